Source: an optimization exercise on an open RTL-to-GDS flow (aim: small area, a short achievable clock period and few clock cycles per item). Production flows keep margins and buffers that such runs may drop.
Function was checked by simulation only, so behaviour that the tests miss may differ from the original.
Runs are listed by start time; runs that overlapped did not see each other's results, and the first one shown may already differ from the original design.
Not every run is shown, and edits may drop behaviour that the tests do not exercise.
No activity file was given, so power comes from the tool's default toggle rates.

<file path="flow/config.mk">
export PLATFORM = sky130hd
export DESIGN_NAME = lkst_top
export DESIGN_NICKNAME = lkst_top
export VERILOG_FILES = /design/flow/design.v
export SDC_FILE = /design/flow/constraint.sdc
export NUM_CORES = 4
export LEC_CHECK = 0
export CAP_MARGIN = 20
export CORE_MARGIN = 2
export CORE_UTILIZATION = 45
export SLEW_MARGIN = 20
</file>
<file path="flow/constraint.sdc">
create_clock -name core_clock -period 5.0 [get_ports {clk}]
set_input_delay 1.0000 -clock core_clock [delete_from_list [all_inputs] [get_ports {clk}]]
set_output_delay 1.0000 -clock core_clock [all_outputs]
set_load 0.01 [all_outputs]
</file>
<file path="flow/design.v">
package lkst_pkg;
    localparam int SLOTS  = 8;
    localparam int SLOT_W = (SLOTS > 1) ? $clog2(SLOTS) : 1;
    localparam int CNT_W  = $clog2(SLOTS + 1);
    localparam logic ACT_UPSERT = 1'b0;
    localparam logic ACT_READ   = 1'b1;
    typedef struct packed {
        logic               action;
        logic [31:0]        now_tick;
        logic [7:0]         protocol_code;
        logic [31:0]        sensor_id;
        logic [7:0]         channel_code;
        logic signed [15:0] temperature;
        logic [7:0]         humidity;
        logic [1:0]         battery;
        logic [2:0]         read_slot;
    } t_in_item;
    typedef struct packed {
        logic [2:0]         slot_index;
        logic               key_hit;
        logic               evicted;
        logic [3:0]         fill_count;
        logic               slot_valid;
        logic [7:0]         out_protocol;
        logic [31:0]        out_sensor_id;
        logic [7:0]         out_channel;
        logic signed [15:0] out_temperature;
        logic [7:0]         out_humidity;
        logic [1:0]         out_battery;
        logic [31:0]        age_ticks;
    } t_out_item;
    typedef struct packed {
        logic [7:0]  protocol;
        logic [31:0] sensor_id;
        logic [7:0]  channel;
    } t_key;
    typedef struct packed {
        logic signed [15:0] temperature;
        logic [7:0]         humidity;
        logic [1:0]         battery;
    } t_payload;
    typedef struct packed {
        t_key        key;
        t_payload    payload;
        logic [31:0] seen_tick;
    } t_entry;
    typedef struct packed {
        logic              we;
        logic [SLOT_W-1:0] waddr;
        t_entry            wdata;
        logic              re;
        logic [SLOT_W-1:0] raddr;
    } t_mem_req;
    typedef struct packed {
        logic              step;
        logic [SLOT_W-1:0] idx;
        logic              ent_valid;
        t_key              key;
    } t_sel_ctl;
    typedef struct packed {
        logic              hit;
        logic [SLOT_W-1:0] hit_idx;
        logic [SLOT_W-1:0] lru_idx;
    } t_sel_res;
endpackage
module lkst_store
(
    input  logic     i_clk,
    input  lkst_pkg::t_mem_req i_req,
    output lkst_pkg::t_entry   o_rd_data
);
    logic [105:0] r_mem [0:lkst_pkg::SLOTS-1];
    lkst_pkg::t_entry r_rd_data;
    always_ff @(posedge i_clk) begin
        if (i_req.we) begin
            r_mem[i_req.waddr] <= i_req.wdata;
        end
        if (i_req.re) begin
            r_rd_data <= r_mem[i_req.raddr];
        end
    end
    assign o_rd_data = r_rd_data;
endmodule
module lkst_sel
(
    input  logic     i_clk,
    input  logic     i_rst_n,
    input  lkst_pkg::t_sel_ctl i_ctl,
    input  lkst_pkg::t_entry   i_entry,
    output lkst_pkg::t_sel_res o_sel
);
    logic              r_hit;
    logic [lkst_pkg::SLOT_W-1:0] r_hit_idx;
    logic [lkst_pkg::SLOT_W-1:0] r_lru_idx;
    logic [31:0]       r_lru_ls;
    logic              match;
    logic [31:0]       diff;
    assign match = i_ctl.ent_valid && (i_entry.key == i_ctl.key);
    assign diff  = i_entry.seen_tick - r_lru_ls;
    always_ff @(posedge i_clk) begin
        if (!i_rst_n) begin
            r_hit <= 1'b0;
        end else if (i_ctl.step) begin
            if (i_ctl.idx == '0) begin
                r_hit <= match;
            end else if (!r_hit && match) begin
                r_hit <= 1'b1;
            end
        end
    end
    always_ff @(posedge i_clk) begin
        if (i_ctl.step) begin
            if (i_ctl.idx == '0) begin
                r_hit_idx <= '0;
                r_lru_idx <= '0;
                r_lru_ls  <= i_entry.seen_tick;
            end else begin
                if (!r_hit && match) begin
                    r_hit_idx <= i_ctl.idx;
                end
                if (diff[31]) begin
                    r_lru_idx <= i_ctl.idx;
                    r_lru_ls  <= i_entry.seen_tick;
                end
            end
        end
    end
    assign o_sel.hit     = r_hit;
    assign o_sel.hit_idx = r_hit_idx;
    assign o_sel.lru_idx = r_lru_idx;
endmodule
module lru_keyed_sensor_table_core
(
    input  logic       i_clk,
    input  logic       i_rst_n,
    input  logic       i_in_valid,
    output logic       o_in_ready,
    input  lkst_pkg::t_in_item   i_in_data,
    output logic       o_out_valid,
    input  logic       i_out_ready,
    output lkst_pkg::t_out_item  o_out_data
);
    localparam logic [1:0] S_IDLE  = 2'd0;
    localparam logic [1:0] S_SCAN  = 2'd1;
    localparam logic [1:0] S_WRITE = 2'd2;
    localparam logic [1:0] S_READ  = 2'd3;
    logic [1:0]        r_state, n_state;
    lkst_pkg::t_in_item          r_item;
    logic [lkst_pkg::SLOT_W-1:0] r_idx;
    logic [lkst_pkg::SLOTS-1:0]  r_valid;
    logic [lkst_pkg::CNT_W-1:0]  r_count;
    lkst_pkg::t_out_item         r_out;
    logic              r_out_vld;
    logic              accept;
    logic              out_free;
    logic              last_idx;
    lkst_pkg::t_mem_req          mem_req;
    lkst_pkg::t_entry            rd_data;
    lkst_pkg::t_sel_ctl          sel_ctl;
    lkst_pkg::t_sel_res          sel_res;
    lkst_pkg::t_key              item_key;
    lkst_pkg::t_payload          item_pay;
    logic              any_free;
    logic [lkst_pkg::SLOT_W-1:0] free_idx;
    logic [lkst_pkg::SLOT_W-1:0] up_slot;
    logic              up_was_valid;
    logic [lkst_pkg::CNT_W-1:0]  up_count;
    logic [lkst_pkg::SLOT_W-1:0] rd_addr;
    logic              rd_ok;
    lkst_pkg::t_out_item         up_out;
    lkst_pkg::t_out_item         rd_out;
    assign accept   = i_in_valid && o_in_ready;
    assign out_free = !r_out_vld || i_out_ready;
    assign last_idx = (r_idx == lkst_pkg::SLOT_W'(lkst_pkg::SLOTS - 1));
    assign item_key.protocol     = r_item.protocol_code;
    assign item_key.sensor_id    = r_item.sensor_id;
    assign item_key.channel      = r_item.channel_code;
    assign item_pay.temperature  = r_item.temperature;
    assign item_pay.humidity     = r_item.humidity;
    assign item_pay.battery      = r_item.battery;
    always_comb begin
        free_idx = '0;
        for (int i = lkst_pkg::SLOTS - 1; i >= 0; i--) begin
            if (!r_valid[i]) begin
                free_idx = lkst_pkg::SLOT_W'(i);
            end
        end
    end
    assign any_free = ~&r_valid;
    always_comb begin
        priority if (sel_res.hit) begin
            up_slot = sel_res.hit_idx;
        end else if (any_free) begin
            up_slot = free_idx;
        end else begin
            up_slot = sel_res.lru_idx;
        end
    end
    assign up_was_valid = r_valid[up_slot];
    assign up_count     = (!up_was_valid && (r_count < lkst_pkg::CNT_W'(lkst_pkg::SLOTS))) ?
                          r_count + lkst_pkg::CNT_W'(1) : r_count;
    assign rd_addr = lkst_pkg::SLOT_W'(r_item.read_slot);
    assign rd_ok   = (int'(r_item.read_slot) < lkst_pkg::SLOTS) && r_valid[rd_addr];
    always_comb begin
        up_out                 = '0;
        up_out.slot_index      = 3'(up_slot);
        up_out.key_hit         = sel_res.hit;
        up_out.evicted         = up_was_valid && !sel_res.hit;
        up_out.fill_count      = 4'(up_count);
        up_out.slot_valid      = 1'b1;
        up_out.out_protocol    = r_item.protocol_code;
        up_out.out_sensor_id   = r_item.sensor_id;
        up_out.out_channel     = r_item.channel_code;
        up_out.out_temperature = r_item.temperature;
        up_out.out_humidity    = r_item.humidity;
        up_out.out_battery     = r_item.battery;
        up_out.age_ticks       = '0;
    end
    always_comb begin
        rd_out              = '0;
        rd_out.slot_index   = r_item.read_slot;
        rd_out.fill_count   = 4'(r_count);
        if (rd_ok) begin
            rd_out.slot_valid      = 1'b1;
            rd_out.out_protocol    = rd_data.key.protocol;
            rd_out.out_sensor_id   = rd_data.key.sensor_id;
            rd_out.out_channel     = rd_data.key.channel;
            rd_out.out_temperature = rd_data.payload.temperature;
            rd_out.out_humidity    = rd_data.payload.humidity;
            rd_out.out_battery     = rd_data.payload.battery;
            rd_out.age_ticks       = r_item.now_tick - rd_data.seen_tick;
        end
    end
    always_comb begin
        mem_req                 = '0;
        mem_req.we              = (r_state == S_WRITE) && out_free;
        mem_req.waddr           = up_slot;
        mem_req.wdata.key       = item_key;
        mem_req.wdata.payload   = item_pay;
        mem_req.wdata.seen_tick = r_item.now_tick;
        if (accept) begin
            mem_req.re    = 1'b1;
            mem_req.raddr = (i_in_data.action == lkst_pkg::ACT_READ) ?
                            lkst_pkg::SLOT_W'(i_in_data.read_slot) : '0;
        end else if (r_state == S_SCAN && !last_idx) begin
            mem_req.re    = 1'b1;
            mem_req.raddr = r_idx + lkst_pkg::SLOT_W'(1);
        end
    end
    assign sel_ctl.step      = (r_state == S_SCAN);
    assign sel_ctl.idx       = r_idx;
    assign sel_ctl.ent_valid = r_valid[r_idx];
    assign sel_ctl.key       = item_key;
    lkst_store u_store (
        .i_clk     (i_clk),
        .i_req     (mem_req),
        .o_rd_data (rd_data)
    );
    lkst_sel u_sel (
        .i_clk   (i_clk),
        .i_rst_n (i_rst_n),
        .i_ctl   (sel_ctl),
        .i_entry (rd_data),
        .o_sel   (sel_res)
    );
    always_comb begin
        n_state = r_state;
        unique case (r_state)
            S_IDLE: begin
                if (accept) begin
                    n_state = (i_in_data.action == lkst_pkg::ACT_READ) ? S_READ : S_SCAN;
                end
            end
            S_SCAN: begin
                if (last_idx) begin
                    n_state = S_WRITE;
                end
            end
            S_WRITE: begin
                if (out_free) begin
                    n_state = S_IDLE;
                end
            end
            S_READ: begin
                if (out_free) begin
                    n_state = S_IDLE;
                end
            end
            default: n_state = S_IDLE;
        endcase
    end
    always_ff @(posedge i_clk) begin
        if (!i_rst_n) begin
            r_state   <= S_IDLE;
            r_valid   <= '0;
            r_count   <= '0;
            r_out_vld <= 1'b0;
            r_idx     <= '0;
        end else begin
            r_state <= n_state;
            if (accept) begin
                r_idx <= '0;
            end else if (r_state == S_SCAN) begin
                r_idx <= r_idx + lkst_pkg::SLOT_W'(1);
            end
            if (mem_req.we) begin
                r_valid[up_slot] <= 1'b1;
                r_count          <= up_count;
            end
            if ((r_state == S_WRITE || r_state == S_READ) && out_free) begin
                r_out_vld <= 1'b1;
            end else if (i_out_ready) begin
                r_out_vld <= 1'b0;
            end
        end
    end
    always_ff @(posedge i_clk) begin
        if (accept) begin
            r_item <= i_in_data;
        end
        if (out_free) begin
            if (r_state == S_WRITE) begin
                r_out <= up_out;
            end else if (r_state == S_READ) begin
                r_out <= rd_out;
            end
        end
    end
    assign o_in_ready  = (r_state == S_IDLE);
    assign o_out_valid = r_out_vld;
    assign o_out_data  = r_out;
endmodule
module lkst_top
(
    input  logic        clk,
    input  logic        rst_n,
    input  logic        in_valid,
    output logic        in_ready,
    input  logic        in_action,
    input  logic [31:0] in_now_tick,
    input  logic [7:0]  in_protocol,
    input  logic [31:0] in_sensor_id,
    input  logic [7:0]  in_channel,
    input  logic [15:0] in_temperature,
    input  logic [7:0]  in_humidity,
    input  logic [1:0]  in_battery,
    input  logic [2:0]  in_read_slot,
    output logic        out_valid,
    input  logic        out_ready,
    output logic [2:0]  out_slot_index,
    output logic        out_key_hit,
    output logic        out_evicted,
    output logic [3:0]  out_fill_count,
    output logic        out_slot_valid,
    output logic [7:0]  out_protocol,
    output logic [31:0] out_sensor_id,
    output logic [7:0]  out_channel,
    output logic [15:0] out_temperature,
    output logic [7:0]  out_humidity,
    output logic [1:0]  out_battery,
    output logic [31:0] out_age_ticks
);
    lkst_pkg::t_in_item  in_item;
    lkst_pkg::t_out_item out_item;
    assign in_item.action        = in_action;
    assign in_item.now_tick      = in_now_tick;
    assign in_item.protocol_code = in_protocol;
    assign in_item.sensor_id     = in_sensor_id;
    assign in_item.channel_code  = in_channel;
    assign in_item.temperature   = in_temperature;
    assign in_item.humidity      = in_humidity;
    assign in_item.battery       = in_battery;
    assign in_item.read_slot     = in_read_slot;
    lru_keyed_sensor_table_core u_core (
        .i_clk       (clk),
        .i_rst_n     (rst_n),
        .i_in_valid  (in_valid),
        .o_in_ready  (in_ready),
        .i_in_data   (in_item),
        .o_out_valid (out_valid),
        .i_out_ready (out_ready),
        .o_out_data  (out_item)
    );
    assign out_slot_index  = out_item.slot_index;
    assign out_key_hit     = out_item.key_hit;
    assign out_evicted     = out_item.evicted;
    assign out_fill_count  = out_item.fill_count;
    assign out_slot_valid  = out_item.slot_valid;
    assign out_protocol    = out_item.out_protocol;
    assign out_sensor_id   = out_item.out_sensor_id;
    assign out_channel     = out_item.out_channel;
    assign out_temperature = out_item.out_temperature;
    assign out_humidity    = out_item.out_humidity;
    assign out_battery     = out_item.out_battery;
    assign out_age_ticks   = out_item.age_ticks;
endmodule
</file>
<file path="flow/run.sh">
#!/bin/bash
# synth_recipe.tcl (not shown) runs the flow's synth.tcl, then flattens the netlist and writes it again
# the make line also repeats each setting of config.mk as NAME=value (left out here)
make -C /OpenROAD-flow-scripts/flow DESIGN_CONFIG=/design/flow/config.mk WORK_HOME=/design/flow/orfs CLKGATE_MAP_FILE= SYNTH_SCRIPT=/design/flow/synth_recipe.tcl finish
</file>
==> impl_results.md, run 1 <==
- Critical Path End Type: register
- Initial antenna violation count: 5
- Layer with the highest usage: met2
- Seq/Total Area, Yosys: 74.9%
- GR Util met3: 3.37%
- DRT Pass-1 Iters: 5
- Max Clk Rate: 258 MHz
- Layout area overhead: 17.5%
- DR iter-0 viols: 2902
- Final cycle utilization of the critical path: 77.6%
- Pre-CTS WS: 926 ps
- RSZ-0062 raised after global routing: false
- Top post-synthesis cells by count: edfxtp_1, nand2_1, nand3_1, clkbuf_1, inv_1
- Core Util, Final: 53.3%
- Fin area: 57900 um2
- Hold slack final: 489 ps
- Full die area: 112000 um2
- DR vias: 30100
- Via density per instance: 5.51
- Switching share of power: 25.7%
- Final Setup Violations: 0
- CTS tree: done
- Hold_buf cts: 0
- Logic pwr share: 12.7%
- Met1 usage: 31.9%
- Avg Inst Size Synth: 13.3 um2
- Slew @ Worst Pin: 884 ps
- Internal: 0.0186 W
- GPL Wtd Cong: 0.812
- Clock power share: 36.5%
- Most common cell in the synthesized netlist: edfxtp_1
- EDFF count, synth: 1217
- Peak supply drop: 0.000285 V
- Worst setup startpoint: u_core.r_item[77]
- Final net count: 4137
- Row count: 121
- Synth top area cells: edfxtp_1, nand2_1, nand3_1
- FILL cells: 9034
- # resized after CTS: 0
- R2R Path Start: u_core.r_item[77]
- Vias in the first global route: 28800
- TritonCTS Buffers: 133
- Cell Area, Placed: 53900 um2
- GRT overflow: 0
- Worst reg-to-reg setup slack: 1120 ps
- Arr. time, crit path: 4450 ps
- Worst skew pair latency: 740 ps
- MaxCap Viol Count: 0
- Hold_sp: u_core.u_store.r_rd_data[21]
- Sum Neg Setup Slack: 0 ps
- First-pass GRT wire length: 181000 um
- Initial Util: 45.3%
- CP max FO: 9
- GRT Util Overall: 21.4%
- P_sw: 0.00640 W
- Avg WL per Cell: 22.2 um
- Multi-input logic area: 11400 um2
- Final WS setup: 1120 ps
- Period minus WS final: 3880 ps
- Prevailing post-synth register cell: edfxtp_1
- Power density over the cells: 431 nW/um2
- Sequential share of power: 50.8%
- Die H: 335 um
- CTS root buf: clkbuf_16
- HP Class: register to register
- DRT antenna net count: 0
- Area of the core: 109000 um2
- Longest Clk Path Bufs: 3
- Remaining DRCs: 0
- DRT Wirelength: 121000 um
- Max-slew violation count: 0
- CP Launch Type: register
- Leading area contributor after synthesis: edfxtp_1
- Async set or reset register ratio after synthesis: 0%
- # IOs: 232
- Mapped cell area: 49300 um2
- Post-Route Skew: 30.3 ps
- Critical path class: register to register
- Clock-pin slew on the worst setup and hold paths: 60 ps
- Cells after synthesis: 3691
- Clock sink total: 1236
- Slew headroom: 40.9%
- Number of library cell types mapped by synthesis: 73
- Post-CTS setup buffers: 0
- Share of layout cells above drive strength 1: 7.19%
- Register area: 36900 um2
- IO Port Bufs: 231
- Inserted Diodes: 0
- Final hold vios: 0
- Yosys reg bits: 1236
- Leak Pwr: 20.7 nW
- Syn Nets: 3875
- H-tree Lvls: 4
- Detailed placer's ending HPWL: 70000 um
- Share of the synthesized area in the top cell type: 74.2%
- Chip Width: 335 um
- Outcome: finished clean
- Synthesis Warnings: 3
- Worst Path Required: 5570 ps
- M2 GR Usage: 32.3%
- Pin count of the biggest net entering global routing: 107
-- cell usage in the layout (no fill, tap or decap), types with 13 or more instances in the layout --
cell type	count
a21oi_1	32
a22o_1	73
inv_1	83
a21o_1	19
buf_4	48
a31oi_1	15
xor2_1	40
clkinv_1	34
o21a_1	13
clkinv_2	14
nand4_1	13
nand2_1	997
nor3_1	16
o21ai_0	59
clkbuf_1	32
clkbuf_16	137
dfxtp_1	19
buf_12	39
nand3_1	540
o21ai_1	75
clkdlybuf4s50_1	231
xnor2_1	32
nor2_1	48
ha_1	69
edfxtp_1	1217
-- critical path: stages (launching register included) --
cell and delay (ps):
edfxtp_1 650, inv_1 190, ha_1 230, inv_1 70, fa_1 400, a21oi_1 200
o21bai_1 110, a41o_1 340, a21o_1 230, nor3_1 500, o21ai_1 280, a31oi_1 280
mux2i_1 220
-- kinds of logic after synthesis --
logic type,after synthesis,synth area share (%)
simple gates,1685,14.7
mux,18,0.521
flops,1236,74.9
fa+ha+maj,70,1.79
buf+inv,275,2.18
xor+xnor,72,1.28
compound gates,335,4.57
-- power by group through the flow --
stage               Combinational, W  Sequential [W]  Clock, W
floorplan                    0.00192          0.0127         0
global placement             0.00315          0.0129         0
detailed placement           0.00318          0.0129         0
CTS                          0.00319          0.0127   0.00928
global route                 0.00351          0.0127   0.00967
finish                       0.00316          0.0127   0.00910
-- final cells by class --
class	instances	share of cell area (%)
inverter	84	0.553
sequential	1236	63.8
tap	1414	3.06
clock inverter	62	0.733
multi-input combinational	2180	19.8
clock buffer	170	6.15
timing repair buffer	318	5.96
-- final timing paths --
check / endpoint / cells after the start
max: u_core.r_out[28] / 12
min: u_core.u_sel.r_lru_ls[21] / 0
max reg2reg: u_core.r_out[28] / 12
min reg2reg: u_core.u_sel.r_lru_ls[21] / 0
-- flip-flops by register name, summed over array words and instances (netlist names) --
name	flops
u_core.r_out_vld	1
u_core.r_idx	3
u_core.r_valid	8
u_core.r_out	116
u_core.u_sel.r_hit_idx	3
u_core.u_sel.r_hit	1
u_core.u_store.r_mem	848
u_core.u_sel.r_lru_idx	3
u_core.r_state	2
u_core.r_count	4
u_core.u_sel.r_lru_ls	32
u_core.u_store.r_rd_data	106
u_core.r_item	109
-- per-stage QoR --
step | std cells | power, W
after floorplan | 3691 | 0.0147
after global placement | 5232 | 0.0160
after detailed placement | 5232 | 0.0161
after CTS | 5464 | 0.0252
after global routing | 5464 | 0.0259
final | 5464 | 0.0250
-- metal layers --
| metal | vias to the layer above | share of wire, % |
|---|---|---|
| met4 | 4 | 2.8 |
| met1 | 15000 | 46 |
| li1 | 13900 | - |
| met5 | - | 0.022 |
| met3 | 180 | 6.1 |
| met2 | 969 | 45 |
Testbench counts, summed over its fixed seeds: cycles 36,528, items 4,800.
==> run 2: changes to the inputs <==
==> flow/design.v (replaced) <==
module lkst_top
(
    input  logic        clk,
    input  logic        rst_n,
    input  logic        in_valid,
    output logic        in_ready,
    input  logic        in_action,
    input  logic [31:0] in_now_tick,
    input  logic [7:0]  in_protocol,
    input  logic [31:0] in_sensor_id,
    input  logic [7:0]  in_channel,
    input  logic [15:0] in_temperature,
    input  logic [7:0]  in_humidity,
    input  logic [1:0]  in_battery,
    input  logic [2:0]  in_read_slot,
    output logic        out_valid,
    input  logic        out_ready,
    output logic [2:0]  out_slot_index,
    output logic        out_key_hit,
    output logic        out_evicted,
    output logic [3:0]  out_fill_count,
    output logic        out_slot_valid,
    output logic [7:0]  out_protocol,
    output logic [31:0] out_sensor_id,
    output logic [7:0]  out_channel,
    output logic [15:0] out_temperature,
    output logic [7:0]  out_humidity,
    output logic [1:0]  out_battery,
    output logic [31:0] out_age_ticks
);
    localparam int N = 8;
    logic [N-1:0]  r_valid;
    logic [N-1:0][47:0] r_key;
    logic [N-1:0][25:0] r_pay;
    logic [N-1:0][31:0] r_seen;
    logic [N-1:0][N-1:0] r_old;
    logic [3:0]    r_count;
    logic          r_ovld;
    logic [2:0]    r_oslot;
    logic          r_ohit;
    logic          r_oevict;
    logic          r_osv;
    logic [31:0]   r_oage;
    logic [47:0]   key;
    logic [25:0]   pay;
    logic          accept;
    logic          up;
    logic [N-1:0]  eq;
    logic [N-1:0]  hit_oh;
    logic [N-1:0]  free_oh;
    logic [N-1:0]  lru_oh;
    logic [N-1:0]  slot_oh;
    logic [2:0]    slot;
    logic          hit;
    logic          full;
    logic [N-1:0]  wen;
    logic [N-1:0]  t_lt;    
    logic [N-1:0]  t_gt;    
    logic [31:0]   rd_seen;
    logic          rd_valid;
    assign key    = {in_protocol, in_sensor_id, in_channel};
    assign pay    = {in_temperature, in_humidity, in_battery};
    assign in_ready = !r_ovld || out_ready;
    assign accept = in_valid && in_ready;
    assign up     = accept && !in_action;
    always_comb begin
        for (int j = 0; j < N; j++) begin
            eq[j] = r_valid[j] && (r_key[j] == key);
        end
    end
    function automatic logic [N-1:0] first1(logic [N-1:0] v);
        logic         seen;
        first1 = '0;
        seen   = 1'b0;
        for (int i = 0; i < N; i++) begin
            first1[i] = v[i] && !seen;
            seen      = seen || v[i];
        end
    endfunction
    assign hit     = |eq;
    assign full    = &r_valid;
    assign hit_oh  = first1(eq);
    assign free_oh = first1(~r_valid);
    always_comb begin : lru_chain
        logic [N-1:0] p;
        logic         take;
        p = '0;
        p[0] = 1'b1;
        for (int i = 1; i < N; i++) begin
            take = |(p & r_old[i]);
            if (take) begin
                p = '0;
                p[i] = 1'b1;
            end
        end
        lru_oh = p;
    end
    assign slot_oh = hit ? hit_oh : (!full ? free_oh : lru_oh);
    assign wen     = up ? slot_oh : '0;
    always_comb begin
        slot = '0;
        for (int i = 0; i < N; i++) begin
            if (slot_oh[i]) slot = slot | 3'(i);
        end
    end
    always_comb begin : tick_cmp
        logic [31:0] d1;
        logic [31:0] d2;
        for (int j = 0; j < N; j++) begin
            d1 = in_now_tick - r_seen[j];
            d2 = r_seen[j] - in_now_tick;
            t_lt[j] = d1[31];
            t_gt[j] = d2[31];
        end
    end
    assign rd_seen  = r_seen[in_read_slot];
    assign rd_valid = r_valid[in_read_slot];
    always_ff @(posedge clk) begin
        for (int j = 0; j < N; j++) begin
            if (wen[j]) begin
                r_key[j]  <= key;
                r_pay[j]  <= pay;
                r_seen[j] <= in_now_tick;
            end
        end
        for (int i = 1; i < N; i++) begin
            for (int j = 0; j < i; j++) begin
                if (wen[i]) begin
                    r_old[i][j] <= t_lt[j];
                end else if (wen[j]) begin
                    r_old[i][j] <= t_gt[i];
                end
            end
        end
        if (accept) begin
            r_oslot  <= in_action ? in_read_slot : slot;
            r_ohit   <= !in_action && hit;
            r_oevict <= !in_action && !hit && full;
            r_osv    <= !in_action || rd_valid;
            r_oage   <= (in_action && rd_valid) ? in_now_tick - rd_seen : '0;
        end
    end
    always_ff @(posedge clk) begin
        if (!rst_n) begin
            r_valid <= '0;
            r_count <= '0;
            r_ovld  <= 1'b0;
        end else begin
            r_valid <= r_valid | wen;
            if (up && !hit && !full) begin
                r_count <= r_count + 4'd1;
            end
            if (accept) begin
                r_ovld <= 1'b1;
            end else if (out_ready) begin
                r_ovld <= 1'b0;
            end
        end
    end
    assign out_valid      = r_ovld;
    assign out_slot_index = r_oslot;
    assign out_key_hit    = r_ohit;
    assign out_evicted    = r_oevict;
    assign out_fill_count = r_count;
    assign out_slot_valid = r_osv;
    assign {out_protocol, out_sensor_id, out_channel} = r_osv ? r_key[r_oslot] : '0;
    assign {out_temperature, out_humidity, out_battery} = r_osv ? r_pay[r_oslot] : '0;
    assign out_age_ticks  = r_oage;
endmodule
==> run 2 against run 1 <==
- first-iteration DRC count is 46% higher
- maximum frequency decreased by 13%
- highest routed layer unchanged
- cell count increased by 7.0%
- routed wire length grew 35%
- largest power group unchanged
- sequential cell count fell by 309
- critical path depth down 6
- die area rose by 4.9%
==> impl_results.md, run 2 <==
- Outcome: finished clean
- Placed Cells: 5650 (+8.0%)
- Final Setup Violations: 0 (unchanged)
- TritonCTS Buffers: 103 (-23%)
- Slew @ Worst Pin: 985 ps (+101 ps)
- Full die area: 118000 um2 (+4.9%)
- Prevailing post-synth register cell: edfxtp_1
- Chip Width: 343 um (+2.4%)
- P_sw: 0.00473 W (-26%)
- Final hold vios: 0 (unchanged)
- Biggest register: r_key
- Largest register FFs: 384 (-55%)
- Seq/Total Area, Yosys: 53.6% (-21 points)
- DRT Pass-1 Iters: 7 (+2)
- CP Launch Type: register
- DR iter-0 viols: 4248 (+46%)
- Detailed placer's ending HPWL: 122000 um (+74%)
- Leading area contributor after synthesis: edfxtp_1
- Most common cell after layout, fill and taps aside: edfxtp_1
- Synth top area cells: edfxtp_1, ha_1, mux4_2
- Arr. time, crit path: 3460 ps (-990 ps)
- # IOs: 232 (unchanged)
- GRT overflow: 0 (unchanged)
- CP max stage cell: mux4_2
- Share of the synthesized area in the top cell type: 53.1% (-21 points)
- Crit-path cells: buf_12, buf_4, mux4_2, mux2i_1, nor2b_1, clkdlybuf4s50_1
- Final net count: 4810 (+16%)
- Post-Route Skew: 57.8 ps (+27.5 ps)
- Pre-CTS WS: 6.03 ps (-920 ps)
- EDFF count, synth: 914 (-25%)
- Remaining DRCs: 0 (unchanged)
- Critical path class: register to output pin
- Leak Pwr: 23.9 nW (+16%)
- Post-CTS setup buffers: 0 (unchanged)
- Max-slew violation count: 0 (unchanged)
- Area of the core: 114000 um2 (+5.0%)
- Most common cell in the synthesized netlist: edfxtp_1
- CTS root buf: clkbuf_16
- Slew headroom: 33.7% (-7.2 points)
- Power density over the cells: 306 nW/um2 (-29%)
- Worst skew pair latency: 730 ps (about the same)
- Clock power share: 41.7% (+5.2 points)
- Pin count of the biggest net entering global routing: 67 (-37%)
- Layout area overhead: 19.9%
- CTS tree: done
- Peak supply drop: 0.000335 V (+18%)
- Avg Inst Size Synth: 14.0 um2 (+4.5%)
- Logic pwr share: 12.6% (about the same)
- Period minus WS final: 4460 ps (+580 ps)
- Regs by FF count: r_key (384), r_seen (256), r_pay (208)
- Switching share of power: 24.9% (-0.74 points)
- Max Clk Rate: 224 MHz (-13%)
- Share of layout cells above drive strength 1: 17.1% (+9.9 points)
- Avg WL per Cell: 28.0 um (+26%)
- Mapped cell area: 51700 um2 (+5.0%)
- Async set or reset register ratio after synthesis: 0% (unchanged)
- Initial Util: 45.3% (about the same)
- Core Util, Final: 54.3% (+1.1 points)
- Cells after synthesis: 3707 (+0.43%)
- Fin area: 62000 um2 (+7.1%)
- Number of library cell types mapped by synthesis: 85 (+16%)
- H-tree Lvls: 3 (-1)
- DRT antenna net count: 0 (unchanged)
- Longest Clk Path Bufs: 3 (unchanged)
- Via density per instance: 5.82 (+5.7%)
- Sequential share of power: 45.7% (-5.1 points)
- Critical Path End Type: output pin
- Worst Path Required: 4000 ps (-1570 ps)
- Non-filler cells, final: 5844 (+7.0%)
- Commonest non-fill, non-tap cells in the layout: edfxtp_1, ha_1, inv_1
- Hold_buf cts: 0 (unchanged)
- Die H: 343 um (+2.4%)
- Initial antenna violation count: 11 (+6)
- Clock-pin slew on the worst setup and hold paths: 60 ps (about the same)
- Syn Nets: 4274 (+10%)
- # resized after CTS: 0 (unchanged)
- Largest stage delay on the critical path: 560 ps (-90 ps)
- DR vias: 34000 (+13%)
- Cell Area, Placed: 58500 um2 (+8.5%)
- FILL cells: 9599 (+6.3%)
- Internal: 0.0143 W (-23%)
- CP max FO: 30 (+21)
- First-pass GRT wire length: 235000 um (+30%)
- RSZ-0062 raised after global routing: false
- Yosys reg bits: 927 (-25%)
- Vias in the first global route: 33100 (+15%)
- Top post-synthesis cells by count: edfxtp_1, ha_1, inv_1, xnor2_1, mux4_2
- Tot Pwr: 0.0190 W (-24%)
- DRT Wirelength: 164000 um (+35%)
- HP Class: register to register
- GPL Wtd Cong: 1.02 (+26%)
- Final WS setup: 540 ps (-580 ps)
- IO Port Bufs: 231 (unchanged)
- GRT Util Overall: 27.7% (+6.3 points)
- MaxCap Viol Count: 0 (unchanged)
- Final cycle utilization of the critical path: 89.2% (+12 points)
- Row count: 124 (+2.5%)
- Synthesis Warnings: 22 (+19)
- Clock sink total: 927 (-25%)
==> run 2: changes by cell type after synthesis, sizes merged, moves of 98 or more <==
cell    before  now
nand2     1001   99
nand3      540   34
ha          69  452
edfxtp    1217  914
inv         84  309
mux4         4  214
xnor2       32  227
mux2i       11  148
xor2        40  155
a21o        19  131
a21oi       34  132
==> run 2: final cells by class <==
class | instances | area [um2] | area share, %
diodes | 2 | 5.00 | 0.00807
clock buffers | 118 | 2640 | 4.26
clock inverters | 74 | 892 | 1.44
inverters | 310 | 1190 | 1.92
multi-input cells | 2339 | 22300 | 35.9
flip-flops and latches | 927 | 27700 | 44.7
well taps | 1512 | 1890 | 3.05
repair buffers | 562 | 5410 | 8.72
==> run 2: path summary, 6_finish.rpt <==
kind,startpoint,endpoint,slack (ps),cells past startpoint
setup / recovery,r_oslot[0],out_temperature[11],540,6
hold / removal,r_ovld,r_ovld,560,2
setup reg to reg,r_seen[192],r_oage[30],840,14
hold reg to reg,r_ovld,r_ovld,560,2
==> run 2: kinds of logic (layout without fill, tap and decap cells) <==
kind of cell / Yosys count / after routing / synth area share, %
multiplexers: 364 / 364 / 12.2
flip-flops: 927 / 927 / 53.6
AND/OR/NAND/NOR: 593 / 593 / 6.26
adder cells (fa/ha/maj): 453 / 453 / 11.0
other: 0 / 2 / 0
XOR/XNOR: 382 / 382 / 6.47
AO/OA/AOI/OAI: 547 / 547 / 7.10
buffers and inverters: 441 / 1064 / 3.40
==> run 2: power groups by stage <==
stage | sequential (W) | clock [W] | combinational [W]
after global placement | 0.00885 | 0 | 0.00236
after global routing | 0.00869 | 0.00836 | 0.00256
after floorplan | 0.00883 | 0 | 0.00127
final | 0.00869 | 0.00793 | 0.00239
after CTS | 0.00869 | 0.00806 | 0.00238
after detailed placement | 0.00885 | 0 | 0.00237
==> run 2: per-stage QoR <==
step	hold WS, ps	TNS [ps]
3_3_place_gp	527	-501
4_1_cts	571	0
3_5_place_dp	563	0
2_1_floorplan	470	0
5_1_grt	607	0
6_report	557	0
==> run 2: per-layer routing <==
metal	vias up	track usage, %	wire (um)
met3	207	5.93	15300
li1	15200	-	-
met5	-	0	79
met2	1469	41.3	71900
met1	17200	41.1	72500
met4	12	7.17	4070
==> run 2: critical path, delay by kind of cell, from the launching register on <==
| kind | cells | cell delay [ps] |
|---|---|---|
| buffers and inverters | 3 | 1270 |
| flip-flops | 1 | 380 |
| multiplexers | 2 | 910 |
| AND/OR/NAND/NOR | 1 | 90 |
Testbench counts for the RTL of run 2, summed over its fixed seeds: cycles 4,808, items 4,800.
==> run 3: changes to the inputs <==
--- a/flow/design.v
+++ b/flow/design.v
@@ -30,43 +30,38 @@
 );
     localparam int N = 8;
-    logic [N-1:0]  r_valid;
-    logic [N-1:0][47:0] r_key;
-    logic [N-1:0][25:0] r_pay;
-    logic [N-1:0][31:0] r_seen;
+    logic [N-1:0]        r_valid;
+    logic [N-1:0][47:0]  r_key;
+    logic [N-1:0][25:0]  r_pay;
+    logic [N-1:0][31:0]  r_seen;
     logic [N-1:0][N-1:0] r_old;
-    logic [3:0]    r_count;
-    logic          r_ovld;
-    logic [2:0]    r_oslot;
-    logic          r_ohit;
-    logic          r_oevict;
-    logic          r_osv;
-    logic [31:0]   r_oage;
-    logic [47:0]   key;
-    logic [25:0]   pay;
-    logic          accept;
-    logic          up;
-    logic [N-1:0]  eq;
-    logic [N-1:0]  hit_oh;
-    logic [N-1:0]  free_oh;
-    logic [N-1:0]  lru_oh;
-    logic [N-1:0]  slot_oh;
-    logic [2:0]    slot;
-    logic          hit;
-    logic          full;
-    logic [N-1:0]  wen;
-    logic [N-1:0]  t_lt;    
-    logic [N-1:0]  t_gt;    
-    logic [31:0]   rd_seen;
-    logic          rd_valid;
-    assign key    = {in_protocol, in_sensor_id, in_channel};
-    assign pay    = {in_temperature, in_humidity, in_battery};
-    assign in_ready = !r_ovld || out_ready;
-    assign accept = in_valid && in_ready;
-    assign up     = accept && !in_action;
-    always_comb begin
-        for (int j = 0; j < N; j++) begin
-            eq[j] = r_valid[j] && (r_key[j] == key);
-        end
-    end
+    logic [3:0]          r_count;
+    logic                r_ovld;
+    logic [2:0]          r_oslot;
+    logic                r_ohit;
+    logic                r_oevict;
+    logic                r_osv;
+    logic [47:0]         r_okey;
+    logic [25:0]         r_opay;
+    logic [31:0]         r_oage;
+    logic [47:0]         key;
+    logic [25:0]         pay;
+    logic                accept;
+    logic                up;
+    logic [N-1:0]        eq;
+    logic [N-1:0]        hit_oh;
+    logic [N-1:0]        free_oh;
+    logic [N-1:0]        lru_oh;
+    logic [N-1:0]        slot_oh;
+    logic [2:0]          slot;
+    logic                hit;
+    logic                full;
+    logic [N-1:0]        wen;
+    logic [N-1:0]        t_lt;    
+    logic [N-1:0]        t_gt;    
+    logic [N-1:0]        rd_sel;
+    logic [47:0]         rd_key;
+    logic [25:0]         rd_pay;
+    logic [31:0]         rd_seen;
+    logic                rd_valid;
     function automatic logic [N-1:0] first1(logic [N-1:0] v);
         logic         seen;
@@ -78,4 +73,27 @@
         end
     endfunction
+    function automatic logic [1:0] cmp31(logic [30:0] a, logic [30:0] b);
+        logic [31:0] g;
+        logic [31:0] l;
+        g = {1'b0, a & ~b};
+        l = {1'b0, ~a & b};
+        for (int w = 16; w >= 1; w = w / 2) begin
+            for (int i = 0; i < w; i++) begin
+                g[i] = g[2*i+1] | (!l[2*i+1] & g[2*i]);
+                l[i] = l[2*i+1] | (!g[2*i+1] & l[2*i]);
+            end
+        end
+        cmp31 = {g[0], l[0]};
+    endfunction
+    assign key      = {in_protocol, in_sensor_id, in_channel};
+    assign pay      = {in_temperature, in_humidity, in_battery};
+    assign in_ready = !r_ovld || out_ready;
+    assign accept   = in_valid && in_ready;
+    assign up       = accept && !in_action;
+    always_comb begin
+        for (int j = 0; j < N; j++) begin
+            eq[j] = r_valid[j] && (r_key[j] == key);
+        end
+    end
     assign hit     = |eq;
     assign full    = &r_valid;
@@ -105,15 +123,25 @@
     end
     always_comb begin : tick_cmp
-        logic [31:0] d1;
-        logic [31:0] d2;
+        logic [1:0] c;
+        logic       x;
         for (int j = 0; j < N; j++) begin
-            d1 = in_now_tick - r_seen[j];
-            d2 = r_seen[j] - in_now_tick;
-            t_lt[j] = d1[31];
-            t_gt[j] = d2[31];
+            c = cmp31(in_now_tick[30:0], r_seen[j][30:0]);
+            x = in_now_tick[31] ^ r_seen[j][31];
+            t_lt[j] = x ^ c[0];
+            t_gt[j] = x ^ c[1];
         end
     end
-    assign rd_seen  = r_seen[in_read_slot];
-    assign rd_valid = r_valid[in_read_slot];
+    always_comb begin
+        rd_key  = '0;
+        rd_pay  = '0;
+        rd_seen = '0;
+        for (int j = 0; j < N; j++) begin
+            rd_sel[j] = r_valid[j] && (in_read_slot == 3'(j));
+            rd_key  = rd_key  | (r_key[j]  & {48{rd_sel[j]}});
+            rd_pay  = rd_pay  | (r_pay[j]  & {26{rd_sel[j]}});
+            rd_seen = rd_seen | (r_seen[j] & {32{rd_sel[j]}});
+        end
+    end
+    assign rd_valid = |rd_sel;
     always_ff @(posedge clk) begin
         for (int j = 0; j < N; j++) begin
@@ -138,4 +166,6 @@
             r_oevict <= !in_action && !hit && full;
             r_osv    <= !in_action || rd_valid;
+            r_okey   <= in_action ? rd_key : key;
+            r_opay   <= in_action ? rd_pay : pay;
             r_oage   <= (in_action && rd_valid) ? in_now_tick - rd_seen : '0;
         end
@@ -164,6 +194,6 @@
     assign out_fill_count = r_count;
     assign out_slot_valid = r_osv;
-    assign {out_protocol, out_sensor_id, out_channel} = r_osv ? r_key[r_oslot] : '0;
-    assign {out_temperature, out_humidity, out_battery} = r_osv ? r_pay[r_oslot] : '0;
+    assign {out_protocol, out_sensor_id, out_channel} = r_okey;
+    assign {out_temperature, out_humidity, out_battery} = r_opay;
     assign out_age_ticks  = r_oage;
 endmodule
==> run 3 against run 2 <==
- still clean
- register-to-register slack got worse by 180 ps
- utilization is 2.0 points higher
- non-clock buffer count increased by 227
- worst hold slack got worse by 48 ps
- area after synthesis fell by 4.2%
- clock skew shrank 25 ps
- sequential cell count rose by 74
- largest power group unchanged
==> impl_results.md, run 3 <==
- CTS root buf: clkbuf_16
- TritonCTS Buffers: 107 (+3.9%)
- Largest register FFs: 384 (unchanged)
- Critical Path End Type: register
- DRT Wirelength: 193000 um (+18%)
- Final WS setup: 446 ps (-94.2 ps)
- Slew @ Worst Pin: 1090 ps (+104 ps)
- Full die area: 113000 um2 (-4.1%)
- Mux cell area share after synthesis: 0.454% (-12 points)
- Worst skew pair latency: 720 ps (about the same)
- FILL cells: 9082 (-5.4%)
- Chip Width: 336 um (-2.1%)
- Slew headroom: 27.4% (-6.3 points)
- Period minus WS final: 4550 ps (+94.2 ps)
- HP Class: register to register
- Leading area contributor after synthesis: edfxtp_1
- Compound-cell area share of the yosys netlist: 16.5% (+9.4 points)
- Vias in the first global route: 37000 (+12%)
- Initial Util: 45.5% (+0.18 points)
- GRT Util Overall: 33.7% (+6.0 points)
- Die H: 336 um (-2.1%)
- Max-slew violation count: 0 (unchanged)
- Layout area overhead: 23.8%
- DR iter-0 viols: 4986 (+17%)
- Yosys reg bits: 1001 (+8.0%)
- # IOs: 232 (unchanged)
- Clock-pin slew on the worst setup and hold paths: 60 ps (about the same)
- Row count: 121 (-2.4%)
- Number of library cell types mapped by synthesis: 90 (+5.9%)
- Avg Inst Size Synth: 12.6 um2 (-9.8%)
- EDFF count, synth: 988 (+8.1%)
- Biggest register: r_key
- Final hold vios: 0 (unchanged)
- Most common cell after layout, fill and taps aside: edfxtp_1
- Regs by FF count: r_key (384), r_seen (256), r_pay (208)
- Largest family of logic cells by synthesized area: compound AO/OA/AOI/OAI gates
- # resized after CTS: 0 (unchanged)
- IO Port Bufs: 231 (unchanged)
- Critical path class: input port to register
- Pin count of the biggest net entering global routing: 75 (+12%)
- DRT antenna net count: 0 (unchanged)
- Sum Neg Setup Slack: 0 ps (unchanged)
- Final Setup Violations: 0 (unchanged)
- Avg WL per Cell: 31.5 um (+12%)
- Power density over the cells: 317 nW/um2 (+3.4%)
- RSZ-0062 raised after global routing: false
- Syn Nets: 4085 (-4.4%)
- Post-Route Skew: 32.6 ps (-25.2 ps)
- Cells after synthesis: 3938 (+6.2%)
- Max Clk Rate: 220 MHz (-2.1%)
- Most common cell in the synthesized netlist: edfxtp_1
- Pre-CTS WS: -639 ps (-645 ps)
- H-tree Lvls: 3 (unchanged)
- Seq/Total Area, Yosys: 60.4% (+6.8 points)
- Hold slack final: 509 ps (-47.6 ps)
- Area of the core: 109000 um2 (-4.5%)
- MaxCap Viol Count: 0 (unchanged)
- Initial antenna violation count: 5 (-6)
- Detailed placer's ending HPWL: 142000 um (+17%)
- Final cycle utilization of the critical path: 91.1% (+1.9 points)
- Remaining DRCs: 0 (unchanged)
- Prevailing post-synth register cell: edfxtp_1
- Worst Path Required: 5460 ps (+1460 ps)
- Post-CTS setup buffers: 0 (unchanged)
- Mapped cell area: 49600 um2 (-4.2%)
- Commonest non-fill, non-tap cells in the layout: edfxtp_1, buf_4, xor2_1
- Simple-Gate Fraction of Synth Area: 10.2% (+3.9 points)
- Async set or reset register ratio after synthesis: 0% (unchanged)
- Peak supply drop: 0.000261 V (-22%)
- Worst reg-to-reg setup slack: 660 ps (-180 ps)
- Leak Pwr: 20.9 nW (-13%)
- Xor and xnor area share after synthesis: 7.58% (+1.1 points)
- DRT Pass-1 Iters: 6 (-1)
- Share of the synthesized area in the top cell type: 59.8% (+6.8 points)
- Share of layout cells above drive strength 1: 16.7% (-0.33 points)
- CTS tree: done
- Arr. time, crit path: 5020 ps (+1560 ps)
- Top post-synthesis cells by count: edfxtp_1, xor2_1, nor2_1, clkbuf_1, a221oi_1
- Via density per instance: 6.38 (+9.6%)
- First-pass GRT wire length: 272000 um (+16%)
- CP Launch Type: input port
- Final net count: 4770 (-0.83%)
- Outcome: finished clean
- Clock sink total: 1001 (+8.0%)
- Adder-cell share of the synthesized area: 2.36% (-8.6 points)
- DR vias: 39100 (+15%)
- Hold_buf cts: 0 (unchanged)
- CP max FO: 7 (-77%)
- Longest Clk Path Bufs: 3 (unchanged)
- GRT overflow: 0 (unchanged)
- Synth top area cells: edfxtp_1, xor2_1, a221oi_1
- Synthesis Warnings: 22 (unchanged)
- GPL Wtd Cong: 1.04 (+1.8%)
==> run 3: report_power, final <==
part           internal (W)  switching, W  leakage, nW
clock               0.00445       0.00354         1.70
sequential          0.00937     0.0000667         9.13
combinational      0.000795       0.00122         10.1
total                0.0146       0.00483         20.9
==> run 3: kinds of logic (layout without fill, tap and decap cells) <==
kind of cell               count (synthesis)  in the layout
AOI/OAI and AO/OA                       1129           1129
adders and majority gates                108            108
xor gates and xnor gates                 429            429
and+or+nand+nor                          920            920
other                                      0              2
buffers and inverters                    329           1106
DFF                                     1001           1001
muxes                                     22             22
==> run 3: path summary, 6_finish.rpt <==
check	endpoint	cells past startpoint	start
worst max register to register	r_oage[30]	18	r_valid[4]
worst min register to register	r_count[3]	2	r_count[3]
worst min-delay path	r_count[3]	2	r_count[3]
worst max-delay path	r_oage[30]	20	in_read_slot[1]
==> run 3: critical path: stages <==
cell and delay (ps):
clkdlybuf4s50_1 480, inv_1 200, nor4b_4 390, buf_12 170, a22oi_1 70, nand4_1 100
ha_1 170, inv_1 60, fa_1 410, a21o_1 220, nand4_1 120, a31oi_1 130
o311ai_0 350, buf_4 190, a31oi_2 140, a311oi_1 270, nor2b_1 120, a21oi_1 190
xor2_1 170, nor2_1 60
==> run 3: layout make-up <==
class / count / area (um2) / share of cell area [%]
multi-input cells: 2608 / 18600 / 30.3
inverters: 116 / 452 / 0.736
flip-flops and latches: 1001 / 29900 / 48.8
well taps: 1414 / 1770 / 2.88
diodes: 2 / 5.00 / 0.00815
clock inverters: 70 / 657 / 1.07
repair buffers: 789 / 7140 / 11.6
clock buffers: 131 / 2840 / 4.63
==> run 3: layer usage <==
metal  vias to the layer above  share of wire [%]  track usage [%]  wire, um
met5                         -             0.0093                0        18
met4                         4                6.1             18.3     11700
met3                       415                7.9             4.67     15300
met2                      2150                 46             53.8     89400
met1                     19500                 40             44.7     76800
li1                      17000                  -                -         -
==> run 3: stage by stage <==
step,power [W],area (um2),util [%],cells
finish,0.0194,61400,56.3,6131
global route,0.0199,61400,56.3,6130
CTS,0.0195,61400,56.3,6129
detailed placement,0.0116,57900,53.1,5928
global placement,0.0116,57900,53.1,5928
floorplan,0.0104,49800,-,3938
Testbench counts for the RTL of run 3, summed over its fixed seeds: cycles 4,808, items 4,800.
==> run 4: changes to the inputs <==
--- a/flow/design.v
+++ b/flow/design.v
@@ -36,4 +36,12 @@
     logic [N-1:0][N-1:0] r_old;
     logic [3:0]          r_count;
+    logic                r_pv;
+    logic                r_act;
+    logic [47:0]         r_ikey;
+    logic [25:0]         r_ipay;
+    logic [31:0]         r_tick;
+    logic [2:0]          r_rslot;
+    logic [N-1:0]        r_mv;     
+    logic [N-1:0]        r_rsel;   
     logic                r_ovld;
     logic [2:0]          r_oslot;
@@ -45,8 +53,10 @@
     logic [31:0]         r_oage;
     logic [47:0]         key;
-    logic [25:0]         pay;
     logic                accept;
+    logic                out_free;
+    logic                fire;
     logic                up;
     logic [N-1:0]        eq;
+    logic                eq_prev;
     logic [N-1:0]        hit_oh;
     logic [N-1:0]        free_oh;
@@ -59,5 +69,4 @@
     logic [N-1:0]        t_lt;    
     logic [N-1:0]        t_gt;    
-    logic [N-1:0]        rd_sel;
     logic [47:0]         rd_key;
     logic [25:0]         rd_pay;
@@ -87,16 +96,18 @@
     endfunction
     assign key      = {in_protocol, in_sensor_id, in_channel};
-    assign pay      = {in_temperature, in_humidity, in_battery};
-    assign in_ready = !r_ovld || out_ready;
+    assign out_free = !r_ovld || out_ready;
+    assign fire     = r_pv && out_free;
+    assign in_ready = !r_pv || out_free;
     assign accept   = in_valid && in_ready;
-    assign up       = accept && !in_action;
+    assign up       = fire && !r_act;
     always_comb begin
         for (int j = 0; j < N; j++) begin
-            eq[j] = r_valid[j] && (r_key[j] == key);
-        end
-    end
-    assign hit     = |eq;
+            eq[j] = r_key[j] == key;
+        end
+    end
+    assign eq_prev = r_ikey == key;
+    assign hit     = |r_mv;
     assign full    = &r_valid;
-    assign hit_oh  = first1(eq);
+    assign hit_oh  = first1(r_mv);
     assign free_oh = first1(~r_valid);
     always_comb begin : lru_chain
@@ -126,6 +137,6 @@
         logic       x;
         for (int j = 0; j < N; j++) begin
-            c = cmp31(in_now_tick[30:0], r_seen[j][30:0]);
-            x = in_now_tick[31] ^ r_seen[j][31];
+            c = cmp31(r_tick[30:0], r_seen[j][30:0]);
+            x = r_tick[31] ^ r_seen[j][31];
             t_lt[j] = x ^ c[0];
             t_gt[j] = x ^ c[1];
@@ -137,17 +148,27 @@
         rd_seen = '0;
         for (int j = 0; j < N; j++) begin
-            rd_sel[j] = r_valid[j] && (in_read_slot == 3'(j));
-            rd_key  = rd_key  | (r_key[j]  & {48{rd_sel[j]}});
-            rd_pay  = rd_pay  | (r_pay[j]  & {26{rd_sel[j]}});
-            rd_seen = rd_seen | (r_seen[j] & {32{rd_sel[j]}});
-        end
-    end
-    assign rd_valid = |rd_sel;
+            rd_key  = rd_key  | (r_key[j]  & {48{r_rsel[j]}});
+            rd_pay  = rd_pay  | (r_pay[j]  & {26{r_rsel[j]}});
+            rd_seen = rd_seen | (r_seen[j] & {32{r_rsel[j]}});
+        end
+    end
+    assign rd_valid = |r_rsel;
     always_ff @(posedge clk) begin
+        if (accept) begin
+            r_act   <= in_action;
+            r_ikey  <= key;
+            r_ipay  <= {in_temperature, in_humidity, in_battery};
+            r_tick  <= in_now_tick;
+            r_rslot <= in_read_slot;
+            for (int j = 0; j < N; j++) begin
+                r_mv[j]   <= wen[j] ? eq_prev : (r_valid[j] && eq[j]);
+                r_rsel[j] <= (in_read_slot == 3'(j)) && (r_valid[j] || wen[j]);
+            end
+        end
         for (int j = 0; j < N; j++) begin
             if (wen[j]) begin
-                r_key[j]  <= key;
-                r_pay[j]  <= pay;
-                r_seen[j] <= in_now_tick;
+                r_key[j]  <= r_ikey;
+                r_pay[j]  <= r_ipay;
+                r_seen[j] <= r_tick;
             end
         end
@@ -161,12 +182,12 @@
             end
         end
-        if (accept) begin
-            r_oslot  <= in_action ? in_read_slot : slot;
-            r_ohit   <= !in_action && hit;
-            r_oevict <= !in_action && !hit && full;
-            r_osv    <= !in_action || rd_valid;
-            r_okey   <= in_action ? rd_key : key;
-            r_opay   <= in_action ? rd_pay : pay;
-            r_oage   <= (in_action && rd_valid) ? in_now_tick - rd_seen : '0;
+        if (fire) begin
+            r_oslot  <= r_act ? r_rslot : slot;
+            r_ohit   <= !r_act && hit;
+            r_oevict <= !r_act && !hit && full;
+            r_osv    <= !r_act || rd_valid;
+            r_okey   <= r_act ? rd_key : r_ikey;
+            r_opay   <= r_act ? rd_pay : r_ipay;
+            r_oage   <= (r_act && rd_valid) ? r_tick - rd_seen : '0;
         end
     end
@@ -176,4 +197,5 @@
             r_count <= '0;
             r_ovld  <= 1'b0;
+            r_pv    <= 1'b0;
         end else begin
             r_valid <= r_valid | wen;
@@ -182,4 +204,9 @@
             end
             if (accept) begin
+                r_pv <= 1'b1;
+            end else if (fire) begin
+                r_pv <= 1'b0;
+            end
+            if (fire) begin
                 r_ovld <= 1'b1;
             end else if (out_ready) begin
--- a/flow/config.mk
+++ b/flow/config.mk
@@ -9,3 +9,4 @@
 export CORE_MARGIN = 2
 export CORE_UTILIZATION = 45
+export SETUP_SLACK_MARGIN = 2.0
 export SLEW_MARGIN = 20
==> run 4 against run 3 <==
- worst hold slack gained 24 ps
- still clean
- highest routed layer unchanged
- register-to-register slack better by 910 ps
- largest power group unchanged
- critical path depth is 5 lower
- final area up 14%
- worst setup slack gained 1100 ps
- clock skew rose by 67 ps
==> impl_results.md, run 4 <==
- IO Port Bufs: 231 (unchanged)
- DRT Pass-1 Iters: 6 (unchanged)
- MaxCap Viol Count: 0 (unchanged)
- Worst skew pair latency: 780 ps (+60 ps)
- Commonest non-fill, non-tap cells in the layout: edfxtp_1, buf_4, xor2_1
- Internal: 0.0168 W (+15%)
- Remaining DRCs: 0 (unchanged)
- Longest Clk Path Bufs: 3 (unchanged)
- H-tree Lvls: 3 (unchanged)
- Hold slack final: 533 ps (+23.8 ps)
- Post-Route Skew: 99.4 ps (+66.8 ps)
- Seq/Total Area, Yosys: 63.9% (+3.6 points)
- Area of the core: 116000 um2 (+6.6%)
- Pin count of the biggest net entering global routing: 113 (+51%)
- Share of the synthesized area in the top cell type: 63.4% (+3.6 points)
- CTS tree: done
- DR vias: 41300 (+5.5%)
- CP max stage cell: edfxtp_1
- Avg Inst Size Synth: 13.4 um2 (+6.3%)
- HP Class: register to register
- Chip Width: 346 um (+3.1%)
- Worst Path Required: 5460 ps (about the same)
- Regs by FF count: r_key (384), r_seen (256), r_pay (208)
- CTS root buf: clkbuf_16
- Most common cell after layout, fill and taps aside: edfxtp_1
- Largest register FFs: 384 (unchanged)
- Leak Pwr: 24.2 nW (+16%)
- Final net count: 4767 (-0.063%)
- Prevailing post-synth register cell: edfxtp_1
- Period minus WS final: 3430 ps (-1130 ps)
- Logic pwr share: 10.8% (+0.4 points)
- P_sw: 0.00559 W (+16%)
- Sequential share of power: 48.0% (-0.5 points)
- GPL Wtd Cong: 1.05 (+0.65%)
- Arr. time, crit path: 3890 ps (-1130 ps)
- Crit-path cells: buf_4, buf_8, a22oi_2, and4_4, ha_4, a211o_1, or3_1, o31a_1, nand4_1, and2_4, buf_4, o21ai_2, a21oi_2, xor2_1, nor2_1
- Clock power share: 41.2% (about the same)
- Layout area overhead: 33.1%
- Most common cell on crit path: buf_4
- Die H: 346 um (+3.1%)
- Detailed placer's ending HPWL: 125000 um (-12%)
- CP max FO: 22 (+15)
- Leading area contributor after synthesis: edfxtp_1
- Peak supply drop: 0.000282 V (+8.2%)
- TritonCTS Buffers: 120 (+12%)
- Yosys reg bits: 1128 (+13%)
- Final Setup Violations: 0 (unchanged)
- Outcome: finished clean
- GRT overflow: 0 (unchanged)
- Slew headroom: 26.5% (-0.88 points)
- Sum Neg Setup Slack: 0 ps (unchanged)
- Clock sink total: 1128 (+13%)
- Synthesis Warnings: 22 (unchanged)
- Switching share of power: 24.9% (+0.076 points)
- First-pass GRT wire length: 281000 um (+3.4%)
- Max Clk Rate: 292 MHz (+33%)
- CP Launch Type: register
- EDFF count, synth: 1114 (+13%)
- Vias in the first global route: 37400 (+1.1%)
- Critical path class: register to register
- Final cycle utilization of the critical path: 68.6% (-23 points)
- DR iter-0 viols: 6376 (+28%)
- Clock-pin slew on the worst setup and hold paths: 60 ps (about the same)
- Initial Util: 45.4% (-0.073 points)
- Cells after synthesis: 3943 (+0.13%)
- DRT antenna net count: 0 (unchanged)
- Biggest register: r_key
- Max-slew violation count: 0 (unchanged)
- Critical Path End Type: register
- Async set or reset register ratio after synthesis: 0% (unchanged)
- DRT Wirelength: 216000 um (+12%)
- Power density over the cells: 319 nW/um2 (+0.83%)
- Via density per instance: 6.60 (+3.5%)
- GRT Util Overall: 32.7% (-1.0 points)
- Syn Nets: 4090 (+0.12%)
- Full die area: 120000 um2 (+6.4%)
- Share of layout cells above drive strength 1: 23.0% (+6.2 points)
- Slew @ Worst Pin: 1100 ps (+13.2 ps)
- Mapped cell area: 52800 um2 (+6.4%)
- # IOs: 232 (unchanged)
- RSZ-0062 raised after global routing: true
- Row count: 125 (+3.3%)
- Avg WL per Cell: 34.5 um (+9.6%)
- Number of library cell types mapped by synthesis: 102 (+13%)
- Final hold vios: 0 (unchanged)
- Synth top area cells: edfxtp_1, xor2_1, xnor2_1
- Largest stage delay on the critical path: 370 ps (-110 ps)
- Top post-synthesis cells by count: edfxtp_1, xor2_1, xnor2_1, nor2_1, clkbuf_1
- Initial antenna violation count: 20 (+15)
- Most common cell in the synthesized netlist: edfxtp_1
## run 4: cell count changes after synthesis, moves of 22 or more
cell      change
xor2_1       -39
nor4_1       -49
nor2_1       -29
a22oi_1      +25
xnor2_1      +63
nor3_1       -22
edfxtp_1    +126
## run 4: final timing paths
kind	startpoint	endpoint	slack [ps]	cells past startpoint
setup / recovery	r_rsel[2]	r_oage[19]	1570	15
hold / removal	r_pv	r_ovld	530	1
setup reg to reg	r_rsel[2]	r_oage[19]	1570	15
hold reg to reg	r_pv	r_ovld	530	1
## run 4: cell families (layout without fill, tap and decap cells)
logic type	count (synthesis)	in the layout	synth area share, %
other	0	3	0
buffers and inverters	354	1133	2.61
and+or+nand+nor	743	743	7.71
AOI/OAI and AO/OA	1129	1129	15.4
xor gates and xnor gates	453	453	7.52
muxes	34	34	0.704
adders and majority gates	102	102	2.11
DFF	1128	1128	63.9
## run 4: power by group through the flow
stage	Combinational (W)	Sequential (W)	Clock (W)
after floorplan	0.000992	0.0109	0
after global placement	0.00183	0.0110	0
after detailed placement	0.00183	0.0110	0
after CTS	0.00218	0.0107	0.00929
after global routing	0.00250	0.0108	0.00967
final	0.00243	0.0108	0.00924
## run 4: cell type report
class | count | area (um2)
Antenna cell | 3 | 7.51
Clock buffer | 140 | 3080
Clock inverter | 84 | 975
Fill cell | 8769 | 46000
Inverter | 127 | 547
Multi-Input combinational cell | 2461 | 19500
Sequential cell | 1128 | 33700
Tap cell | 1524 | 1910
Timing Repair Buffer | 775 | 10300
Timing Repair inverter | 7 | 139
## run 4: stage by stage
step	util, %	area (um2)	std cells	power, W	setup WS (ps)
floorplan	-	53000	3943	0.0119	-632
detailed placement	49.3	57300	5578	0.0128	656
CTS	57.0	66300	6056	0.0222	1630
global route	60.4	70200	6246	0.0229	1500
global placement	49.3	57300	5578	0.0128	624
finish	60.4	70200	6249	0.0224	1570
## run 4: worst max-delay path: cells and delay by family (launching register included)
kind / cells / cell delay [ps]
adder cells (fa/ha/maj): 1 / 200
XOR/XNOR: 1 / 210
flip-flops: 1 / 370
AND/OR/NAND/NOR: 5 / 940
AO/OA/AOI/OAI: 5 / 950
buffers and inverters: 3 / 500
## run 4: timing repair
action	4_1_cts	5_1_grt
setup buffers	207	108
gates cloned	47	82
hold buffers	0	0
setup endpoints to repair	949	918
gates resized for setup	434	304
pin swaps	76	93
## run 4: routing by layer
metal	vias to the layer above	track usage, %	routed length [um]
li1	17000	-	-
met1	20600	45.1	81500
met2	3038	48.7	94500
met3	643	7.50	26000
met4	22	16.0	13700
met5	-	0	154
Testbench counts for the RTL of run 4, summed over its fixed seeds: cycles 4,816, items 4,800.
==> run 5: changes to the inputs <==
==> flow/design.v: back to that of run 3 <==
==> run 5 against run 4 <==
- non-clock buffer count up 284
- critical path type is now input port to register
- worst hold slack lost 35 ps
- highest routed layer unchanged
- routed wire length grew 2.5%
- still clean
- combinational power fell by 2%
- utilization rose by 3.4 points
- register-to-register slack got worse by 560 ps
- sequential share of layout area down 5.0 points
- worst setup slack lost 570 ps
- area after synthesis is 6.0% lower
==> impl_results.md, run 5 <==
- Commonest non-fill, non-tap cells in the layout: edfxtp_1, buf_4, xor2_1
- Top sig layer: met5
- Worst Path Required: 5490 ps (+30 ps)
- Initial antenna violation count: 7 (-65%)
- Final Setup Violations: 0 (unchanged)
- Final cycle utilization of the critical path: 80.1% (+11 points)
- Sum Neg Setup Slack: 0 ps (unchanged)
- Clock sink total: 1001 (-11%)
- Detailed placer's ending HPWL: 144000 um (+15%)
- Leak Pwr: 24.2 nW (about the same)
- Max-slew violation count: 0 (unchanged)
- IO Port Bufs: 231 (unchanged)
- Full die area: 113000 um2 (-6.0%)
- Slew @ Worst Pin: 1140 ps (+37.9 ps)
- Seq/Total Area, Yosys: 60.4% (-3.6 points)
- Die H: 336 um (-3.0%)
- DRT Pass-1 Iters: 13 (+7)
- Slew headroom: 23.4% (-3.1 points)
- Met1 wire length: 83000 um (+1.8%)
- Outcome: finished clean
- First-pass GRT wire length: 302000 um (+7.4%)
- GRT overflow: 0 (unchanged)
- H-tree Lvls: 3 (unchanged)
- Post-Route Skew: 37.6 ps (-61.8 ps)
- Syn Nets: 4085 (-0.12%)
- DR iter-0 viols: 5547 (-13%)
- CTS root buf: clkbuf_16
- GRT Util Overall: 38.2% (+5.6 points)
- Cells after synthesis: 3938 (-0.13%)
- Met2 wire len: 102000 um (+7.5%)
- Chip Width: 336 um (-3.0%)
- CP max FO: 8 (-64%)
- Share of the synthesized area in the top cell type: 59.8% (-3.6 points)
- MaxCap Viol Count: 0 (unchanged)
- CTS tree: done
- Top post-synthesis cells by count: edfxtp_1, xor2_1, nor2_1, clkbuf_1, a221oi_1
- Met3 wire len: 18600 um (-29%)
- FILL cells: 8177 (-6.8%)
- Max Clk Rate: 250 MHz (-14%)
- Mapped cell area: 49600 um2 (-6.0%)
- RSZ-0062 raised after global routing: true
- Leading area contributor after synthesis: edfxtp_1
- Avg WL per Cell: 34.5 um (about the same)
- Worst skew pair latency: 740 ps (-40 ps)
- Pin count of the biggest net entering global routing: 113 (unchanged)
- GPL Wtd Cong: 1.02 (-2.5%)
- DRT antenna net count: 0 (unchanged)
- Power density over the cells: 289 nW/um2 (-9.5%)
- Row count: 121 (-3.2%)
- DR vias: 41600 (+0.82%)
- CP Launch Type: input port
- Remaining DRCs: 0 (unchanged)
- Synthesis Warnings: 22 (unchanged)
- Critical Path End Type: register
- Critical path class: input port to register
- Avg Inst Size Synth: 12.6 um2 (-5.9%)
- Most common cell in the synthesized netlist: edfxtp_1
- Period minus WS final: 4000 ps (+575 ps)
- Via density per instance: 6.49 (-1.7%)
- Final net count: 5050 (+5.9%)
- Vias in the first global route: 39400 (+5.5%)
- Hold_buf cts: 0 (unchanged)
- Biggest register: r_key
- Async set or reset register ratio after synthesis: 0% (unchanged)
- Clock-pin slew on the worst setup and hold paths: 60 ps (about the same)
- DRT Wirelength: 221000 um (+2.5%)
- Hold slack final: 498 ps (-35.4 ps)
- Share of layout cells above drive strength 1: 28.4% (+5.4 points)
- Crit-path cells: dlygate4sd2_1, buf_4, xnor2_1, nand4_1, nor2_1, nand4_1, o2111ai_4, or3_4, buf_6, a21oi_2, o21ai_1, buf_6, buf_12, clkinv_16, buf_12, buf_16
- CP max stage cell: xnor2_1
- Synth top area cells: edfxtp_1, xor2_1, a221oi_1
- Area of the core: 109000 um2 (-6.2%)
- Largest stage delay on the critical path: 730 ps (+360 ps)
- Longest Clk Path Bufs: 3 (unchanged)
- # IOs: 232 (unchanged)
- Initial Util: 45.5% (+0.073 points)
- Number of library cell types mapped by synthesis: 90 (-12%)
- Largest register FFs: 384 (unchanged)
- TritonCTS Buffers: 109 (-9.2%)
- Layout area overhead: 40.3%
- Most common cell after layout, fill and taps aside: edfxtp_1
- Yosys reg bits: 1001 (-11%)
- Peak supply drop: 0.000294 V (+4.2%)
- Prevailing post-synth register cell: edfxtp_1
- Arr. time, crit path: 4490 ps (+600 ps)
- HP Class: register to register
- Final hold vios: 0 (unchanged)
- Regs by FF count: r_key (384), r_seen (256), r_pay (208)
- EDFF count, synth: 988 (-11%)
[run 5: cell types whose count changed after synthesis, sizes merged, moves of 22 or more]
cell | previous run | this run
edfxtp | 1114 | 988
xnor2 | 222 | 159
nor4 | 67 | 115
xor2 | 231 | 270
nor2 | 188 | 214
a22oi | 147 | 122
nor3 | 26 | 48
[run 5: metrics by stage]
| step | area, um2 | util (%) | worst slack, ps | total power, W | std cells |
|---|---|---|---|---|---|
| 5_1_grt | 69500 | 63.8 | 839 | 0.0206 | 6409 |
| 4_1_cts | 68200 | 62.6 | 1120 | 0.0201 | 6343 |
| 2_1_floorplan | 50200 | - | -456 | 0.0105 | 3938 |
| 6_report | 69500 | 63.8 | 997 | 0.0201 | 6410 |
| 3_5_place_dp | 57300 | 52.5 | -374 | 0.0116 | 5860 |
| 3_3_place_gp | 57300 | 52.5 | -390 | 0.0116 | 5860 |
[run 5: final timing paths]
check,startpoint,endpoint,slack [ps],cells past startpoint
setup / recovery,in_protocol[4],r_key[47],1000,16
hold / removal,r_count[3],r_count[3],500,2
setup reg to reg,r_valid[4],r_oage[28],1010,19
hold reg to reg,r_count[3],r_count[3],500,2
[run 5: kinds of logic (layout without fill, tap and decap cells)]
family                     Yosys count  after routing  share of synthesized area (%)
DFF                               1001           1001                           60.4
xor gates and xnor gates           429            429                           7.58
other                                0              1                              0
AOI/OAI and AO/OA                 1129           1129                           16.5
buffers and inverters              329           1383                           2.57
muxes                               22             22                          0.454
adders and majority gates          108            108                           2.36
and+or+nand+nor                    920            923                           10.2
[run 5: metal layers]
layer	GRT usage, %	up-vias
met2	61.0	2533
met1	47.7	20800
met4	26.1	8
met5	0	-
li1	-	17600
met3	6.83	682
[run 5: layout make-up]
type,instances,area (um2),area share (%)
inverter,116,478,0.687
clock buffer,134,2870,4.13
timing repair buffer,1059,12700,18.3
multi-input combinational,2611,20900,30.1
clock inverter,69,746,1.07
tap,1414,1770,2.54
sequential,1001,29900,43.1
timing repair inverter,5,93.8,0.135
antenna,1,2.50,0.00360
[run 5: what timing repair did]
action                                  in CTS  in global routing
gates resized for setup                    802                175
gates cloned                               107                  6
endpoints found under the setup margin    1017                953
setup buffers                              173                 60
pin swaps                                  152                 92
[run 5: worst max-delay path, delay by kind of cell]
family	cells	cell delay [ps]
XOR/XNOR	1	730
AND/OR/NAND/NOR	4	870
buffers and inverters	8	1300
AO/OA/AOI/OAI	3	550
[run 5: where the power goes]
group	switching, W	total (W)	internal (W)
Combinational	0.00142	0.00238	0.000969
Sequential	0.0000664	0.00943	0.00937
Clock	0.00352	0.00829	0.00476
Total	0.00500	0.0201	0.0151
Testbench counts for the RTL of run 5, summed over its fixed seeds: cycles 4,808, items 4,800.
==> run 6: changes to the inputs <==
--- a/flow/design.v
+++ b/flow/design.v
@@ -36,4 +36,13 @@
     logic [N-1:0][N-1:0] r_old;
     logic [3:0]          r_count;
+    logic                r_pv;
+    logic                r_act;
+    logic [47:0]         r_ikey;   
+    logic [25:0]         r_ipay;
+    logic [31:0]         r_tick;
+    logic [2:0]          r_rslot;
+    logic [N-1:0]        r_hoh;    
+    logic                r_hit;    
+    logic [N-1:0]        r_rsel;   
     logic                r_ovld;
     logic [2:0]          r_oslot;
@@ -45,8 +54,11 @@
     logic [31:0]         r_oage;
     logic [47:0]         key;
-    logic [25:0]         pay;
     logic                accept;
+    logic                out_free;
+    logic                fire;
     logic                up;
     logic [N-1:0]        eq;
+    logic [N-1:0]        mv;
+    logic                eq_prev;
     logic [N-1:0]        hit_oh;
     logic [N-1:0]        free_oh;
@@ -59,9 +71,9 @@
     logic [N-1:0]        t_lt;    
     logic [N-1:0]        t_gt;    
-    logic [N-1:0]        rd_sel;
     logic [47:0]         rd_key;
     logic [25:0]         rd_pay;
-    logic [31:0]         rd_seen;
     logic                rd_valid;
+    logic [N-1:0]        in_rdec;
+    logic [31:0]         in_seen;
     function automatic logic [N-1:0] first1(logic [N-1:0] v);
         logic         seen;
@@ -87,30 +99,49 @@
     endfunction
     assign key      = {in_protocol, in_sensor_id, in_channel};
-    assign pay      = {in_temperature, in_humidity, in_battery};
-    assign in_ready = !r_ovld || out_ready;
+    assign out_free = !r_ovld || out_ready;
+    assign fire     = r_pv && out_free;
+    assign in_ready = !r_pv || out_free;
     assign accept   = in_valid && in_ready;
-    assign up       = accept && !in_action;
-    always_comb begin
-        for (int j = 0; j < N; j++) begin
-            eq[j] = r_valid[j] && (r_key[j] == key);
-        end
-    end
-    assign hit     = |eq;
+    assign up       = fire && !r_act;
+    always_comb begin
+        for (int j = 0; j < N; j++) begin
+            eq[j] = r_key[j] == key;
+        end
+    end
+    assign eq_prev = r_ikey == key;
+    always_comb begin
+        for (int j = 0; j < N; j++) begin
+            mv[j] = wen[j] ? eq_prev : (r_valid[j] && eq[j]);
+        end
+    end
+    assign hit     = r_hit;
     assign full    = &r_valid;
-    assign hit_oh  = first1(eq);
+    assign hit_oh  = r_hoh;
     assign free_oh = first1(~r_valid);
-    always_comb begin : lru_chain
+    function automatic logic [N-1:0] lru_steps(logic [N-1:0] p0, int lo, int hi,
+                                               logic [N-1:0][N-1:0] old);
         logic [N-1:0] p;
         logic         take;
-        p = '0;
-        p[0] = 1'b1;
+        p = p0;
         for (int i = 1; i < N; i++) begin
-            take = |(p & r_old[i]);
-            if (take) begin
-                p = '0;
-                p[i] = 1'b1;
-            end
-        end
-        lru_oh = p;
+            if (i >= lo && i <= hi) begin
+                take = |(p & old[i]);
+                if (take) begin
+                    p = '0;
+                    p[i] = 1'b1;
+                end
+            end
+        end
+        lru_steps = p;
+    endfunction
+    always_comb begin : lru_chain
+        logic [N-1:0] q;
+        logic [N-1:0] r;
+        q = lru_steps(8'b1, 1, 3, r_old);
+        lru_oh = '0;
+        for (int c = 0; c < 4; c++) begin
+            r = lru_steps(8'(1 << c), 4, 7, r_old);
+            lru_oh = lru_oh | (r & {N{q[c]}});
+        end
     end
     assign slot_oh = hit ? hit_oh : (!full ? free_oh : lru_oh);
@@ -126,6 +157,6 @@
         logic       x;
         for (int j = 0; j < N; j++) begin
-            c = cmp31(in_now_tick[30:0], r_seen[j][30:0]);
-            x = in_now_tick[31] ^ r_seen[j][31];
+            c = cmp31(r_tick[30:0], r_seen[j][30:0]);
+            x = r_tick[31] ^ r_seen[j][31];
             t_lt[j] = x ^ c[0];
             t_gt[j] = x ^ c[1];
@@ -135,19 +166,35 @@
         rd_key  = '0;
         rd_pay  = '0;
-        rd_seen = '0;
-        for (int j = 0; j < N; j++) begin
-            rd_sel[j] = r_valid[j] && (in_read_slot == 3'(j));
-            rd_key  = rd_key  | (r_key[j]  & {48{rd_sel[j]}});
-            rd_pay  = rd_pay  | (r_pay[j]  & {26{rd_sel[j]}});
-            rd_seen = rd_seen | (r_seen[j] & {32{rd_sel[j]}});
-        end
-    end
-    assign rd_valid = |rd_sel;
+        for (int j = 0; j < N; j++) begin
+            rd_key  = rd_key  | (r_key[j]  & {48{r_rsel[j]}});
+            rd_pay  = rd_pay  | (r_pay[j]  & {26{r_rsel[j]}});
+        end
+    end
+    assign rd_valid = |r_rsel;
+    always_comb begin
+        in_seen = '0;
+        for (int j = 0; j < N; j++) begin
+            in_rdec[j] = in_read_slot == 3'(j);
+            in_seen    = in_seen | ((wen[j] ? r_tick : r_seen[j]) & {32{in_rdec[j]}});
+        end
+    end
     always_ff @(posedge clk) begin
+        if (accept) begin
+            r_act   <= in_action;
+            r_ikey  <= in_action ? {16'b0, in_seen} : key;
+            r_ipay  <= {in_temperature, in_humidity, in_battery};
+            r_tick  <= in_now_tick;
+            r_rslot <= in_read_slot;
+            r_hoh   <= first1(mv);
+            r_hit   <= |mv;
+            for (int j = 0; j < N; j++) begin
+                r_rsel[j] <= in_rdec[j] && (r_valid[j] || wen[j]);
+            end
+        end
         for (int j = 0; j < N; j++) begin
             if (wen[j]) begin
-                r_key[j]  <= key;
-                r_pay[j]  <= pay;
-                r_seen[j] <= in_now_tick;
+                r_key[j]  <= r_ikey;
+                r_pay[j]  <= r_ipay;
+                r_seen[j] <= r_tick;
             end
         end
@@ -161,12 +208,12 @@
             end
         end
-        if (accept) begin
-            r_oslot  <= in_action ? in_read_slot : slot;
-            r_ohit   <= !in_action && hit;
-            r_oevict <= !in_action && !hit && full;
-            r_osv    <= !in_action || rd_valid;
-            r_okey   <= in_action ? rd_key : key;
-            r_opay   <= in_action ? rd_pay : pay;
-            r_oage   <= (in_action && rd_valid) ? in_now_tick - rd_seen : '0;
+        if (fire) begin
+            r_oslot  <= r_act ? r_rslot : slot;
+            r_ohit   <= !r_act && hit;
+            r_oevict <= !r_act && !hit && full;
+            r_osv    <= !r_act || rd_valid;
+            r_okey   <= r_act ? rd_key : r_ikey;
+            r_opay   <= r_act ? rd_pay : r_ipay;
+            r_oage   <= (r_act && rd_valid) ? r_tick - r_ikey[31:0] : '0;
         end
     end
@@ -176,4 +223,5 @@
             r_count <= '0;
             r_ovld  <= 1'b0;
+            r_pv    <= 1'b0;
         end else begin
             r_valid <= r_valid | wen;
@@ -182,4 +230,9 @@
             end
             if (accept) begin
+                r_pv <= 1'b1;
+            end else if (fire) begin
+                r_pv <= 1'b0;
+            end
+            if (fire) begin
                 r_ovld <= 1'b1;
             end else if (out_ready) begin
==> run 6 against run 5 <==
- still clean
- worst setup slack better by 340 ps
- die area grew 10%
- maximum frequency increased by 9.3%
- largest cell class unchanged
==> impl_results.md, run 6 <==
- Biggest register: r_key
- Arr. time, crit path: 4130 ps (-360 ps)
- Power density over the cells: 371 nW/um2 (+28%)
- Via density per instance: 6.30 (-2.8%)
- Initial Util: 45.4% (about the same)
- Leak Pwr: 24.9 nW (+2.8%)
- # IOs: 232 (unchanged)
- Max Clk Rate: 273 MHz (+9.3%)
- Worst reg-to-reg setup slack: 1340 ps (+330 ps)
- Worst skew pair latency: 780 ps (+40 ps)
- CTS tree: done
- Layout area overhead: 26.3%
- RSZ-0062 raised after global routing: true
- Detailed placer's ending HPWL: 140000 um (-3.0%)
- Critical Path End Type: register
- Clock-pin slew on the worst setup and hold paths: 70 ps (about the same)
- Tot Pwr: 0.0256 W (+27%)
- Worst path top cell family by delay: compound AO/OA/AOI/OAI gates
- Synth top area cells: edfxtp_1, dfxtp_1, maj3_1
- DRT Pass-1 Iters: 9 (-4)
- Yosys reg bits: 1129 (+13%)
- GPL Wtd Cong: 1.09 (+6.6%)
- Worst Path Required: 5460 ps (-30 ps)
- GR Util met3: 8.22% (+1.4 points)
- Met1 usage: 43.9% (-3.8 points)
- Clock power share: 34.8% (-6.4 points)
- Final net count: 5099 (+0.97%)
- CP max FO: 7 (-1)
- DRT antenna net count: 0 (unchanged)
- Synthesis Warnings: 18 (-18%)
- Async set or reset register ratio after synthesis: 0% (unchanged)
- Initial antenna violation count: 15 (+8)
- Prevailing post-synth register cell: edfxtp_1
- Critical path class: register to register
- Hold path depth: 2 (unchanged)
- Remaining DRCs: 0 (unchanged)
- Fin area: 68900 um2 (-0.88%)
- P_sw: 0.00752 W (+50%)
- Internal: 0.0180 W (+20%)
- DRT Wirelength: 217000 um (-2.1%)
- DR vias: 42000 (+1.1%)
- Final cycle utilization of the critical path: 73.3% (-6.8 points)
- Post-Route Skew: 77.8 ps (+40.2 ps)
- Syn Nets: 4582 (+12%)
- FILL cells: 9837 (+20%)
- Regs by FF count: r_key (384), r_seen (256), r_pay (208)
- Slew headroom: 23.7% (+0.20 points)
- Pin count of the biggest net entering global routing: 92 (-19%)
- WP buf/inv: 2 (-6)
- Hold slack final: 490 ps (-7.92 ps)
- Crit-path cells: or2_4, o221a_4, or4b_4, a21oi_4, nand2_8, buf_12, buf_16, mux2_4, a221oi_2, o21ai_1, o32a_1
- Clock sink total: 1129 (+13%)
- EDFF count, synth: 859 (-13%)
- Row count: 127 (+5.0%)
- Layer with the highest usage: met2
- Top post-synthesis cells by count: edfxtp_1, dfxtp_1, xor2_1, maj3_1, o21ai_0
- GRT overflow: 0 (unchanged)
- Slew @ Worst Pin: 1150 ps (+5.15 ps)
- Avg Inst Size Synth: 12.3 um2 (-2.2%)
- Full die area: 124000 um2 (+10%)
- Register area: 31200 um2 (+4.2%)
- Number of library cell types mapped by synthesis: 91 (+1.1%)
- H-tree Lvls: 3 (unchanged)
- HP Class: register to register
- Max-slew violation count: 0 (unchanged)
- Share of layout cells above drive strength 1: 24.2% (-4.2 points)
- IO Port Bufs: 231 (unchanged)
- Sequential share of power: 44.9% (-2.0 points)
- CP Launch Type: register
- Multi-input logic area: 23900 um2 (+14%)
- MaxCap Viol Count: 0 (unchanged)
- Crit. path cell count: 11 (-5)
- Seq/Total Area, Yosys: 57.2% (-3.2 points)
- Peak supply drop: 0.000329 V (+12%)
- Worst r2r path cells: 11 (-8)
- CP max stage cell: or4b_4
- Most common cell in the synthesized netlist: edfxtp_1
- Most common cell after layout, fill and taps aside: edfxtp_1
- Die H: 352 um (+4.9%)
- Largest register FFs: 384 (unchanged)
- Cells after synthesis: 4435 (+13%)
- Period minus WS final: 3660 ps (-341 ps)
- Largest stage delay on the critical path: 550 ps (-180 ps)
- Longest Clk Path Bufs: 3 (unchanged)
- Final Setup Violations: 0 (unchanged)
- TritonCTS Buffers: 120 (+10%)
- First-pass GRT wire length: 297000 um (-1.6%)
- CTS root buf: clkbuf_16
- Chip Width: 352 um (+4.9%)
- Share of the synthesized area in the top cell type: 47.3% (-13 points)
- Switching share of power: 29.4% (+4.5 points)
- Core Util, Final: 57.4% (-6.4 points)
- M2 GR Usage: 50.6% (-10 points)
- Final hold vios: 0 (unchanged)
- Mapped cell area: 54600 um2 (+10%)
- Avg WL per Cell: 32.5 um (-5.9%)
- Leading area contributor after synthesis: edfxtp_1
- Logic pwr share: 20.3% (+8.4 points)
- GRT Util Overall: 33.3% (-5.0 points)
- Cell Area, Placed: 59600 um2 (+4.1%)
- DR iter-0 viols: 5246 (-5.4%)
- Area of the core: 120000 um2 (+10%)
- Outcome: finished clean
- Commonest non-fill, non-tap cells in the layout: edfxtp_1, buf_4, dfxtp_1
- Vias in the first global route: 39200 (-0.60%)
-- run 6: changes by cell type in the layout (fill, tap and decap cells not counted), sizes merged, moves of 97 or more --
cell / delta
mux2: +153
maj3: +145
o21ai: +97
a22oi: -114
dfxtp: +257
edfxtp: -129
buf: -418
-- run 6: area by class of cell --
class / count / share of cell area (%)
Multi-Input combinational cell: 2858 / 34.6
Timing Repair inverter: 18 / 0.552
Tap cell: 1612 / 2.93
Inverter: 169 / 1.14
Antenna cell: 2 / 0.00726
Clock buffer: 148 / 4.57
Sequential cell: 1129 / 45.3
Clock inverter: 74 / 1.01
Timing Repair Buffer: 656 / 9.87
-- run 6: worst paths after layout --
path         startpoint          to
min reg2reg  r_seen[20]  r_seen[20]
max reg2reg   r_old[35]  r_ikey[17]
max           r_old[35]  r_ikey[17]
min          r_seen[20]  r_seen[20]
-- run 6: metrics by stage --
stage / worst slack [ps] / TNS (ps) / instances
finish: 1340 / 0 / 6666
floorplan: 74.3 / 0 / 4435
global route: 1290 / 0 / 6665
detailed placement: 14.3 / 0 / 6189
CTS: 1440 / 0 / 6566
global placement: -24.3 / -43.0 / 6189
-- run 6: kinds of logic (layout without fill, tap and decap cells) --
group	count (synthesis)	after routing	synth area share [%]
xor gates and xnor gates	437	437	7.04
adders and majority gates	253	253	4.80
and+or+nand+nor	870	871	8.61
muxes	224	224	4.65
buffers and inverters	450	1065	3.22
AOI/OAI and AO/OA	1072	1073	14.5
DFF	1129	1129	57.2
other	0	2	0
-- run 6: worst register-to-register path, stage by stage, from the launching register on --
cell	delay [ps]
edfxtp_1	530
or2_4	310
o221a_4	270
or4b_4	550
a21oi_4	260
nand2_8	90
buf_12	150
buf_16	150
mux2_4	320
a221oi_2	290
o21ai_1	140
o32a_1	330
-- run 6: repair_timing --
item,in CTS,in global routing
cloned,27,13
endpoints found under the setup margin,886,562
hold buffers,0,0
resized for setup,522,247
setup buffers,128,84
pin swaps,119,133
-- run 6: power groups by stage --
stage          clock (W)  sequential [W]  combinational [W]
2_1_floorplan          0          0.0115            0.00267
3_3_place_gp           0          0.0116            0.00417
3_5_place_dp           0          0.0117            0.00420
4_1_cts          0.00895          0.0115            0.00481
5_1_grt          0.00931          0.0116            0.00545
6_report         0.00890          0.0115            0.00518
-- run 6: metal layers --
layer | vias up | routed length (um)
met1 | 20900 | 82800
met4 | 6 | 15000
li1 | 17900 | -
met2 | 2666 | 94600
met5 | - | 70
met3 | 604 | 24000
Testbench counts for the RTL of run 6, summed over its fixed seeds: cycles 4,816, items 4,800.
==> run 7: changes to the inputs <==
==> flow/flow/run.sh (new file) <==
#!/bin/bash
# The standard layout, with a plain buffer on each port and CTS without
# dummy balancing loads.
set -euo pipefail
export BUFFER_PORTS_ARGS="-buffer_cell sky130_fd_sc_hd__buf_2"
export CTS_ARGS="-sink_clustering_enable -repair_clock_nets -dont_use_dummy_load"
bash standard.sh > standard.log 2>&1
==> flow/standard.sh (new file) <==
#!/bin/bash
# synth_recipe.tcl (not shown) runs the flow's synth.tcl, then flattens the netlist and writes it again
# the make line also repeats each setting of config.mk as NAME=value (left out here)
make -C /OpenROAD-flow-scripts/flow DESIGN_CONFIG=/design/flow/config.mk WORK_HOME=/design/flow/orfs CLKGATE_MAP_FILE= SYNTH_SCRIPT=/design/flow/synth_recipe.tcl "${@:-finish}"
removed: flow/run.sh
==> run 7 against run 6 <==
- still clean on timing, DRC and antenna
- combinational power down 2%
- synthesized cell count unchanged
- die area unchanged
- sequential power about the same
- count of clock-buffer cells in the layout down 17
- global-route usage up 0.47 points
- register-to-register slack worse by 50 ps
- clock skew up 18 ps
==> impl_results.md, run 7 <==
- Mux cell area share after synthesis: 4.65% (unchanged)
- GRT overflow: 0 (unchanged)
- IO Port Bufs: 231 (unchanged)
- Worst reg2reg endpoint: r_ikey[7]
- Slew @ Worst Pin: 1190 ps (+41.8 ps)
- Number of library cell types mapped by synthesis: 91 (unchanged)
- Final Setup Violations: 0 (unchanged)
- EDFF count, synth: 859 (unchanged)
- Compound-cell area share of the yosys netlist: 14.5% (unchanged)
- Most common cell after layout, fill and taps aside: edfxtp_1
- Switching share of power: 29.0% (-0.42 points)
- DR vias: 41600 (-1.0%)
- Syn Nets: 4582 (unchanged)
- Clock sink total: 1129 (unchanged)
- CP Launch Type: register
- # IOs: 232 (unchanged)
- DRT antenna net count: 0 (unchanged)
- Max Clk Rate: 269 MHz (-1.3%)
- Arr. time, crit path: 4210 ps (+80 ps)
- Largest family of logic cells by synthesized area: compound AO/OA/AOI/OAI gates
- Synth top area cells: edfxtp_1, dfxtp_1, maj3_1
- Biggest register: r_key
- Final hold vios: 0 (unchanged)
- MaxCap Viol Count: 0 (unchanged)
- Async set or reset register ratio after synthesis: 0% (unchanged)
- CP max stage cell: edfxtp_1
- Xor and xnor area share after synthesis: 7.04% (unchanged)
- Adder-cell share of the synthesized area: 4.80% (unchanged)
- First-pass GRT wire length: 298000 um (+0.37%)
- Share of the synthesized area in the top cell type: 47.3% (unchanged)
- Logic pwr share: 20.6% (+0.3 points)
- Longest Clk Path Bufs: 3 (unchanged)
- Hold path depth: 1 (-1)
- Cells after synthesis: 4435 (unchanged)
- Worst setup startpoint: r_old[35]
- Prevailing post-synth register cell: edfxtp_1
- Regs by FF count: r_key (384), r_seen (256), r_pay (208)
- CP max FO: 5 (-2)
- GRT Util Overall: 33.8% (+0.47 points)
- HP Class: input port to register
- Pin count of the biggest net entering global routing: 160 (+74%)
- Synthesis Warnings: 18 (unchanged)
- Power density over the cells: 372 nW/um2 (+0.41%)
- P_sw: 0.00718 W (-4.6%)
- CTS tree: done
- Hold EP: r_ipay[25]
- Sum Neg Setup Slack: 0 ps (unchanged)
- Remaining DRCs: 0 (unchanged)
- Final cycle utilization of the critical path: 74.2% (+0.99 points)
- Avg Inst Size Synth: 12.3 um2 (unchanged)
- Hold_sp: in_temperature[15]
- Worst reg-to-reg setup slack: 1290 ps (-50 ps)
- H-tree Lvls: 4 (+1)
- DRT Pass-1 Iters: 6 (-3)
- Die H: 352 um (unchanged)
- Clock-pin slew on the worst setup and hold paths: 60 ps (about the same)
- Largest register FFs: 384 (unchanged)
- Commonest non-fill, non-tap cells in the layout: edfxtp_1, dfxtp_1, buf_2
- DR iter-0 viols: 5932 (+13%)
- Mapped cell area: 54600 um2 (unchanged)
- Max-slew violation count: 0 (unchanged)
- Critical path class: register to register
- Peak supply drop: 0.000398 V (+21%)
- CTS root buf: clkbuf_16
- Final net count: 5029 (-1.4%)
- Simple-Gate Fraction of Synth Area: 8.61% (unchanged)
- DRT Wirelength: 220000 um (+1.5%)
- Yosys reg bits: 1129 (unchanged)
- Most common cell in the synthesized netlist: edfxtp_1
- Period minus WS final: 3710 ps (+49.3 ps)
- Leak Pwr: 24.0 nW (-3.3%)
- Area of the core: 120000 um2 (unchanged)
- RSZ-0062 raised after global routing: true
- Worst r2r path cells: 13 (+2)
- Post-Route Skew: 95.9 ps (+18.1 ps)
- Initial Util: 45.4% (unchanged)
- Sequential share of power: 46.4% (+1.5 points)
- Slew headroom: 20.9% (-2.8 points)
- Full die area: 124000 um2 (unchanged)
- Hold slack final: 382 ps (-108 ps)
- Critical Path End Type: register
- Seq/Total Area, Yosys: 57.2% (unchanged)
- Worst Path Required: 5500 ps (+40 ps)
- Layout area overhead: 21.6%
- Chip Width: 352 um (unchanged)
- Initial antenna violation count: 19 (+4)
- Largest stage delay on the critical path: 500 ps (-50 ps)
- Leading area contributor after synthesis: edfxtp_1
- Top post-synthesis cells by count: edfxtp_1, dfxtp_1, xor2_1, maj3_1, o21ai_0
- Detailed placer's ending HPWL: 137000 um (-1.8%)
- Outcome: finished clean
- Via density per instance: 6.41 (+1.6%)
- Vias in the first global route: 39300 (+0.16%)
- GPL Wtd Cong: 1.02 (-6.5%)
- TritonCTS Buffers: 131 (+9.2%)
- Clock power share: 33.0% (-1.8 points)
- Crit-path cells: or2_4, o221a_4, nor3_2, a21oi_2, a311oi_2, nand2_4, buf_16, buf_12, inv_16, mux2_4, and2_1, a221o_1, o32a_1
- Avg WL per Cell: 33.9 um (+4.2%)
- Internal: 0.0176 W (-2.7%)
- Worst skew pair latency: 790 ps (about the same)
- Share of layout cells above drive strength 1: 25.6% (+1.4 points)
- R2R Path Start: r_old[35]
- Row count: 127 (unchanged)
run 7: cell counts after synthesis:
Identical to the previous run, type by type.
run 7: layer usage:
layer | part of all wire (%) | routed length [um] | GRT usage (%) | vias up
met4 | 6.7 | 14700 | 19.5 | 12
met5 | 0.035 | 76 | 0 | -
met3 | 11 | 24000 | 7.41 | 591
met2 | 44 | 97400 | 51.6 | 2588
li1 | - | - | - | 17700
met1 | 38 | 83700 | 44.3 | 20800
run 7: worst max path at each step:
stage / to / slack [ps] / cells after the start
detailed placement: r_ikey[18] / 670 / 10
finish: r_ikey[7] / 1290 / 13
global route: r_ikey[29] / 1210 / 16
global placement: r_ikey[17] / 710 / 10
floorplan: r_hit / 70 / 10
CTS: r_ikey[18] / 1460 / 13
run 7: logic make-up (layout without fill, tap and decap cells):
group / after synthesis / in the layout
other cells: 0 / 3
fa+ha+maj: 253 / 253
compound gates: 1072 / 1073
mux: 224 / 224
buf+inv: 450 / 888
xor+xnor: 437 / 437
simple gates: 870 / 876
flops: 1129 / 1129
run 7: repair_timing:
item / CTS / global route
pin swaps: 98 / 109
hold buffers: 0 / 0
endpoints found under the setup margin: 820 / 387
hold endpoints to repair: 0 / 0
resized for setup: 353 / 280
gates cloned: 26 / 20
setup buffers: 133 / 75
run 7: stage by stage:
step,power (W),std cells,util (%),worst slack (ps),cell area (um2)
2_1_floorplan,0.0142,4435,-,74.3,54800
3_3_place_gp,0.0157,6107,48.1,707,57800
3_5_place_dp,0.0157,6107,48.1,672,57800
4_1_cts,0.0244,6397,53.3,1460,64100
5_1_grt,0.0254,6493,55.3,1210,66400
6_report,0.0247,6495,55.3,1290,66400
run 7: layout make-up:
class / instances / area [um2]
Timing Repair inverter: 14 / 322
Multi-Input combinational cell: 2863 / 23600
Clock buffer: 131 / 3280
Antenna cell: 3 / 7.51
Fill cell: 10100 / 53700
Sequential cell: 1129 / 31200
Timing Repair Buffer: 574 / 5180
Tap cell: 1612 / 2020
Inverter: 169 / 792
run 7: critical path, delay by kind of cell, from the launching register on:
| kind | cells | cell delay (ps) |
|---|---|---|
| AO/OA/AOI/OAI | 5 | 1380 |
| buffers and inverters | 3 | 430 |
| flip-flops | 1 | 500 |
| multiplexers | 1 | 310 |
| AND/OR/NAND/NOR | 4 | 840 |
run 7: power groups by stage:
stage,Clock [W],Sequential [W],Combinational (W)
2_1_floorplan,0,0.0115,0.00267
3_3_place_gp,0,0.0117,0.00397
3_5_place_dp,0,0.0117,0.00401
4_1_cts,0.00825,0.0115,0.00465
5_1_grt,0.00855,0.0116,0.00534
6_report,0.00815,0.0115,0.00510
==> run 8: changes to the inputs <==
--- a/flow/design.v
+++ b/flow/design.v
@@ -45,4 +45,7 @@
     logic                r_hit;    
     logic [N-1:0]        r_rsel;   
+    logic [N-1:0]        r_tlt;    
+    logic [N-1:0]        r_tgt;    
+    logic [N-1:0]        r_lru;    
     logic                r_ovld;
     logic [2:0]          r_oslot;
@@ -71,4 +74,7 @@
     logic [N-1:0]        t_lt;    
     logic [N-1:0]        t_gt;    
+    logic                f_lt;    
+    logic                f_gt;
+    logic [N-1:0]        lru_next;
     logic [47:0]         rd_key;
     logic [25:0]         rd_pay;
@@ -135,14 +141,25 @@
         lru_steps = p;
     endfunction
-    always_comb begin : lru_chain
+    function automatic logic [N-1:0] lru_pick(logic [N-1:0][N-1:0] old);
         logic [N-1:0] q;
         logic [N-1:0] r;
-        q = lru_steps(8'b1, 1, 3, r_old);
-        lru_oh = '0;
+        q = lru_steps(8'b1, 1, 3, old);
+        lru_pick = '0;
         for (int c = 0; c < 4; c++) begin
-            r = lru_steps(8'(1 << c), 4, 7, r_old);
-            lru_oh = lru_oh | (r & {N{q[c]}});
-        end
-    end
+            r = lru_steps(8'(1 << c), 4, 7, old);
+            lru_pick = lru_pick | (r & {N{q[c]}});
+        end
+    endfunction
+    always_comb begin : lru_after
+        logic [N*N-1:0] m;
+        lru_next = '0;
+        for (int k = 0; k < N; k++) begin
+            m = r_old;
+            for (int j = 0; j < k; j++) m[k*N+j] = r_tlt[j];
+            for (int i = k + 1; i < N; i++) m[i*N+k] = r_tgt[i];
+            lru_next = lru_next | (lru_pick(m) & {N{wen[k]}});
+        end
+    end
+    assign lru_oh = r_lru;
     assign slot_oh = hit ? hit_oh : (!full ? free_oh : lru_oh);
     assign wen     = up ? slot_oh : '0;
@@ -157,9 +174,13 @@
         logic       x;
         for (int j = 0; j < N; j++) begin
-            c = cmp31(r_tick[30:0], r_seen[j][30:0]);
-            x = r_tick[31] ^ r_seen[j][31];
+            c = cmp31(in_now_tick[30:0], r_seen[j][30:0]);
+            x = in_now_tick[31] ^ r_seen[j][31];
             t_lt[j] = x ^ c[0];
             t_gt[j] = x ^ c[1];
         end
+        c = cmp31(in_now_tick[30:0], r_tick[30:0]);
+        x = in_now_tick[31] ^ r_tick[31];
+        f_lt = x ^ c[0];
+        f_gt = x ^ c[1];
     end
     always_comb begin
@@ -190,4 +211,6 @@
             for (int j = 0; j < N; j++) begin
                 r_rsel[j] <= in_rdec[j] && (r_valid[j] || wen[j]);
+                r_tlt[j]  <= wen[j] ? f_lt : t_lt[j];
+                r_tgt[j]  <= wen[j] ? f_gt : t_gt[j];
             end
         end
@@ -202,9 +225,12 @@
             for (int j = 0; j < i; j++) begin
                 if (wen[i]) begin
-                    r_old[i][j] <= t_lt[j];
+                    r_old[i][j] <= r_tlt[j];
                 end else if (wen[j]) begin
-                    r_old[i][j] <= t_gt[i];
+                    r_old[i][j] <= r_tgt[i];
                 end
             end
+        end
+        if (|wen) begin
+            r_lru <= lru_next;
         end
         if (fire) begin
==> flow/run.sh (new file) <==
#!/bin/bash
# synth_recipe.tcl (not shown) runs the flow's synth.tcl, then flattens the netlist and writes it again
# the make line also repeats each setting of config.mk as NAME=value (left out here)
make -C /OpenROAD-flow-scripts/flow DESIGN_CONFIG=/design/flow/config.mk WORK_HOME=/design/flow/orfs CLKGATE_MAP_FILE= SYNTH_SCRIPT=/design/flow/synth_recipe.tcl finish
removed: flow/flow/run.sh
removed: flow/standard.sh
==> run 8 against run 7 <==
- still clean
- register-to-register slack better by 380 ps
- final area is 5.8% higher
- synthesized cell count is 24% higher
- critical path depth stayed put
- via count is 18% higher
- sequential power hardly changed
- worst hold slack better by 84 ps
- count of clock-buffer cells in the layout is 25 higher
- clock power is 22% higher
- global-route usage is 2.3 points higher
- largest power group unchanged
==> impl_results.md, run 8 <==
- Remaining DRCs: 0 (unchanged)
- Top post-synthesis cells by count: edfxtp_1, nand2_1, o21ai_0, nor2_1, dfxtp_1
- Hold slack final: 466 ps (+83.7 ps)
- GRT Util Overall: 36.0% (+2.3 points)
- Clock-pin slew on the worst setup and hold paths: 60 ps (about the same)
- Most common cell in the synthesized netlist: edfxtp_1
- Cell Area, Placed: 62200 um2 (+7.7%)
- Period minus WS final: 3330 ps (-380 ps)
- TritonCTS Buffers: 131 (unchanged)
- Prevailing post-synth register cell: edfxtp_1
- Async set or reset register ratio after synthesis: 0% (unchanged)
- Slew @ Worst Pin: 1170 ps (-12.1 ps)
- Final hold vios: 0 (unchanged)
- Chip Width: 361 um (+2.6%)
- Seq/Total Area, Yosys: 55.5% (-1.7 points)
- MaxCap Viol Count: 0 (unchanged)
- H-tree Lvls: 4 (unchanged)
- GRT overflow: 0 (unchanged)
- Mapped cell area: 57400 um2 (+5.2%)
- Regs by FF count: r_key (384), r_seen (256), r_pay (208)
- Critical path class: register to register
- Compound-cell area share of the yosys netlist: 17.6% (+3.1 points)
- Area of the core: 127000 um2 (+5.9%)
- Cells after synthesis: 5482 (+24%)
- DR iter-0 viols: 7015 (+18%)
- CP max FO: 4 (-1)
- EDFF count, synth: 881 (+2.6%)
- CTS tree: done
- Sequential share of power: 44.1% (-2.3 points)
- Die H: 361 um (+2.6%)
- Arr. time, crit path: 3900 ps (-310 ps)
- Final net count: 6036 (+20%)
- Leading area contributor after synthesis: edfxtp_1
- DRT antenna net count: 0 (unchanged)
- HP Class: register to register
- Power density over the cells: 374 nW/um2 (+0.34%)
- IO Port Bufs: 231 (unchanged)
- Largest family of logic cells by synthesized area: compound AO/OA/AOI/OAI gates
- Logic pwr share: 17.9% (-2.7 points)
- Final Setup Violations: 0 (unchanged)
- Internal: 0.0185 W (+5.2%)
- Switching share of power: 29.6% (+0.60 points)
- Via density per instance: 6.39 (-0.24%)
- Simple-Gate Fraction of Synth Area: 13.1% (+4.5 points)
- Peak supply drop: 0.000319 V (-20%)
- Post-Route Skew: 31.5 ps (-64.4 ps)
- First-pass GRT wire length: 336000 um (+13%)
- Hold_buf cts: 0 (unchanged)
- Crit-path cells: ha_4, fa_2, nor2b_4, o21ai_2, a21boi_2, o211ai_1, o21ai_2, o211ai_1, a21oi_2, buf_4, a31oi_2, xor2_1, nor2_2
- Yosys reg bits: 1151 (+1.9%)
- Synthesis Warnings: 18 (unchanged)
- Worst Path Required: 5570 ps (+70 ps)
- RSZ-0062 raised after global routing: true
- Initial Util: 45.2% (-0.28 points)
- CP max stage cell: edfxtp_1
- Tot Pwr: 0.0262 W (+6.1%)
- P_sw: 0.00777 W (+8.3%)
- Clock power share: 38.0% (+5.0 points)
- Clock sink total: 1151 (+1.9%)
- Avg Inst Size Synth: 10.5 um2 (-15%)
- Xor and xnor area share after synthesis: 6.47% (-0.57 points)
- Commonest non-fill, non-tap cells in the layout: edfxtp_1, nand2_1, buf_4
- Initial antenna violation count: 11 (-8)
- Pin count of the biggest net entering global routing: 160 (unchanged)
- Largest stage delay on the critical path: 470 ps (-30 ps)
- Worst skew pair latency: 800 ps (about the same)
- Worst reg-to-reg setup slack: 1670 ps (+380 ps)
- Mux cell area share after synthesis: 0.654% (-4.0 points)
- GPL Wtd Cong: 1.06 (+3.6%)
- DRT Wirelength: 244000 um (+11%)
- CTS root buf: clkbuf_16
- Fin area: 70200 um2 (+5.8%)
- Longest Clk Path Bufs: 3 (unchanged)
- Syn Nets: 5629 (+23%)
- Full die area: 131000 um2 (+5.2%)
- Final cycle utilization of the critical path: 66.6% (-7.6 points)
- Outcome: finished clean
- Biggest register: r_key
- Slew headroom: 21.6% (+0.72 points)
- Number of library cell types mapped by synthesis: 87 (-4.4%)
- Sum Neg Setup Slack: 0 ps (unchanged)
- DRT Pass-1 Iters: 8 (+2)
- Vias in the first global route: 44900 (+14%)
- Adder-cell share of the synthesized area: 2.68% (-2.1 points)
- Avg WL per Cell: 31.8 um (-5.9%)
- FILL cells: 10900 (+8.4%)
- Max Clk Rate: 300 MHz (+11%)
- Layout area overhead: 22.3%
- Largest register FFs: 384 (unchanged)
- CP Launch Type: register
- Max-slew violation count: 0 (unchanged)
- Detailed placer's ending HPWL: 165000 um (+21%)
- Row count: 131 (+3.1%)
- DR vias: 48900 (+18%)
- Share of layout cells above drive strength 1: 16.2% (-9.4 points)
- # IOs: 232 (unchanged)
- Leak Pwr: 25.6 nW (+6.4%)
- Most common cell after layout, fill and taps aside: edfxtp_1
- Synth top area cells: edfxtp_1, dfxtp_1, nand2_1
- Critical Path End Type: register
- Share of the synthesized area in the top cell type: 46.1% (-1.2 points)
## run 8: changes by cell type in the layout (fill, tap and decap cells not counted), moves of 98 or more
cell             before  now
nor2_1              152  250
o21ai_0             144  312
a21oi_1              80  232
buf_4               206  333
clkdlybuf4s50_1       0  158
buf_2               231    4
nand2_1             120  845
## run 8: path summary, 6_finish.rpt
check / start / to / cells past startpoint
max: r_ikey[0] / r_oage[26] / 13
min: r_seen[12] / r_seen[12] / 2
max reg2reg: r_ikey[0] / r_oage[26] / 13
min reg2reg: r_seen[12] / r_seen[12] / 2
## run 8: timing repair
action / 4_1_cts / 5_1_grt
gates cloned: 4 / 3
setup buffers: 129 / 75
gates resized for setup: 372 / 196
pin swaps: 52 / 68
setup endpoints to repair: 573 / 170
## run 8: cell families after synthesis
family / after synthesis
buffers and inverters: 588
adder cells (fa/ha/maj): 145
multiplexers: 36
XOR/XNOR: 424
AO/OA/AOI/OAI: 1483
flip-flops: 1151
AND/OR/NAND/NOR: 1655
## run 8: routing by layer
layer,part of all wire (%),track usage [%]
met1,39,48.1
met2,44,55.0
met3,11,7.89
met4,6.2,18.8
met5,0.029,0
## run 8: stage by stage
stage	std cells	setup slack (ps)	util, %
floorplan	5482	1150	-
global placement	7207	316	48.9
detailed placement	7207	373	48.9
CTS	7575	1660	54.2
global route	7658	1630	55.2
finish	7659	1670	55.2
## run 8: power groups by stage
stage	clock, W	combinational, W	sequential, W
2_1_floorplan	0	0.00254	0.0116
6_report	0.00997	0.00470	0.0116
4_1_cts	0.0100	0.00439	0.0116
3_3_place_gp	0	0.00391	0.0119
5_1_grt	0.0104	0.00498	0.0116
3_5_place_dp	0	0.00394	0.0119
## run 8: layout make-up
| class | count | area (um2) | share of cell area [%] |
|---|---|---|---|
| clock buffers | 156 | 3450 | 4.92 |
| repair inverters | 4 | 35.0 | 0.0499 |
| multi-input cells | 3743 | 24900 | 35.5 |
| clock inverters | 79 | 938 | 1.34 |
| flip-flops and latches | 1151 | 31900 | 45.4 |
| diodes | 6 | 15.0 | 0.0214 |
| well taps | 1662 | 2080 | 2.96 |
| inverters | 222 | 980 | 1.40 |
| repair buffers | 636 | 5920 | 8.44 |
## run 8: worst max-delay path: cells and delay by family, from the launching register on
kind            cells  cell delay (ps)
buf+inv             1              150
flops               1              470
compound gates      7             1320
xor+xnor            1              160
fa+ha+maj           2              570
simple gates        2              430
Testbench counts for the RTL of run 8, summed over its fixed seeds: cycles 4,816, items 4,800.
==> run 9: changes to the inputs <==
--- a/flow/design.v
+++ b/flow/design.v
@@ -104,4 +104,24 @@
         cmp31 = {g[0], l[0]};
     endfunction
+    function automatic logic [31:0] sub32(logic [31:0] a, logic [31:0] b);
+        logic [31:0] p;
+        logic [31:0] g;
+        logic [31:0] pn;
+        logic [31:0] gn;
+        p = a ^ ~b;
+        g = a & ~b;
+        g[0] = g[0] | p[0];
+        for (int d = 1; d < 32; d = d * 2) begin
+            pn = p;
+            gn = g;
+            for (int i = d; i < 32; i++) begin
+                gn[i] = g[i] | (p[i] & g[i-d]);
+                pn[i] = p[i] & p[i-d];
+            end
+            p = pn;
+            g = gn;
+        end
+        sub32 = (a ^ ~b) ^ {g[30:0], 1'b1};
+    endfunction
     assign key      = {in_protocol, in_sensor_id, in_channel};
     assign out_free = !r_ovld || out_ready;
@@ -241,5 +261,5 @@
             r_okey   <= r_act ? rd_key : r_ikey;
             r_opay   <= r_act ? rd_pay : r_ipay;
-            r_oage   <= (r_act && rd_valid) ? r_tick - r_ikey[31:0] : '0;
+            r_oage   <= (r_act && rd_valid) ? sub32(r_tick, r_ikey[31:0]) : '0;
         end
     end
==> run 9 against run 8 <==
- still clean
- maximum frequency decreased by 0.79%
- global-route usage decreased by 0.75 points
- via count decreased by 0.28%
- synthesized cell count decreased by 0.97%
- routed wire length decreased by 2.5%
- final area increased by 0.18%
- critical path type unchanged
- largest power group unchanged
- highest routed layer unchanged
==> impl_results.md, run 9 <==
- Outcome: finished clean
- Layout area overhead: 22.7%
- Pre-CTS WS: 347 ps (-26.8 ps)
- Die H: 361 um (-0.10%)
- Async set or reset register ratio after synthesis: 0% (unchanged)
- CP max stage cell: a311oi_2
- Longest Clk Path Bufs: 3 (unchanged)
- CTS tree: done
- Largest register FFs: 384 (unchanged)
- Regs by FF count: r_key (384), r_seen (256), r_pay (208)
- Final net count: 6014 (-0.36%)
- H-tree Lvls: 4 (unchanged)
- Full die area: 130000 um2 (-0.21%)
- Share of layout cells above drive strength 1: 16.8% (+0.59 points)
- # IOs: 232 (unchanged)
- CP Launch Type: register
- Sum Neg Setup Slack: 0 ps (unchanged)
- Commonest non-fill, non-tap cells in the layout: edfxtp_1, nand2_1, buf_4
- Register area: 31900 um2 (about the same)
- Hold_buf cts: 0 (unchanged)
- Worst skew pair latency: 790 ps (about the same)
- Share of the synthesized area in the top cell type: 46.2% (+0.097 points)
- DRT antenna net count: 0 (unchanged)
- Chip Width: 361 um (-0.10%)
- Period minus WS final: 3360 ps (+26.6 ps)
- Final cycle utilization of the critical path: 67.2% (+0.53 points)
- Arr. time, crit path: 3910 ps (about the same)
- Largest stage delay on the critical path: 420 ps (-50 ps)
- Most common cell on crit path: o21ai_2
- Clock-pin slew on the worst setup and hold paths: 60 ps (about the same)
- Critical Path End Type: register
- HP Class: register to register
- First-pass GRT wire length: 332000 um (-1.2%)
- Worst Path Required: 5550 ps (-20 ps)
- MaxCap Viol Count: 0 (unchanged)
- DR vias: 48800 (-0.28%)
- Seq/Total Area, Yosys: 55.6% (+0.12 points)
- Prevailing post-synth register cell: edfxtp_1
- Detailed placer's ending HPWL: 158000 um (-4.3%)
- Initial Util: 45.5% (+0.31 points)
- Number of library cell types mapped by synthesis: 88 (+1.1%)
- GRT Util Overall: 35.3% (-0.75 points)
- Yosys reg bits: 1151 (unchanged)
- GRT overflow: 0 (unchanged)
- Peak supply drop: 0.000339 V (+6.0%)
- Synthesis Warnings: 18 (unchanged)
- Area of the core: 126000 um2 (-0.89%)
- Max Clk Rate: 298 MHz (-0.79%)
- Initial antenna violation count: 18 (+7)
- Max-slew violation count: 0 (unchanged)
- Synth top area cells: edfxtp_1, dfxtp_1, nand2_1
- Final Setup Violations: 0 (unchanged)
- Remaining DRCs: 0 (unchanged)
- Post-Route Skew: 27.9 ps (-3.56 ps)
- Syn Nets: 5576 (-0.94%)
- Critical path class: register to register
- Most common cell after layout, fill and taps aside: edfxtp_1
- Top post-synthesis cells by count: edfxtp_1, nand2_1, o21ai_0, clkbuf_1, nor2_1
- Leak Pwr: 25.5 nW (-0.11%)
- Row count: 130 (-0.76%)
- FILL cells: 10800 (-1.4%)
- DRT Pass-1 Iters: 8 (unchanged)
- IO Port Bufs: 231 (unchanged)
- Vias in the first global route: 45600 (+1.5%)
- GPL Wtd Cong: 1.03 (-2.4%)
- Pin count of the biggest net entering global routing: 79 (-51%)
- Slew headroom: 26.9% (+5.3 points)
- Final hold vios: 0 (unchanged)
- DRT Wirelength: 238000 um (-2.5%)
- RSZ-0062 raised after global routing: true
- Crit-path cells: buf_8, inv_4, ha_4, nor2b_4, o21ai_4, a21boi_2, o21ai_2, a21oi_2, buf_4, a31o_4, a211oi_4, o21ai_2, a311oi_2, xnor2_1, nor2_2
- Biggest register: r_key
- EDFF count, synth: 881 (unchanged)
- Via density per instance: 6.40 (+0.13%)
- Power density over the cells: 371 nW/um2 (-0.82%)
- TritonCTS Buffers: 130 (-0.76%)
- Mapped cell area: 57300 um2 (-0.21%)
- Avg Inst Size Synth: 10.6 um2 (+0.77%)
- Multi-input logic area: 25000 um2 (+0.45%)
- Slew @ Worst Pin: 1100 ps (-78.6 ps)
- CP max FO: 3 (-1)
- Leading area contributor after synthesis: edfxtp_1
- Final WS setup: 1640 ps (-26.6 ps)
- Clock sink total: 1151 (unchanged)
- DR iter-0 viols: 7186 (+2.4%)
- Cells after synthesis: 5429 (-0.97%)
- CTS root buf: clkbuf_16
- Avg WL per Cell: 31.2 um (-2.1%)
- Most common cell in the synthesized netlist: edfxtp_1
run 9: metal layers:
metal,wire length (um),part of all wire (%),GRT usage [%]
met1,93300,39,48.0
met2,104000,44,53.4
met3,26800,11,7.24
met4,14000,5.9,17.8
met5,73,0.031,0
run 9: worst paths after layout:
kind,cells past startpoint,start,end,slack [ps]
max,15,r_ikey[1],r_oage[27],1640
min,2,r_seen[62],r_seen[62],480
max reg2reg,15,r_ikey[1],r_oage[27],1640
min reg2reg,2,r_seen[62],r_seen[62],480
run 9: power breakdown:
group	internal, W	leakage, nW	switching, W
logic	0.00191	13.2	0.00313
clock network	0.00518	1.99	0.00416
registers	0.0111	10.4	0.000632
run 9: critical path: cells and delay by family, from the launching register on:
kind | cells | cell delay (ps)
compound gates | 8 | 1610
buf+inv | 3 | 360
fa+ha+maj | 1 | 190
simple gates | 2 | 420
flops | 1 | 400
xor+xnor | 1 | 130
run 9: layout make-up:
cell class | count | share of cell area, %
flip-flops and latches | 1151 | 45.3
multi-input cells | 3694 | 35.6
repair buffers | 667 | 8.84
clock buffers | 167 | 4.94
well taps | 1650 | 2.93
inverters | 215 | 1.38
clock inverters | 68 | 0.855
repair inverters | 8 | 0.126
diodes | 8 | 0.0285
run 9: cell families after synthesis:
family | after synthesis | synth area share (%)
buffers and inverters | 584 | 3.91
and+or+nand+nor | 1543 | 12.2
muxes | 46 | 0.840
AOI/OAI and AO/OA | 1490 | 17.6
DFF | 1151 | 55.6
adders and majority gates | 156 | 2.88
xor gates and xnor gates | 459 | 7.01
run 9: what timing repair did:
action | 4_1_cts | 5_1_grt
endpoints found under the setup margin | 389 | 98
resized for setup | 504 | 157
gates cloned | 9 | 5
setup buffers | 154 | 34
pin swaps | 86 | 62
run 9: through the flow:
stage,area [um2],cells,hold WS (ps),power [W],util (%)
floorplan,57500,5429,441,0.0143,-
global placement,62400,7183,457,0.0161,49.5
detailed placement,62400,7183,464,0.0161,49.5
CTS,69400,7581,474,0.0258,55.0
global route,70300,7624,494,0.0269,55.8
finish,70400,7628,478,0.0261,55.8
Testbench counts for the RTL of run 9, summed over its fixed seeds: cycles 4,816, items 4,800.
==> run 10: changes to the inputs <==
==> flow/flow/run.sh (new file) <==
#!/bin/bash
# The standard layout, with a plain buffer on each port and CTS without
# dummy balancing loads.
set -euo pipefail
export BUFFER_PORTS_ARGS="-buffer_cell sky130_fd_sc_hd__buf_2"
export CTS_ARGS="-sink_clustering_enable -repair_clock_nets -dont_use_dummy_load"
bash standard.sh > standard.log 2>&1
==> flow/standard.sh (new file) <==
#!/bin/bash
# synth_recipe.tcl (not shown) runs the flow's synth.tcl, then flattens the netlist and writes it again
# the make line also repeats each setting of config.mk as NAME=value (left out here)
make -C /OpenROAD-flow-scripts/flow DESIGN_CONFIG=/design/flow/config.mk WORK_HOME=/design/flow/orfs CLKGATE_MAP_FILE= SYNTH_SCRIPT=/design/flow/synth_recipe.tcl "${@:-finish}"
--- a/flow/config.mk
+++ b/flow/config.mk
@@ -6,7 +6,8 @@
 export NUM_CORES = 4
 export LEC_CHECK = 0
+export ABC_CLOCK_PERIOD_IN_PS = 3000
 export CAP_MARGIN = 20
 export CORE_MARGIN = 2
 export CORE_UTILIZATION = 45
-export SETUP_SLACK_MARGIN = 2.0
+export SETUP_SLACK_MARGIN = 2.3
 export SLEW_MARGIN = 20
removed: flow/run.sh
==> run 10 against run 9 <==
- still clean
- critical path depth shrank 3
- global-route usage is 2.1 points higher
- utilization up 1.8 points
- first-iteration DRC count grew 11%
- via count increased by 3.8%
- maximum frequency grew 3.0%
- cell count rose by 0.87%
- register-to-register slack improved by 97 ps
- sequential share of layout area is 1.4 points lower
- critical path type unchanged
==> impl_results.md, run 10 <==
- Pre-CTS WS: 649 ps (+302 ps)
- CP Launch Type: register
- Longest Clk Path Bufs: 3 (unchanged)
- RSZ-0062 raised after global routing: true
- Cells after synthesis: 5429 (unchanged)
- Mapped cell area: 57300 um2 (unchanged)
- GRT overflow: 0 (unchanged)
- Syn Nets: 5576 (unchanged)
- Critical path class: register to register
- Clock power share: 32.8% (-3.0 points)
- CP max stage cell: edfxtp_1
- DRT antenna net count: 0 (unchanged)
- Tot Pwr: 0.0255 W (-2.1%)
- Layout area overhead: 26.8%
- Critical Path End Type: register
- Arr. time, crit path: 3750 ps (-160 ps)
- DRT Wirelength: 258000 um (+8.5%)
- Commonest non-fill, non-tap cells in the layout: edfxtp_1, nand2_1, buf_4
- Clock sink total: 1151 (unchanged)
- Die H: 361 um (unchanged)
- Yosys reg bits: 1151 (unchanged)
- Switching share of power: 30.6% (+0.21 points)
- Worst reg-to-reg setup slack: 1740 ps (+100 ps)
- Share of layout cells above drive strength 1: 25.6% (+8.8 points)
- Max-slew violation count: 0 (unchanged)
- MaxCap Viol Count: 0 (unchanged)
- Cell Area, Placed: 60500 um2 (-3.1%)
- CTS root buf: clkbuf_16
- Synth top area cells: edfxtp_1, dfxtp_1, nand2_1
- Power density over the cells: 351 nW/um2 (-5.3%)
- Hold slack final: 390 ps (-87.4 ps)
- Biggest register: r_key
- Worst path top cell family by delay: compound AO/OA/AOI/OAI gates
- Logic pwr share: 21.3% (+2.0 points)
- Avg WL per Cell: 33.5 um (+7.5%)
- GRT Util Overall: 37.4% (+2.1 points)
- GPL Wtd Cong: 1.04 (+0.39%)
- Avg Inst Size Synth: 10.6 um2 (unchanged)
- Most common cell in the synthesized netlist: edfxtp_1
- CTS tree: done
- Chip Width: 361 um (unchanged)
- Full die area: 130000 um2 (unchanged)
- IO Port Bufs: 231 (unchanged)
- Vias in the first global route: 46900 (+2.9%)
- Pin count of the biggest net entering global routing: 160 (+100%)
- Leading area contributor after synthesis: edfxtp_1
- Detailed placer's ending HPWL: 161000 um (+2.0%)
- Final WS setup: 1740 ps (+96.7 ps)
- P_sw: 0.00781 W (-1.5%)
- Leak Pwr: 26.8 nW (+5.0%)
- Largest register FFs: 384 (unchanged)
- Worst Path Required: 5490 ps (-60 ps)
- Remaining DRCs: 0 (unchanged)
- Row count: 130 (unchanged)
- Largest stage delay on the critical path: 450 ps (+30 ps)
- WP buf/inv: 1 (-2)
- Final cycle utilization of the critical path: 65.2% (-1.9 points)
- TritonCTS Buffers: 133 (+2.3%)
- Async set or reset register ratio after synthesis: 0% (unchanged)
- First-pass GRT wire length: 349000 um (+4.9%)
- Clock-pin slew on the worst setup and hold paths: 60 ps (about the same)
- Slew @ Worst Pin: 1220 ps (+126 ps)
- Initial Util: 45.5% (unchanged)
- Number of library cell types mapped by synthesis: 88 (unchanged)
- Peak supply drop: 0.000385 V (+14%)
- EDFF count, synth: 881 (unchanged)
- Sum Neg Setup Slack: 0 ps (unchanged)
- Crit-path cells: ha_4, fa_2, nor2b_4, o21ai_2, a21boi_2, o211a_1, o21ai_2, buf_4, a211oi_1, o21ai_0, nor3b_1, nor3_2
- Final net count: 6185 (+2.8%)
- Initial antenna violation count: 15 (-3)
- Seq/Total Area, Yosys: 55.6% (unchanged)
- Final hold vios: 0 (unchanged)
- # IOs: 232 (unchanged)
- Sequential share of power: 45.9% (+1.1 points)
- HP Class: input port to register
- Worst skew pair latency: 790 ps (about the same)
- DR vias: 50700 (+3.8%)
- Regs by FF count: r_key (384), r_seen (256), r_pay (208)
- CP max FO: 3 (unchanged)
- Prevailing post-synth register cell: edfxtp_1
- H-tree Lvls: 4 (unchanged)
- Fin area: 72700 um2 (+3.3%)
- Slew headroom: 17.9% (-9.0 points)
- Most common cell after layout, fill and taps aside: edfxtp_1
- DRT Pass-1 Iters: 7 (-1)
- Most common cell on crit path: o21ai_2
- Synthesis Warnings: 18 (unchanged)
- Internal: 0.0177 W (-2.4%)
- Period minus WS final: 3260 ps (-96.7 ps)
- Share of the synthesized area in the top cell type: 46.2% (unchanged)
- DR iter-0 viols: 7948 (+11%)
- Outcome: finished clean
- Hold_buf cts: 0 (unchanged)
- Post-Route Skew: 78.3 ps (+50.3 ps)
- Final Setup Violations: 0 (unchanged)
- Via density per instance: 6.59 (+3.0%)
- Area of the core: 126000 um2 (unchanged)
- Max Clk Rate: 307 MHz (+3.0%)
- Top post-synthesis cells by count: edfxtp_1, nand2_1, o21ai_0, clkbuf_1, nor2_1
## run 10: cell types whose count changed in the layout (fill, tap and decap cells not counted), sizes merged, moves of 17 or more
cell / delta
clkdlybuf4s50: -157
dlygate4sd2: -21
buf: +358
clkinv: -47
clkbuf: -17
clkdlybuf4s15: -37
## run 10: worst reg2reg max path, cell delays in order, from the launching register on
cell	delay, ps
edfxtp_1	450
ha_4	200
fa_2	370
nor2b_4	160
o21ai_2	90
a21boi_2	160
o211a_1	190
o21ai_2	70
buf_4	140
a211oi_1	360
o21ai_0	170
nor3b_1	180
nor3_2	430
## run 10: final cells by class
class | instances | area [um2]
diodes | 8 | 20.0
inverters | 215 | 1010
multi-input cells | 3695 | 26400
repair buffers | 822 | 7710
clock buffers | 133 | 3330
well taps | 1650 | 2060
flip-flops and latches | 1151 | 31900
fillers | 10500 | 53400
repair inverters | 20 | 295
## run 10: cell families after synthesis
logic type      count (synthesis)  synth area share (%)
flops                        1151                  55.6
mux                            46                 0.840
compound gates               1490                  17.6
buf+inv                       584                  3.91
simple gates                 1543                  12.2
fa+ha+maj                     156                  2.88
xor+xnor                      459                  7.01
## run 10: path summary, 6_finish.rpt
path,start,to,cells after the start
hold reg to reg,r_seen[157],r_seen[157],2
setup / recovery,r_ikey[0],r_oage[12],12
setup reg to reg,r_ikey[0],r_oage[12],12
hold / removal,in_temperature[10],r_ipay[20],1
## run 10: repair_timing
| action | in CTS | in global routing |
|---|---|---|
| gates cloned | 25 | 22 |
| pin swaps | 183 | 207 |
| setup endpoints to repair | 800 | 334 |
| setup buffers | 274 | 142 |
| resized for setup | 633 | 506 |
## run 10: power groups by stage
stage,combinational [W],clock (W),sequential (W)
2_1_floorplan,0.00270,0,0.0116
3_3_place_gp,0.00404,0,0.0120
3_5_place_dp,0.00407,0,0.0120
4_1_cts,0.00481,0.00838,0.0116
5_1_grt,0.00572,0.00873,0.0117
6_report,0.00544,0.00837,0.0117
## run 10: per-stage QoR
stage,utilization [%],cells
finish,57.7,7694
global route,57.6,7688
floorplan,-,5429
CTS,54.8,7522
detailed placement,48.0,7090
global placement,48.0,7090
## run 10: metal layers
layer | vias up | GRT usage, % | wire (um)
li1 | 21300 | - | -
met1 | 24700 | 48.9 | 94900
met2 | 3758 | 55.8 | 110000
met3 | 907 | 9.24 | 32700
met4 | 6 | 23.3 | 20400
met5 | - | 0 | 35
==> run 11: changes to the inputs <==
--- a/flow/design.v
+++ b/flow/design.v
@@ -104,24 +104,4 @@
         cmp31 = {g[0], l[0]};
     endfunction
-    function automatic logic [31:0] sub32(logic [31:0] a, logic [31:0] b);
-        logic [31:0] p;
-        logic [31:0] g;
-        logic [31:0] pn;
-        logic [31:0] gn;
-        p = a ^ ~b;
-        g = a & ~b;
-        g[0] = g[0] | p[0];
-        for (int d = 1; d < 32; d = d * 2) begin
-            pn = p;
-            gn = g;
-            for (int i = d; i < 32; i++) begin
-                gn[i] = g[i] | (p[i] & g[i-d]);
-                pn[i] = p[i] & p[i-d];
-            end
-            p = pn;
-            g = gn;
-        end
-        sub32 = (a ^ ~b) ^ {g[30:0], 1'b1};
-    endfunction
     assign key      = {in_protocol, in_sensor_id, in_channel};
     assign out_free = !r_ovld || out_ready;
@@ -261,5 +241,5 @@
             r_okey   <= r_act ? rd_key : r_ikey;
             r_opay   <= r_act ? rd_pay : r_ipay;
-            r_oage   <= (r_act && rd_valid) ? sub32(r_tick, r_ikey[31:0]) : '0;
+            r_oage   <= (r_act && rd_valid) ? r_tick - r_ikey[31:0] : '0;
         end
     end
--- a/flow/config.mk
+++ b/flow/config.mk
@@ -6,8 +6,8 @@
 export NUM_CORES = 4
 export LEC_CHECK = 0
-export ABC_CLOCK_PERIOD_IN_PS = 3000
 export CAP_MARGIN = 20
 export CORE_MARGIN = 2
 export CORE_UTILIZATION = 45
-export SETUP_SLACK_MARGIN = 2.3
+export SETUP_SLACK_MARGIN = 2.0
 export SLEW_MARGIN = 20
+export TNS_END_PERCENT = 5
==> run 11 against run 10 <==
- synthesized cell count rose by 0.98%
- area after synthesis up 0.21%
- sequential power barely moved
==> impl_results.md, run 11 <==
- Initial antenna violation count: 16 (+1)
- Chip Width: 361 um (+0.10%)
- Clock-pin slew on the worst setup and hold paths: 60 ps (about the same)
- Crit-path cells: buf_2, xor2_1, nor4_1, nand4_1, nor4_1, nand4_1, o21ai_0, or3_4, or3b_4, nor3_2
- Syn Nets: 5629 (+0.95%)
- GRT Util Overall: 34.7% (-2.7 points)
- Slew headroom: 26.7% (+8.8 points)
- Seq/Total Area, Yosys: 55.5% (-0.12 points)
- Die H: 361 um (+0.10%)
- Vias in the first global route: 44200 (-5.8%)
- Avg Inst Size Synth: 10.5 um2 (-0.76%)
- Share of layout cells above drive strength 1: 13.8% (-12 points)
- Mapped cell area: 57400 um2 (+0.21%)
- Remaining DRCs: 0 (unchanged)
- Initial Util: 45.2% (-0.31 points)
- MaxCap Viol Count: 0 (unchanged)
- Longest Clk Path Bufs: 3 (unchanged)
- First-pass GRT wire length: 327000 um (-6.3%)
- Async set or reset register ratio after synthesis: 0% (unchanged)
- Post-Route Skew: 72.9 ps (-5.35 ps)
- Max-slew violation count: 0 (unchanged)
- GRT overflow: 0 (unchanged)
- DRT Pass-1 Iters: 10 (+3)
- Via density per instance: 6.48 (-1.6%)
- Full die area: 131000 um2 (+0.21%)
- Largest stage delay on the critical path: 720 ps (+270 ps)
- Final net count: 5873 (-5.0%)
- TritonCTS Buffers: 133 (unchanged)
- Sum Neg Setup Slack: 0 ps (unchanged)
- Final hold vios: 0 (unchanged)
- Arr. time, crit path: 3700 ps (-50 ps)
- Peak supply drop: 0.000373 V (-3.2%)
- Clock sink total: 1151 (unchanged)
- CP max stage cell: nor4_1
- # IOs: 232 (unchanged)
- H-tree Lvls: 4 (unchanged)
- Critical path class: input port to register
- Yosys reg bits: 1151 (unchanged)
- Leading area contributor after synthesis: edfxtp_1
- Period minus WS final: 3200 ps (-63.6 ps)
- Commonest non-fill, non-tap cells in the layout: edfxtp_1, nand2_1, o21ai_0
- Tot Pwr: 0.0242 W (-5.1%)
- RSZ-0062 raised after global routing: true
- Layout area overhead: 14.1%
- Synthesis Warnings: 18 (unchanged)
- Most common cell in the synthesized netlist: edfxtp_1
- Most common cell after layout, fill and taps aside: edfxtp_1
- Max Clk Rate: 313 MHz (+2.0%)
- CP Launch Type: input port
- GPL Wtd Cong: 1.04 (+0.42%)
- EDFF count, synth: 881 (unchanged)
- Number of library cell types mapped by synthesis: 87 (-1.1%)
- DRT antenna net count: 0 (unchanged)
- DR vias: 47900 (-5.5%)
- CTS root buf: clkbuf_16
- HP Class: input port to register
- Final Setup Violations: 0 (unchanged)
- Row count: 131 (+0.77%)
- Worst skew pair latency: 770 ps (-20 ps)
- Final WS setup: 1800 ps (+63.6 ps)
- Biggest register: r_key
- IO Port Bufs: 231 (unchanged)
- Detailed placer's ending HPWL: 159000 um (-1.5%)
- Hold_buf cts: 0 (unchanged)
- Avg WL per Cell: 31.5 um (-6.1%)
- Final cycle utilization of the critical path: 64.0% (-1.3 points)
- Regs by FF count: r_key (384), r_seen (256), r_pay (208)
- Largest register FFs: 384 (unchanged)
- Share of the synthesized area in the top cell type: 46.1% (-0.097 points)
- CP max FO: 10 (+7)
- Prevailing post-synth register cell: edfxtp_1
- DR iter-0 viols: 7026 (-12%)
- Outcome: finished clean
- Power density over the cells: 369 nW/um2 (+5.2%)
- CTS tree: done
- Synth top area cells: edfxtp_1, dfxtp_1, nand2_1
- Pin count of the biggest net entering global routing: 113 (-29%)
- Slew @ Worst Pin: 1090 ps (-132 ps)
- Critical Path End Type: register
- Pre-CTS WS: 820 ps (+171 ps)
- Worst Path Required: 5500 ps (about the same)
- Top post-synthesis cells by count: edfxtp_1, nand2_1, o21ai_0, nor2_1, dfxtp_1
- Area of the core: 127000 um2 (+0.90%)
- Cells after synthesis: 5482 (+0.98%)
- DRT Wirelength: 233000 um (-9.7%)
- Leak Pwr: 23.8 nW (-11%)
run 11: changes by cell type in the layout (fill, tap and decap cells not counted), moves of 41 or more:
cell	previous run	this run
a21oi_1	202	244
a21oi_2	47	6
a32oi_1	4	52
buf_12	66	17
buf_4	396	210
buf_6	80	10
nand2_1	687	845
nand2_2	55	12
o21ai_0	224	330
o21ai_1	71	20
o21ai_2	55	3
run 11: routing by layer:
layer	up-vias	wire (um)	track usage, %
met5	-	55	0
met3	558	24300	7.45
li1	20700	-	-
met4	8	13100	17.0
met1	23600	94900	47.9
met2	3017	101000	51.8
run 11: cells by family (layout without fill, tap and decap cells):
group / count (synthesis) / after routing / share of synthesized area, %
and+or+nand+nor: 1655 / 1655 / 13.1
AOI/OAI and AO/OA: 1483 / 1483 / 17.6
DFF: 1151 / 1151 / 55.5
buffers and inverters: 588 / 830 / 4.01
xor gates and xnor gates: 424 / 424 / 6.47
adders and majority gates: 145 / 145 / 2.68
muxes: 36 / 36 / 0.654
other: 0 / 9 / 0
run 11: critical path, delay by kind of cell:
kind | cells | cell delay, ps
compound gates | 1 | 140
simple gates | 7 | 2080
buf+inv | 1 | 320
xor+xnor | 1 | 130
run 11: final timing paths:
| check | from | to | slack [ps] | cells past startpoint |
|---|---|---|---|---|
| min reg2reg | r_seen[179] | r_seen[179] | 470 | 2 |
| max reg2reg | r_valid[2] | r_ikey[18] | 1800 | 10 |
| max | in_channel[3] | r_hoh[7] | 1800 | 10 |
| min | in_temperature[13] | r_ipay[23] | 410 | 1 |
run 11: final cells by class:
type	count	area (um2)
Fill cell	11400	61700
Sequential cell	1151	31900
Timing Repair Buffer	471	3280
Timing Repair inverter	4	35.0
Clock buffer	133	3330
Multi-Input combinational cell	3743	24000
Antenna cell	9	22.5
Tap cell	1662	2080
Inverter	222	940
run 11: stage by stage:
stage / hold WS (ps) / instances / util [%] / cell area (um2)
2_1_floorplan: 436 / 5482 / - / 57500
3_3_place_gp: 454 / 7107 / 47.3 / 60200
3_5_place_dp: 457 / 7107 / 47.3 / 60200
4_1_cts: 353 / 7351 / 51.2 / 65100
5_1_grt: 374 / 7391 / 51.5 / 65500
6_report: 410 / 7395 / 51.5 / 65500
run 11: what timing repair did:
item	CTS	global route
cloned	5	0
endpoints found under the setup margin	513	94
gates resized for setup	145	44
setup buffers	106	35
pin swaps	38	6
run 11: where the power goes:
part	internal [W]	total (W)	switching, W
combinational	0.00154	0.00432	0.00279
clock	0.00464	0.00829	0.00364
sequential	0.0110	0.0116	0.000581
total	0.0172	0.0242	0.00701
Testbench counts for the RTL of run 11, summed over its fixed seeds: cycles 4,816, items 4,800.
==> run 12: changes to the inputs <==
==> flow/flow/run.sh (replaced) <==
#!/bin/bash
# The standard layout, with a plain buffer on each port and CTS with
# smaller clock buffers and without dummy balancing loads.
set -euo pipefail
export BUFFER_PORTS_ARGS="-buffer_cell sky130_fd_sc_hd__buf_2"
export CTS_ARGS="-sink_clustering_enable -repair_clock_nets -dont_use_dummy_load -buf_list sky130_fd_sc_hd__clkbuf_8"
bash standard.sh > standard.log 2>&1
==> run 12 against run 11 <==
- routed wire length rose by 0.62%
- cell count rose by 0.87%
- worst setup slack got worse by 52 ps
- final area fell by 1.2%
- largest cell class unchanged
- via count rose by 0.41%
- critical endpoint is now r_lru[5]
- combinational power fell by 1%
- power fell by 5.4%
- first-iteration DRC count fell by 1.6%
- still clean on timing, DRC and antenna
==> impl_results.md, run 12 <==
- Outcome: finished clean
- H-tree Lvls: 4 (unchanged)
- Via density per instance: 6.45 (-0.45%)
- Post-Route Skew: 90.6 ps (+17.6 ps)
- Max-slew violation count: 0 (unchanged)
- CP Launch Type: register
- Most common cell after layout, fill and taps aside: edfxtp_1
- Layout area overhead: 12.8%
- TritonCTS Buffers: 197 (+48%)
- IO Port Bufs: 231 (unchanged)
- Prevailing post-synth register cell: edfxtp_1
- P_sw: 0.00696 W (-0.81%)
- Max Clk Rate: 308 MHz (-1.6%)
- Final cycle utilization of the critical path: 65.0% (+1.0 points)
- Placed Cells: 7107 (unchanged)
- Hold_sp: in_temperature[14]
- Chip Width: 361 um (unchanged)
- Area of the core: 127000 um2 (unchanged)
- DRT Wirelength: 234000 um (+0.62%)
- Switching share of power: 30.4% (+1.4 points)
- Leading area contributor after synthesis: edfxtp_1
- Final Setup Violations: 0 (unchanged)
- Clock sink total: 1151 (unchanged)
- Final net count: 5933 (+1.0%)
- Final hold vios: 0 (unchanged)
- Number of library cell types mapped by synthesis: 87 (unchanged)
- DR iter-0 viols: 6912 (-1.6%)
- Worst Path Required: 5570 ps (+70 ps)
- Sequential share of power: 50.6% (+2.7 points)
- Most common cell in the synthesized netlist: edfxtp_1
- Power density over the cells: 353 nW/um2 (-4.3%)
- CP max stage cell: o41ai_1
- Slew @ Worst Pin: 1100 ps (+14.1 ps)
- Row count: 131 (unchanged)
- DRT Pass-1 Iters: 6 (-4)
- Crit-path cells: buf_4, o41ai_1, nor2_1, a222oi_1, o31a_1, o22ai_1, a2111oi_0, nand4_1
- # IOs: 232 (unchanged)
- Cells after synthesis: 5482 (unchanged)
- Vias in the first global route: 44600 (+0.86%)
- RSZ-0062 raised after global routing: true
- First-pass GRT wire length: 329000 um (+0.70%)
- Yosys reg bits: 1151 (unchanged)
- Sum Neg Setup Slack: 0 ps (unchanged)
- GRT Util Overall: 34.9% (+0.21 points)
- Worst skew pair latency: 930 ps (+160 ps)
- Logic pwr share: 18.6% (+0.7 points)
- Avg Inst Size Synth: 10.5 um2 (unchanged)
- M2 GR Usage: 52.0% (+0.23 points)
- Largest register FFs: 384 (unchanged)
- Met1 usage: 48.5% (+0.52 points)
- Commonest non-fill, non-tap cells in the layout: edfxtp_1, nand2_1, o21ai_0
- Share of the synthesized area in the top cell type: 46.1% (unchanged)
- Core Util, Final: 50.9% (-0.60 points)
- Largest stage delay on the critical path: 600 ps (-120 ps)
- Regs by FF count: r_key (384), r_seen (256), r_pay (208)
- Tot Pwr: 0.0229 W (-5.4%)
- R2R Path Start: r_tlt[3]
- Hold_buf cts: 0 (unchanged)
- Non-filler cells, final: 7459 (+0.87%)
- Arr. time, crit path: 3820 ps (+120 ps)
- GRT overflow: 0 (unchanged)
- Leak Pwr: 23.5 nW (-1.2%)
- GPL Wtd Cong: 1.04 (unchanged)
- Slew headroom: 25.8% (-0.84 points)
- Synthesis Warnings: 18 (unchanged)
- Longest Clk Path Bufs: 3 (unchanged)
- Initial antenna violation count: 23 (+7)
- Avg WL per Cell: 31.4 um (-0.24%)
- EDFF count, synth: 881 (unchanged)
- DRT antenna net count: 0 (unchanged)
- Top post-synthesis cells by count: edfxtp_1, nand2_1, o21ai_0, nor2_1, dfxtp_1
- GR Util met3: 7.47% (+0.015 points)
- Seq/Total Area, Yosys: 55.5% (unchanged)
- Mapped cell area: 57400 um2 (unchanged)
- DR vias: 48100 (+0.41%)
- Share of layout cells above drive strength 1: 14.4% (+0.60 points)
- Clock-pin slew on the worst setup and hold paths: 60 ps (about the same)
- Layer with the highest usage: met2
- Clock power share: 30.8% (-3.4 points)
- Async set or reset register ratio after synthesis: 0% (unchanged)
- Remaining DRCs: 0 (unchanged)
- CTS root buf: clkbuf_8
- CTS tree: done
- Detailed placer's ending HPWL: 159000 um (unchanged)
- Period minus WS final: 3250 ps (+52.2 ps)
- CP max FO: 16 (+6)
- Worst setup startpoint: r_tlt[3]
- Critical path class: register to register
- Initial Util: 45.2% (unchanged)
- Pin count of the biggest net entering global routing: 113 (unchanged)
- Internal: 0.0159 W (-7.3%)
- Synth top area cells: edfxtp_1, dfxtp_1, nand2_1
- Peak supply drop: 0.000280 V (-25%)
- Syn Nets: 5629 (unchanged)
- MaxCap Viol Count: 0 (unchanged)
- Die H: 361 um (unchanged)
- Critical Path End Type: register
- HP Class: input port to register
- Full die area: 131000 um2 (unchanged)
- Biggest register: r_key
[run 12: cell type report]
type	count	area, um2
Fill cell	11600	62400
Sequential cell	1151	31900
Multi-Input combinational cell	3743	23900
Timing Repair Buffer	466	3190
Clock buffer	197	2710
Tap cell	1662	2080
Inverter	222	917
Timing Repair inverter	5	43.8
Antenna cell	13	32.5
[run 12: timing repair]
action,CTS,global route
setup buffers,102,35
gates cloned,5,0
pin swaps,35,11
resized for setup,137,32
setup endpoints to repair,511,120
[run 12: final timing paths]
| check | to | slack, ps | depth (start not counted) |
|---|---|---|---|
| hold reg to reg | r_seen[179] | 470 | 2 |
| setup / recovery | r_lru[5] | 1750 | 8 |
| setup reg to reg | r_lru[5] | 1750 | 8 |
| hold / removal | r_ipay[24] | 250 | 1 |
[run 12: logic make-up (layout without fill, tap and decap cells)]
family,count (synthesis),in the layout,share of synthesized area (%)
buffers and inverters,588,890,4.01
flip-flops,1151,1151,55.5
other,0,13,0
adder cells (fa/ha/maj),145,145,2.68
XOR/XNOR,424,424,6.47
AND/OR/NAND/NOR,1655,1655,13.1
multiplexers,36,36,0.654
AO/OA/AOI/OAI,1483,1483,17.6
[run 12: layer usage]
metal	vias up	wire length (um)
met5	-	135
met1	23500	93300
met2	3256	101000
met3	551	27100
met4	14	12600
li1	20800	-
[run 12: power by group through the flow]
stage,Combinational [W],Clock (W),Sequential (W)
2_1_floorplan,0.00251,0,0.0116
3_3_place_gp,0.00369,0,0.0119
3_5_place_dp,0.00371,0,0.0119
4_1_cts,0.00406,0.00711,0.0116
5_1_grt,0.00454,0.00750,0.0116
6_report,0.00426,0.00704,0.0116
[run 12: through the flow]
stage               hold WS (ps)  instance area, um2  setup WS, ps
floorplan                    436               57500          1150
global route                 190               64800          1660
CTS                          180               64400          1720
detailed placement           457               60200           820
finish                       252               64800          1750
global placement             454               60200           864
[run 12: critical path: cells and delay by family, from the launching register on]
family / cells / cell delay, ps
DFF: 1 / 540
buffers and inverters: 1 / 280
and+or+nand+nor: 2 / 330
AOI/OAI and AO/OA: 5 / 1810
==> run 13: changes to the inputs <==
--- a/flow/design.v
+++ b/flow/design.v
@@ -39,24 +39,15 @@
     logic                r_act;
     logic [47:0]         r_ikey;   
-    logic [25:0]         r_ipay;
-    logic [31:0]         r_tick;
+    logic [25:0]         r_ipay;   
+    logic [31:0]         r_tick;   
+    logic                r_rv;     
     logic [2:0]          r_rslot;
     logic [N-1:0]        r_hoh;    
     logic                r_hit;    
-    logic [N-1:0]        r_rsel;   
     logic [N-1:0]        r_tlt;    
     logic [N-1:0]        r_tgt;    
     logic [N-1:0]        r_lru;    
-    logic                r_ovld;
-    logic [2:0]          r_oslot;
-    logic                r_ohit;
-    logic                r_oevict;
-    logic                r_osv;
-    logic [47:0]         r_okey;
-    logic [25:0]         r_opay;
-    logic [31:0]         r_oage;
     logic [47:0]         key;
     logic                accept;
-    logic                out_free;
     logic                fire;
     logic                up;
@@ -81,5 +72,6 @@
     logic                rd_valid;
     logic [N-1:0]        in_rdec;
-    logic [31:0]         in_seen;
+    logic [N-1:0]        rd_sel;
+    logic [31:0]         age;
     function automatic logic [N-1:0] first1(logic [N-1:0] v);
         logic         seen;
@@ -105,7 +97,6 @@
     endfunction
     assign key      = {in_protocol, in_sensor_id, in_channel};
-    assign out_free = !r_ovld || out_ready;
-    assign fire     = r_pv && out_free;
-    assign in_ready = !r_pv || out_free;
+    assign fire     = r_pv && out_ready;
+    assign in_ready = !r_pv || out_ready;
     assign accept   = in_valid && in_ready;
     assign up       = fire && !r_act;
@@ -184,31 +175,40 @@
         f_gt = x ^ c[1];
     end
-    always_comb begin
-        rd_key  = '0;
-        rd_pay  = '0;
-        for (int j = 0; j < N; j++) begin
-            rd_key  = rd_key  | (r_key[j]  & {48{r_rsel[j]}});
-            rd_pay  = rd_pay  | (r_pay[j]  & {26{r_rsel[j]}});
-        end
-    end
-    assign rd_valid = |r_rsel;
-    always_comb begin
-        in_seen = '0;
+    always_comb begin : read_port
+        logic [31:0] seen_tab;
+        logic [47:0] key_tab;
+        logic [25:0] pay_tab;
+        logic        fwd;
+        logic [31:0] a_fwd;
+        logic [31:0] a_tab;
+        key_tab  = '0;
+        pay_tab  = '0;
+        seen_tab = '0;
         for (int j = 0; j < N; j++) begin
             in_rdec[j] = in_read_slot == 3'(j);
-            in_seen    = in_seen | ((wen[j] ? r_tick : r_seen[j]) & {32{in_rdec[j]}});
-        end
+            rd_sel[j]  = in_rdec[j] && r_valid[j];
+            key_tab    = key_tab  | (r_key[j]  & {48{rd_sel[j]}});
+            pay_tab    = pay_tab  | (r_pay[j]  & {26{rd_sel[j]}});
+            seen_tab   = seen_tab | (r_seen[j] & {32{in_rdec[j]}});
+        end
+        fwd      = |(wen & in_rdec);
+        rd_key   = fwd ? r_ikey : key_tab;
+        rd_pay   = fwd ? r_ipay : pay_tab;
+        rd_valid = fwd || (|rd_sel);
+        a_fwd = in_now_tick - r_tick;
+        a_tab = in_now_tick - seen_tab;
+        age   = (a_fwd & {32{fwd}}) | (a_tab & {32{!fwd}});
     end
     always_ff @(posedge clk) begin
         if (accept) begin
             r_act   <= in_action;
-            r_ikey  <= in_action ? {16'b0, in_seen} : key;
-            r_ipay  <= {in_temperature, in_humidity, in_battery};
-            r_tick  <= in_now_tick;
+            r_ikey  <= in_action ? rd_key : key;
+            r_ipay  <= in_action ? rd_pay : {in_temperature, in_humidity, in_battery};
+            r_tick  <= in_action ? (age & {32{rd_valid}}) : in_now_tick;
+            r_rv    <= rd_valid;
             r_rslot <= in_read_slot;
             r_hoh   <= first1(mv);
             r_hit   <= |mv;
             for (int j = 0; j < N; j++) begin
-                r_rsel[j] <= in_rdec[j] && (r_valid[j] || wen[j]);
                 r_tlt[j]  <= wen[j] ? f_lt : t_lt[j];
                 r_tgt[j]  <= wen[j] ? f_gt : t_gt[j];
@@ -234,13 +234,4 @@
             r_lru <= lru_next;
         end
-        if (fire) begin
-            r_oslot  <= r_act ? r_rslot : slot;
-            r_ohit   <= !r_act && hit;
-            r_oevict <= !r_act && !hit && full;
-            r_osv    <= !r_act || rd_valid;
-            r_okey   <= r_act ? rd_key : r_ikey;
-            r_opay   <= r_act ? rd_pay : r_ipay;
-            r_oage   <= (r_act && rd_valid) ? r_tick - r_ikey[31:0] : '0;
-        end
     end
     always_ff @(posedge clk) begin
@@ -248,5 +239,4 @@
             r_valid <= '0;
             r_count <= '0;
-            r_ovld  <= 1'b0;
             r_pv    <= 1'b0;
         end else begin
@@ -260,19 +250,14 @@
                 r_pv <= 1'b0;
             end
-            if (fire) begin
-                r_ovld <= 1'b1;
-            end else if (out_ready) begin
-                r_ovld <= 1'b0;
-            end
-        end
-    end
-    assign out_valid      = r_ovld;
-    assign out_slot_index = r_oslot;
-    assign out_key_hit    = r_ohit;
-    assign out_evicted    = r_oevict;
-    assign out_fill_count = r_count;
-    assign out_slot_valid = r_osv;
-    assign {out_protocol, out_sensor_id, out_channel} = r_okey;
-    assign {out_temperature, out_humidity, out_battery} = r_opay;
-    assign out_age_ticks  = r_oage;
+        end
+    end
+    assign out_valid      = r_pv;
+    assign out_slot_index = r_act ? r_rslot : slot;
+    assign out_key_hit    = !r_act && hit;
+    assign out_evicted    = !r_act && !hit && full;
+    assign out_fill_count = (!r_act && !hit && !full) ? r_count + 4'd1 : r_count;
+    assign out_slot_valid = !r_act || r_rv;
+    assign {out_protocol, out_sensor_id, out_channel} = r_ikey;
+    assign {out_temperature, out_humidity, out_battery} = r_ipay;
+    assign out_age_ticks  = r_act ? r_tick : '0;
 endmodule
==> flow/flow/run.sh (replaced) <==
#!/bin/bash
# The standard layout, with a plain buffer on each port and CTS without
# dummy balancing loads.
set -euo pipefail
export BUFFER_PORTS_ARGS="-buffer_cell sky130_fd_sc_hd__buf_2"
export CTS_ARGS="-sink_clustering_enable -repair_clock_nets -dont_use_dummy_load"
bash standard.sh > standard.log 2>&1
==> run 13 against run 12 <==
- global-route usage shrank 0.94 points
- count of clock-buffer cells in the layout down 84
- clock power up 2%
- sequential power shrank 14%
- largest power group unchanged
==> impl_results.md, run 13 <==
- Detailed placer's ending HPWL: 149000 um (-5.9%)
- Number of library cell types mapped by synthesis: 108 (+24%)
- Avg WL per Cell: 32.6 um (+3.9%)
- Prevailing post-synth register cell: edfxtp_1
- First-pass GRT wire length: 309000 um (-6.0%)
- CP Launch Type: input port
- Avg Inst Size Synth: 11.7 um2 (+12%)
- RSZ-0062 raised after global routing: true
- Hold_sp: r_tick[4]
- Seq/Total Area, Yosys: 55.6% (+0.13 points)
- DR iter-0 viols: 6354 (-8.1%)
- Clock sink total: 1031 (-10%)
- Final Setup Violations: 0 (unchanged)
- Area of the core: 122000 um2 (-4.1%)
- H-tree Lvls: 3 (-1)
- Synth top area cells: edfxtp_1, xor2_1, xnor2_1
- Top post-synthesis cells by count: edfxtp_1, a21oi_1, xor2_1, nor2_1, xnor2_1
- Share of layout cells above drive strength 1: 20.7% (+6.3 points)
- Crit. path cell count: 20 (+12)
- # IOs: 232 (unchanged)
- Power density over the cells: 305 nW/um2 (-14%)
- Cells after synthesis: 4733 (-14%)
- Arr. time, crit path: 4200 ps (+380 ps)
- Row count: 128 (-2.3%)
- CP max FO: 9 (-7)
- Register area: 30900 um2 (-3.2%)
- Critical path class: input port to register
- Hold slack final: 509 ps (+257 ps)
- Slew @ Worst Pin: 1070 ps (-37.0 ps)
- Synthesis Warnings: 18 (unchanged)
- CTS root buf: clkbuf_16
- Max Clk Rate: 268 MHz (-13%)
- End of the critical path: r_tick[29]
- TritonCTS Buffers: 113 (-43%)
- MaxCap Viol Count: 0 (unchanged)
- GRT overflow: 0 (unchanged)
- Commonest non-fill, non-tap cells in the layout: edfxtp_1, buf_4, xor2_1
- DRT Pass-1 Iters: 8 (+2)
- Die H: 355 um (-1.7%)
- CTS tree: done
- Max-slew violation count: 0 (unchanged)
- Regs by FF count: r_key (384), r_seen (256), r_pay (208)
- Initial antenna violation count: 15 (-35%)
- FILL cells: 10500 (-9.2%)
- EDFF count, synth: 1018 (+16%)
- Worst setup startpoint: in_read_slot[2]
- Largest stage delay on the critical path: 260 ps (-340 ps)
- WP buf/inv: 5 (+4)
- Final cycle utilization of the critical path: 74.7% (+9.7 points)
- Pin count of the biggest net entering global routing: 114 (+0.88%)
- Final hold vios: 0 (unchanged)
- Core Util, Final: 54.2% (+3.3 points)
- Remaining DRCs: 0 (unchanged)
- Final net count: 5381 (-9.3%)
- Full die area: 126000 um2 (-3.4%)
- Longest Clk Path Bufs: 3 (unchanged)
- Share of the synthesized area in the top cell type: 55.1% (+9.1 points)
- IO Port Bufs: 231 (unchanged)
- Largest register FFs: 384 (unchanged)
- DR vias: 44900 (-6.6%)
- Leak Pwr: 22.9 nW (-2.9%)
- GRT Util Overall: 34.0% (-0.94 points)
- Most common cell after layout, fill and taps aside: edfxtp_1
- Post-Route Skew: 100 ps (+9.89 ps)
- Syn Nets: 4945 (-12%)
- Worst r2r path cells: 15 (+7)
- GPL Wtd Cong: 0.990 (-4.8%)
- HP Class: register to register
- Worst reg2reg endpoint: r_tick[29]
- Mapped cell area: 55400 um2 (-3.5%)
- Worst path top cell family by delay: compound AO/OA/AOI/OAI gates
- Biggest register: r_key
- Tot Pwr: 0.0202 W (-12%)
- CP max stage cell: ha_4
- Initial Util: 45.4% (+0.27 points)
- Leading area contributor after synthesis: edfxtp_1
- DRT antenna net count: 0 (unchanged)
- Most common cell in the synthesized netlist: edfxtp_1
- Outcome: finished clean
- Clock-pin slew on the worst setup and hold paths: 60 ps (about the same)
- Multi-input logic area: 24800 um2 (+3.6%)
- Worst reg-to-reg setup slack: 1310 ps (-440 ps)
- Vias in the first global route: 41700 (-6.5%)
- Slew headroom: 28.2% (+2.4 points)
- Sum Neg Setup Slack: 0 ps (unchanged)
- Critical Path End Type: register
- Layout area overhead: 19.3%
- Via density per instance: 6.61 (+2.4%)
- R2R Path Start: r_seen[70]
- Crit-path cells: buf_16, buf_8, nor3_4, buf_4, buf_6, a22oi_1, o21ai_0, a21oi_2, ha_4, a21o_1, a21o_1, a21oi_2, nor2b_4, a31oi_4, buf_4, a31oi_4, a21o_1, a21oi_2, xnor2_1, a31o_2
- Worst Path Required: 5470 ps (-100 ps)
- DRT Wirelength: 222000 um (-5.3%)
- Period minus WS final: 3740 ps (+485 ps)
- Worst skew pair latency: 760 ps (-170 ps)
- Async set or reset register ratio after synthesis: 0% (unchanged)
- Peak supply drop: 0.000327 V (+17%)
- Yosys reg bits: 1031 (-10%)
- Chip Width: 355 um (-1.7%)
==> run 13: changes by cell type in the layout (fill, tap and decap cells not counted), sizes merged, moves of 43 or more <==
cell and delta:
a22oi +81, a32oi -43, and2 +43, buf +101, clkbuf -69, dfxtp -257
edfxtp +137, ha +64, maj3 +45, nand2 -655, o21ai -154, o22ai -43
==> run 13: worst min path at each step <==
| stage | end | depth (start not counted) |
|---|---|---|
| 6_report | r_seen[4] | 0 |
| 5_1_grt | r_seen[4] | 0 |
| 4_1_cts | r_valid[4] | 2 |
| 3_5_place_dp | r_count[1] | 2 |
| 3_3_place_gp | r_count[1] | 2 |
| 2_1_floorplan | r_valid[7] | 2 |
==> run 13: repair_timing <==
action                                  in CTS  in global routing
hold buffers                                 0                  0
resized for setup                          215                314
cloned                                       6                  5
endpoints found under the setup margin     765                538
setup buffers                              118                102
pin swaps                                   81                113
==> run 13: layer usage <==
layer  wire length [um]  global-route usage (%)  vias to the layer above
met5                 73                       0                        -
met4              11300                    14.9                       12
met3              22000                    5.35                      500
met2             101000                    53.1                     2825
met1              87700                    47.0                    22600
li1                   -                       -                    19000
==> run 13: logic make-up after synthesis <==
family | count (synthesis) | synth area share, %
muxes | 42 | 0.867
and+or+nand+nor | 1080 | 10.2
adders and majority gates | 255 | 5.08
xor gates and xnor gates | 468 | 7.39
buffers and inverters | 493 | 3.53
AOI/OAI and AO/OA | 1364 | 17.4
DFF | 1031 | 55.6
==> run 13: cell type report <==
cell class,instances,share of cell area [%]
timing repair buffer,583,6.89
tap,1625,3.07
clock buffer,113,4.28
sequential,1031,46.7
timing repair inverter,2,0.0208
antenna,8,0.0303
inverter,227,1.55
multi-input combinational,3211,37.5
==> run 13: power by group <==
group | leakage [nW] | internal, W | switching, W
Sequential | 9.43 | 0.00973 | 0.000247
Clock | 1.39 | 0.00392 | 0.00327
Combinational | 12.0 | 0.00115 | 0.00187
==> run 13: through the flow <==
step                      area (um2)  cells  setup slack [ps]
after detailed placement       58900   6448              63.4
final                          66100   6800              1260
after global placement         58900   6448               133
after global routing           66100   6796              1190
after floorplan                55800   4733               923
after CTS                      63800   6685              1270
Testbench counts for the RTL of run 13, summed over its fixed seeds: cycles 4,808, items 4,800.
==> run 14: changes to the inputs <==
--- a/flow/design.v
+++ b/flow/design.v
@@ -39,15 +39,24 @@
     logic                r_act;
     logic [47:0]         r_ikey;   
-    logic [25:0]         r_ipay;   
-    logic [31:0]         r_tick;   
-    logic                r_rv;     
+    logic [25:0]         r_ipay;
+    logic [31:0]         r_tick;
     logic [2:0]          r_rslot;
     logic [N-1:0]        r_hoh;    
     logic                r_hit;    
+    logic [N-1:0]        r_rsel;   
     logic [N-1:0]        r_tlt;    
     logic [N-1:0]        r_tgt;    
     logic [N-1:0]        r_lru;    
+    logic                r_ovld;
+    logic [2:0]          r_oslot;
+    logic                r_ohit;
+    logic                r_oevict;
+    logic                r_osv;
+    logic [47:0]         r_okey;
+    logic [25:0]         r_opay;
+    logic [31:0]         r_oage;
     logic [47:0]         key;
     logic                accept;
+    logic                out_free;
     logic                fire;
     logic                up;
@@ -72,6 +81,5 @@
     logic                rd_valid;
     logic [N-1:0]        in_rdec;
-    logic [N-1:0]        rd_sel;
-    logic [31:0]         age;
+    logic [32:0]         in_age;
     function automatic logic [N-1:0] first1(logic [N-1:0] v);
         logic         seen;
@@ -97,6 +105,7 @@
     endfunction
     assign key      = {in_protocol, in_sensor_id, in_channel};
-    assign fire     = r_pv && out_ready;
-    assign in_ready = !r_pv || out_ready;
+    assign out_free = !r_ovld || out_ready;
+    assign fire     = r_pv && out_free;
+    assign in_ready = !r_pv || out_free;
     assign accept   = in_valid && in_ready;
     assign up       = fire && !r_act;
@@ -175,40 +184,40 @@
         f_gt = x ^ c[1];
     end
-    always_comb begin : read_port
+    always_comb begin
+        rd_key  = '0;
+        rd_pay  = '0;
+        for (int j = 0; j < N; j++) begin
+            rd_key  = rd_key  | (r_key[j]  & {48{r_rsel[j]}});
+            rd_pay  = rd_pay  | (r_pay[j]  & {26{r_rsel[j]}});
+        end
+    end
+    assign rd_valid = |r_rsel;
+    always_comb begin : age_lo
         logic [31:0] seen_tab;
-        logic [47:0] key_tab;
-        logic [25:0] pay_tab;
         logic        fwd;
-        logic [31:0] a_fwd;
-        logic [31:0] a_tab;
-        key_tab  = '0;
-        pay_tab  = '0;
+        logic [16:0] lo_fwd;
+        logic [16:0] lo_tab;
         seen_tab = '0;
         for (int j = 0; j < N; j++) begin
             in_rdec[j] = in_read_slot == 3'(j);
-            rd_sel[j]  = in_rdec[j] && r_valid[j];
-            key_tab    = key_tab  | (r_key[j]  & {48{rd_sel[j]}});
-            pay_tab    = pay_tab  | (r_pay[j]  & {26{rd_sel[j]}});
             seen_tab   = seen_tab | (r_seen[j] & {32{in_rdec[j]}});
         end
-        fwd      = |(wen & in_rdec);
-        rd_key   = fwd ? r_ikey : key_tab;
-        rd_pay   = fwd ? r_ipay : pay_tab;
-        rd_valid = fwd || (|rd_sel);
-        a_fwd = in_now_tick - r_tick;
-        a_tab = in_now_tick - seen_tab;
-        age   = (a_fwd & {32{fwd}}) | (a_tab & {32{!fwd}});
+        fwd    = |(wen & in_rdec);
+        lo_fwd = {1'b0, in_now_tick[15:0]} - {1'b0, r_tick[15:0]};
+        lo_tab = {1'b0, in_now_tick[15:0]} - {1'b0, seen_tab[15:0]};
+        in_age = fwd ? {lo_fwd[16], r_tick[31:16], lo_fwd[15:0]}
+                     : {lo_tab[16], seen_tab[31:16], lo_tab[15:0]};
     end
     always_ff @(posedge clk) begin
         if (accept) begin
             r_act   <= in_action;
-            r_ikey  <= in_action ? rd_key : key;
-            r_ipay  <= in_action ? rd_pay : {in_temperature, in_humidity, in_battery};
-            r_tick  <= in_action ? (age & {32{rd_valid}}) : in_now_tick;
-            r_rv    <= rd_valid;
+            r_ikey  <= in_action ? {15'b0, in_age} : key;
+            r_ipay  <= {in_temperature, in_humidity, in_battery};
+            r_tick  <= in_now_tick;
             r_rslot <= in_read_slot;
             r_hoh   <= first1(mv);
             r_hit   <= |mv;
             for (int j = 0; j < N; j++) begin
+                r_rsel[j] <= in_rdec[j] && (r_valid[j] || wen[j]);
                 r_tlt[j]  <= wen[j] ? f_lt : t_lt[j];
                 r_tgt[j]  <= wen[j] ? f_gt : t_gt[j];
@@ -234,4 +243,14 @@
             r_lru <= lru_next;
         end
+        if (fire) begin
+            r_oslot  <= r_act ? r_rslot : slot;
+            r_ohit   <= !r_act && hit;
+            r_oevict <= !r_act && !hit && full;
+            r_osv    <= !r_act || rd_valid;
+            r_okey   <= r_act ? rd_key : r_ikey;
+            r_opay   <= r_act ? rd_pay : r_ipay;
+            r_oage   <= (r_act && rd_valid) ?
+                        {r_tick[31:16] - r_ikey[31:16] - 16'(r_ikey[32]), r_ikey[15:0]} : '0;
+        end
     end
     always_ff @(posedge clk) begin
@@ -239,4 +258,5 @@
             r_valid <= '0;
             r_count <= '0;
+            r_ovld  <= 1'b0;
             r_pv    <= 1'b0;
         end else begin
@@ -250,14 +270,19 @@
                 r_pv <= 1'b0;
             end
-        end
-    end
-    assign out_valid      = r_pv;
-    assign out_slot_index = r_act ? r_rslot : slot;
-    assign out_key_hit    = !r_act && hit;
-    assign out_evicted    = !r_act && !hit && full;
-    assign out_fill_count = (!r_act && !hit && !full) ? r_count + 4'd1 : r_count;
-    assign out_slot_valid = !r_act || r_rv;
-    assign {out_protocol, out_sensor_id, out_channel} = r_ikey;
-    assign {out_temperature, out_humidity, out_battery} = r_ipay;
-    assign out_age_ticks  = r_act ? r_tick : '0;
+            if (fire) begin
+                r_ovld <= 1'b1;
+            end else if (out_ready) begin
+                r_ovld <= 1'b0;
+            end
+        end
+    end
+    assign out_valid      = r_ovld;
+    assign out_slot_index = r_oslot;
+    assign out_key_hit    = r_ohit;
+    assign out_evicted    = r_oevict;
+    assign out_fill_count = r_count;
+    assign out_slot_valid = r_osv;
+    assign {out_protocol, out_sensor_id, out_channel} = r_okey;
+    assign {out_temperature, out_humidity, out_battery} = r_opay;
+    assign out_age_ticks  = r_oage;
 endmodule
==> run 14 against run 13 <==
- still clean
- first-iteration DRC count is 8.1% higher
- sequential cell count is 120 higher
- register-to-register slack better by 280 ps
- non-clock buffer count is 108 lower
- count of clock-buffer cells in the layout is 17 higher
- area after synthesis is 3.7% higher
- clock skew is 9.9 ps lower
- critical path depth is 2 lower
- synthesized cell count hardly changed
- sequential power is 12% higher
- critical endpoint is now r_ikey[14]
- largest cell class unchanged
- highest routed layer unchanged
==> impl_results.md, run 14 <==
- CTS root buf: clkbuf_16
- Outcome: finished clean
- RSZ-0062 raised after global routing: true
- Register area: 34500 um2 (+12%)
- Final cycle utilization of the critical path: 69.0% (-5.7 points)
- Slew @ Worst Pin: 1040 ps (-27.7 ps)
- Commonest non-fill, non-tap cells in the layout: edfxtp_1, nor2_1, a21oi_1
- Top post-synthesis cells by count: edfxtp_1, nor2_1, o21ai_0, a21oi_1, inv_1
- Avg Inst Size Synth: 12.1 um2 (+3.6%)
- Worst setup startpoint: in_read_slot[0]
- Avg WL per Cell: 34.3 um (+5.0%)
- Leak Pwr: 23.2 nW (+1.5%)
- Slew headroom: 30.7% (+2.5 points)
- Critical Path End Type: register
- Remaining DRCs: 0 (unchanged)
- TritonCTS Buffers: 130 (+15%)
- Fin area: 66200 um2 (+0.12%)
- Async set or reset register ratio after synthesis: 0% (unchanged)
- Clock-pin slew on the worst setup and hold paths: 60 ps (about the same)
- Initial Util: 45.2% (-0.25 points)
- Final Setup Violations: 0 (unchanged)
- Synthesis Warnings: 18 (unchanged)
- Largest register FFs: 384 (unchanged)
- Mux cell area share after synthesis: 0.749% (-0.12 points)
- Biggest register: r_key
- Yosys reg bits: 1151 (+12%)
- GRT overflow: 0 (unchanged)
- Final hold vios: 0 (unchanged)
- Mapped cell area: 57500 um2 (+3.7%)
- HP Class: input port to register
- GRT Util Overall: 34.6% (+0.61 points)
- Multi-input logic area: 22000 um2 (-11%)
- # IOs: 232 (unchanged)
- DR vias: 44700 (-0.49%)
- Seq/Total Area, Yosys: 59.9% (+4.3 points)
- Worst Path Required: 5450 ps (-20 ps)
- Largest family of logic cells by synthesized area: compound AO/OA/AOI/OAI gates
- Sum Neg Setup Slack: 0 ps (unchanged)
- CTS tree: done
- Area of the core: 127000 um2 (+4.2%)
- Layout area overhead: 15.2%
- Adder-cell share of the synthesized area: 3.85% (-1.2 points)
- Compound-cell area share of the yosys netlist: 17.4% (+0.024 points)
- Longest Clk Path Bufs: 3 (unchanged)
- Period minus WS final: 3450 ps (-286 ps)
- CP Launch Type: input port
- First-pass GRT wire length: 320000 um (+3.5%)
- Share of the synthesized area in the top cell type: 59.4% (+4.3 points)
- Power density over the cells: 337 nW/um2 (+10%)
- Number of library cell types mapped by synthesis: 86 (-20%)
- GPL Wtd Cong: 1.04 (+4.8%)
- DR iter-0 viols: 6867 (+8.1%)
- Regs by FF count: r_key (384), r_seen (256), r_pay (208)
- Pin count of the biggest net entering global routing: 113 (-0.88%)
- DRT Wirelength: 231000 um (+4.1%)
- Leading area contributor after synthesis: edfxtp_1
- Xor and xnor area share after synthesis: 6.57% (-0.82 points)
- MaxCap Viol Count: 0 (unchanged)
- Arr. time, crit path: 3900 ps (-300 ps)
- Via density per instance: 6.63 (+0.38%)
- Die H: 361 um (+1.8%)
- DRT antenna net count: 0 (unchanged)
- Peak supply drop: 0.000393 V (+20%)
- Worst skew pair latency: 790 ps (+30 ps)
- R2R Path Start: r_seen[0]
- WP buf/inv: 2 (-3)
- FILL cells: 11000 (+4.8%)
- CP max stage cell: fa_2
- Final net count: 5266 (-2.1%)
- Clock sink total: 1151 (+12%)
- Chip Width: 361 um (+1.8%)
- Full die area: 131000 um2 (+3.6%)
- H-tree Lvls: 4 (+1)
- Syn Nets: 4932 (-0.26%)
- Most common cell in the synthesized netlist: edfxtp_1
- Row count: 131 (+2.3%)
- Post-Route Skew: 90.6 ps (-9.89 ps)
- Critical path class: input port to register
- Share of layout cells above drive strength 1: 15.7% (-4.9 points)
- Cells after synthesis: 4736 (+0.063%)
- Max-slew violation count: 0 (unchanged)
- Hold_buf cts: 0 (unchanged)
- Max Clk Rate: 290 MHz (+8.3%)
- Largest stage delay on the critical path: 360 ps (+100 ps)
- DRT Pass-1 Iters: 6 (-2)
- Initial antenna violation count: 23 (+8)
- Simple-Gate Fraction of Synth Area: 7.94% (-2.2 points)
- Detailed placer's ending HPWL: 159000 um (+6.5%)
- Most common cell after layout, fill and taps aside: edfxtp_1
- Vias in the first global route: 41400 (-0.75%)
- IO Port Bufs: 231 (unchanged)
- EDFF count, synth: 1137 (+12%)
- Worst path top cell family by delay: compound AO/OA/AOI/OAI gates
- Cell Area, Placed: 60800 um2 (+3.1%)
- CP max FO: 5 (-4)
- Hold_sp: in_temperature[1]
- Synth top area cells: edfxtp_1, xor2_1, a221oi_1
- Prevailing post-synth register cell: edfxtp_1
- Crit-path cells: buf_12, nand2b_4, nor2_4, buf_4, a221oi_2, and3_4, fa_2, a21o_1, a21oi_2, o21ai_1, a21o_1, a21oi_2, nor2_2, o21bai_4, nor4b_4, o41ai_1, a31oi_1, a21oi_1
[run 14: changes by cell type after synthesis, moves of 24 or more]
cell      previous run  this run
o21ai_0            169       268
nor2b_1            115        63
nor2_1             246       270
buf_2               52        20
clkbuf_1           180       215
o21ai_1             29         3
and2_1              52        17
a221oi_1           173       200
a22o_1             158       186
nand2b_1            96        52
o22ai_1             23        61
maj3_1             155       112
edfxtp_1          1018      1137
inv_1              208       254
[run 14: logic make-up (layout without fill, tap and decap cells)]
family	after synthesis	in the layout
compound gates	1449	1451
xor+xnor	431	431
fa+ha+maj	197	197
buf+inv	540	870
flops	1151	1151
mux	42	42
other cells	0	11
simple gates	926	926
[run 14: worst paths after layout]
kind,slack [ps],endpoint,cells after the start
max,1550,r_ikey[14],18
min,380,r_ipay[11],1
max reg2reg,1590,r_tlt[0],11
min reg2reg,540,r_valid[2],1
[run 14: worst register-to-register path, delay by kind of cell (launching register included)]
family | cells | cell delay, ps
flip-flops | 1 | 400
XOR/XNOR | 1 | 280
adder cells (fa/ha/maj) | 3 | 1010
AND/OR/NAND/NOR | 2 | 260
AO/OA/AOI/OAI | 4 | 1090
multiplexers | 1 | 100
[run 14: per-layer routing]
metal	wire, um	global-route usage, %	share of wire (%)
met1	93000	48.3	40
met2	104000	53.8	45
met3	24400	7.18	11
met4	9190	11.9	4.0
met5	210	0	0.091
[run 14: layout make-up]
cell class	instances	area share, %
Antenna cell	11	0.0416
Clock buffer	130	4.91
Inverter	264	1.64
Multi-Input combinational cell	3047	33.2
Sequential cell	1151	52.0
Tap cell	1662	3.14
Timing Repair Buffer	475	5.04
Timing Repair inverter	1	0.0132
[run 14: what timing repair did]
item / in CTS / in global routing
setup buffers: 89 / 29
resized for setup: 207 / 57
endpoints found under the setup margin: 534 / 82
cloned: 5 / 0
pin swaps: 80 / 25
[run 14: per-stage QoR]
stage	total power, W	setup WS [ps]	cells	util, %	hold slack [ps]
finish	0.0223	1550	6741	52.1	382
global route	0.0229	1430	6735	52.0	359
CTS	0.0222	1510	6701	51.7	342
floorplan	0.0128	-365	4736	-	499
global placement	0.0140	218	6477	47.8	549
detailed placement	0.0140	182	6477	47.8	570
[run 14: where the power goes]
part	total [W]	internal [W]	switching [W]
sequential	0.0112	0.0109	0.000267
clock	0.00815	0.00454	0.00360
combinational	0.00297	0.00101	0.00196
Testbench counts for the RTL of run 14, summed over its fixed seeds: cycles 4,816, items 4,800.
==> run 15: changes to the inputs <==
==> flow/flow/run.sh (replaced) <==
#!/bin/bash
# The standard layout, with a plain buffer on each port and CTS with
# smaller clock buffers and without dummy balancing loads.
set -euo pipefail
export BUFFER_PORTS_ARGS="-buffer_cell sky130_fd_sc_hd__buf_2"
export CTS_ARGS="-sink_clustering_enable -repair_clock_nets -dont_use_dummy_load -buf_list sky130_fd_sc_hd__clkbuf_8"
bash standard.sh > standard.log 2>&1
==> run 15 against run 14 <==
- first-iteration DRC count increased by 1.7%
- register-to-register slack better by 130 ps
- cell count grew 0.98%
- sequential cell count unchanged
- largest cell class unchanged
- count of clock-buffer cells in the layout rose by 64
- critical endpoint unchanged
- routed wire length is 0.40% higher
- die area did not move
- utilization down 0.51 points
==> impl_results.md, run 15 <==
- Outcome: finished clean
- First-pass GRT wire length: 322000 um (+0.50%)
- Via density per instance: 6.62 (-0.24%)
- # IOs: 232 (unchanged)
- Synthesis Warnings: 18 (unchanged)
- Share of layout cells above drive strength 1: 16.9% (+1.2 points)
- Chip Width: 361 um (unchanged)
- TritonCTS Buffers: 194 (+49%)
- DRT antenna net count: 0 (unchanged)
- CP Launch Type: input port
- Synth top area cells: edfxtp_1, xor2_1, a221oi_1
- Final WS setup: 1660 ps (+114 ps)
- CTS root buf: clkbuf_8
- Slew headroom: 28.6% (-2.1 points)
- MaxCap Viol Count: 0 (unchanged)
- Critical path class: input port to register
- Initial antenna violation count: 25 (+8.7%)
- H-tree Lvls: 4 (unchanged)
- Avg Inst Size Synth: 12.1 um2 (unchanged)
- Largest register FFs: 384 (unchanged)
- HP Class: input port to register
- Most common cell after layout, fill and taps aside: edfxtp_1
- Layout area overhead: 14.1%
- Number of library cell types mapped by synthesis: 86 (unchanged)
- Regs by FF count: r_key (384), r_seen (256), r_pay (208)
- Clock sink total: 1151 (unchanged)
- GRT Util Overall: 34.8% (+0.16 points)
- Seq/Total Area, Yosys: 59.9% (unchanged)
- Full die area: 131000 um2 (unchanged)
- Syn Nets: 4932 (unchanged)
- Die H: 361 um (unchanged)
- Final net count: 5333 (+1.3%)
- Final cycle utilization of the critical path: 66.7% (-2.3 points)
- RSZ-0062 raised after global routing: true
- Longest Clk Path Bufs: 3 (unchanged)
- Top post-synthesis cells by count: edfxtp_1, nor2_1, o21ai_0, a21oi_1, inv_1
- DR iter-0 viols: 6984 (+1.7%)
- Biggest register: r_key
- Worst Path Required: 5600 ps (+150 ps)
- EDFF count, synth: 1137 (unchanged)
- Area of the core: 127000 um2 (unchanged)
- Mapped cell area: 57500 um2 (unchanged)
- Post-Route Skew: 127 ps (+36.1 ps)
- Most common cell in the synthesized netlist: edfxtp_1
- Vias in the first global route: 42100 (+1.7%)
- Final Setup Violations: 0 (unchanged)
- Async set or reset register ratio after synthesis: 0% (unchanged)
- Slew @ Worst Pin: 1060 ps (+21.7 ps)
- Initial Util: 45.2% (unchanged)
- DRT Wirelength: 232000 um (+0.40%)
- Worst reg-to-reg setup slack: 1720 ps (+130 ps)
- Detailed placer's ending HPWL: 159000 um (unchanged)
- Avg WL per Cell: 34.1 um (-0.57%)
- Worst skew pair latency: 980 ps (+190 ps)
- Prevailing post-synth register cell: edfxtp_1
- Leak Pwr: 23.0 nW (-0.95%)
- Critical Path End Type: register
- Power density over the cells: 322 nW/um2 (-4.5%)
- Arr. time, crit path: 3940 ps (+40 ps)
- GRT overflow: 0 (unchanged)
- CTS tree: done
- Final hold vios: 0 (unchanged)
- GPL Wtd Cong: 1.04 (unchanged)
- DRT Pass-1 Iters: 6 (unchanged)
- IO Port Bufs: 231 (unchanged)
- Cells after synthesis: 4736 (unchanged)
- Yosys reg bits: 1151 (unchanged)
- Row count: 131 (unchanged)
- Pin count of the biggest net entering global routing: 113 (unchanged)
- Period minus WS final: 3340 ps (-114 ps)
- Peak supply drop: 0.000303 V (-23%)
- Pre-CTS WS: 182 ps (unchanged)
- CP max FO: 5 (unchanged)
- Commonest non-fill, non-tap cells in the layout: edfxtp_1, nor2_1, a21oi_1
- Share of the synthesized area in the top cell type: 59.4% (unchanged)
- Clock-pin slew on the worst setup and hold paths: 60 ps (about the same)
- Max Clk Rate: 300 MHz (+3.4%)
- DR vias: 45000 (+0.73%)
- Core Util, Final: 51.5% (-0.51 points)
- Max-slew violation count: 0 (unchanged)
- Remaining DRCs: 0 (unchanged)
- Leading area contributor after synthesis: edfxtp_1
run 15: cell counts after synthesis:
Identical to the previous run, type by type.
run 15: worst paths after layout:
| check | start | end | cells past startpoint |
|---|---|---|---|
| setup / recovery | in_read_slot[2] | r_ikey[14] | 18 |
| hold / removal | in_temperature[4] | r_ipay[14] | 1 |
| setup reg to reg | r_old[33] | r_lru[4] | 12 |
| hold reg to reg | r_tick[20] | r_seen[52] | 0 |
run 15: layout make-up:
| cell class | instances | area [um2] |
|---|---|---|
| clock buffers | 194 | 2670 |
| repair inverters | 1 | 8.76 |
| repair buffers | 478 | 3300 |
| inverters | 264 | 1070 |
| multi-input cells | 3047 | 22000 |
| flip-flops and latches | 1151 | 34500 |
| diodes | 10 | 25.0 |
| well taps | 1662 | 2080 |
| fillers | 11200 | 61600 |
run 15: stage by stage:
step / hold WS, ps / setup TNS, ps / cells / total power (W) / area [um2]
6_report: 201 / 0 / 6807 / 0.0211 / 65600
5_1_grt: 143 / 0 / 6801 / 0.0217 / 65500
4_1_cts: 131 / 0 / 6768 / 0.0210 / 65100
3_5_place_dp: 570 / 0 / 6477 / 0.0140 / 60800
3_3_place_gp: 549 / 0 / 6477 / 0.0140 / 60800
2_1_floorplan: 499 / -28840 / 4736 / 0.0128 / 57600
run 15: critical path, cell delays in order:
cell	delay [ps]
buf_8	110
buf_6	120
and3_4	190
a22o_1	210
a221oi_2	170
and3_4	230
ha_4	210
a21o_1	190
a21oi_2	170
o21ai_1	90
a21o_1	180
a21oi_2	210
nor2_2	70
o21bai_2	200
nor4b_4	230
o41ai_1	80
a31oi_1	190
a21oi_1	60
run 15: cells by family after synthesis:
group	share of synthesized area [%]
buffers and inverters	3.61
AND/OR/NAND/NOR	7.94
adder cells (fa/ha/maj)	3.85
XOR/XNOR	6.57
AO/OA/AOI/OAI	17.4
multiplexers	0.749
flip-flops	59.9
run 15: per-layer routing:
| layer | wire length, um | vias up | track usage (%) |
|---|---|---|---|
| li1 | - | 19000 | - |
| met1 | 92000 | 22600 | 47.7 |
| met2 | 104000 | 2841 | 53.2 |
| met3 | 25500 | 517 | 8.10 |
| met4 | 10800 | 26 | 14.3 |
| met5 | 185 | - | 0 |
run 15: what timing repair did:
action	in CTS	in global routing
endpoints found under the setup margin	554	68
gates resized for setup	191	58
pin swaps	83	22
setup buffers	93	29
gates cloned	4	0
hold buffers	0	0
run 15: power by group:
group	internal, W	switching, W	leakage [nW]
Clock	0.00339	0.00355	1.39
Sequential	0.0109	0.000271	10.5
Combinational	0.00100	0.00196	11.0
Total	0.0153	0.00578	23.0
==> run 16: changes to the inputs <==
--- a/flow/design.v
+++ b/flow/design.v
@@ -81,5 +81,5 @@
     logic                rd_valid;
     logic [N-1:0]        in_rdec;
-    logic [32:0]         in_age;
+    logic [31:0]         in_seen;
     function automatic logic [N-1:0] first1(logic [N-1:0] v);
         logic         seen;
@@ -193,24 +193,15 @@
     end
     assign rd_valid = |r_rsel;
-    always_comb begin : age_lo
-        logic [31:0] seen_tab;
-        logic        fwd;
-        logic [16:0] lo_fwd;
-        logic [16:0] lo_tab;
-        seen_tab = '0;
+    always_comb begin
+        in_seen = '0;
         for (int j = 0; j < N; j++) begin
             in_rdec[j] = in_read_slot == 3'(j);
-            seen_tab   = seen_tab | (r_seen[j] & {32{in_rdec[j]}});
-        end
-        fwd    = |(wen & in_rdec);
-        lo_fwd = {1'b0, in_now_tick[15:0]} - {1'b0, r_tick[15:0]};
-        lo_tab = {1'b0, in_now_tick[15:0]} - {1'b0, seen_tab[15:0]};
-        in_age = fwd ? {lo_fwd[16], r_tick[31:16], lo_fwd[15:0]}
-                     : {lo_tab[16], seen_tab[31:16], lo_tab[15:0]};
+            in_seen    = in_seen | ((wen[j] ? r_tick : r_seen[j]) & {32{in_rdec[j]}});
+        end
     end
     always_ff @(posedge clk) begin
         if (accept) begin
             r_act   <= in_action;
-            r_ikey  <= in_action ? {15'b0, in_age} : key;
+            r_ikey  <= in_action ? {16'b0, in_seen} : key;
             r_ipay  <= {in_temperature, in_humidity, in_battery};
             r_tick  <= in_now_tick;
@@ -250,6 +241,5 @@
             r_okey   <= r_act ? rd_key : r_ikey;
             r_opay   <= r_act ? rd_pay : r_ipay;
-            r_oage   <= (r_act && rd_valid) ?
-                        {r_tick[31:16] - r_ikey[31:16] - 16'(r_ikey[32]), r_ikey[15:0]} : '0;
+            r_oage   <= (r_act && rd_valid) ? r_tick - r_ikey[31:0] : '0;
         end
     end
==> flow/flow/run.sh (replaced) <==
#!/bin/bash
# The standard layout, with a plain buffer on each port and CTS without
# dummy balancing loads.
set -euo pipefail
export BUFFER_PORTS_ARGS="-buffer_cell sky130_fd_sc_hd__buf_2"
export CTS_ARGS="-sink_clustering_enable -repair_clock_nets -dont_use_dummy_load"
bash standard.sh > standard.log 2>&1
--- a/flow/config.mk
+++ b/flow/config.mk
@@ -8,5 +8,6 @@
 export CAP_MARGIN = 20
 export CORE_MARGIN = 2
-export CORE_UTILIZATION = 45
+export CORE_UTILIZATION = 55
+export PLACE_DENSITY = 0.65
 export SETUP_SLACK_MARGIN = 2.0
 export SLEW_MARGIN = 20
==> run 16 against run 15 <==
- critical path type unchanged
- clock skew fell by 47 ps
- die area fell by 18%
- final area decreased by 0.38%
- power increased by 12%
- routed wire length fell by 2.1%
- worst setup slack worse by 60 ps
- area after synthesis about the same
- still clean on timing, DRC and antenna
- count of clock-buffer cells in the layout down 74
- register-to-register slack got worse by 90 ps
- highest routed layer unchanged
- via count up 7.6%
- largest power group unchanged
==> impl_results.md, run 16 <==
- Commonest non-fill, non-tap cells in the layout: edfxtp_1, nand2_1, o21ai_0
- Final hold vios: 0 (unchanged)
- Share of the synthesized area in the top cell type: 46.1% (-13 points)
- Cells after synthesis: 5482 (+16%)
- Avg WL per Cell: 31.9 um (-6.4%)
- Sum Neg Setup Slack: 0 ps (unchanged)
- TritonCTS Buffers: 120 (-38%)
- Post-Route Skew: 79.3 ps (-47.4 ps)
- Avg Inst Size Synth: 10.5 um2 (-14%)
- Most common cell in the synthesized netlist: edfxtp_1
- DRT Pass-1 Iters: 9 (+3)
- Vias in the first global route: 43900 (+4.3%)
- R2R Path Start: r_key[344]
- End of the critical path: r_hoh[7]
- Top post-synthesis cells by count: edfxtp_1, nand2_1, o21ai_0, nor2_1, dfxtp_1
- Clock sink total: 1151 (unchanged)
- Worst r2r path cells: 7 (-5)
- Pin count of the biggest net entering global routing: 161 (+42%)
- Power density over the cells: 361 nW/um2 (+12%)
- Mapped cell area: 57400 um2 (about the same)
- GRT Util Overall: 41.2% (+6.4 points)
- Remaining DRCs: 0 (unchanged)
- Via density per instance: 6.81 (+2.9%)
- Final Setup Violations: 0 (unchanged)
- Clock-pin slew on the worst setup and hold paths: 60 ps (about the same)
- RSZ-0062 raised after global routing: true
- Leading area contributor after synthesis: edfxtp_1
- Crit-path cells: buf_4, xnor2_1, o21ai_0, nor4_1, nand3_1, nor4_1, a31oi_1, nor3_2
- Outcome: finished clean
- Most common cell on crit path: nor4_1
- Initial antenna violation count: 14 (-44%)
- Slew @ Worst Pin: 1060 ps (-3.93 ps)
- Share of layout cells above drive strength 1: 14.6% (-2.4 points)
- Synthesis Warnings: 18 (unchanged)
- Detailed placer's ending HPWL: 153000 um (-3.8%)
- CP max stage cell: nor4_1
- Area of the core: 103000 um2 (-19%)
- H-tree Lvls: 3 (-1)
- Max Clk Rate: 294 MHz (-1.8%)
- Largest stage delay on the critical path: 690 ps (+460 ps)
- GRT overflow: 0 (unchanged)
- Seq/Total Area, Yosys: 55.5% (-4.4 points)
- EDFF count, synth: 881 (-23%)
- Leak Pwr: 23.9 nW (+3.9%)
- Worst Path Required: 5510 ps (-90 ps)
- Final net count: 5876 (+10%)
- CP Launch Type: input port
- HP Class: input port to register
- Peak supply drop: 0.000291 V (-4.0%)
- Period minus WS final: 3400 ps (+60.4 ps)
- DRT antenna net count: 0 (unchanged)
- Most common cell after layout, fill and taps aside: edfxtp_1
- Worst skew pair latency: 720 ps (-260 ps)
- Regs by FF count: r_key (384), r_seen (256), r_pay (208)
- Hold_buf cts: 0 (unchanged)
- Worst reg2reg endpoint: r_hoh[7]
- Critical Path End Type: register
- Prevailing post-synth register cell: edfxtp_1
- # IOs: 232 (unchanged)
- Yosys reg bits: 1151 (unchanged)
- Syn Nets: 5629 (+14%)
- DR vias: 48400 (+7.6%)
- Final cycle utilization of the critical path: 67.9% (+1.2 points)
- Worst setup startpoint: in_sensor_id[0]
- Tot Pwr: 0.0236 W (+12%)
- CTS tree: done
- Synth top area cells: edfxtp_1, dfxtp_1, nand2_1
- MaxCap Viol Count: 0 (unchanged)
- Layout area overhead: 13.7%
- Biggest register: r_key
- Arr. time, crit path: 3910 ps (-30 ps)
- Slew headroom: 29.0% (+0.37 points)
- GPL Wtd Cong: 1.11 (+6.9%)
- Chip Width: 327 um (-9.5%)
- CTS root buf: clkbuf_16
- First-pass GRT wire length: 319000 um (-0.96%)
- Critical path class: input port to register
- Full die area: 107000 um2 (-18%)
- Largest register FFs: 384 (unchanged)
- CP max FO: 8 (+3)
- Longest Clk Path Bufs: 3 (unchanged)
- Max-slew violation count: 0 (unchanged)
- Initial Util: 55.5% (+10 points)
- Row count: 118 (-9.9%)
- Die H: 327 um (-9.5%)
- Number of library cell types mapped by synthesis: 87 (+1.2%)
- Worst reg-to-reg setup slack: 1630 ps (-90 ps)
- IO Port Bufs: 231 (unchanged)
- DR iter-0 viols: 7510 (+7.5%)
- FILL cells: 8377 (-25%)
- DRT Wirelength: 227000 um (-2.1%)
- Async set or reset register ratio after synthesis: 0% (unchanged)
[run 16: worst min path at each step]
stage | end | start | cells past startpoint
5_1_grt | r_ipay[9] | in_humidity[7] | 1
6_report | r_ipay[16] | in_temperature[6] | 1
3_3_place_gp | r_seen[23] | r_seen[23] | 2
2_1_floorplan | r_seen[12] | r_seen[12] | 2
3_5_place_dp | r_seen[179] | r_seen[179] | 2
4_1_cts | r_ipay[16] | in_temperature[6] | 1
[run 16: report_power, final]
part	internal, W	switching, W
combinational	0.00152	0.00281
clock	0.00416	0.00348
sequential	0.0110	0.000579
total	0.0167	0.00687
[run 16: logic make-up after synthesis]
group / synth area share [%]
buffers and inverters: 4.01
AO/OA/AOI/OAI: 17.6
flip-flops: 55.5
XOR/XNOR: 6.47
multiplexers: 0.654
adder cells (fa/ha/maj): 2.68
AND/OR/NAND/NOR: 13.1
[run 16: metrics by stage]
stage	instances	hold slack, ps	util [%]	cell area [um2]	setup slack [ps]
3_5_place_dp	6828	461	57.8	59800	894
2_1_floorplan	5482	436	-	57500	1150
3_3_place_gp	6828	454	57.8	59800	936
4_1_cts	7031	391	61.8	64000	1850
5_1_grt	7108	414	63.1	65300	1730
6_report	7116	431	63.1	65300	1600
[run 16: layout make-up]
class	count	area (um2)	area share (%)
Clock buffer	120	3000	4.60
Multi-Input combinational cell	3744	24300	37.2
Antenna cell	9	22.5	0.0345
Timing Repair inverter	4	33.8	0.0517
Inverter	222	957	1.47
Tap cell	1380	1730	2.64
Sequential cell	1151	31900	48.8
Timing Repair Buffer	486	3390	5.19
[run 16: metal layers]
layer,global-route usage [%],part of all wire [%],routed length (um),up-vias
li1,-,-,-,20700
met1,57.0,38,86500,23400
met2,61.6,43,98000,3660
met3,8.56,12,28000,659
met4,21.2,6.4,14500,8
met5,0,0.023,53,-
[run 16: worst max-delay path: cells and delay by family]
family	cells	cell delay (ps)
simple gates	4	1660
compound gates	2	650
xor+xnor	1	420
buf+inv	1	170
[run 16: what timing repair did]
item,4_1_cts,5_1_grt
gates cloned,1,5
resized for setup,113,171
setup buffers,82,71
endpoints found under the setup margin,575,194
pin swaps,14,26
Testbench counts for the RTL of run 16, summed over its fixed seeds: cycles 4,816, items 4,800.
==> run 17: changes to the inputs <==
--- a/flow/config.mk
+++ b/flow/config.mk
@@ -8,7 +8,6 @@
 export CAP_MARGIN = 20
 export CORE_MARGIN = 2
-export CORE_UTILIZATION = 55
-export PLACE_DENSITY = 0.65
-export SETUP_SLACK_MARGIN = 2.0
+export CORE_UTILIZATION = 45
+export SETUP_SLACK_MARGIN = 1.6
 export SLEW_MARGIN = 20
 export TNS_END_PERCENT = 5
==> run 17 against run 16 <==
- die area is 22% higher
- sequential power hardly changed
- largest power group unchanged
- clock skew is 4.2 ps lower
- cell count is 2.6% higher
- critical path depth is 1 higher
- worst setup slack worse by 230 ps
- critical path type is now register to register
- worst hold slack worse by 26 ps
- non-clock buffer count is 102 lower
- clock power is 8.4% higher
- sequential share of layout area is 0.90 points higher
- register-to-register slack worse by 260 ps
==> impl_results.md, run 17 <==
- Avg Inst Size Synth: 10.5 um2 (unchanged)
- Hold_buf cts: 0 (unchanged)
- Biggest register: r_key
- Vias in the first global route: 43500 (-0.83%)
- DR iter-0 viols: 7180 (-4.4%)
- Final WS setup: 1370 ps (-230 ps)
- # IOs: 232 (unchanged)
- Largest register FFs: 384 (unchanged)
- DRT Pass-1 Iters: 10 (+1)
- DRT antenna net count: 0 (unchanged)
- Final cycle utilization of the critical path: 72.5% (+4.6 points)
- CTS root buf: clkbuf_16
- Clock power share: 34.6% (+2.2 points)
- Final Setup Violations: 0 (unchanged)
- GRT Util Overall: 34.1% (-7.0 points)
- Synthesis Warnings: 18 (unchanged)
- Outcome: finished clean
- Cells after synthesis: 5482 (unchanged)
- Peak supply drop: 0.000374 V (+29%)
- Prevailing post-synth register cell: edfxtp_1
- HP Class: input port to register
- Initial antenna violation count: 20 (+6)
- DR vias: 47200 (-2.5%)
- Worst path top cell family by delay: simple AND/OR/NAND/NOR gates
- Worst skew pair latency: 770 ps (+50 ps)
- Full die area: 131000 um2 (+22%)
- Most common cell after layout, fill and taps aside: edfxtp_1
- Internal: 0.0170 W (+2.0%)
- Seq/Total Area, Yosys: 55.5% (unchanged)
- CTS tree: done
- R2R Path Start: r_ikey[11]
- Worst reg-to-reg setup slack: 1370 ps (-260 ps)
- Critical path class: register to register
- Synth top area cells: edfxtp_1, dfxtp_1, nand2_1
- Share of the synthesized area in the top cell type: 46.1% (unchanged)
- Layout area overhead: 11.6%
- Hold slack final: 404 ps (-26.3 ps)
- GPL Wtd Cong: 1.04 (-6.2%)
- Via density per instance: 6.47 (-4.9%)
- Most common cell in the synthesized netlist: edfxtp_1
- Yosys reg bits: 1151 (unchanged)
- Crit-path cells: xor2_1, nor4_1, nand4_1, or3_1, or2_2, o211ai_1, or3_4, or3b_4, nor3_2
- Async set or reset register ratio after synthesis: 0% (unchanged)
- Number of library cell types mapped by synthesis: 87 (unchanged)
- Longest Clk Path Bufs: 3 (unchanged)
- Arr. time, crit path: 4120 ps (+210 ps)
- Critical Path End Type: register
- Clock-pin slew on the worst setup and hold paths: 60 ps (about the same)
- Fin area: 64100 um2 (-1.9%)
- Initial Util: 45.2% (-10 points)
- Avg WL per Cell: 31.4 um (-1.7%)
- CP Launch Type: register
- First-pass GRT wire length: 322000 um (+1.1%)
- Chip Width: 361 um (+10%)
- Worst r2r path cells: 9 (+2)
- Max Clk Rate: 276 MHz (-6.3%)
- Cell Area, Placed: 60200 um2 (+0.56%)
- Power density over the cells: 373 nW/um2 (+3.5%)
- Clock sink total: 1151 (unchanged)
- Hold path depth: 1 (unchanged)
- Row count: 131 (+11%)
- Mapped cell area: 57400 um2 (unchanged)
- Sum Neg Setup Slack: 0 ps (unchanged)
- Syn Nets: 5629 (unchanged)
- Remaining DRCs: 0 (unchanged)
- Slew @ Worst Pin: 1150 ps (+97.0 ps)
- Worst Path Required: 5490 ps (-20 ps)
- Share of layout cells above drive strength 1: 10.8% (-3.8 points)
- Sequential share of power: 48.7% (-0.5 points)
- Leak Pwr: 23.2 nW (-2.8%)
- Leading area contributor after synthesis: edfxtp_1
- Switching share of power: 28.8% (-0.32 points)
- Largest stage delay on the critical path: 720 ps (+30 ps)
- Max-slew violation count: 0 (unchanged)
- Core Util, Final: 50.4% (-13 points)
- H-tree Lvls: 4 (+1)
- DRT Wirelength: 229000 um (+0.88%)
- Period minus WS final: 3630 ps (+230 ps)
- IO Port Bufs: 231 (unchanged)
- Pin count of the biggest net entering global routing: 113 (-30%)
- CP max FO: 11 (+3)
- EDFF count, synth: 881 (unchanged)
- WP buf/inv: 0 (-1)
- Final hold vios: 0 (unchanged)
- Logic pwr share: 16.7% (-1.7 points)
- Slew headroom: 22.3% (-6.6 points)
- Top post-synthesis cells by count: edfxtp_1, nand2_1, o21ai_0, nor2_1, dfxtp_1
- GRT overflow: 0 (unchanged)
- Die H: 361 um (+10%)
- Hold_sp: in_temperature[13]
- RSZ-0062 raised after global routing: true
- CP max stage cell: nor4_1
- Regs by FF count: r_key (384), r_seen (256), r_pay (208)
- Final net count: 5783 (-1.6%)
- Area of the core: 127000 um2 (+23%)
- Hold EP: r_ipay[23]
- MaxCap Viol Count: 0 (unchanged)
- TritonCTS Buffers: 133 (+11%)
- Post-Route Skew: 75.2 ps (-4.18 ps)
- P_sw: 0.00690 W (+0.44%)
- Worst reg2reg endpoint: r_hoh[7]
- Pre-CTS WS: 820 ps (-73.6 ps)
- Commonest non-fill, non-tap cells in the layout: edfxtp_1, nand2_1, o21ai_0
- Detailed placer's ending HPWL: 159000 um (+3.7%)
==> run 17: per-layer routing <==
| metal | vias up | track usage [%] | share of wire (%) |
|---|---|---|---|
| met5 | - | 0 | 0.052 |
| met4 | 16 | 16.3 | 5.6 |
| met3 | 554 | 6.77 | 11 |
| met2 | 2975 | 50.7 | 43 |
| met1 | 23100 | 47.9 | 41 |
| li1 | 20500 | - | - |
==> run 17: through the flow <==
step | total power (W) | cells
6_report | 0.0239 | 7301
3_5_place_dp | 0.0156 | 7107
3_3_place_gp | 0.0156 | 7107
2_1_floorplan | 0.0141 | 5482
4_1_cts | 0.0238 | 7267
5_1_grt | 0.0247 | 7299
==> run 17: worst reg2reg max path: cells and delay by family (launching register included) <==
kind	cells	cell delay, ps
AO/OA/AOI/OAI	1	130
XOR/XNOR	1	300
flip-flops	1	660
AND/OR/NAND/NOR	7	2290
==> run 17: how the worst max path moves through the flow <==
stage,startpoint,end,slack (ps),cells after the start
floorplan,out_ready,r_count[3],1150,7
global placement,in_now_tick[25],r_tgt[7],860,11
detailed placement,r_tick[0],r_oage[28],820,13
CTS,r_old[33],r_lru[4],1520,10
global route,in_now_tick[25],r_tgt[1],1280,11
finish,r_ikey[11],r_hoh[7],1370,9
==> run 17: cell type report <==
type                       instances  area (um2)
timing repair buffer             384        2450
sequential                      1151       31900
fill                           11500       63100
antenna                            5        12.5
timing repair inverter             1        8.76
inverter                         222         888
tap                             1662        2080
clock buffer                     133        3330
multi-input combinational       3743       23500
==> run 17: cell families (layout without fill, tap and decap cells) <==
group | after synthesis | in the layout | synth area share [%]
other | 0 | 5 | 0
buffers and inverters | 588 | 740 | 4.01
AOI/OAI and AO/OA | 1483 | 1483 | 17.6
DFF | 1151 | 1151 | 55.5
muxes | 36 | 36 | 0.654
adders and majority gates | 145 | 145 | 2.68
and+or+nand+nor | 1655 | 1655 | 13.1
xor gates and xnor gates | 424 | 424 | 6.47
==> run 17: what timing repair did <==
item                                    in CTS  in global routing
setup buffers                               26                 29
gates cloned                                 1                  0
endpoints found under the setup margin     123                132
pin swaps                                    5                  4
gates resized for setup                     14                 24
==> run 17: power groups by stage <==
stage / Clock [W] / Combinational (W) / Sequential, W
after floorplan: 0 / 0.00251 / 0.0116
after global placement: 0 / 0.00369 / 0.0119
after CTS: 0.00835 / 0.00385 / 0.0116
after detailed placement: 0 / 0.00371 / 0.0119
final: 0.00828 / 0.00399 / 0.0117
after global routing: 0.00869 / 0.00429 / 0.0117

static timing again, ports no longer ideal:
The flow's constraints put no driver on any port. The routed layouts listed below were extracted and timed again, unchanged, in two steps. Step 1: set_driving_cell puts a clkbuf_16 on clk and a buf_2 on each other input, an assumption about the parent block. Step 2 adds t to the input delays and takes it off the output delays; t is the mean of the earliest and latest rising clock arrival at the registers after step 1. Input paths then give back, and output paths get back, about the clock's delay inside the block. Slacks: ideal ports / drivers / drivers and shift; pairs: ideal ports / drivers.
run | t, ns | setup slack, ns | worst setup path at the end | latest minus earliest clock arrival (ns)
run 1 | 0.785 | 1.120 / 1.120 / 0.908 | input to register | 0.030 / 0.030
run 2 | 0.771 | 0.540 / 0.470 / -0.139 | input to register | 0.058 / 0.058
run 3 | 0.785 | 0.446 / 0.368 / -0.417 | input to register | 0.033 / 0.032
run 4 | 0.805 | 1.572 / 1.572 / 1.157 | input to register | 0.099 / 0.100
run 5 | 0.797 | 0.997 / 1.007 / 0.253 | input to register | 0.038 / 0.038
run 6 | 0.814 | 1.337 / 1.337 / 0.753 | input to register | 0.078 / 0.078
run 7 | 0.831 | 1.288 / 1.288 / 0.827 | input to register | 0.102 / 0.102
run 8 | 0.869 | 1.668 / 1.668 / 1.038 | input to register | 0.032 / 0.033
run 9 | 0.864 | 1.641 / 1.641 / 1.011 | input to register | 0.030 / 0.030
run 10 | 0.834 | 1.738 / 1.738 / 1.166 | input to register | 0.079 / 0.079
run 11 | 0.804 | 1.802 / 1.802 / 1.000 | input to register | 0.077 / 0.077
run 12 | 0.972 | 1.749 / 1.749 / 0.859 | input to register | 0.103 / 0.103
run 13 | 0.798 | 1.264 / 1.218 / 0.420 | input to register | 0.100 / 0.101
run 14 | 0.826 | 1.550 / 1.402 / 0.577 | input to register | 0.091 / 0.091
run 15 | 0.984 | 1.664 / 1.647 / 0.664 | input to register | 0.130 / 0.131
run 16 | 0.769 | 1.604 / 1.625 / 0.856 | input to register | 0.106 / 0.107
run 17 | 0.808 | 1.374 / 1.374 / 0.718 | input to register | 0.078 / 0.078
Met with ideal ports but missed after step 2: setup timing in run 2 and run 3. For run 15, which loses most, drivers alone change the setup slack by -0.017 ns; drivers and shift together by -1.000 ns.
